This design comes from an exercise in tuning for small area, a short achievable clock period and few clock cycles per item on the open sky130 flow, not from production work.
In this exercise RTL edits were held to simulation tests only and were not proved equivalent to the original.
Order is by start time. A run may have started before the one above it ended, and the first run may already hold edits.
Some runs may be left out. An edit can pass the tests and still lose a function that they never use.
No activity file was given, so power comes from the tool's default toggle rates.

===== flow/run.sh =====
#!/bin/bash
# synth_recipe.tcl (not shown) runs the flow's synth.tcl, then flattens the netlist and writes it again
# the make line also repeats each setting of config.mk as NAME=value (left out here)
make -C /OpenROAD-flow-scripts/flow DESIGN_CONFIG=/design/flow/config.mk WORK_HOME=/design/flow/orfs CLKGATE_MAP_FILE= SYNTH_SCRIPT=/design/flow/synth_recipe.tcl finish

===== flow/config.mk =====
export PLATFORM = sky130hd
export DESIGN_NAME = priority_round_robin_task_scheduler_core
export DESIGN_NICKNAME = priority_round_robin_task_scheduler_core
export VERILOG_FILES = /design/flow/design.v
export SDC_FILE = /design/flow/constraint.sdc
export NUM_CORES = 4
export LEC_CHECK = 0
export CAP_MARGIN = 20
export CORE_MARGIN = 2
export CORE_UTILIZATION = 40
export SLEW_MARGIN = 20

===== flow/constraint.sdc =====
create_clock -name core_clock -period 10.0 [get_ports {clk}]
set_input_delay 2.0000 -clock core_clock [delete_from_list [all_inputs] [get_ports {clk}]]
set_output_delay 2.0000 -clock core_clock [all_outputs]
set_load 0.01 [all_outputs]

===== flow/design.v =====
`timescale 1ns / 1ps
package prrts_pkg;
    localparam int MAX_TASKS = 16;
    localparam int IDX_W     = (MAX_TASKS > 1) ? $clog2(MAX_TASKS) : 1;
    localparam int CNT_W     = $clog2(MAX_TASKS + 1);
    localparam logic [7:0] IDLE_PRIO = 8'd255;
    typedef enum logic [2:0] {
        FN_CREATE = 3'd0,
        FN_TICK   = 3'd1,
        FN_DELAY  = 3'd2,
        FN_SWITCH = 3'd3,
        FN_START  = 3'd4
    } func_t;
    typedef enum logic [1:0] {
        RES_OK       = 2'd0,
        RES_FULL     = 2'd1,
        RES_NO_TASKS = 2'd2,
        RES_IGNORED  = 2'd3
    } status_t;
    localparam logic [1:0] RS_READY   = 2'd0;
    localparam logic [1:0] RS_RUNNING = 2'd1;
    localparam logic [1:0] RS_BLOCKED = 2'd2;
    typedef enum logic [2:0] {
        OP_NONE,
        OP_CREATE,
        OP_TICK,
        OP_DELAY,
        OP_DEMOTE,
        OP_RUN
    } cell_op_t;
    typedef enum logic [1:0] {
        S_IDLE,
        S_EXEC,
        S_SCAN,
        S_FINISH
    } state_t;
    typedef struct packed {
        cell_op_t          op;
        logic [IDX_W-1:0]  target;
        logic [7:0]        prio;
        logic [31:0]       sp;
        logic [31:0]       ticks;
        logic [IDX_W-1:0]  cur;
        logic [CNT_W-1:0]  count;
    } cell_cmd_t;
    typedef struct packed {
        logic              found;
        logic [7:0]        prio;
        logic [CNT_W-1:0]  gap;
        logic [IDX_W-1:0]  idx;
        logic [31:0]       sp;
    } cand_t;
    localparam int CAND_W = 1 + 8 + CNT_W + IDX_W + 32;
endpackage
`timescale 1ns / 1ps
module prrts_cell (
    input  logic                            clk,
    input  logic [prrts_pkg::IDX_W-1:0]     cell_idx,
    input  prrts_pkg::cell_cmd_t            cmd,
    input  prrts_pkg::cand_t                cand_in,
    output prrts_pkg::cand_t                cand_out
);
    logic [1:0]  run_state_reg, run_state_next;
    logic [7:0]  prio_reg, prio_next;
    logic [31:0] ticks_reg, ticks_next;
    logic [31:0] sp_reg, sp_next;
    prrts_pkg::cand_t cand_reg, cand_next;
    logic                        hit;
    logic                        in_table;
    logic                        eligible;
    logic                        take;
    logic [prrts_pkg::CNT_W-1:0] idx_ext;
    logic [prrts_pkg::CNT_W-1:0] cur_ext;
    logic [prrts_pkg::CNT_W-1:0] gap;
    always_comb
    begin
        hit            = (cmd.target == cell_idx);
        idx_ext        = prrts_pkg::CNT_W'(cell_idx);
        in_table       = (idx_ext < cmd.count);
        run_state_next = run_state_reg;
        prio_next      = prio_reg;
        ticks_next     = ticks_reg;
        sp_next        = sp_reg;
        unique case (cmd.op)
            prrts_pkg::OP_CREATE:
            begin
                if (hit)
                begin
                    run_state_next = prrts_pkg::RS_READY;
                    prio_next      = cmd.prio;
                    ticks_next     = '0;
                    sp_next        = cmd.sp;
                end
            end
            prrts_pkg::OP_TICK:
            begin
                if ((cell_idx != '0) && in_table &&
                    (run_state_reg == prrts_pkg::RS_BLOCKED) && (ticks_reg != '0))
                begin
                    ticks_next = ticks_reg - 32'd1;
                    if (ticks_reg == 32'd1)
                    begin
                        run_state_next = prrts_pkg::RS_READY;
                    end
                end
            end
            prrts_pkg::OP_DELAY:
            begin
                if (hit)
                begin
                    ticks_next     = cmd.ticks;
                    run_state_next = prrts_pkg::RS_BLOCKED;
                end
            end
            prrts_pkg::OP_DEMOTE:
            begin
                if (hit)
                begin
                    sp_next = cmd.sp;
                    if (run_state_reg == prrts_pkg::RS_RUNNING)
                    begin
                        run_state_next = prrts_pkg::RS_READY;
                    end
                end
            end
            prrts_pkg::OP_RUN:
            begin
                if (hit)
                begin
                    run_state_next = prrts_pkg::RS_RUNNING;
                end
            end
            default:
            begin
            end
        endcase
    end
    always_comb
    begin
        cur_ext = prrts_pkg::CNT_W'(cmd.cur);
        if (idx_ext > cur_ext)
        begin
            gap = idx_ext - cur_ext - prrts_pkg::CNT_W'(1);
        end
        else
        begin
            gap = idx_ext + cmd.count - cur_ext - prrts_pkg::CNT_W'(1);
        end
        eligible = in_table && (prio_reg != prrts_pkg::IDLE_PRIO) &&
                   ((run_state_reg == prrts_pkg::RS_READY) ||
                    (run_state_reg == prrts_pkg::RS_RUNNING));
        take = eligible && (!cand_in.found || (prio_reg < cand_in.prio) ||
                            ((prio_reg == cand_in.prio) && (gap < cand_in.gap)));
        cand_next = cand_in;
        if (take)
        begin
            cand_next.found = 1'b1;
            cand_next.prio  = prio_reg;
            cand_next.gap   = gap;
            cand_next.idx   = cell_idx;
            cand_next.sp    = sp_reg;
        end
        else if (!cand_in.found && (cell_idx == '0))
        begin
            cand_next.sp = sp_reg;
        end
    end
    always_ff @(posedge clk)
    begin
        run_state_reg <= run_state_next;
        prio_reg      <= prio_next;
        ticks_reg     <= ticks_next;
        sp_reg        <= sp_next;
        cand_reg      <= cand_next;
    end
    assign cand_out = cand_reg;
endmodule
`timescale 1ns / 1ps
module prrts_ctrl (
    input  logic                         clk,
    input  logic                         rst_n,
    input  logic                         in_valid,
    output logic                         in_ready,
    input  logic [2:0]                   func,
    input  logic [7:0]                   priority_req,
    input  logic [31:0]                  stack_pointer,
    input  logic [31:0]                  delay_ticks,
    output logic                         out_valid,
    input  logic                         out_ready,
    output logic [1:0]                   status,
    output logic [3:0]                   task_index,
    output logic [31:0]                  task_sp,
    output logic                         switch_request,
    output prrts_pkg::cell_cmd_t         cmd,
    input  prrts_pkg::cand_t             cand
);
    prrts_pkg::state_t  state_reg, state_next;
    prrts_pkg::func_t   func_reg, func_next;
    logic [7:0]         prio_reg, prio_next;
    logic [31:0]        sp_reg, sp_next;
    logic [31:0]        dly_reg, dly_next;
    logic [prrts_pkg::CNT_W-1:0] count_reg, count_next;
    logic [prrts_pkg::IDX_W-1:0] cur_reg, cur_next;
    logic               cur_valid_reg, cur_valid_next;
    logic               running_reg, running_next;
    logic [prrts_pkg::IDX_W-1:0] scan_cnt_reg, scan_cnt_next;
    logic               out_valid_reg, out_valid_next;
    prrts_pkg::status_t status_reg, status_next;
    logic [3:0]         index_reg, index_next;
    logic [31:0]        tsp_reg, tsp_next;
    logic               req_reg, req_next;
    logic               out_free;
    logic               load_out;
    assign out_free = !out_valid_reg || out_ready;
    always_comb
    begin
        state_next = state_reg;
        unique case (state_reg)
            prrts_pkg::S_IDLE:
            begin
                if (in_valid)
                begin
                    state_next = prrts_pkg::S_EXEC;
                end
            end
            prrts_pkg::S_EXEC:
            begin
                if ((func_reg == prrts_pkg::FN_SWITCH) && (count_reg != '0))
                begin
                    state_next = prrts_pkg::S_SCAN;
                end
                else if (out_free)
                begin
                    state_next = prrts_pkg::S_IDLE;
                end
            end
            prrts_pkg::S_SCAN:
            begin
                if (scan_cnt_reg == '0)
                begin
                    state_next = prrts_pkg::S_FINISH;
                end
            end
            prrts_pkg::S_FINISH:
            begin
                if (out_free)
                begin
                    state_next = prrts_pkg::S_IDLE;
                end
            end
        endcase
    end
    always_comb
    begin
        in_ready       = (state_reg == prrts_pkg::S_IDLE);
        func_next      = func_reg;
        prio_next      = prio_reg;
        sp_next        = sp_reg;
        dly_next       = dly_reg;
        count_next     = count_reg;
        cur_next       = cur_reg;
        cur_valid_next = cur_valid_reg;
        running_next   = running_reg;
        scan_cnt_next  = scan_cnt_reg;
        load_out       = 1'b0;
        status_next    = status_reg;
        index_next     = index_reg;
        tsp_next       = tsp_reg;
        req_next       = req_reg;
        cmd        = '0;
        cmd.op     = prrts_pkg::OP_NONE;
        cmd.cur    = cur_reg;
        cmd.count  = count_reg;
        unique case (state_reg)
            prrts_pkg::S_IDLE:
            begin
                if (in_valid)
                begin
                    func_next = prrts_pkg::func_t'(func);
                    prio_next = priority_req;
                    sp_next   = stack_pointer;
                    dly_next  = delay_ticks;
                end
            end
            prrts_pkg::S_EXEC:
            begin
                status_next = prrts_pkg::RES_OK;
                index_next  = '0;
                tsp_next    = '0;
                req_next    = 1'b0;
                unique case (func_reg)
                    prrts_pkg::FN_CREATE:
                    begin
                        load_out = out_free;
                        if (count_reg >= prrts_pkg::CNT_W'(prrts_pkg::MAX_TASKS))
                        begin
                            status_next = prrts_pkg::RES_FULL;
                        end
                        else
                        begin
                            index_next = 4'(count_reg[prrts_pkg::IDX_W-1:0]);
                            if (out_free)
                            begin
                                cmd.op     = prrts_pkg::OP_CREATE;
                                cmd.target = count_reg[prrts_pkg::IDX_W-1:0];
                                cmd.prio   = prio_reg;
                                cmd.sp     = sp_reg;
                                count_next = count_reg + prrts_pkg::CNT_W'(1);
                            end
                        end
                    end
                    prrts_pkg::FN_TICK:
                    begin
                        load_out = out_free;
                        if (out_free)
                        begin
                            cmd.op = prrts_pkg::OP_TICK;
                        end
                    end
                    prrts_pkg::FN_DELAY:
                    begin
                        load_out = out_free;
                        if (cur_valid_reg && (dly_reg != '0))
                        begin
                            req_next = running_reg;
                            if (out_free)
                            begin
                                cmd.op     = prrts_pkg::OP_DELAY;
                                cmd.target = cur_reg;
                                cmd.ticks  = dly_reg;
                            end
                        end
                        else
                        begin
                            status_next = prrts_pkg::RES_IGNORED;
                        end
                    end
                    prrts_pkg::FN_SWITCH:
                    begin
                        if (count_reg == '0)
                        begin
                            load_out    = out_free;
                            status_next = prrts_pkg::RES_NO_TASKS;
                        end
                        else
                        begin
                            if (cur_valid_reg)
                            begin
                                cmd.op     = prrts_pkg::OP_DEMOTE;
                                cmd.target = cur_reg;
                                cmd.sp     = sp_reg;
                            end
                            scan_cnt_next = prrts_pkg::IDX_W'(prrts_pkg::MAX_TASKS - 1);
                        end
                    end
                    prrts_pkg::FN_START:
                    begin
                        load_out = out_free;
                        if (count_reg == '0)
                        begin
                            status_next = prrts_pkg::RES_NO_TASKS;
                        end
                        else
                        begin
                            req_next = 1'b1;
                            if (out_free)
                            begin
                                running_next   = 1'b1;
                                cur_valid_next = 1'b0;
                            end
                        end
                    end
                    default:
                    begin
                        load_out    = out_free;
                        status_next = prrts_pkg::RES_IGNORED;
                    end
                endcase
            end
            prrts_pkg::S_SCAN:
            begin
                scan_cnt_next = scan_cnt_reg - prrts_pkg::IDX_W'(1);
            end
            prrts_pkg::S_FINISH:
            begin
                load_out    = out_free;
                status_next = prrts_pkg::RES_OK;
                index_next  = 4'(cand.idx);
                tsp_next    = cand.sp;
                req_next    = 1'b0;
                if (out_free)
                begin
                    cmd.op         = prrts_pkg::OP_RUN;
                    cmd.target     = cand.idx;
                    cur_next       = cand.idx;
                    cur_valid_next = 1'b1;
                end
            end
        endcase
        if (load_out)
        begin
            out_valid_next = 1'b1;
        end
        else if (out_ready)
        begin
            out_valid_next = 1'b0;
        end
        else
        begin
            out_valid_next = out_valid_reg;
        end
    end
    always_ff @(posedge clk or negedge rst_n)
    begin
        if (!rst_n)
        begin
            state_reg     <= prrts_pkg::S_IDLE;
            count_reg     <= '0;
            cur_reg       <= '0;
            cur_valid_reg <= 1'b0;
            running_reg   <= 1'b0;
            scan_cnt_reg  <= '0;
            out_valid_reg <= 1'b0;
        end
        else
        begin
            state_reg     <= state_next;
            count_reg     <= count_next;
            cur_reg       <= cur_next;
            cur_valid_reg <= cur_valid_next;
            running_reg   <= running_next;
            scan_cnt_reg  <= scan_cnt_next;
            out_valid_reg <= out_valid_next;
        end
    end
    always_ff @(posedge clk)
    begin
        func_reg <= func_next;
        prio_reg <= prio_next;
        sp_reg   <= sp_next;
        dly_reg  <= dly_next;
        if (load_out)
        begin
            status_reg <= status_next;
            index_reg  <= index_next;
            tsp_reg    <= tsp_next;
            req_reg    <= req_next;
        end
    end
    assign out_valid      = out_valid_reg;
    assign status         = status_reg;
    assign task_index     = index_reg;
    assign task_sp        = tsp_reg;
    assign switch_request = req_reg;
endmodule
`timescale 1ns / 1ps
module priority_round_robin_task_scheduler_core (
    input  logic        clk,
    input  logic        rst_n,
    input  logic        in_valid,
    output logic        in_ready,
    input  logic [2:0]  func,
    input  logic [7:0]  priority_req,
    input  logic [31:0] stack_pointer,
    input  logic [31:0] delay_ticks,
    output logic        out_valid,
    input  logic        out_ready,
    output logic [1:0]  status,
    output logic [3:0]  task_index,
    output logic [31:0] task_sp,
    output logic        switch_request
);
    prrts_pkg::cell_cmd_t cmd;
    logic [prrts_pkg::MAX_TASKS:0][prrts_pkg::CAND_W-1:0] cand_chain;
    assign cand_chain[0] = '0;
    for (genvar k = 0; k < prrts_pkg::MAX_TASKS; k++)
    begin : g_cell
        prrts_cell u_cell (
            .clk      (clk),
            .cell_idx (prrts_pkg::IDX_W'(k)),
            .cmd      (cmd),
            .cand_in  (cand_chain[k]),
            .cand_out (cand_chain[k+1])
        );
    end
    prrts_ctrl u_ctrl (
        .clk            (clk),
        .rst_n          (rst_n),
        .in_valid       (in_valid),
        .in_ready       (in_ready),
        .func           (func),
        .priority_req   (priority_req),
        .stack_pointer  (stack_pointer),
        .delay_ticks    (delay_ticks),
        .out_valid      (out_valid),
        .out_ready      (out_ready),
        .status         (status),
        .task_index     (task_index),
        .task_sp        (task_sp),
        .switch_request (switch_request),
        .cmd            (cmd),
        .cand           (cand_chain[prrts_pkg::MAX_TASKS])
    );
endmodule

==> run summary, run 1 <==
* Outcome: no timing/DRC/antenna violations
* Post-synth EDFFs at 1266
* Skew-Pair Late Insertion Delay at 880 ps
* Die height at 462.0 um
* Clock Tree Buf Depth at 3
* Power share of the clock group at around 31%
* Comb pwr share at between 20% and 30%
* Unrepaired setup endpoints after global routing: no
* All-Layer GR Usage at between 10% and 20%
* Worst Path Required at 10740 ps
* Worst path most repeated cell: ha_1
* List of most frequent post-synthesis cells: 1266 x edfxtp_1, 771 x dfxtp_1, 629 x mux2_2, 556 x o21ai_0, 315 x xnor2_1
* GPL Wtd Cong at 0.9366
* Setup violators final at 0
* Ys async rst share at less than 1%
* Worst-path cell chain: inv_1, ha_1, inv_1, ha_1, a21o_1, a21oi_1, xnor2_1, o21ai_1, ha_1, nor3b_1, nand4_1, or2_2, o221ai_1, o21a_2, buf_4, mux2_2
* PortBufs at approximately 120
* Site Rows at around 170
* Ratio of cells with drive above 1 in the final layout at between 10% and 20%
* Hpwl dp at 132.3 mm
* First-pass GRT wire length at 316.0 mm
* Synth top area share at a little under half
* WS Path Type: reg -> reg
* Hold Buf Count CTS at 0
* Worst VDD drop at 0.2150 mV
* 1st-iter DRT viols at 4365
* Share of the clock period used by the worst path at 57.30%
* Max reg flops at roughly 770
* Total core area at between 200000 and 250000 um^2
* TritonCTS clock tree: built
* CTS buffer count at 209
* Sequential share of power at 43.8%
* Syn Inst Count at 6327
* Die width at approximately 460 um
* Mean Syn Cell Area at 13.26 um^2
* Cell Pwr Density at 274.4 nW/um^2
* Total negative setup slack at 0 ps
* CP arrival at 6470 ps
* Worst path depth at 16
* Pins over their slew limit at 0
* Cell taking the most area after synthesis: edfxtp_1
* Hold Violations, Final at 0
* Critical path's slowest cell: dfrtp_1
* Crit-path leading delay family: compound AO/OA/AOI/OAI gates
* Crit path buffers/inverters at 3
* Syn_nets at between 6000 and 7000
* Initial core utilization at 40.15%
* Power Total at 26.43 mW
* Critical path endpoint category: flop
* Leakage power at 33.33 nW
* Initial antenna violation count at 11
* Clock transition at path regs at 60 ps
* CTS Root Cell: clkbuf_16
* Setup bufs post-CTS at 0
* Post-synthesis instance area at 83890 um^2
* Worst Setup Start Kind: flop
* Seq/Total Area, Yosys at 64.25%
* Crit path largest cell delay at about 740 ps
* Final WL at about 210 mm
* Hold path depth at 0
* Number of global-route vias before repair at 50026
* Max capacitance violation total at 0
* Post-DR vias/cell at 5.265
* Main area contributors after synthesis: edfxtp_1 45%, dfxtp_1 18%, mux2_2 8.4%, ha_1 3.8%, o21ai_0 3.3%
* Post-CTS sizing at 0
* Setup Skew at 60.05 ps
* Worst-path fanout max at 31
* Fmax at 0.1745 GHz
* Top_reg_cell synth: edfxtp_1
* Drt wl/cell at about 22 um
* Net switching power at 7.816 mW
* Most common cell in the netlist: edfxtp_1
* Setup slack after layout at 4270 ps
* DR vias at 50163
* Post-route DRC at 0
* Slew at the pin closest to its max-slew limit at about 1100 ps
* Sink Count at between 2000 and 2500
* Int Power at 18.62 mW
* Tmin final at ~5700 ps
* Drt first pass iters at 5
* Register-to-Register Path Depth at 16
* Setup WS pre-CTS at 3798 ps
* Max_slew headroom at between 20% and 30%
* Post-route ant nets at 0
* Largest net degree at the start of global routing at 199
* # IOs at 120
* H-Tree Depth at 4
* Switch share at ~30%
* Synth Register Bits at 2055
* Die Footprint at 213400 um^2
* Yosys warns at 2
* Area Growth Syn to Fin at 14.84%
* NumNets Final at 6876
* Gr ovfl total at 0
* Post-synth cell types at approximately 100
* Hold/Removal Path Class: reg -> reg
## stage by stage
step | utilization, % | cells | instance area (um^2) | hold WS (ps)
after global placement | 42.54 | 9123 | 88880 | 323.7
after detailed placement | 42.54 | 9123 | 88880 | 326.9
after CTS | 46.07 | 9518 | 96260 | 325.4
final | 46.11 | 9527 | 96340 | 330.4
after global routing | 46.10 | 9521 | 96320 | 340.2
after floorplan | - | 6327 | 83890 | 323.3
## path summary, 6_finish.rpt
check	from	end	slack [ps]
max	u_ctrl.count_reg[2]	g_cell[13].u_cell.cand_reg[21]	4270
min in group asynchronous	rst_n	u_ctrl.scan_cnt_reg[1]	1700
max in group asynchronous	rst_n	u_ctrl.cur_reg[0]	7640
min	g_cell[0].u_cell.sp_reg[13]	g_cell[0].u_cell.cand_reg[13]	330
min reg2reg	g_cell[0].u_cell.sp_reg[13]	g_cell[0].u_cell.cand_reg[13]	330
max reg2reg	u_ctrl.count_reg[2]	g_cell[13].u_cell.cand_reg[21]	4270
## per-layer routing
layer  track usage [%]  share of wire (%)  vias up  wire [um]
li1                  -                  -    23447          -
met1             27.40                 46    25137      95800
met2             30.82                 46     1265      95760
met3             3.293                5.8      314      12140
met4             6.420                3.0        0       6293
met5                 0                  0        -          0
## placed cells by master, fill, tap and decap left out, types with 85 or more instances in the layout
master / Yosys / final
a21oi_1: 115 / 110
and2_1: 92 / 91
buf_4: 4 / 102
clkbuf_16: 0 / 218
clkdlybuf4s50_1: 0 / 119
dfxtp_1: 771 / 771
edfxtp_1: 1266 / 1266
ha_1: 254 / 253
inv_1: 281 / 281
mux2_2: 629 / 629
nand2_1: 283 / 281
nor2_1: 281 / 266
nor3_1: 153 / 151
nor4_1: 109 / 108
o21ai_0: 556 / 551
or3_1: 85 / 85
xnor2_1: 315 / 315
xor2_1: 171 / 171
## power groups by stage
stage / Sequential, mW / Combinational, mW / Clock [mW]
detailed placement: 11.8 / 6.60 / 0
finish: 11.6 / 6.69 / 8.16
floorplan: 11.4 / 4.68 / 0
CTS: 11.6 / 6.66 / 8.35
global route: 11.8 / 7.36 / 8.67
global placement: 11.7 / 6.50 / 0
## layout make-up
cell class	instances	area [um^2]
fill	18608	112600
multi-input combinational	3759	28430
clock buffer	290	6086
clock inverter	105	1296
tap	2805	3510
sequential	2055	53900
inverter	282	1059
antenna	7	17.52
timing repair buffer	224	2032
## kinds of logic (layout without fill, tap and decap cells)
kind of cell | count (synthesis) | count (layout) | synth area share (%)
other | 0 | 7 | 0
and+or+nand+nor | 1430 | 1430 | 9.098
adders and majority gates | 266 | 266 | 4.075
buffers and inverters | 513 | 901 | 2.412
DFF | 2055 | 2055 | 64.25
AOI/OAI and AO/OA | 911 | 911 | 6.172
xor gates and xnor gates | 487 | 487 | 5.094
muxes | 665 | 665 | 8.895
Testbench counts, summed over its fixed seeds: cycles 49,679, items 5,719.
==> run 2: changes to the inputs <==
==> flow/design.v (replaced) <==
`timescale 1ns / 1ps
package prrts_pkg;
    localparam int MAX_TASKS = 16;
    localparam int IDX_W     = 4;
    localparam int CNT_W     = 5;
    localparam logic [2:0] FN_CREATE = 3'd0;
    localparam logic [2:0] FN_TICK   = 3'd1;
    localparam logic [2:0] FN_DELAY  = 3'd2;
    localparam logic [2:0] FN_SWITCH = 3'd3;
    localparam logic [2:0] FN_START  = 3'd4;
    localparam logic [1:0] RES_OK       = 2'd0;
    localparam logic [1:0] RES_FULL     = 2'd1;
    localparam logic [1:0] RES_NO_TASKS = 2'd2;
    localparam logic [1:0] RES_IGNORED  = 2'd3;
    localparam int KEY_W = 9;
endpackage
`timescale 1ns / 1ps
module prrts_cell (
    input  logic [prrts_pkg::KEY_W-1:0] key_l,
    input  logic [3:0]                  idx_l,
    input  logic [31:0]                 sp_l,
    input  logic                        cur_l,
    input  logic [prrts_pkg::KEY_W-1:0] key_r,
    input  logic [3:0]                  idx_r,
    input  logic [31:0]                 sp_r,
    input  logic                        cur_r,
    output logic [prrts_pkg::KEY_W-1:0] key_o,
    output logic [3:0]                  idx_o,
    output logic [31:0]                 sp_o,
    output logic                        cur_o
);
    logic pick_r;
    assign pick_r = (key_r < key_l);
    assign key_o  = pick_r ? key_r : key_l;
    assign idx_o  = pick_r ? idx_r : idx_l;
    assign sp_o   = pick_r ? sp_r  : sp_l;
    assign cur_o  = pick_r ? cur_r : cur_l;
endmodule
`timescale 1ns / 1ps
module prrts_ctrl (
    input  logic [15:0][prrts_pkg::KEY_W-1:0] key,
    input  logic [15:0][31:0]                 sp,
    input  logic [15:0]                       is_cur,
    output logic [3:0]                        win_idx,
    output logic [31:0]                       win_sp,
    output logic                              win_cur
);
    logic [30:0][prrts_pkg::KEY_W-1:0] nk;
    logic [30:0][3:0]                  ni;
    logic [30:0][31:0]                 ns;
    logic [30:0]                       nc;
    for (genvar i = 0; i < 16; i++)
    begin : g_leaf
        assign nk[15+i] = key[i];
        assign ni[15+i] = 4'(i);
        assign ns[15+i] = sp[i];
        assign nc[15+i] = is_cur[i];
    end
    for (genvar n = 0; n < 15; n++)
    begin : g_node
        prrts_cell u_node (
            .key_l (nk[2*n+1]), .idx_l (ni[2*n+1]), .sp_l (ns[2*n+1]), .cur_l (nc[2*n+1]),
            .key_r (nk[2*n+2]), .idx_r (ni[2*n+2]), .sp_r (ns[2*n+2]), .cur_r (nc[2*n+2]),
            .key_o (nk[n]),     .idx_o (ni[n]),     .sp_o (ns[n]),     .cur_o (nc[n])
        );
    end
    assign win_idx = ni[0];
    assign win_sp  = ns[0];
    assign win_cur = nc[0];
endmodule
`timescale 1ns / 1ps
module priority_round_robin_task_scheduler_core (
    input  logic        clk,
    input  logic        rst_n,
    input  logic        in_valid,
    output logic        in_ready,
    input  logic [2:0]  func,
    input  logic [7:0]  priority_req,
    input  logic [31:0] stack_pointer,
    input  logic [31:0] delay_ticks,
    output logic        out_valid,
    input  logic        out_ready,
    output logic [1:0]  status,
    output logic [3:0]  task_index,
    output logic [31:0] task_sp,
    output logic        switch_request
);
    logic [4:0]        count_q;
    logic [3:0]        cur_q;
    logic              cur_valid_q;
    logic              running_q;
    logic [15:0]       run_q;
    logic [31:0]       time_q;
    logic [15:0][31:0] sp_q;
    logic [15:0][7:0]  prio_q;
    logic [15:1][31:0] wake_q;
    logic              out_valid_q;
    logic [1:0]        status_q;
    logic [3:0]        index_q;
    logic [31:0]       tsp_q;
    logic              req_q;
    logic        take;
    logic        fn_create, fn_tick, fn_delay, fn_switch, fn_start;
    logic        full, empty, dly_ok;
    logic [31:0] time_inc;
    logic [31:0] wake_new;
    assign in_ready  = !out_valid_q || out_ready;
    assign take      = in_valid && in_ready;
    assign fn_create = (func == prrts_pkg::FN_CREATE);
    assign fn_tick   = (func == prrts_pkg::FN_TICK);
    assign fn_delay  = (func == prrts_pkg::FN_DELAY);
    assign fn_switch = (func == prrts_pkg::FN_SWITCH);
    assign fn_start  = (func == prrts_pkg::FN_START);
    assign full      = count_q[4];
    assign empty     = (count_q == '0);
    assign dly_ok    = cur_valid_q && (delay_ticks != '0);
    assign time_inc  = time_q + 32'd1;
    assign wake_new  = time_q + delay_ticks;
    logic [15:0][prrts_pkg::KEY_W-1:0] key;
    logic [15:0]            is_cur;
    logic [3:0]             win_idx;
    logic [31:0]            win_sp;
    logic                   win_cur;
    logic [31:0]            sel_sp;
    always_comb
    begin
        for (int i = 0; i < 16; i++)
        begin
            if (!run_q[i] || (prio_q[i] == 8'hFF))
                key[i] = '1;
            else
                key[i] = {prio_q[i], !(4'(i) > cur_q)};
            is_cur[i] = (4'(i) == cur_q);
        end
    end
    prrts_ctrl u_sel (
        .key     (key),
        .sp      (sp_q),
        .is_cur  (is_cur),
        .win_idx (win_idx),
        .win_sp  (win_sp),
        .win_cur (win_cur)
    );
    assign sel_sp = (cur_valid_q && win_cur) ? stack_pointer : win_sp;
    always_ff @(posedge clk)
    begin
        for (int i = 0; i < 16; i++)
        begin
            if (take && ((fn_create && (count_q == 5'(i))) ||
                         (fn_switch && cur_valid_q && (cur_q == 4'(i)))))
                sp_q[i] <= stack_pointer;
            if (take && fn_create && (count_q == 5'(i)))
                prio_q[i] <= priority_req;
        end
        for (int i = 1; i < 16; i++)
        begin
            if (take && fn_delay && dly_ok && (cur_q == 4'(i)))
                wake_q[i] <= wake_new;
        end
    end
    always_ff @(posedge clk or negedge rst_n)
    begin
        if (!rst_n)
        begin
            count_q     <= '0;
            cur_q       <= '0;
            cur_valid_q <= 1'b0;
            running_q   <= 1'b0;
            run_q       <= '0;
            time_q      <= '0;
        end
        else if (take)
        begin
            if (fn_create && !full)
            begin
                count_q              <= count_q + 5'd1;
                run_q[count_q[3:0]]  <= 1'b1;
            end
            if (fn_tick)
            begin
                time_q <= time_inc;
                for (int i = 1; i < 16; i++)
                begin
                    if ((5'(i) < count_q) && !run_q[i] && (wake_q[i] == time_inc))
                        run_q[i] <= 1'b1;
                end
            end
            if (fn_delay && dly_ok)
                run_q[cur_q] <= 1'b0;
            if (fn_switch && !empty)
            begin
                cur_q          <= win_idx;
                cur_valid_q    <= 1'b1;
                run_q[win_idx] <= 1'b1;
            end
            if (fn_start && !empty)
            begin
                running_q   <= 1'b1;
                cur_valid_q <= 1'b0;
            end
        end
    end
    always_ff @(posedge clk or negedge rst_n)
    begin
        if (!rst_n)
            out_valid_q <= 1'b0;
        else if (take)
            out_valid_q <= 1'b1;
        else if (out_ready)
            out_valid_q <= 1'b0;
    end
    always_ff @(posedge clk)
    begin
        if (take)
        begin
            status_q <= prrts_pkg::RES_OK;
            index_q  <= '0;
            tsp_q    <= '0;
            req_q    <= 1'b0;
            if (fn_create)
            begin
                if (full)
                    status_q <= prrts_pkg::RES_FULL;
                else
                    index_q <= count_q[3:0];
            end
            else if (fn_tick)
            begin
            end
            else if (fn_delay)
            begin
                if (dly_ok)
                    req_q <= running_q;
                else
                    status_q <= prrts_pkg::RES_IGNORED;
            end
            else if (fn_switch)
            begin
                if (empty)
                    status_q <= prrts_pkg::RES_NO_TASKS;
                else
                begin
                    index_q <= win_idx;
                    tsp_q   <= sel_sp;
                end
            end
            else if (fn_start)
            begin
                if (empty)
                    status_q <= prrts_pkg::RES_NO_TASKS;
                else
                    req_q <= 1'b1;
            end
            else
                status_q <= prrts_pkg::RES_IGNORED;
        end
    end
    assign out_valid      = out_valid_q;
    assign status         = status_q;
    assign task_index     = index_q;
    assign task_sp        = tsp_q;
    assign switch_request = req_q;
endmodule
==> run summary, run 2 <==
* CP arrival at 10100 ps (was 6470 ps)
* DP Area at 61980 um^2 (was 88880 um^2)
* Initial antenna violation count at 9 (was 11)
* Most common cell in the netlist: edfxtp_1 (unchanged)
* GPL Wtd Cong at 0.9296 (was 0.9366)
* Hpwl dp at 98.69 mm (was 132.3 mm)
* Drt first pass iters at 6 (was 5)
* Setup violators final at 0 (unchanged)
* Worst Setup Start Kind: flop (unchanged)
* Syn Inst Count at 4250 (was 6327)
* Setup WS pre-CTS at 78.75 ps (was 3798 ps)
* Most frequent cells in the layout: 1159 x edfxtp_1, 298 x mux2i_1, 283 x xnor2_1 (was 1266 x edfxtp_1, 771 x dfxtp_1, 629 x mux2_2)
* Critical path's slowest cell: or4_4 (was dfrtp_1)
* Post-synth EDFFs at 1159 (was 1266)
* Max capacitance violation total at 0 (unchanged)
* Critical path endpoint category: flop (unchanged)
* Top_reg_cell synth: edfxtp_1 (unchanged)
* Die width at 383.1 um (was 462.0 um)
* Gr ovfl total at 0 (unchanged)
* Clock transition at path regs at 60 ps (about the same)
* NumNets Final at 4703 (was 6876)
* Unrepaired setup endpoints after global routing: no (unchanged)
* Site Rows at 139 (was 168)
* H-Tree Depth at 4 (unchanged)
* CTS buffer count at 137 (was 209)
* Final WL at 160.0 mm (was 210.0 mm)
* Post-route ant nets at 0 (unchanged)
* Synth top area share at 60.56% (was 45.32%)
* 1st-iter DRT viols at 3342 (was 4365)
* Mean Syn Cell Area at 13.52 um^2 (was 13.26 um^2)
* Total negative setup slack at 0 ps (unchanged)
* Met2 usage at 34.50% (was 30.82%)
* Pins over their slew limit at 0 (unchanged)
* All-Layer GR Usage at 21.50% (was 19.56%)
* Initial core utilization at 40.15% (about the same)
* Total core area at 143100 um^2 (was 208900 um^2)
* GR Layer Usage met3 at 3.783% (was 3.293%)
* Final Cell Area at 66600 um^2 (was 96340 um^2)
* Met1 Use GR at 29.74% (was 27.40%)
* Area Growth Syn to Fin at 15.88% (was 14.84%)
* Die Footprint at 146700 um^2 (was 213400 um^2)
* Seq/Total Area, Yosys at 63.17% (was 64.25%)
* DR vias at 35896 (was 50163)
* Largest net degree at the start of global routing at 66 (was 199)
* Syn_nets at 4489 (was 6672)
* Post-route DRC at 0 (unchanged)
* First-pass GRT wire length at 233.2 mm (was 316.0 mm)
* Ys async rst share at 4.922% (was 0.8759%)
* Most common cell after layout, fill and taps aside: edfxtp_1 (unchanged)
* Ratio of cells with drive above 1 in the final layout at 11.84% (was 18.06%)
* WS Path Type: reg -> reg (unchanged)
* Number of global-route vias before repair at 35188 (was 50026)
* Main area contributors after synthesis: edfxtp_1 61%, mux2i_1 5.2%, xnor2_1 4.8%, xor2_1 4.0%, ha_1 3.5% (was edfxtp_1 45%, dfxtp_1 18%, mux2_2 8.4%, ha_1 3.8%, o21ai_0 3.3%)
* PortBufs at 119 (unchanged)
* Setup slack after layout at 578.0 ps (was 4270 ps)
* Slew at the pin closest to its max-slew limit at 1132 ps (was 1128 ps)
* Max reg flops at 512 (was 771)
* Hold Buf Count CTS at 0 (unchanged)
* List of most frequent post-synthesis cells: 1159 x edfxtp_1, 313 x xnor2_1, 299 x mux2i_1, 260 x xor2_1, 256 x nand2_1 (was 1266 x edfxtp_1, 771 x dfxtp_1, 629 x mux2_2, 556 x o21ai_0, 315 x xnor2_1)
* Hold Violations, Final at 0 (unchanged)
* Share of the clock period used by the worst path at 94.22% (was 57.30%)
* Post-DR vias/cell at 5.544 (was 5.265)
* Yosys warns at 1 (was 2)
* Cell taking the most area after synthesis: edfxtp_1 (unchanged)
* Crit-path leading delay family: compound AO/OA/AOI/OAI gates (unchanged)
* Die height at 383.1 um (was 462.0 um)
* Crit path buffers/inverters at 2 (was 3)
* Post-synth cell types at 81 (was 102)
* Crit path largest cell delay at 530 ps (was 740 ps)
* Drt wl/cell at 24.71 um (was 22.04 um)
* Setup Skew at 45.74 ps (was 60.05 ps)
* CTS Root Cell: clkbuf_16 (unchanged)
* Synth Register Bits at 1219 (was 2055)
* # IOs at 120 (unchanged)
* Skew-Pair Late Insertion Delay at 790 ps (was 880 ps)
* Worst path most repeated cell: a21o_1 (was ha_1)
* Max_slew headroom at 24.19% (was 24.13%)
* Fmax at 0.1061 GHz (was 0.1745 GHz)
* Worst Path Required at 10680 ps (was 10740 ps)
* Outcome: no timing/DRC/antenna violations (unchanged)
* Sink Count at 1219 (was 2055)
* Post-synthesis instance area at 57470 um^2 (was 83890 um^2)
* Hold/Removal Path Class: reg -> reg (unchanged)
* Tmin final at 9422 ps (was 5730 ps)
* Worst-path fanout max at 14 (was 31)
* TritonCTS clock tree: built (unchanged)
* Clock Tree Buf Depth at 3 (unchanged)
* Gr busiest metal: met2 (unchanged)
[run 2: cell types whose count changed after synthesis, sizes merged, moves of 107 or more]
cell	before	now
dfxtp	771	0
edfxtp	1266	1159
inv	282	71
mux2	641	65
mux2i	24	299
nor3	158	41
o21ai	603	138
[run 2: layout make-up]
type	count	area, um^2
Tap cell	1903	2381
Fill cell	12648	76540
Antenna cell	4	10.01
Multi-Input combinational cell	2766	20930
Clock buffer	174	3680
Sequential cell	1219	36310
Clock inverter	69	578.1
Inverter	71	267.8
Timing Repair Buffer	269	2436
[run 2: cell families (layout without fill, tap and decap cells)]
| logic type | after synthesis | after routing | synth area share [%] |
|---|---|---|---|
| flip-flops | 1219 | 1219 | 63.17 |
| AND/OR/NAND/NOR | 1000 | 1000 | 8.810 |
| AO/OA/AOI/OAI | 668 | 669 | 7.515 |
| XOR/XNOR | 573 | 573 | 8.732 |
| multiplexers | 364 | 364 | 6.481 |
| buffers and inverters | 266 | 583 | 1.796 |
| adder cells (fa/ha/maj) | 160 | 160 | 3.496 |
| other | 0 | 4 | 0 |
[run 2: worst reg2reg max path: cells and delay by family, from the launching register on]
kind                     cells  cell delay (ps)
flip-flops                   1              460
multiplexers                 1              240
buffers and inverters        2              330
AO/OA/AOI/OAI               32             5130
AND/OR/NAND/NOR             10             1670
adder cells (fa/ha/maj)      5             1500
[run 2: repair_timing]
action | 4_1_cts | 5_1_grt
endpoints found under the hold margin | 0 | 0
gates resized for setup | 0 | 20
setup buffers | 0 | 16
setup endpoints to repair | 0 | 50
[run 2: path summary, 6_finish.rpt]
check / start / to / slack, ps / depth (start not counted)
worst max-delay path: run_q[6] / run_q[15] / 580 / 50
worst min-delay path: running_q / running_q / 480 / 1
worst max register to register: run_q[6] / run_q[15] / 580 / 50
worst min register to register: running_q / running_q / 480 / 1
max in group asynchronous: rst_n / run_q[9] / 7870 / 1
min in group asynchronous: rst_n / time_q[19] / 1330 / 1
[run 2: metrics by stage]
stage	hold slack, ps	util [%]	cells
2_1_floorplan	437.7	-	4250
3_3_place_gp	448.9	43.27	6202
4_1_cts	477.3	46.28	6447
6_report	480.9	46.53	6475
5_1_grt	495.8	46.52	6471
3_5_place_dp	464.6	43.30	6204
[run 2: routing by layer]
metal | up-vias | part of all wire (%) | wire length [um]
li1 | 16370 | - | -
met1 | 18003 | 44 | 70500
met2 | 1229 | 47 | 74820
met3 | 286 | 6.5 | 10440
met4 | 8 | 2.6 | 4187
met5 | - | 0.027 | 43
Testbench counts for the RTL of run 2, summed over its fixed seeds: cycles 5,727, items 5,719.
Power of run 2 is left out: the tool's default activity adds up to more than one toggle a clock period on the data nets, which glitch-free logic cannot reach.
==> run 3: changes to the inputs <==
--- a/flow/design.v
+++ b/flow/design.v
@@ -30,7 +30,17 @@
     output logic                        cur_o
 );
     logic pick_r;
-    assign pick_r = (key_r < key_l);
+    always_comb
+    begin
+        logic eq_above;
+        pick_r   = 1'b0;
+        eq_above = 1'b1;
+        for (int b = prrts_pkg::KEY_W - 1; b >= 0; b--)
+        begin
+            pick_r   = pick_r | (eq_above & key_l[b] & ~key_r[b]);
+            eq_above = eq_above & ~(key_l[b] ^ key_r[b]);
+        end
+    end
     assign key_o  = pick_r ? key_r : key_l;
     assign idx_o  = pick_r ? idx_r : idx_l;
     assign sp_o   = pick_r ? sp_r  : sp_l;
==> run summary, run 3 <==
* Yosys warns at 2 (was 1)
* Cell taking the most area after synthesis: edfxtp_1 (unchanged)
* # IOs at 120 (unchanged)
* Cells after DPL at 6438 (was 6204)
* Worst Setup Start Kind: flop (unchanged)
* Skew-Pair Late Insertion Delay at 780 ps (was 790 ps)
* Slew at the pin closest to its max-slew limit at 1176 ps (was 1132 ps)
* Share of the clock period used by the worst path at 94.11% (was 94.22%)
* Critical path's slowest cell: dfrtp_1 (was or4_4)
* Post-synth EDFFs at 1159 (unchanged)
* Post-synth cell types at 106 (was 81)
* Hold_ws at 487.7 ps (was 480.9 ps)
* Gr ovfl total at 0 (unchanged)
* Max_slew headroom at 21.19% (was 24.19%)
* Non-Filler Instances at 6684 (was 6475)
* Post-synthesis simple-gate area fraction at 10.52% (was 8.810%)
* Top_reg_cell synth: edfxtp_1 (unchanged)
* Fmax at 0.1063 GHz (was 0.1061 GHz)
* Total core area at 143500 um^2 (was 143100 um^2)
* Synth top area share at 60.21% (was 60.56%)
* Clock Tree Buf Depth at 3 (unchanged)
* # fillers at 12708 (was 12648)
* Syn_nets at 4623 (was 4489)
* Drt wl/cell at 24.23 um (was 24.71 um)
* Seq/Total Area, Yosys at 62.81% (was 63.17%)
* Worst Path Required at 10630 ps (was 10680 ps)
* Max capacitance violation total at 0 (unchanged)
* Total negative setup slack at 0 ps (unchanged)
* CTS buffer count at 133 (was 137)
* Post-route ant nets at 0 (unchanged)
* Worst-path fanout max at 27 (was 14)
* CP arrival at 10050 ps (was 10100 ps)
* Hold/Removal Path Class: reg -> reg (unchanged)
* H-Tree Depth at 4 (unchanged)
* CTS Root Cell: clkbuf_16 (unchanged)
* Number of global-route vias before repair at 36535 (was 35188)
* Area Growth Syn to Fin at 15.15% (was 15.88%)
* Outcome: no timing/DRC/antenna violations (unchanged)
* Post-synthesis instance area at 57810 um^2 (was 57470 um^2)
* Hold Violations, Final at 0 (unchanged)
* Die width at 384.2 um (was 383.1 um)
* Main area contributors after synthesis: edfxtp_1 60%, xnor2_1 4.5%, xor2_1 4.2%, mux2i_1 3.5%, dfrtp_1 2.6% (was edfxtp_1 61%, mux2i_1 5.2%, xnor2_1 4.8%, xor2_1 4.0%, ha_1 3.5%)
* Hold path depth at 1 (unchanged)
* List of most frequent post-synthesis cells: 1159 x edfxtp_1, 393 x nor2_1, 300 x xnor2_1, 275 x xor2_1, 245 x nand2_1 (was 1159 x edfxtp_1, 313 x xnor2_1, 299 x mux2i_1, 260 x xor2_1, 256 x nand2_1)
* Ys async rst share at 4.922% (unchanged)
* Pins over their slew limit at 0 (unchanged)
* Clock transition at path regs at 60 ps (about the same)
* Max reg flops at 512 (unchanged)
* Synthesized-area fraction occupied by adder cells at 1.487% (was 3.496%)
* Compound-Gate Fraction of Synth Area at 9.223% (was 7.515%)
* Register-to-Register Path Depth at 37 (was 50)
* First-pass GRT wire length at 239.3 mm (was 233.2 mm)
* Die Footprint at 147600 um^2 (was 146700 um^2)
* NumNets Final at 4817 (was 4703)
* Setup bufs post-CTS at 0 (unchanged)
* XOR/XNOR Fraction of Synth Area at 8.712% (was 8.732%)
* Drt first pass iters at 5 (was 6)
* Initial core utilization at 40.29% (was 40.15%)
* Most frequent cells in the layout: 1159 x edfxtp_1, 374 x nor2_1, 267 x xnor2_1 (was 1159 x edfxtp_1, 298 x mux2i_1, 283 x xnor2_1)
* Multiplexer area fraction after synthesis at 5.201% (was 6.481%)
* Most common cell in the netlist: edfxtp_1 (unchanged)
* All-Layer GR Usage at 21.73% (was 21.50%)
* WS Path Type: reg -> reg (unchanged)
* Unrepaired setup endpoints after global routing: no (unchanged)
* Main combinational cell family by area after synthesis: simple AND/OR/NAND/NOR gates (unchanged)
* PortBufs at 119 (unchanged)
* DR vias at 37509 (was 35896)
* Synth Register Bits at 1219 (unchanged)
* Syn Inst Count at 4480 (was 4250)
* Critical path endpoint category: flop (unchanged)
* Setup violators final at 0 (unchanged)
* 1st-iter DRT viols at 3427 (was 3342)
* Hpwl dp at 104.3 mm (was 98.69 mm)
* Sink Count at 1219 (unchanged)
* Largest net degree at the start of global routing at 71 (was 66)
* Site Rows at 139 (unchanged)
* Mean Syn Cell Area at 12.90 um^2 (was 13.52 um^2)
* Crit path largest cell delay at 520 ps (was 530 ps)
* Ratio of cells with drive above 1 in the final layout at 11.46% (was 11.84%)
* Most common cell after layout, fill and taps aside: edfxtp_1 (unchanged)
* Final WL at 161.9 mm (was 160.0 mm)
* Post-DR vias/cell at 5.612 (was 5.544)
* Tmin final at 9411 ps (was 9422 ps)
* TritonCTS clock tree: built (unchanged)
* Setup Skew at 31.85 ps (was 45.74 ps)
* Post-route DRC at 0 (unchanged)
* Die height at 384.2 um (was 383.1 um)
* Initial antenna violation count at 10 (was 9)
* GPL Wtd Cong at 0.9336 (was 0.9296)
==> run 3: cell count changes in the layout (fill, tap and decap cells not counted), moves of 27 or more <==
cell,delta
a211oi_1,+66
a21oi_1,+27
and2_1,-32
ha_1,-95
inv_1,+28
mux2i_1,-95
nand3_1,+30
nand4_1,-41
nor2_1,+200
nor2b_1,+45
nor3_1,+43
o21ai_0,-27
o31ai_1,-27
==> run 3: worst max-delay path, delay by kind of cell, from the launching register on <==
family	cells	cell delay [ps]
AO/OA/AOI/OAI	20	5100
adder cells (fa/ha/maj)	5	1690
AND/OR/NAND/NOR	8	1010
buffers and inverters	3	630
flip-flops	1	520
multiplexers	1	340
==> run 3: path summary, 6_finish.rpt <==
kind | start | endpoint | slack [ps]
min in group asynchronous | rst_n | time_q[28] | 1380
hold reg to reg | running_q | running_q | 490
max in group asynchronous | rst_n | cur_q[1] | 7870
hold / removal | running_q | running_q | 490
setup reg to reg | cur_q[0] | run_q[15] | 590
setup / recovery | cur_q[0] | run_q[15] | 590
==> run 3: per-layer routing <==
layer	wire length, um	vias to the layer above	global-route usage [%]
li1	-	17160	-
met1	71640	18807	30.41
met2	75460	1290	34.66
met3	10530	244	3.611
met4	4266	8	6.536
met5	42	-	0
==> run 3: through the flow <==
step	util [%]	cell area (um^2)	setup WS [ps]
2_1_floorplan	-	57810	48.77
3_3_place_gp	43.45	62340	651.2
3_5_place_dp	43.47	62370	467.0
4_1_cts	46.30	66440	418.9
5_1_grt	46.39	66560	13.50
6_report	46.39	66560	588.6
==> run 3: kinds of logic (layout without fill, tap and decap cells) <==
| kind of cell | count (synthesis) | after routing |
|---|---|---|
| buffers and inverters | 297 | 597 |
| XOR/XNOR | 575 | 575 |
| AO/OA/AOI/OAI | 786 | 786 |
| adder cells (fa/ha/maj) | 69 | 69 |
| flip-flops | 1219 | 1219 |
| multiplexers | 289 | 289 |
| AND/OR/NAND/NOR | 1245 | 1245 |
| other | 0 | 1 |
==> run 3: timing repair <==
item	in CTS	in global routing
setup endpoints to repair	0	7
resized for setup	0	6
hold buffers	0	0
hold endpoints to repair	0	0
==> run 3: cell type report <==
class	instances	area, um^2	share of cell area [%]
Sequential cell	1219	36310	54.55
Multi-Input combinational cell	2964	21100	31.70
Clock buffer	172	3598	5.406
Tap cell	1903	2381	3.577
Timing Repair Buffer	257	2333	3.506
Clock inverter	69	467.9	0.7030
Inverter	99	372.9	0.5602
Antenna cell	1	2.502	0.003760
Testbench counts for the RTL of run 3, summed over its fixed seeds: cycles 5,727, items 5,719.
Power of run 3 is not shown: the default activity estimate is doubtful for this run.
==> run 4: changes to the inputs <==
==> flow/design.v (replaced) <==
`timescale 1ns / 1ps
package prrts_pkg;
    localparam int MAX_TASKS = 16;
    localparam int IDX_W     = 4;
    localparam int CNT_W     = 5;
    localparam logic [2:0] FN_CREATE = 3'd0;
    localparam logic [2:0] FN_TICK   = 3'd1;
    localparam logic [2:0] FN_DELAY  = 3'd2;
    localparam logic [2:0] FN_SWITCH = 3'd3;
    localparam logic [2:0] FN_START  = 3'd4;
    localparam logic [1:0] RES_OK       = 2'd0;
    localparam logic [1:0] RES_FULL     = 2'd1;
    localparam logic [1:0] RES_NO_TASKS = 2'd2;
    localparam logic [1:0] RES_IGNORED  = 2'd3;
endpackage
`timescale 1ns / 1ps
module prrts_cell (
    input  logic [255:0]      lt,
    input  logic [255:0]      eq,
    input  logic [15:0]       elig,
    input  logic [3:0]        cur,
    output logic [15:0]       win
);
    logic [15:0]       cur_oh;
    logic [15:0]       after_cur;
    logic [255:0]      beat;      
    logic              none;
    always_comb
    begin
        for (int k = 0; k < 16; k++)
            cur_oh[k] = (cur == 4'(k));
        after_cur[0] = 1'b0;
        for (int k = 1; k < 16; k++)
            after_cur[k] = after_cur[k-1] | cur_oh[k-1];
        beat = '0;
        for (int i = 1; i < 16; i++)
        begin
            for (int j = 0; j < i; j++)
            begin
                logic j_first;
                logic j_beats_i;
                j_first   = after_cur[j] | ~after_cur[i];
                j_beats_i = lt[j*16+i] | (eq[j*16+i] & j_first);
                beat[j*16+i] = elig[j] & j_beats_i;
                beat[i*16+j] = elig[i] & ~j_beats_i;
            end
        end
        none = ~|elig;
        for (int i = 0; i < 16; i++)
        begin
            logic beaten;
            beaten = 1'b0;
            for (int j = 0; j < 16; j++)
                beaten = beaten | beat[j*16+i];
            win[i] = elig[i] & ~beaten;
        end
        win[0] = win[0] | none;
    end
endmodule
`timescale 1ns / 1ps
`timescale 1ns / 1ps
module priority_round_robin_task_scheduler_core (
    input  logic        clk,
    input  logic        rst_n,
    input  logic        in_valid,
    output logic        in_ready,
    input  logic [2:0]  func,
    input  logic [7:0]  priority_req,
    input  logic [31:0] stack_pointer,
    input  logic [31:0] delay_ticks,
    output logic        out_valid,
    input  logic        out_ready,
    output logic [1:0]  status,
    output logic [3:0]  task_index,
    output logic [31:0] task_sp,
    output logic        switch_request
);
    logic [4:0]        count_q;
    logic [3:0]        cur_q;
    logic              cur_valid_q;
    logic              running_q;
    logic [15:0]       run_q;
    logic [31:0]       time_q;
    logic [15:0][31:0] sp_q;
    logic [15:0][7:0]  prio_q;
    logic [15:1][31:0] wake_q;
    logic [255:0]      lt_q;    
    logic [255:0]      eq_q;
    logic              pend_q;
    logic [3:0]        pend_idx_q;
    logic [31:0]       pend_dly_q;
    logic              ov_q;
    logic [1:0]        st_q;
    logic [3:0]        ix_q;
    logic [31:0]       tsp_q;
    logic              rq_q;
    logic              sk_q;
    logic [1:0]        sk_st_q;
    logic [3:0]        sk_ix_q;
    logic              sk_rq_q;
    logic              sk_sp_q;
    logic        take;
    logic        out_free;
    logic        fn_create, fn_tick, fn_delay, fn_switch, fn_start;
    logic        full, empty, dly_ok;
    logic [31:0] time_inc;
    assign in_ready  = !sk_q;
    assign take      = in_valid && !sk_q;
    assign out_free  = !ov_q || out_ready;
    assign fn_create = (func == prrts_pkg::FN_CREATE);
    assign fn_tick   = (func == prrts_pkg::FN_TICK);
    assign fn_delay  = (func == prrts_pkg::FN_DELAY);
    assign fn_switch = (func == prrts_pkg::FN_SWITCH);
    assign fn_start  = (func == prrts_pkg::FN_START);
    assign full      = count_q[4];
    assign empty     = (count_q == '0);
    assign dly_ok    = cur_valid_q && (delay_ticks != '0);
    assign time_inc  = time_q + 32'd1;
    logic [15:0] elig;
    logic [15:0] win;
    logic [15:0] cur_oh;
    logic [15:0] sel;
    logic [3:0]  win_idx;
    logic        win_cur;
    logic [31:0] sel_sp;
    always_comb
    begin
        for (int i = 0; i < 16; i++)
        begin
            elig[i]   = run_q[i] && (prio_q[i] != 8'hFF);
            cur_oh[i] = (cur_q == 4'(i));
        end
    end
    prrts_cell u_choice (
        .lt   (lt_q),
        .eq   (eq_q),
        .elig (elig),
        .cur  (cur_q),
        .win  (win)
    );
    always_comb
    begin
        win_idx = '0;
        for (int i = 0; i < 16; i++)
            if (win[i])
                win_idx = win_idx | 4'(i);
        win_cur = |(win & cur_oh);
        sel     = sk_q ? cur_oh : win;
        sel_sp  = '0;
        for (int i = 0; i < 16; i++)
            sel_sp = sel_sp | ({32{sel[i]}} & sp_q[i]);
        if (!sk_q && cur_valid_q && win_cur)
            sel_sp = stack_pointer;
    end
    always_ff @(posedge clk)
    begin
        for (int i = 0; i < 16; i++)
        begin
            if (take && ((fn_create && (count_q == 5'(i))) ||
                         (fn_switch && cur_valid_q && (cur_q == 4'(i)))))
                sp_q[i] <= stack_pointer;
            if (take && fn_create && (count_q == 5'(i)))
            begin
                prio_q[i] <= priority_req;
                for (int j = 0; j < i; j++)
                begin
                    lt_q[j*16+i] <= (prio_q[j] < priority_req);
                    eq_q[j*16+i] <= (prio_q[j] == priority_req);
                end
            end
        end
        for (int i = 1; i < 16; i++)
        begin
            if (pend_q && (pend_idx_q == 4'(i)))
                wake_q[i] <= time_q + pend_dly_q;
        end
        pend_idx_q <= cur_q;
        pend_dly_q <= delay_ticks;
    end
    always_ff @(posedge clk or negedge rst_n)
    begin
        if (!rst_n)
        begin
            count_q     <= '0;
            cur_q       <= '0;
            cur_valid_q <= 1'b0;
            running_q   <= 1'b0;
            run_q       <= '0;
            time_q      <= '0;
            pend_q      <= 1'b0;
        end
        else
        begin
            pend_q <= take && fn_delay && dly_ok;
            if (take)
            begin
                if (fn_create && !full)
                begin
                    count_q             <= count_q + 5'd1;
                    run_q[count_q[3:0]] <= 1'b1;
                end
                if (fn_tick)
                begin
                    time_q <= time_inc;
                    for (int i = 1; i < 16; i++)
                    begin
                        logic ends;
                        if (pend_q && (pend_idx_q == 4'(i)))
                            ends = (pend_dly_q == 32'd1);
                        else
                            ends = (wake_q[i] == time_inc);
                        if ((5'(i) < count_q) && !run_q[i] && ends)
                            run_q[i] <= 1'b1;
                    end
                end
                if (fn_delay && dly_ok)
                    run_q[cur_q] <= 1'b0;
                if (fn_switch && !empty)
                begin
                    cur_q          <= win_idx;
                    cur_valid_q    <= 1'b1;
                    run_q[win_idx] <= 1'b1;
                end
                if (fn_start && !empty)
                begin
                    running_q   <= 1'b1;
                    cur_valid_q <= 1'b0;
                end
            end
        end
    end
    logic [1:0] r_st;
    logic [3:0] r_ix;
    logic       r_rq;
    logic       r_sp;    
    always_comb
    begin
        r_st = prrts_pkg::RES_OK;
        r_ix = '0;
        r_rq = 1'b0;
        r_sp = 1'b0;
        if (fn_create)
        begin
            if (full)
                r_st = prrts_pkg::RES_FULL;
            else
                r_ix = count_q[3:0];
        end
        else if (fn_tick)
        begin
        end
        else if (fn_delay)
        begin
            if (dly_ok)
                r_rq = running_q;
            else
                r_st = prrts_pkg::RES_IGNORED;
        end
        else if (fn_switch)
        begin
            if (empty)
                r_st = prrts_pkg::RES_NO_TASKS;
            else
            begin
                r_ix = win_idx;
                r_sp = 1'b1;
            end
        end
        else if (fn_start)
        begin
            if (empty)
                r_st = prrts_pkg::RES_NO_TASKS;
            else
                r_rq = 1'b1;
        end
        else
            r_st = prrts_pkg::RES_IGNORED;
    end
    always_ff @(posedge clk or negedge rst_n)
    begin
        if (!rst_n)
        begin
            ov_q <= 1'b0;
            sk_q <= 1'b0;
        end
        else
        begin
            if (out_free)
                ov_q <= sk_q || take;
            sk_q <= !out_free && (sk_q || take);
        end
    end
    always_ff @(posedge clk)
    begin
        if (out_free && sk_q)
        begin
            st_q  <= sk_st_q;
            ix_q  <= sk_ix_q;
            rq_q  <= sk_rq_q;
            tsp_q <= sk_sp_q ? sel_sp : '0;
        end
        else if (out_free && take)
        begin
            st_q  <= r_st;
            ix_q  <= r_ix;
            rq_q  <= r_rq;
            tsp_q <= r_sp ? sel_sp : '0;
        end
        if (take)
        begin
            sk_st_q <= r_st;
            sk_ix_q <= r_ix;
            sk_rq_q <= r_rq;
            sk_sp_q <= r_sp;
        end
    end
    assign out_valid      = ov_q;
    assign status         = st_q;
    assign task_index     = ix_q;
    assign task_sp        = tsp_q;
    assign switch_request = rq_q;
endmodule
==> run summary, run 4 <==
* Yosys warns at 2 (unchanged)
* Hold/Removal Path Class: reg -> reg (unchanged)
* Leakage power at 24.79 nW
* Synthesized-area fraction occupied by adder cells at 3.173% (was 1.487%)
* Post-route DRC at 0 (unchanged)
* Most common cell after layout, fill and taps aside: edfxtp_1 (unchanged)
* Setup Skew at 70.09 ps (was 31.85 ps)
* 1st-iter DRT viols at 5452 (was 3427)
* Drt wl/cell at 30.34 um (was 24.23 um)
* Post-synth EDFFs at 1407 (was 1159)
* Critical path endpoint category: flop (unchanged)
* Site Rows at 149 (was 139)
* Worst Setup Start Kind: flop (unchanged)
* Top_reg_cell synth: edfxtp_1 (unchanged)
* Compound-Gate Fraction of Synth Area at 11.01% (was 9.223%)
* WS Path Type: reg -> reg (unchanged)
* Most frequent cells in the layout: 1407 x edfxtp_1, 259 x xnor2_1, 254 x xor2_1 (was 1159 x edfxtp_1, 374 x nor2_1, 267 x xnor2_1)
* CTS Root Cell: clkbuf_16 (unchanged)
* Non-Filler Instances at 7219 (was 6684)
* Drt first pass iters at 6 (was 5)
* Slew at the pin closest to its max-slew limit at 1164 ps (was 1176 ps)
* Setup violators final at 0 (unchanged)
* Critical path's slowest cell: or2_2 (was dfrtp_1)
* Hpwl dp at 137.0 mm (was 104.3 mm)
* Worst-path cell chain: inv_1, ha_2, buf_4, buf_4, or4_1, nand3_1, a31o_2, a2111oi_0, nand4b_1, nor4b_1, or2_2, a222oi_1, nor4bb_1, a221oi_1
* Worst Path Required at 10650 ps (was 10630 ps)
* Tmin final at 6479 ps (was 9411 ps)
* Unrepaired setup endpoints after global routing: no (unchanged)
* # fillers at 14330 (was 12708)
* First-pass GRT wire length at 312.1 mm (was 239.3 mm)
* Post-synthesis simple-gate area fraction at 9.228% (was 10.52%)
* XOR/XNOR Fraction of Synth Area at 7.384% (was 8.712%)
* Fmax at 0.1544 GHz (was 0.1063 GHz)
* Crit path largest cell delay at 960 ps (was 520 ps)
* Initial core utilization at 40.30% (was 40.29%)
* Mean Syn Cell Area at 14.28 um^2 (was 12.90 um^2)
* Pins over their slew limit at 0 (unchanged)
* DR vias at 44032 (was 37509)
* Skew-Pair Late Insertion Delay at 850 ps (was 780 ps)
* Share of the clock period used by the worst path at 64.79% (was 94.11%)
* Crit path buffers/inverters at 3 (unchanged)
* Hold_ws at 482.3 ps (was 487.7 ps)
* Main area contributors after synthesis: edfxtp_1 64%, xnor2_1 3.8%, xor2_1 3.5%, ha_1 3.1%, dfrtp_1 2.3% (was edfxtp_1 60%, xnor2_1 4.5%, xor2_1 4.2%, mux2i_1 3.5%, dfrtp_1 2.6%)
* Final core occ at 46.52% (was 46.39%)
* List of most frequent post-synthesis cells: 1407 x edfxtp_1, 288 x xnor2_1, 267 x xor2_1, 197 x nor2_1, 177 x nand2_1 (was 1159 x edfxtp_1, 393 x nor2_1, 300 x xnor2_1, 275 x xor2_1, 245 x nand2_1)
* PortBufs at 119 (unchanged)
* Area Growth Syn to Fin at 15.42% (was 15.15%)
* Number of global-route vias before repair at 43127 (was 36535)
* Outcome: no timing/DRC/antenna violations (unchanged)
* # IOs at 120 (unchanged)
* Syn_nets at 4902 (was 4623)
* Cells after DPL at 6917 (was 6438)
* Setup WS pre-CTS at 3668 ps (was 467.0 ps)
* Main combinational cell family by area after synthesis: compound AO/OA/AOI/OAI gates (was simple AND/OR/NAND/NOR gates)
* Clock transition at path regs at 60 ps (about the same)
* Gr ovfl total at 0 (unchanged)
* Setup bufs post-CTS at 0 (unchanged)
* Max capacitance violation total at 0 (unchanged)
* Final Cell Area at 76750 um^2 (was 66560 um^2)
* Die width at 411.7 um (was 384.2 um)
* Cell taking the most area after synthesis: edfxtp_1 (unchanged)
* Post-synth cell types at 111 (was 106)
* CP arrival at 7130 ps (was 10050 ps)
* DP Area at 71480 um^2 (was 62370 um^2)
* Hold Violations, Final at 0 (unchanged)
* GPL Wtd Cong at 1.053 (was 0.9336)
* Worst VDD drop at approximately 0.19 mV
* Post-route ant nets at 0 (unchanged)
* Worst path most repeated cell: buf_4
* Clock Tree Buf Depth at 3 (unchanged)
* Worst-path fanout max at 32 (was 27)
* NumNets Final at 5139 (was 4817)
* Ys async rst share at 4.120% (was 4.922%)
* Initial antenna violation count at 11 (was 10)
* Crit-path leading delay family: simple AND/OR/NAND/NOR gates (was compound AO/OA/AOI/OAI gates)
* Hold Buf Count CTS at 0 (unchanged)
* Cell Pwr Density at between 200 and 250 nW/um^2
* Post-DR vias/cell at 6.099 (was 5.612)
* Most common cell in the netlist: edfxtp_1 (unchanged)
* Largest net degree at the start of global routing at 65 (was 71)
* Synth Register Bits at 1505 (was 1219)
* Die Footprint at 169500 um^2 (was 147600 um^2)
* Power Total at 15.73 mW
* Die height at 411.7 um (was 384.2 um)
* Synth top area share at 63.54% (was 60.21%)
* CTS buffer count at 159 (was 133)
* Ratio of cells with drive above 1 in the final layout at 11.95% (was 11.46%)
* Multiplexer area fraction after synthesis at 0.1976% (was 5.201%)
* Post-CTS sizing at 0 (unchanged)
* Max_slew headroom at 22.33% (was 21.19%)
* Final WL at 219.1 mm (was 161.9 mm)
* Seq/Total Area, Yosys at 66.96% (was 62.81%)
* Total core area at 165000 um^2 (was 143500 um^2)
* H-Tree Depth at 4 (unchanged)
* Sink Count at 1505 (was 1219)
* Post-synthesis instance area at 66490 um^2 (was 57810 um^2)
* Setup slack after layout at 3521 ps (was 588.6 ps)
* TritonCTS clock tree: built (unchanged)
* Syn Inst Count at 4655 (was 4480)
* Max reg flops at 512 (unchanged)
* All-Layer GR Usage at 25.50% (was 21.73%)
* Total negative setup slack at 0 ps (unchanged)
==> run 4: area by class of cell <==
cell class	instances	area, um^2	area share [%]
well taps	2189	2739	3.569
clock buffers	193	4138	5.391
clock inverters	99	1042	1.358
diodes	7	17.52	0.02282
multi-input cells	2852	21490	28.00
inverters	91	341.6	0.4451
repair buffers	283	2455	3.199
flip-flops and latches	1505	44530	58.02
==> run 4: final timing paths <==
kind | start | endpoint | slack [ps] | cells after the start
max in group asynchronous | rst_n | sk_q | 7860 | 2
setup reg to reg | cur_q[0] | tsp_q[3] | 3520 | 14
min in group asynchronous | rst_n | time_q[9] | 1060 | 1
setup / recovery | cur_q[0] | tsp_q[3] | 3520 | 14
hold / removal | cur_q[3] | pend_idx_q[3] | 480 | 0
hold reg to reg | cur_q[3] | pend_idx_q[3] | 480 | 0
==> run 4: layer usage <==
metal | track usage [%] | up-vias | wire (um)
met2 | 41.40 | 2340 | 103200
met3 | 5.300 | 523 | 19110
met1 | 33.31 | 22292 | 87060
li1 | - | 18871 | -
met4 | 10.45 | 6 | 9664
met5 | 0 | - | 34
==> run 4: power breakdown <==
| part | switching, mW | internal, mW | total [mW] |
|---|---|---|---|
| registers | 0.0836 | 7.02 | 7.11 |
| clock network | 2.59 | 3.30 | 5.88 |
| logic | 1.93 | 0.815 | 2.74 |
==> run 4: worst reg2reg max path: cells and delay by family, from the launching register on <==
kind	cells	cell delay, ps
DFF	1	490
and+or+nand+nor	6	3060
buffers and inverters	3	950
adders and majority gates	1	180
AOI/OAI and AO/OA	4	1630
==> run 4: cells by family after synthesis <==
| family | Yosys count |
|---|---|
| buffers and inverters | 298 |
| adder cells (fa/ha/maj) | 168 |
| flip-flops | 1505 |
| XOR/XNOR | 558 |
| AND/OR/NAND/NOR | 1121 |
| AO/OA/AOI/OAI | 993 |
| multiplexers | 12 |
Testbench counts for the RTL of run 4, summed over its fixed seeds: cycles 5,727, items 5,719.
==> run 5: changes to the inputs <==
--- a/flow/config.mk
+++ b/flow/config.mk
@@ -7,5 +7,6 @@
 export LEC_CHECK = 0
 export CAP_MARGIN = 20
 export CORE_MARGIN = 2
-export CORE_UTILIZATION = 40
+export CORE_UTILIZATION = 55
+export SETUP_SLACK_MARGIN = 5
 export SLEW_MARGIN = 20
==> run summary, run 5 <==
* Post-DR vias/cell at 6.676 (was 6.099)
* Hpwl dp at 141.2 mm (was 137.0 mm)
* Post-synth cell types at 111 (unchanged)
* Int Power at 11.13 mW (was 11.14 mW)
* Cells after DPL at 6348 (was 6917)
* Ys async rst share at 4.120% (unchanged)
* Post-synth EDFFs at 1407 (unchanged)
* Worst-path fanout max at 13 (was 32)
* Clock transition at path regs at 60 ps (about the same)
* Power share of the clock group at 36.4% (was 37.4%)
* Tmin final at 5019 ps (was 6479 ps)
* Setup slack after layout at 4981 ps (was 3521 ps)
* Drt wl/cell at 33.53 um (was 30.34 um)
* Share of the clock period used by the worst path at 50.19% (was 64.79%)
* Seq/Total Area, Yosys at 66.96% (unchanged)
* Synth Register Bits at 1505 (unchanged)
* Total core area at 120000 um^2 (was 165000 um^2)
* Die height at 351.7 um (was 411.7 um)
* Ratio of cells with drive above 1 in the final layout at 13.15% (was 11.95%)
* GPL Wtd Cong at 1.060 (was 1.053)
* Yosys warns at 2 (unchanged)
* PortBufs at 119 (unchanged)
* Net switching power at 4.584 mW (was 4.594 mW)
* Outcome: no timing/DRC/antenna violations (unchanged)
* Syn_nets at 4902 (unchanged)
* Worst VDD drop at 0.1774 mV (was 0.1935 mV)
* Fmax at 0.1992 GHz (was 0.1544 GHz)
* Sink Count at 1505 (unchanged)
* Syn Inst Count at 4655 (unchanged)
* Initial core utilization at 55.42% (was 40.30%)
* DR vias at 44443 (was 44032)
* Leakage power at 24.94 nW (was 24.79 nW)
* Initial antenna violation count at 9 (was 11)
* List of most frequent post-synthesis cells: 1407 x edfxtp_1, 288 x xnor2_1, 267 x xor2_1, 197 x nor2_1, 177 x nand2_1 (unchanged)
* Mean Syn Cell Area at 14.28 um^2 (unchanged)
* Worst Path Required at 10730 ps (was 10650 ps)
* Hold Violations, Final at 0 (unchanged)
* First-pass GRT wire length at 314.5 mm (was 312.1 mm)
* Die width at 351.7 um (was 411.7 um)
* Unrepaired setup endpoints after global routing: yes (was no)
* Comb pwr share at 18.3% (was 17.4%)
* Die Footprint at 123700 um^2 (was 169500 um^2)
* Post-route ant nets at 0 (unchanged)
* WS Path Type: in -> reg (was reg -> reg)
* Post-synthesis instance area at 66490 um^2 (unchanged)
* Sequential share of power at 45.2% (about the same)
* TritonCTS clock tree: built (unchanged)
* Pins over their slew limit at 0 (unchanged)
* Switch share at 29.18% (was 29.21%)
* Worst Setup Start Kind: primary input (was flop)
* Site Rows at 127 (was 149)
* Cell Pwr Density at 205.4 nW/um^2 (was 205.0 nW/um^2)
* Critical path endpoint category: flop (unchanged)
* Setup Skew at 33.44 ps (was 70.09 ps)
* Setup WS pre-CTS at 3928 ps (was 3668 ps)
* Most common cell after layout, fill and taps aside: edfxtp_1 (unchanged)
* Max capacitance violation total at 0 (unchanged)
* Setup violators final at 0 (unchanged)
* CTS buffer count at 157 (was 159)
* Max_slew headroom at 12.00% (was 22.33%)
* Drt first pass iters at 9 (was 6)
* 1st-iter DRT viols at 5954 (was 5452)
* # fillers at 8889 (was 14330)
* Non-Filler Instances at 6657 (was 7219)
* Hold/Removal Path Class: reg -> reg (unchanged)
* Gr ovfl total at 0 (unchanged)
* Final WL at 223.2 mm (was 219.1 mm)
* Post-route DRC at 0 (unchanged)
* Total negative setup slack at 0 ps (unchanged)
* Main area contributors after synthesis: edfxtp_1 64%, xnor2_1 3.8%, xor2_1 3.5%, ha_1 3.1%, dfrtp_1 2.3% (unchanged)
* Max reg flops at 512 (unchanged)
* H-Tree Depth at 4 (unchanged)
* Area Growth Syn to Fin at 15.04% (was 15.42%)
* Largest net degree at the start of global routing at 63 (was 65)
* CP arrival at 5750 ps (was 7130 ps)
* Cell taking the most area after synthesis: edfxtp_1 (unchanged)
* Most common cell in the netlist: edfxtp_1 (unchanged)
* Number of global-route vias before repair at 43093 (was 43127)
* Slew at the pin closest to its max-slew limit at 1308 ps (was 1164 ps)
* All-Layer GR Usage at 36.07% (was 25.50%)
* Top_reg_cell synth: edfxtp_1 (unchanged)
* CTS Root Cell: clkbuf_16 (unchanged)
* Skew-Pair Late Insertion Delay at 810 ps (was 850 ps)
* NumNets Final at 5166 (was 5139)
* # IOs at 120 (unchanged)
* Most frequent cells in the layout: 1407 x edfxtp_1, 258 x xnor2_1, 254 x xor2_1 (was 1407 x edfxtp_1, 259 x xnor2_1, 254 x xor2_1)
* Synth top area share at 63.54% (unchanged)
* Clock Tree Buf Depth at 3 (unchanged)
-- run 5: area by class of cell --
cell class	instances	area (um^2)	area share [%]
antenna	5	12.51	0.01636
clock buffer	185	4065	5.314
clock inverter	95	932.1	1.219
inverter	91	345.3	0.4515
multi-input combinational	2854	21880	28.61
sequential	1505	44530	58.22
tap	1612	2017	2.637
timing repair buffer	310	2703	3.533
-- run 5: logic make-up (layout without fill, tap and decap cells) --
kind of cell / after synthesis / in the layout / synth area share, %
XOR/XNOR: 558 / 558 / 7.384
flip-flops: 1505 / 1505 / 66.96
multiplexers: 12 / 12 / 0.1976
AND/OR/NAND/NOR: 1121 / 1122 / 9.228
other: 0 / 5 / 0
buffers and inverters: 298 / 681 / 2.047
adder cells (fa/ha/maj): 168 / 168 / 3.173
AO/OA/AOI/OAI: 993 / 994 / 11.01
-- run 5: per-stage QoR --
step	area (um^2)	total power, mW	utilization, %	hold slack, ps
floorplan	66520	8.745	-	369.4
global placement	70790	9.868	59.01	454.4
detailed placement	70810	9.872	59.02	468.6
CTS	76090	15.59	63.42	481.9
global route	76490	16.10	63.76	491.4
finish	76490	15.71	63.76	481.8
-- run 5: timing repair --
item	4_1_cts	5_1_grt
endpoints found under the hold margin	0	0
pin swaps	6	10
resized for setup	44	52
gates cloned	2	0
hold buffers	0	0
setup buffers	4	17
endpoints found under the setup margin	184	228
-- run 5: worst paths after layout --
path                       startpoint       endpoint  slack, ps  cells after the start
setup / recovery              func[2]       run_q[9]       4980                     11
hold / removal               cur_q[1]  pend_idx_q[1]        480                      0
setup reg to reg             cur_q[3]        ix_q[2]       4990                     12
hold reg to reg              cur_q[1]  pend_idx_q[1]        480                      0
max in group asynchronous       rst_n       cur_q[3]       7800                      1
min in group asynchronous       rst_n      time_q[7]       1320                      1
-- run 5: power groups by stage --
stage | Combinational [mW] | Clock [mW] | Sequential [mW]
4_1_cts | 2.70 | 5.78 | 7.11
6_report | 2.88 | 5.72 | 7.11
2_1_floorplan | 1.55 | 0 | 7.20
5_1_grt | 2.96 | 6.02 | 7.11
3_5_place_dp | 2.64 | 0 | 7.24
3_3_place_gp | 2.63 | 0 | 7.24
-- run 5: worst max-delay path: stages --
cell	delay, ps
clkdlybuf4s50_1	570
nand2b_1	280
or2_2	430
a21oi_2	440
nand4_1	180
nor4_1	330
o2111ai_1	480
nor4_1	430
nand4_1	270
nand3_1	190
a32o_1	140
-- run 5: per-layer routing --
layer  track usage [%]  routed length (um)  vias up
li1                  -                   -    18948
met1             47.72               86560    22325
met2             57.69              104900     2555
met3             7.321               20370      607
met4             16.62               11310        8
met5                 0                  42        -
==> run 6: changes to the inputs <==
--- a/flow/config.mk
+++ b/flow/config.mk
@@ -8,5 +8,6 @@
 export CAP_MARGIN = 20
 export CORE_MARGIN = 2
 export CORE_UTILIZATION = 55
+export CTS_BUF_LIST = sky130_fd_sc_hd__clkbuf_4 sky130_fd_sc_hd__clkbuf_8
 export SETUP_SLACK_MARGIN = 5
 export SLEW_MARGIN = 20
==> run summary, run 6 <==
* Hold/Removal Path Class: reg -> reg (unchanged)
* Setup Skew at 45.05 ps (was 33.44 ps)
* Main area contributors after synthesis: edfxtp_1 64%, xnor2_1 3.8%, xor2_1 3.5%, ha_1 3.1%, dfrtp_1 2.3% (unchanged)
* Die Footprint at 123700 um^2 (unchanged)
* PortBufs at 119 (unchanged)
* Post-route DRC at 0 (unchanged)
* Hold Violations, Final at 0 (unchanged)
* List of most frequent post-synthesis cells: 1407 x edfxtp_1, 288 x xnor2_1, 267 x xor2_1, 197 x nor2_1, 177 x nand2_1 (unchanged)
* Die width at 351.7 um (unchanged)
* Synth top area share at 63.54% (unchanged)
* Sink Count at 1505 (unchanged)
* Leakage power at 24.99 nW (was 24.94 nW)
* Pins over their slew limit at 0 (unchanged)
* Largest net degree at the start of global routing at 63 (unchanged)
* NumNets Final at 5243 (was 5166)
* Clock transition at path regs at 60 ps (about the same)
* Hpwl dp at 141.2 mm (unchanged)
* Worst Setup Start Kind: flop (was primary input)
* # fillers at 8981 (was 8889)
* Total core area at 120000 um^2 (unchanged)
* Number of global-route vias before repair at 43469 (was 43093)
* Worst Path Required at 10770 ps (was 10730 ps)
* Fmax at 0.1989 GHz (was 0.1992 GHz)
* Syn Inst Count at 4655 (unchanged)
* TritonCTS clock tree: built (unchanged)
* GPL Wtd Cong at 1.060 (unchanged)
* All-Layer GR Usage at 36.11% (was 36.07%)
* Setup violators final at 0 (unchanged)
* Drt first pass iters at 6 (was 9)
* Most common cell after layout, fill and taps aside: edfxtp_1 (unchanged)
* Cells after DPL at 6348 (unchanged)
* WS Path Type: reg -> reg (was in -> reg)
* Tmin final at 5027 ps (was 5019 ps)
* Post-synth cell types at 111 (unchanged)
* Die height at 351.7 um (unchanged)
* Non-Filler Instances at 6816 (was 6657)
* Unrepaired setup endpoints after global routing: yes (unchanged)
* Syn_nets at 4902 (unchanged)
* 1st-iter DRT viols at 5783 (was 5954)
* Synth Register Bits at 1505 (unchanged)
* Skew-Pair Late Insertion Delay at 970 ps (was 810 ps)
* Post-synthesis instance area at 66490 um^2 (unchanged)
* Outcome: no timing/DRC/antenna violations (unchanged)
* Most frequent cells in the layout: 1407 x edfxtp_1, 258 x xnor2_1, 254 x xor2_1 (unchanged)
* Initial antenna violation count at 11 (was 9)
* Final WL at 223.9 mm (was 223.2 mm)
* Ratio of cells with drive above 1 in the final layout at 15.68% (was 13.15%)
* Post-synth EDFFs at 1407 (unchanged)
* Site Rows at 127 (unchanged)
* Max capacitance violation total at 0 (unchanged)
* Max reg flops at 512 (unchanged)
* Mean Syn Cell Area at 14.28 um^2 (unchanged)
* Clock Tree Buf Depth at 3 (unchanged)
* Initial core utilization at 55.42% (unchanged)
* # IOs at 120 (unchanged)
* CTS buffer count at 238 (was 157)
* Post-DR vias/cell at 6.593 (was 6.676)
* Worst VDD drop at 0.1565 mV (was 0.1774 mV)
* Most common cell in the netlist: edfxtp_1 (unchanged)
* First-pass GRT wire length at 315.3 mm (was 314.5 mm)
* CTS Root Cell: clkbuf_8 (was clkbuf_16)
* Area Growth Syn to Fin at 14.53% (was 15.04%)
* Critical path endpoint category: flop (unchanged)
* Total negative setup slack at 0 ps (unchanged)
* Final Cell Area at 76160 um^2 (was 76490 um^2)
* Post-route ant nets at 0 (unchanged)
* DR vias at 44941 (was 44443)
* H-Tree Depth at 4 (unchanged)
* CP arrival at 5790 ps (was 5750 ps)
* Gr ovfl total at 0 (unchanged)
* Worst-path fanout max at 32 (was 13)
* Yosys warns at 2 (unchanged)
* Drt wl/cell at 32.84 um (was 33.53 um)
* Top_reg_cell synth: edfxtp_1 (unchanged)
* DP Area at 70810 um^2 (unchanged)
* Cell taking the most area after synthesis: edfxtp_1 (unchanged)
* Slew at the pin closest to its max-slew limit at 1312 ps (was 1308 ps)
* Cell Pwr Density at 199.8 nW/um^2 (was 205.4 nW/um^2)
* Ys async rst share at 4.120% (unchanged)
* Share of the clock period used by the worst path at 50.27% (was 50.19%)
* Seq/Total Area, Yosys at 66.96% (unchanged)
* Max_slew headroom at 11.70% (was 12.00%)
## run 6: cells by family (layout without fill, tap and decap cells)
kind of cell / count (synthesis) / count (layout) / synth area share [%]
adders and majority gates: 168 / 168 / 3.173
and+or+nand+nor: 1121 / 1122 / 9.228
DFF: 1505 / 1505 / 66.96
muxes: 12 / 12 / 0.1976
buffers and inverters: 298 / 833 / 2.047
AOI/OAI and AO/OA: 993 / 994 / 11.01
xor gates and xnor gates: 558 / 558 / 7.384
other: 0 / 12 / 0
## run 6: final timing paths
check,to,from,slack [ps],depth (start not counted)
worst max-delay path,tsp_q[5],cur_q[1],4970,13
worst min-delay path,pend_idx_q[1],cur_q[1],490,0
worst max register to register,tsp_q[5],cur_q[1],4970,13
worst min register to register,pend_idx_q[1],cur_q[1],490,0
max in group asynchronous,cur_q[3],rst_n,7950,1
min in group asynchronous,time_q[1],rst_n,1150,1
## run 6: metal layers
layer | GRT usage (%) | up-vias | wire length (um)
met3 | 7.669 | 630 | 20720
met4 | 17.26 | 6 | 11320
li1 | - | 19139 | -
met1 | 47.43 | 22552 | 86580
met5 | 0 | - | 36
met2 | 57.58 | 2614 | 105200
## run 6: layout make-up
class,instances,area (um^2),share of cell area [%]
clock buffer,335,4060,5.331
antenna,12,30.03,0.03943
clock inverter,101,674.4,0.8856
inverter,91,345.3,0.4535
multi-input combinational,2854,21830,28.66
tap,1612,2017,2.648
timing repair buffer,306,2669,3.504
sequential,1505,44530,58.48
## run 6: what timing repair did
| action | in CTS | in global routing |
|---|---|---|
| cloned | 2 | 0 |
| setup buffers | 6 | 11 |
| setup endpoints to repair | 78 | 213 |
| pin swaps | 7 | 7 |
| hold buffers | 0 | 0 |
| gates resized for setup | 35 | 50 |
## run 6: metrics by stage
| step | util (%) | setup slack, ps | power, mW | hold slack [ps] |
|---|---|---|---|---|
| final | 63.48 | 4973 | 15.22 | 490.4 |
| after global routing | 63.47 | 4957 | 15.63 | 491.3 |
| after CTS | 63.18 | 4905 | 15.12 | 481.9 |
| after detailed placement | 59.02 | 3928 | 9.872 | 468.6 |
| after global placement | 59.01 | 3914 | 9.868 | 454.4 |
| after floorplan | - | 4882 | 8.745 | 369.4 |
## run 6: report_power, final
group / internal [mW] / switching, mW / leakage [nW] / total [mW]
combinational: 0.882 / 1.98 / 8.87 / 2.86
sequential: 7.03 / 0.0834 / 13.6 / 7.11
clock: 2.76 / 2.49 / 2.51 / 5.25
## run 6: critical path, cell delays in order (launching register included)
cell       delay, ps
dfrtp_2          460
inv_1            120
ha_2             330
clkbuf_8         370
or2_2            390
nand2_1          140
a31o_2           300
a2111oi_1        700
nand4b_1         230
nor4b_4          650
or2_4            460
a222oi_1         150
and4b_1          220
a221oi_2         230
==> run 7: changes to the inputs <==
--- a/flow/design.v
+++ b/flow/design.v
@@ -18,20 +18,13 @@
     input  logic [255:0]      lt,
     input  logic [255:0]      eq,
     input  logic [15:0]       elig,
-    input  logic [3:0]        cur,
+    input  logic [15:0]       after_cur,   
     output logic [15:0]       win
 );
-    logic [15:0]       cur_oh;
-    logic [15:0]       after_cur;
     logic [255:0]      beat;      
     logic              none;
     always_comb
     begin
-        for (int k = 0; k < 16; k++)
-            cur_oh[k] = (cur == 4'(k));
-        after_cur[0] = 1'b0;
-        for (int k = 1; k < 16; k++)
-            after_cur[k] = after_cur[k-1] | cur_oh[k-1];
         beat = '0;
         for (int i = 1; i < 16; i++)
         begin
@@ -77,6 +70,7 @@
 );
     logic [4:0]        count_q;
     logic [3:0]        cur_q;
+    logic [15:0]       after_q;      
     logic              cur_valid_q;
     logic              running_q;
     logic [15:0]       run_q;
@@ -135,7 +129,7 @@
         .lt   (lt_q),
         .eq   (eq_q),
         .elig (elig),
-        .cur  (cur_q),
+        .after_cur (after_q),
         .win  (win)
     );
     always_comb
@@ -183,6 +177,7 @@
         begin
             count_q     <= '0;
             cur_q       <= '0;
+            after_q     <= 16'hFFFE;
             cur_valid_q <= 1'b0;
             running_q   <= 1'b0;
             run_q       <= '0;
@@ -218,6 +213,8 @@
                 if (fn_switch && !empty)
                 begin
                     cur_q          <= win_idx;
+                    for (int k = 0; k < 16; k++)
+                        after_q[k] <= |(win & ((16'd1 << k) - 16'd1));
                     cur_valid_q    <= 1'b1;
                     run_q[win_idx] <= 1'b1;
                 end
==> flow/flow/run.sh (new file) <==
#!/bin/bash
# the standard layout, with timing repair aimed below the clock period:
# repair works on every path with less than SETUP_SLACK_MARGIN ns of slack
set -euo pipefail
bash standard.sh SETUP_SLACK_MARGIN=6.5 finish > run_standard.log 2>&1
==> flow/standard.sh (new file) <==
#!/bin/bash
# synth_recipe.tcl (not shown) runs the flow's synth.tcl, then flattens the netlist and writes it again
# the make line also repeats each setting of config.mk as NAME=value (left out here)
make -C /OpenROAD-flow-scripts/flow DESIGN_CONFIG=/design/flow/config.mk WORK_HOME=/design/flow/orfs CLKGATE_MAP_FILE= SYNTH_SCRIPT=/design/flow/synth_recipe.tcl "${@:-finish}"
--- a/flow/config.mk
+++ b/flow/config.mk
@@ -8,6 +8,4 @@
 export CAP_MARGIN = 20
 export CORE_MARGIN = 2
 export CORE_UTILIZATION = 55
-export CTS_BUF_LIST = sky130_fd_sc_hd__clkbuf_4 sky130_fd_sc_hd__clkbuf_8
-export SETUP_SLACK_MARGIN = 5
 export SLEW_MARGIN = 20
removed: flow/run.sh
==> run summary, run 7 <==
* Outcome: no timing/DRC/antenna violations (unchanged)
* All-Layer GR Usage at 40.04% (was 36.11%)
* TritonCTS clock tree: built (unchanged)
* GPL Wtd Cong at 0.9855 (was 1.060)
* Initial antenna violation count at 14 (was 11)
* Die height at 355.8 um (was 351.7 um)
* Top_reg_cell synth: edfxtp_1 (unchanged)
* Hold Buf Count CTS at 0 (unchanged)
* Most common cell after layout, fill and taps aside: edfxtp_1 (unchanged)
* PortBufs at 119 (unchanged)
* Gr ovfl total at 0 (unchanged)
* Max reg flops at 512 (unchanged)
* Cell Pwr Density at 218.2 nW/um^2 (was 199.8 nW/um^2)
* Synth Register Bits at 1520 (was 1505)
* Sink Count at 1520 (was 1505)
* Worst Path Required at 10710 ps (was 10770 ps)
* CTS buffer count at 161 (was 238)
* Post-route DRC at 0 (unchanged)
* Skew-Pair Late Insertion Delay at 810 ps (was 970 ps)
* Synth top area share at 62.06% (was 63.54%)
* Max_slew headroom at 28.40% (was 11.70%)
* Seq/Total Area, Yosys at 65.98% (was 66.96%)
* CP arrival at 4700 ps (was 5790 ps)
* Total negative setup slack at 0 ps (unchanged)
* Hold/Removal Path Class: reg -> reg (unchanged)
* Crit path largest cell delay at 450 ps (was 700 ps)
* First-pass GRT wire length at 355.8 mm (was 315.3 mm)
* Worst-path fanout max at 3 (was 32)
* Crit-path leading delay family: simple AND/OR/NAND/NOR gates (unchanged)
* Mean Syn Cell Area at 13.99 um^2 (was 14.28 um^2)
* Main area contributors after synthesis: edfxtp_1 62%, xnor2_1 4.0%, xor2_1 3.1%, ha_1 3.1%, dfrtp_1 2.3% (was edfxtp_1 64%, xnor2_1 3.8%, xor2_1 3.5%, ha_1 3.1%, dfrtp_1 2.3%)
* Max capacitance violation total at 0 (unchanged)
* Syn Inst Count at 4867 (was 4655)
* WS Path Type: in -> reg (was reg -> reg)
* Die Footprint at 126600 um^2 (was 123700 um^2)
* Post-synthesis instance area at 68080 um^2 (was 66490 um^2)
* Critical path endpoint category: flop (unchanged)
* CTS Root Cell: clkbuf_16 (was clkbuf_8)
* Cell taking the most area after synthesis: edfxtp_1 (unchanged)
* Drt first pass iters at 9 (was 6)
* List of most frequent post-synthesis cells: 1407 x edfxtp_1, 313 x xnor2_1, 239 x xor2_1, 199 x a22oi_1, 195 x nand2_1 (was 1407 x edfxtp_1, 288 x xnor2_1, 267 x xor2_1, 197 x nor2_1, 177 x nand2_1)
* Multiplexer area fraction after synthesis at 0.2205% (was 0.1976%)
* Post-route ant nets at 0 (unchanged)
* Most frequent cells in the layout: 1407 x edfxtp_1, 405 x buf_4, 288 x xnor2_1 (was 1407 x edfxtp_1, 258 x xnor2_1, 254 x xor2_1)
* Worst VDD drop at 0.2302 mV (was 0.1565 mV)
* 1st-iter DRT viols at 8764 (was 5783)
* Syn_nets at 5114 (was 4902)
* Unrepaired setup endpoints after global routing: yes (unchanged)
* Main combinational cell family by area after synthesis: compound AO/OA/AOI/OAI gates (unchanged)
* Post-synth EDFFs at 1407 (unchanged)
* Die width at 355.8 um (was 351.7 um)
* Worst Setup Start Kind: primary input (was flop)
* XOR/XNOR Fraction of Synth Area at 7.398% (was 7.384%)
* DR vias at 50902 (was 44941)
* Hold path depth at 1 (was 0)
* Worst-path cell chain: clkdlybuf4s15_2, nor4_2, nand4_1, o2111a_2, nand2_4, o21ai_4, nor4_2, nand4_1, o41ai_2, nand2_1, o211ai_1 (was inv_1, ha_2, clkbuf_8, or2_2, nand2_1, a31o_2, a2111oi_1, nand4b_1, nor4b_4, or2_4, a222oi_1, and4b_1, a221oi_2)
* Setup Skew at 34.20 ps (was 45.05 ps)
* Synthesized-area fraction occupied by adder cells at 3.099% (was 3.173%)
* Final WL at 261.3 mm (was 223.9 mm)
* Slew at the pin closest to its max-slew limit at 1060 ps (was 1312 ps)
* Yosys warns at 2 (unchanged)
* Non-Filler Instances at 7318 (was 6816)
* Compound-Gate Fraction of Synth Area at 11.96% (was 11.01%)
* Crit path buffers/inverters at 1 (was 2)
* Share of the clock period used by the worst path at 39.84% (was 50.27%)
* Drt wl/cell at 35.71 um (was 32.84 um)
* Hold Violations, Final at 0 (unchanged)
* Power Total at 19.04 mW (was 15.22 mW)
* Setup violators final at 0 (unchanged)
* Worst path depth at 11 (was 13)
* Total core area at 123300 um^2 (was 120000 um^2)
* Hpwl dp at 154.2 mm (was 141.2 mm)
* Hold_ws at 485.4 ps (was 490.4 ps)
* Site Rows at 129 (was 127)
* Fmax at 0.2510 GHz (was 0.1989 GHz)
* Most common cell in the netlist: edfxtp_1 (unchanged)
* Cells after DPL at 6574 (was 6348)
* Clock Tree Buf Depth at 3 (unchanged)
* # fillers at 8245 (was 8981)
* Initial core utilization at 55.21% (was 55.42%)
* Pins over their slew limit at 0 (unchanged)
* # IOs at 120 (unchanged)
* Area Growth Syn to Fin at 28.18% (was 14.53%)
* NumNets Final at 5791 (was 5243)
* Clock transition at path regs at 60 ps (about the same)
* H-Tree Depth at 4 (unchanged)
* Critical path's slowest cell: o2111a_2 (was a2111oi_1)
* Post-synth cell types at 98 (was 111)
* Post-synthesis simple-gate area fraction at 9.471% (was 9.228%)
* Leakage power at 29.36 nW (was 24.99 nW)
* Post-DR vias/cell at 6.956 (was 6.593)
* Register-to-Register Path Depth at 12 (was 13)
* Largest net degree at the start of global routing at 57 (was 63)
* Ys async rst share at 5.066% (was 4.120%)
* Number of global-route vias before repair at 47446 (was 43469)
* Tmin final at 3984 ps (was 5027 ps)
* Ratio of cells with drive above 1 in the final layout at 28.37% (was 15.68%)
## run 7: cell count changes after synthesis, sizes merged, moves of 25 or more
cell	delta
nand2b	+85
clkbuf	+37
a21oi	+28
o22ai	+38
nor2	-38
xor2	-30
xnor2	+35
a21o	+33
a22oi	+88
o2bb2ai	+25
## run 7: repair_timing
item	4_1_cts	5_1_grt
setup buffers	248	164
gates resized for setup	860	384
setup endpoints to repair	1548	848
pin swaps	186	185
cloned	21	11
hold endpoints to repair	0	0
## run 7: final timing paths
check                                startpoint    endpoint  slack, ps
worst min-delay path                  running_q   running_q        490
worst max register to register       time_q[15]   run_q[15]       6250
worst min register to register        running_q   running_q        490
worst max-delay path            delay_ticks[30]   run_q[10]       6020
max in group asynchronous                 rst_n  time_q[10]       7430
min in group asynchronous                 rst_n        ov_q       1110
## run 7: layout make-up
type,count,area (um^2),area share (%)
repair buffers,720,7421,8.504
repair inverters,1,7.507,0.008603
well taps,1637,2048,2.347
diodes,6,15.01,0.01721
multi-input cells,3062,27110,31.07
flip-flops and latches,1520,45020,51.59
clock inverters,84,943.4,1.081
inverters,78,364.1,0.4172
clock buffers,210,4337,4.970
## run 7: metrics by stage
| stage | instance area, um^2 | setup WS [ps] | utilization, % |
|---|---|---|---|
| 2_1_floorplan | 68760 | 5396 | - |
| 3_3_place_gp | 72730 | 3648 | 58.98 |
| 3_5_place_dp | 72800 | 3585 | 59.04 |
| 4_1_cts | 83780 | 6201 | 67.94 |
| 5_1_grt | 87250 | 5875 | 70.75 |
| 6_report | 87260 | 6016 | 70.77 |
## run 7: routing by layer
metal | track usage (%) | up-vias | routed length (um)
met5 | 0 | - | 112
met4 | 17.06 | 14 | 12390
met3 | 12.13 | 758 | 36920
met2 | 56.87 | 3893 | 110600
met1 | 57.35 | 25612 | 101300
li1 | - | 20625 | -
## run 7: kinds of logic after synthesis
logic type                 Yosys count
DFF                               1520
and+or+nand+nor                   1162
AOI/OAI and AO/OA                 1139
xor gates and xnor gates           563
buffers and inverters              301
adders and majority gates          168
muxes                               14
## run 7: where the power goes
part           total [mW]  internal (mW)  switching, mW  leakage, nW
clock network        6.05           3.53           2.53         2.58
registers            7.65           7.29          0.364         13.9
logic                5.33           2.13           3.20         12.8
Testbench counts for the RTL of run 7, summed over its fixed seeds: cycles 5,727, items 5,719.
==> run 8: changes to the inputs <==
--- a/flow/design.v
+++ b/flow/design.v
@@ -18,13 +18,20 @@
     input  logic [255:0]      lt,
     input  logic [255:0]      eq,
     input  logic [15:0]       elig,
-    input  logic [15:0]       after_cur,   
+    input  logic [3:0]        cur,
     output logic [15:0]       win
 );
+    logic [15:0]       cur_oh;
+    logic [15:0]       after_cur;
     logic [255:0]      beat;      
     logic              none;
     always_comb
     begin
+        for (int k = 0; k < 16; k++)
+            cur_oh[k] = (cur == 4'(k));
+        after_cur[0] = 1'b0;
+        for (int k = 1; k < 16; k++)
+            after_cur[k] = after_cur[k-1] | cur_oh[k-1];
         beat = '0;
         for (int i = 1; i < 16; i++)
         begin
@@ -70,7 +77,6 @@
 );
     logic [4:0]        count_q;
     logic [3:0]        cur_q;
-    logic [15:0]       after_q;      
     logic              cur_valid_q;
     logic              running_q;
     logic [15:0]       run_q;
@@ -129,7 +135,7 @@
         .lt   (lt_q),
         .eq   (eq_q),
         .elig (elig),
-        .after_cur (after_q),
+        .cur  (cur_q),
         .win  (win)
     );
     always_comb
@@ -177,7 +183,6 @@
         begin
             count_q     <= '0;
             cur_q       <= '0;
-            after_q     <= 16'hFFFE;
             cur_valid_q <= 1'b0;
             running_q   <= 1'b0;
             run_q       <= '0;
@@ -213,8 +218,6 @@
                 if (fn_switch && !empty)
                 begin
                     cur_q          <= win_idx;
-                    for (int k = 0; k < 16; k++)
-                        after_q[k] <= |(win & ((16'd1 << k) - 16'd1));
                     cur_valid_q    <= 1'b1;
                     run_q[win_idx] <= 1'b1;
                 end
==> flow/run.sh (new file) <==
#!/bin/bash
# synth_recipe.tcl (not shown) runs the flow's synth.tcl, then flattens the netlist and writes it again
# the make line also repeats each setting of config.mk as NAME=value (left out here)
make -C /OpenROAD-flow-scripts/flow DESIGN_CONFIG=/design/flow/config.mk WORK_HOME=/design/flow/orfs CLKGATE_MAP_FILE= SYNTH_SCRIPT=/design/flow/synth_recipe.tcl finish
--- a/flow/config.mk
+++ b/flow/config.mk
@@ -8,4 +8,8 @@
 export CAP_MARGIN = 20
 export CORE_MARGIN = 2
 export CORE_UTILIZATION = 55
+export CTS_BUF_LIST = sky130_fd_sc_hd__clkbuf_8 sky130_fd_sc_hd__clkbuf_16
+export CTS_CLUSTER_DIAMETER = 80
+export CTS_CLUSTER_SIZE = 30
+export SETUP_SLACK_MARGIN = 5
 export SLEW_MARGIN = 20
removed: flow/flow/run.sh
removed: flow/standard.sh
==> run summary, run 8 <==
* GPL Wtd Cong at 1.060 (was 0.9855)
* Final core occ at 61.70% (was 70.77%)
* Fmax at 0.1986 GHz (was 0.2510 GHz)
* Yosys warns at 2 (unchanged)
* Die Footprint at 123700 um^2 (was 126600 um^2)
* Largest net degree at the start of global routing at 63 (was 57)
* Critical path endpoint category: flop (unchanged)
* Most common cell in the netlist: edfxtp_1 (unchanged)
* Cell taking the most area after synthesis: edfxtp_1 (unchanged)
* Seq/Total Area, Yosys at 66.96% (was 65.98%)
* Die width at 351.7 um (was 355.8 um)
* All-Layer GR Usage at 35.63% (was 40.04%)
* Setup violators final at 0 (unchanged)
* Ratio of cells with drive above 1 in the final layout at 11.52% (was 28.37%)
* H-Tree Depth at 3 (was 4)
* Mean Syn Cell Area at 14.28 um^2 (was 13.99 um^2)
* Worst VDD drop at 0.2009 mV (was 0.2302 mV)
* Main area contributors after synthesis: edfxtp_1 64%, xnor2_1 3.8%, xor2_1 3.5%, ha_1 3.1%, dfrtp_1 2.3% (was edfxtp_1 62%, xnor2_1 4.0%, xor2_1 3.1%, ha_1 3.1%, dfrtp_1 2.3%)
* Hold/Removal Path Class: reg -> reg (unchanged)
* Area Growth Syn to Fin at 11.32% (was 28.18%)
* Syn_nets at 4902 (was 5114)
* Post-DR vias/cell at 6.756 (was 6.956)
* Hpwl dp at 141.2 mm (was 154.2 mm)
* Worst-path cell chain: ha_1, buf_4, or4_1, buf_4, a31oi_1, nand2_1, o2111a_1, nand4_1, o41ai_2, nor4_4, a31oi_4, buf_12, nor4bb_1, a221oi_1 (was clkdlybuf4s15_2, nor4_2, nand4_1, o2111a_2, nand2_4, o21ai_4, nor4_2, nand4_1, o41ai_2, nand2_1, o211ai_1)
* Setup Skew at 42.89 ps (was 34.20 ps)
* Reg area at 44530 um^2 (was 45020 um^2)
* Critical Path Sink: tsp_q[27] (was run_q[10])
* Max_slew headroom at 9.459% (was 28.40%)
* Total core area at 120000 um^2 (was 123300 um^2)
* Post-synth EDFFs at 1407 (unchanged)
* Multi-input gate area at 21890 um^2 (was 27110 um^2)
* Setup WS pre-CTS at 3928 ps (was 3585 ps)
* Share of the clock period used by the worst path at 50.36% (was 39.84%)
* Final WL at 221.4 mm (was 261.3 mm)
* Cell Pwr Density at 185.0 nW/um^2 (was 218.2 nW/um^2)
* CTS Root Cell: clkbuf_16 (unchanged)
* CTS buffer count at 74 (was 161)
* Top_reg_cell synth: edfxtp_1 (unchanged)
* Slew at the pin closest to its max-slew limit at 1346 ps (was 1060 ps)
* Register-to-Register Path Depth at 14 (was 12)
* Synth Register Bits at 1505 (was 1520)
* Pins over their slew limit at 0 (unchanged)
* Worst Setup Start Kind: flop (was primary input)
* Drt wl/cell at 34.05 um (was 35.71 um)
* Hold Violations, Final at 0 (unchanged)
* Gr ovfl total at 0 (unchanged)
* Post-route DRC at 0 (unchanged)
* Worst path most repeated cell: buf_4
* Critical path's slowest cell: a31oi_1 (was o2111a_2)
* # fillers at 9113 (was 8245)
* TritonCTS clock tree: built (unchanged)
* Syn Inst Count at 4655 (was 4867)
* Crit-path leading delay family: simple AND/OR/NAND/NOR gates (unchanged)
* # IOs at 120 (unchanged)
* NumNets Final at 5080 (was 5791)
* Total negative setup slack at 0 ps (unchanged)
* Worst-path fanout max at 42 (was 3)
* Tmin final at 5036 ps (was 3984 ps)
* Initial core utilization at 55.42% (was 55.21%)
* 1st-iter DRT viols at 6151 (was 8764)
* Number of global-route vias before repair at 41941 (was 47446)
* Synth top area share at 63.54% (was 62.06%)
* Die height at 351.7 um (was 355.8 um)
* List of most frequent post-synthesis cells: 1407 x edfxtp_1, 288 x xnor2_1, 267 x xor2_1, 197 x nor2_1, 177 x nand2_1 (was 1407 x edfxtp_1, 313 x xnor2_1, 239 x xor2_1, 199 x a22oi_1, 195 x nand2_1)
* Max reg flops at 512 (unchanged)
* Site Rows at 127 (was 129)
* Worst R2R Setup Slack at 4960 ps (was 6250 ps)
* Sink Count at 1505 (was 1520)
* Unrepaired setup endpoints after global routing: yes (unchanged)
* Hold Buf Count CTS at 0 (unchanged)
* R2R Path End: tsp_q[27] (was run_q[15])
* Crit path largest cell delay at 590 ps (was 450 ps)
* Worst Path Required at 10450 ps (was 10710 ps)
* Crit path buffers/inverters at 3 (was 1)
* DR vias at 43927 (was 50902)
* First-pass GRT wire length at 310.9 mm (was 355.8 mm)
* Post-synthesis instance area at 66490 um^2 (was 68080 um^2)
* Clock Tree Buf Depth at 3 (unchanged)
* Outcome: no timing/DRC/antenna violations (unchanged)
* Ys async rst share at 4.120% (was 5.066%)
* CP arrival at 5480 ps (was 4700 ps)
* Crit path from: cur_q[0] (was delay_ticks[30])
* Max capacitance violation total at 0 (unchanged)
* Post-synth cell types at 111 (was 98)
* Setup slack after layout at 4964 ps (was 6016 ps)
* Initial antenna violation count at 8 (was 14)
* Worst path depth at 14 (was 11)
* Skew-Pair Late Insertion Delay at 730 ps (was 810 ps)
* Most frequent cells in the layout: 1407 x edfxtp_1, 258 x xnor2_1, 254 x xor2_1 (was 1407 x edfxtp_1, 405 x buf_4, 288 x xnor2_1)
* Post-route ant nets at 0 (unchanged)
* WS Path Type: reg -> reg (was in -> reg)
* PortBufs at 119 (unchanged)
* Critical R2R Launch: cur_q[0] (was time_q[15])
* Power Total at 13.70 mW (was 19.04 mW)
* Leakage power at 23.75 nW (was 29.36 nW)
* Drt first pass iters at 7 (was 9)
* Clock transition at path regs at 120 ps (was 60 ps)
* Worst Min Path Start: cur_q[1] (was running_q)
* Most common cell after layout, fill and taps aside: edfxtp_1 (unchanged)
==> run 8: power breakdown <==
group          leakage [nW]  switching [mW]  internal, mW
sequential             13.6          0.0830          7.01
clock                  1.25            2.17          1.56
combinational          8.89            1.99         0.881
total                  23.8            4.24          9.45
==> run 8: worst min path at each step <==
| stage | slack [ps] | cells past startpoint | endpoint |
|---|---|---|---|
| after floorplan | 370 | 0 | pend_idx_q[3] |
| after global placement | 450 | 1 | running_q |
| after detailed placement | 470 | 1 | running_q |
| after CTS | 490 | 1 | running_q |
| after global routing | 500 | 1 | running_q |
| final | 480 | 0 | pend_idx_q[1] |
==> run 8: cell type report <==
cell class	instances	share of cell area [%]
sequential	1505	60.16
multi-input combinational	2854	29.57
timing repair buffer	307	3.649
tap	1612	2.725
clock buffer	76	2.554
clock inverter	54	0.8587
inverter	91	0.4665
antenna	3	0.01014
==> run 8: kinds of logic after synthesis <==
kind of cell / after synthesis / synth area share [%]
AND/OR/NAND/NOR: 1121 / 9.228
flip-flops: 1505 / 66.96
AO/OA/AOI/OAI: 993 / 11.01
adder cells (fa/ha/maj): 168 / 3.173
buffers and inverters: 298 / 2.047
XOR/XNOR: 558 / 7.384
multiplexers: 12 / 0.1976
==> run 8: metrics by stage <==
step           instances  cell area, um^2  hold WS [ps]
2_1_floorplan       4655            66520         369.4
3_3_place_gp        6348            70790         454.4
3_5_place_dp        6348            70810         468.6
4_1_cts             6485            73640         492.3
5_1_grt             6502            74020         503.2
6_report            6502            74020         476.7
==> run 8: worst register-to-register path, cell delays in order, from the launching register on <==
cell      delay [ps]
dfrtp_2          490
ha_1             220
buf_4            290
or4_1            520
buf_4            260
a31oi_1          610
nand2_1          200
o2111a_1         210
nand4_1          250
o41ai_2          160
nor4_4           590
a31oi_4          250
buf_12           250
nor4bb_1         370
a221oi_1         110
==> run 8: what timing repair did <==
action	in CTS	in global routing
pin swaps	7	11
endpoints found under the hold margin	0	0
cloned	2	0
endpoints found under the setup margin	272	217
setup buffers	5	13
gates resized for setup	48	56
==> run 8: layer usage <==
layer	vias up	share of wire (%)	track usage (%)
li1	18692	-	-
met1	22175	39	47.50
met2	2496	47	57.81
met3	556	8.9	6.667
met4	8	4.9	14.67
met5	-	0.024	0
Testbench counts for the RTL of run 8, summed over its fixed seeds: cycles 5,727, items 5,719.
==> run 9: changes to the inputs <==
--- a/flow/design.v
+++ b/flow/design.v
@@ -18,20 +18,13 @@
     input  logic [255:0]      lt,
     input  logic [255:0]      eq,
     input  logic [15:0]       elig,
-    input  logic [3:0]        cur,
+    input  logic [15:0]       after_cur,   
     output logic [15:0]       win
 );
-    logic [15:0]       cur_oh;
-    logic [15:0]       after_cur;
     logic [255:0]      beat;      
     logic              none;
     always_comb
     begin
-        for (int k = 0; k < 16; k++)
-            cur_oh[k] = (cur == 4'(k));
-        after_cur[0] = 1'b0;
-        for (int k = 1; k < 16; k++)
-            after_cur[k] = after_cur[k-1] | cur_oh[k-1];
         beat = '0;
         for (int i = 1; i < 16; i++)
         begin
@@ -77,6 +70,7 @@
 );
     logic [4:0]        count_q;
     logic [3:0]        cur_q;
+    logic [15:0]       after_q;      
     logic              cur_valid_q;
     logic              running_q;
     logic [15:0]       run_q;
@@ -135,7 +129,7 @@
         .lt   (lt_q),
         .eq   (eq_q),
         .elig (elig),
-        .cur  (cur_q),
+        .after_cur (after_q),
         .win  (win)
     );
     always_comb
@@ -183,6 +177,7 @@
         begin
             count_q     <= '0;
             cur_q       <= '0;
+            after_q     <= 16'hFFFE;
             cur_valid_q <= 1'b0;
             running_q   <= 1'b0;
             run_q       <= '0;
@@ -218,6 +213,8 @@
                 if (fn_switch && !empty)
                 begin
                     cur_q          <= win_idx;
+                    for (int k = 0; k < 16; k++)
+                        after_q[k] <= |(win & ((16'd1 << k) - 16'd1));
                     cur_valid_q    <= 1'b1;
                     run_q[win_idx] <= 1'b1;
                 end
==> flow/flow/run.sh (new file) <==
#!/bin/bash
# the standard layout, with timing repair aimed below the clock period:
# repair works on every path with less than SETUP_SLACK_MARGIN ns of slack
set -euo pipefail
bash standard.sh SETUP_SLACK_MARGIN=5.7 finish > run_standard.log 2>&1
==> flow/standard.sh (new file) <==
#!/bin/bash
# synth_recipe.tcl (not shown) runs the flow's synth.tcl, then flattens the netlist and writes it again
# the make line also repeats each setting of config.mk as NAME=value (left out here)
make -C /OpenROAD-flow-scripts/flow DESIGN_CONFIG=/design/flow/config.mk WORK_HOME=/design/flow/orfs CLKGATE_MAP_FILE= SYNTH_SCRIPT=/design/flow/synth_recipe.tcl "${@:-finish}"
--- a/flow/config.mk
+++ b/flow/config.mk
@@ -9,7 +9,6 @@
 export CORE_MARGIN = 2
 export CORE_UTILIZATION = 55
 export CTS_BUF_LIST = sky130_fd_sc_hd__clkbuf_8 sky130_fd_sc_hd__clkbuf_16
-export CTS_CLUSTER_DIAMETER = 80
-export CTS_CLUSTER_SIZE = 30
-export SETUP_SLACK_MARGIN = 5
+export CTS_CLUSTER_DIAMETER = 60
+export CTS_CLUSTER_SIZE = 24
 export SLEW_MARGIN = 20
removed: flow/run.sh
==> run summary, run 9 <==
* Outcome: no timing/DRC/antenna violations (unchanged)
* Setup WS pre-CTS at 3671 ps (was 3928 ps)
* Die Footprint at 126600 um^2 (was 123700 um^2)
* Worst-path fanout max at 18 (was 42)
* Hold Violations, Final at 0 (unchanged)
* Cell Pwr Density at 210.0 nW/um^2 (was 185.0 nW/um^2)
* DR vias at 47204 (was 43927)
* Sink Count at 1520 (was 1505)
* Slew at the pin closest to its max-slew limit at 1116 ps (was 1346 ps)
* Max reg flops at 512 (unchanged)
* CTS buffer count at 130 (was 74)
* Number of global-route vias before repair at 44751 (was 41941)
* Hold Buf Count CTS at 0 (unchanged)
* Drt first pass iters at 8 (was 7)
* Total core area at 123300 um^2 (was 120000 um^2)
* Post-synth cell types at 98 (was 111)
* Hold/Removal Path Class: reg -> reg (unchanged)
* Max_slew headroom at 25.34% (was 9.459%)
* Main area contributors after synthesis: edfxtp_1 62%, xnor2_1 4.0%, xor2_1 3.1%, ha_1 3.1%, dfrtp_1 2.3% (was edfxtp_1 64%, xnor2_1 3.8%, xor2_1 3.5%, ha_1 3.1%, dfrtp_1 2.3%)
* Max capacitance violation total at 0 (unchanged)
* CTS Root Cell: clkbuf_16 (unchanged)
* Drt wl/cell at 34.76 um (was 34.05 um)
* Mean Syn Cell Area at 13.99 um^2 (was 14.28 um^2)
* Critical path endpoint category: flop (unchanged)
* # IOs at 120 (unchanged)
* Post-synth EDFFs at 1407 (unchanged)
* Initial antenna violation count at 14 (was 8)
* PortBufs at 119 (unchanged)
* Critical Path Sink: tsp_q[7] (was tsp_q[27])
* NumNets Final at 5370 (was 5080)
* Pins over their slew limit at 0 (unchanged)
* List of most frequent post-synthesis cells: 1407 x edfxtp_1, 313 x xnor2_1, 239 x xor2_1, 199 x a22oi_1, 195 x nand2_1 (was 1407 x edfxtp_1, 288 x xnor2_1, 267 x xor2_1, 197 x nor2_1, 177 x nand2_1)
* Power Total at 16.47 mW (was 13.70 mW)
* Skew-Pair Late Insertion Delay at 780 ps (was 730 ps)
* 1st-iter DRT viols at 7390 (was 6151)
* Clock Tree Buf Depth at 3 (unchanged)
* First-pass GRT wire length at 332.7 mm (was 310.9 mm)
* Syn_nets at 5114 (was 4902)
* Setup slack after layout at 5669 ps (was 4964 ps)
* Synth Register Bits at 1520 (was 1505)
* Worst Setup Start Kind: flop (unchanged)
* WS Path Type: reg -> reg (unchanged)
* All-Layer GR Usage at 37.42% (was 35.63%)
* Final WL at 238.6 mm (was 221.4 mm)
* GPL Wtd Cong at 1.005 (was 1.060)
* DP Area at 72440 um^2 (was 70810 um^2)
* Worst Min Path Start: running_q (was cur_q[1])
* CP arrival at 4850 ps (was 5480 ps)
* Area Growth Syn to Fin at 15.19% (was 11.32%)
* Worst VDD drop at 0.2041 mV (was 0.2009 mV)
* Total negative setup slack at 0 ps (unchanged)
* Most common cell after layout, fill and taps aside: edfxtp_1 (unchanged)
* Most common cell in the netlist: edfxtp_1 (unchanged)
* Top_reg_cell synth: edfxtp_1 (unchanged)
* Most frequent cells in the layout: 1407 x edfxtp_1, 295 x xnor2_1, 233 x xor2_1 (was 1407 x edfxtp_1, 258 x xnor2_1, 254 x xor2_1)
* Post-route ant nets at 0 (unchanged)
* Cell taking the most area after synthesis: edfxtp_1 (unchanged)
* Clock transition at path regs at 70 ps (was 120 ps)
* # fillers at 9186 (was 9113)
* Ys async rst share at 5.066% (was 4.120%)
* Final Cell Area at 78420 um^2 (was 74020 um^2)
* Leakage power at 25.86 nW (was 23.75 nW)
* Die width at 355.8 um (was 351.7 um)
* Ratio of cells with drive above 1 in the final layout at 14.41% (was 11.52%)
* Worst Path Required at 10520 ps (was 10450 ps)
* Seq/Total Area, Yosys at 65.98% (was 66.96%)
* Initial core utilization at 55.21% (was 55.42%)
* Tmin final at 4331 ps (was 5036 ps)
* Worst R2R Setup Slack at 5670 ps (was 4960 ps)
* R2R Path End: tsp_q[7] (was tsp_q[27])
* Site Rows at 129 (was 127)
* Largest net degree at the start of global routing at 65 (was 63)
* Hpwl dp at 151.8 mm (was 141.2 mm)
* Critical R2R Launch: prio_q[9] (was cur_q[0])
* Post-synthesis instance area at 68080 um^2 (was 66490 um^2)
* TritonCTS clock tree: built (unchanged)
* H-Tree Depth at 4 (was 3)
* Syn Inst Count at 4867 (was 4655)
* Gr ovfl total at 0 (unchanged)
* Synth top area share at 62.06% (was 63.54%)
* Die height at 355.8 um (was 351.7 um)
* Share of the clock period used by the worst path at 43.31% (was 50.36%)
* Post-DR vias/cell at 6.876 (was 6.756)
* Post-route DRC at 0 (unchanged)
* Unrepaired setup endpoints after global routing: no (was yes)
* Setup Skew at 34.02 ps (was 42.89 ps)
* Setup violators final at 0 (unchanged)
* Register-to-Register Path Depth at 11 (was 14)
* Fmax at 0.2309 GHz (was 0.1986 GHz)
* Yosys warns at 2 (unchanged)
* Crit path from: prio_q[9] (was cur_q[0])
[run 9: area by class of cell]
cell class	instances	area, um^2	share of cell area (%)
repair inverters	1	5.005	0.006382
repair buffers	343	3115	3.973
clock buffers	137	3417	4.357
clock inverters	97	1116	1.423
flip-flops and latches	1520	44950	57.33
inverters	78	319.1	0.4069
diodes	3	7.507	0.009573
multi-input cells	3049	23440	29.89
well taps	1637	2048	2.612
[run 9: layer usage]
layer  track usage (%)  vias up  wire length (um)
met5            0.3396        -                53
met4             15.84        8             11430
met3             9.767      599             28770
met2             57.18     3317            107400
met1             51.00    23541             91010
li1                  -    19739                 -
[run 9: metrics by stage]
| step | hold slack [ps] | utilization, % | instances |
|---|---|---|---|
| after floorplan | 345.4 | - | 4867 |
| after global placement | 442.0 | 58.74 | 6579 |
| after detailed placement | 445.1 | 58.74 | 6580 |
| after CTS | 461.2 | 63.07 | 6841 |
| after global routing | 469.7 | 63.59 | 6863 |
| final | 461.0 | 63.59 | 6865 |
[run 9: cells by family after synthesis]
group	share of synthesized area, %
AO/OA/AOI/OAI	11.96
XOR/XNOR	7.398
adder cells (fa/ha/maj)	3.099
buffers and inverters	1.873
flip-flops	65.98
multiplexers	0.2206
AND/OR/NAND/NOR	9.471
[run 9: worst max-delay path: stages, from the launching register on]
cell,delay [ps]
edfxtp_1,380
nand4_1,320
o21a_1,520
a22oi_1,430
nand2_1,180
nor4_2,350
buf_4,430
or2_4,550
a22oi_1,230
nand4_1,160
a211oi_1,60
o31ai_1,440
[run 9: report_power, final]
part	total [mW]	switching, mW	internal, mW
logic	3.32	2.22	1.10
registers	7.74	0.474	7.27
clock network	5.41	2.55	2.86
total	16.5	5.24	11.2
[run 9: how the worst min path moves through the flow]
stage | to | depth (start not counted) | slack, ps
finish | running_q | 1 | 460
global route | running_q | 1 | 470
CTS | running_q | 1 | 460
detailed placement | running_q | 1 | 450
global placement | running_q | 1 | 440
floorplan | pend_idx_q[2] | 0 | 350
[run 9: what timing repair did]
item                       4_1_cts  5_1_grt
cloned                           4        0
setup endpoints to repair      741      394
resized for setup              131       94
setup buffers                   23       20
pin swaps                       14       25
Testbench counts for the RTL of run 9, summed over its fixed seeds: cycles 5,727, items 5,719.
==> run 10: changes to the inputs <==
--- a/flow/design.v
+++ b/flow/design.v
@@ -74,6 +74,8 @@
     logic              cur_valid_q;
     logic              running_q;
     logic [15:0]       run_q;
+    logic [15:0]       blk_q;        
+    logic [15:0]       run;          
     logic [31:0]       time_q;
     logic [15:0][31:0] sp_q;
     logic [15:0][7:0]  prio_q;
@@ -121,7 +123,8 @@
     begin
         for (int i = 0; i < 16; i++)
         begin
-            elig[i]   = run_q[i] && (prio_q[i] != 8'hFF);
+            run[i]    = run_q[i] && !blk_q[i];
+            elig[i]   = run[i] && (prio_q[i] != 8'hFF);
             cur_oh[i] = (cur_q == 4'(i));
         end
     end
@@ -170,6 +173,7 @@
         end
         pend_idx_q <= cur_q;
         pend_dly_q <= delay_ticks;
+        blk_q      <= (take && fn_delay && dly_ok) ? cur_oh : '0;
     end
     always_ff @(posedge clk or negedge rst_n)
     begin
@@ -187,6 +191,7 @@
         else
         begin
             pend_q <= take && fn_delay && dly_ok;
+            run_q  <= run;
             if (take)
             begin
                 if (fn_create && !full)
@@ -204,12 +209,10 @@
                             ends = (pend_dly_q == 32'd1);
                         else
                             ends = (wake_q[i] == time_inc);
-                        if ((5'(i) < count_q) && !run_q[i] && ends)
+                        if ((5'(i) < count_q) && !run[i] && ends)
                             run_q[i] <= 1'b1;
                     end
                 end
-                if (fn_delay && dly_ok)
-                    run_q[cur_q] <= 1'b0;
                 if (fn_switch && !empty)
                 begin
                     cur_q          <= win_idx;
==> flow/flow/run.sh (replaced) <==
#!/bin/bash
# the standard layout, with timing repair aimed below the clock period:
# repair works on every path with less than SETUP_SLACK_MARGIN ns of slack
set -euo pipefail
bash standard.sh SETUP_SLACK_MARGIN=6.5 finish > run_standard.log 2>&1
==> run summary, run 10 <==
* Skew-Pair Late Insertion Delay at 760 ps (was 780 ps)
* Final WL at 215.0 mm (was 238.6 mm)
* Drt wl/cell at 32.26 um (was 34.76 um)
* Main combinational cell family by area after synthesis: compound AO/OA/AOI/OAI gates (unchanged)
* Area Growth Syn to Fin at 24.78% (was 15.19%)
* H-Tree Depth at 4 (unchanged)
* Most frequent cells in the layout: 1407 x edfxtp_1, 309 x xnor2_1, 299 x buf_4 (was 1407 x edfxtp_1, 295 x xnor2_1, 233 x xor2_1)
* Worst R2R Setup Slack at 6310 ps (was 5670 ps)
* Post-route ant nets at 0 (unchanged)
* Gr ovfl total at 0 (unchanged)
* Worst-path fanout max at 4 (was 18)
* Ratio of cells with drive above 1 in the final layout at 26.20% (was 14.41%)
* Synthesized-area fraction occupied by adder cells at 3.126% (was 3.099%)
* Post-DR vias/cell at 6.579 (was 6.876)
* Crit path largest cell delay at 490 ps (was 550 ps)
* Multiplexer area fraction after synthesis at 0.2656% (was 0.2205%)
* Crit path from: func[1] (was prio_q[9])
* Most common cell in the netlist: edfxtp_1 (unchanged)
* Setup slack after layout at 6279 ps (was 5669 ps)
* Hold Violations, Final at 0 (unchanged)
* Worst-path cell chain: buf_12, nor3b_4, buf_6, o21ai_1, nor4_1, nand4_1, or4_1, nor4_4, nand4_1, nor4_4, o32a_1 (was nand4_1, o21a_1, a22oi_1, nand2_1, nor4_2, buf_4, or2_4, a22oi_1, nand4_1, a211oi_1, o31ai_1)
* Worst Path Required at 10690 ps (was 10520 ps)
* Outcome: no timing/DRC/antenna violations (unchanged)
* Hold path depth at 1 (unchanged)
* Unrepaired setup endpoints after global routing: yes (was no)
* Post-synth cell types at 96 (was 98)
* Number of global-route vias before repair at 41498 (was 44751)
* Synth Register Bits at 1536 (was 1520)
* Critical path's slowest cell: or4_1 (was or2_4)
* Worst VDD drop at 0.1866 mV (was 0.2041 mV)
* Compound-Gate Fraction of Synth Area at 9.554% (was 11.96%)
* Ys async rst share at 5.013% (was 5.066%)
* Max reg flops at 512 (unchanged)
* WS Path Type: in -> reg (was reg -> reg)
* Die Footprint at 121800 um^2 (was 126600 um^2)
* Share of the clock period used by the worst path at 37.21% (was 43.31%)
* Comb pwr share at 21.6% (was 20.2%)
* Largest net degree at the start of global routing at 47 (was 65)
* Worst Setup Start Kind: primary input (was flop)
* Post-route DRC at 0 (unchanged)
* DR vias at 43838 (was 47204)
* Die height at 349.1 um (was 355.8 um)
* GPL Wtd Cong at 0.9305 (was 1.005)
* NumNets Final at 5265 (was 5370)
* Critical Path Sink: run_q[13] (was tsp_q[7])
* Tmin final at 3721 ps (was 4331 ps)
* Crit-path leading delay family: simple AND/OR/NAND/NOR gates (was compound AO/OA/AOI/OAI gates)
* Fmax at 0.2688 GHz (was 0.2309 GHz)
* Hold Buf Count CTS at 0 (unchanged)
* Critical path endpoint category: flop (unchanged)
* Main area contributors after synthesis: edfxtp_1 65%, xnor2_1 4.6%, ha_1 3.1%, xor2_1 3.0%, dfrtp_1 2.4% (was edfxtp_1 62%, xnor2_1 4.0%, xor2_1 3.1%, ha_1 3.1%, dfrtp_1 2.3%)
* Setup violators final at 0 (unchanged)
* PortBufs at 119 (unchanged)
* Hold_ws at 506.4 ps (was 461.0 ps)
* Seq/Total Area, Yosys at 69.08% (was 65.98%)
* Yosys warns at 2 (unchanged)
* CTS Root Cell: clkbuf_16 (unchanged)
* Switch share at 29.85% (was 31.84%)
* Initial antenna violation count at 14 (unchanged)
* Sequential share of power at 45.9% (was 47.0%)
* Worst path depth at 11 (unchanged)
* Total negative setup slack at 0 ps (unchanged)
* Cell Pwr Density at 201.8 nW/um^2 (was 210.0 nW/um^2)
* Mean Syn Cell Area at 14.59 um^2 (was 13.99 um^2)
* Critical R2R Launch: time_q[1] (was prio_q[9])
* Slew at the pin closest to its max-slew limit at 1115 ps (was 1116 ps)
* Register-to-Register Path Depth at 12 (was 11)
* List of most frequent post-synthesis cells: 1407 x edfxtp_1, 341 x xnor2_1, 223 x xor2_1, 212 x a21oi_1, 204 x a22oi_1 (was 1407 x edfxtp_1, 313 x xnor2_1, 239 x xor2_1, 199 x a22oi_1, 195 x nand2_1)
* Crit path buffers/inverters at 2 (was 1)
* Synth top area share at 64.52% (was 62.06%)
* Die width at 349.1 um (was 355.8 um)
* Power share of the clock group at 32.6% (was 32.8%)
* CP arrival at 4410 ps (was 4850 ps)
* Hpwl dp at 124.8 mm (was 151.8 mm)
* Clock transition at path regs at 90 ps (was 70 ps)
* CTS buffer count at 130 (unchanged)
* All-Layer GR Usage at 34.25% (was 37.42%)
* Sink Count at 1536 (was 1520)
* Initial core utilization at 55.46% (was 55.21%)
* Post-synthesis simple-gate area fraction at 8.757% (was 9.471%)
* Setup WS pre-CTS at 2589 ps (was 3671 ps)
* Hold/Removal Path Class: reg -> reg (unchanged)
* Site Rows at 126 (was 129)
* Post-synthesis instance area at 65480 um^2 (was 68080 um^2)
* Pins over their slew limit at 0 (unchanged)
* Max_slew headroom at 25.49% (was 25.34%)
* Syn_nets at 4729 (was 5114)
* Cell taking the most area after synthesis: edfxtp_1 (unchanged)
* Net switching power at 4.921 mW (was 5.244 mW)
* R2R Path End: run_q[2] (was tsp_q[7])
* Syn Inst Count at 4487 (was 4867)
* TritonCTS clock tree: built (unchanged)
* # IOs at 120 (unchanged)
* XOR/XNOR Fraction of Synth Area at 7.660% (was 7.398%)
* Leakage power at 27.36 nW (was 25.86 nW)
* Int Power at 11.57 mW (was 11.22 mW)
* Total core area at 118100 um^2 (was 123300 um^2)
* 1st-iter DRT viols at 5798 (was 7390)
* Top_reg_cell synth: edfxtp_1 (unchanged)
* Setup Skew at 24.37 ps (was 34.02 ps)
* Drt first pass iters at 6 (was 8)
* Clock Tree Buf Depth at 3 (unchanged)
* Post-synth EDFFs at 1407 (unchanged)
* First-pass GRT wire length at 297.7 mm (was 332.7 mm)
* Most common cell after layout, fill and taps aside: edfxtp_1 (unchanged)
* Max capacitance violation total at 0 (unchanged)
run 10: changes by cell type after synthesis, sizes merged, moves of 23 or more:
cell     change
nor2        +28
a21o        -42
o2bb2ai     -25
clkbuf      -27
a221oi      -51
nand2       -81
a22o        -31
a222oi      -23
o21ai       -28
a21oi       +32
run 10: worst min-delay path by stage:
stage	start	to	slack, ps
after floorplan	cur_q[2]	pend_idx_q[2]	350
after global placement	running_q	running_q	490
after detailed placement	running_q	running_q	470
after CTS	running_q	running_q	500
after global routing	running_q	running_q	510
final	running_q	running_q	510
run 10: cell type report:
class / count / area, um^2
Sequential cell: 1536 / 45320
Clock buffer: 133 / 3328
Tap cell: 1536 / 1922
Multi-Input combinational cell: 2720 / 23630
Inverter: 63 / 276.5
Clock inverter: 101 / 1159
Antenna cell: 2 / 5.005
Fill cell: 7958 / 36370
Timing Repair Buffer: 571 / 6066
Timing Repair inverter: 1 / 6.256
run 10: logic make-up after synthesis:
family | count (synthesis)
flops | 1536
mux | 16
compound gates | 916
buf+inv | 237
simple gates | 1051
fa+ha+maj | 163
xor+xnor | 568
run 10: power by group through the flow:
| stage | logic (mW) | registers, mW | clock network, mW |
|---|---|---|---|
| after floorplan | 1.51 | 7.49 | 0 |
| after global placement | 2.24 | 7.77 | 0 |
| after detailed placement | 2.25 | 7.78 | 0 |
| after CTS | 2.99 | 7.55 | 5.41 |
| after global routing | 3.71 | 7.57 | 5.66 |
| final | 3.55 | 7.56 | 5.37 |
run 10: worst register-to-register path: cells and delay by family (launching register included):
kind            cells  cell delay, ps
compound gates      2             330
simple gates        5            1990
fa+ha+maj           1             200
xor+xnor            2             310
flops               1             470
buf+inv             2             280
run 10: routing by layer:
metal / vias to the layer above / part of all wire (%) / routed length [um] / GRT usage [%]
li1: 18552 / - / - / -
met1: 22255 / 41 / 88300 / 50.45
met2: 2553 / 45 / 97100 / 52.46
met3: 476 / 9.9 / 21350 / 5.184
met4: 2 / 3.8 / 8204 / 11.59
met5: - / 0.0060 / 13 / 0
run 10: per-stage QoR:
step,power [mW],cell area (um^2),utilization [%],cells
3_3_place_gp,10.01,70030,59.31,6094
3_5_place_dp,10.03,70060,59.33,6095
5_1_grt,16.94,81700,69.19,6661
4_1_cts,15.96,78870,66.80,6533
6_report,16.49,81710,69.20,6663
2_1_floorplan,9.001,66110,-,4487
run 10: timing repair:
item / in CTS / in global routing
setup endpoints to repair: 1481 / 813
pin swaps: 149 / 187
setup buffers: 191 / 114
hold endpoints to repair: 0 / 0
cloned: 13 / 12
gates resized for setup: 644 / 333
Testbench counts for the RTL of run 10, summed over its fixed seeds: cycles 5,727, items 5,719.
==> run 11: changes to the inputs <==
--- a/flow/design.v
+++ b/flow/design.v
@@ -68,23 +68,23 @@
     output logic [31:0] task_sp,
     output logic        switch_request
 );
+    logic              rv_q;
+    logic [2:0]        rfn_q;
+    logic [7:0]        rprio_q;
+    logic [31:0]       rsp_q;
+    logic [31:0]       rdly_q;
     logic [4:0]        count_q;
     logic [3:0]        cur_q;
     logic [15:0]       after_q;      
     logic              cur_valid_q;
     logic              running_q;
     logic [15:0]       run_q;
-    logic [15:0]       blk_q;        
-    logic [15:0]       run;          
     logic [31:0]       time_q;
     logic [15:0][31:0] sp_q;
     logic [15:0][7:0]  prio_q;
     logic [15:1][31:0] wake_q;
-    logic [255:0]      lt_q;    
+    logic [255:0]      lt_q;         
     logic [255:0]      eq_q;
-    logic              pend_q;
-    logic [3:0]        pend_idx_q;
-    logic [31:0]       pend_dly_q;
     logic              ov_q;
     logic [1:0]        st_q;
     logic [3:0]        ix_q;
@@ -96,22 +96,43 @@
     logic              sk_rq_q;
     logic              sk_sp_q;
     logic        take;
+    logic        exec;
     logic        out_free;
     logic        fn_create, fn_tick, fn_delay, fn_switch, fn_start;
     logic        full, empty, dly_ok;
     logic [31:0] time_inc;
-    assign in_ready  = !sk_q;
-    assign take      = in_valid && !sk_q;
+    assign in_ready  = !(rv_q && sk_q);
+    assign take      = in_valid && in_ready;
+    assign exec      = rv_q && !sk_q;
     assign out_free  = !ov_q || out_ready;
-    assign fn_create = (func == prrts_pkg::FN_CREATE);
-    assign fn_tick   = (func == prrts_pkg::FN_TICK);
-    assign fn_delay  = (func == prrts_pkg::FN_DELAY);
-    assign fn_switch = (func == prrts_pkg::FN_SWITCH);
-    assign fn_start  = (func == prrts_pkg::FN_START);
+    assign fn_create = (rfn_q == prrts_pkg::FN_CREATE);
+    assign fn_tick   = (rfn_q == prrts_pkg::FN_TICK);
+    assign fn_delay  = (rfn_q == prrts_pkg::FN_DELAY);
+    assign fn_switch = (rfn_q == prrts_pkg::FN_SWITCH);
+    assign fn_start  = (rfn_q == prrts_pkg::FN_START);
     assign full      = count_q[4];
     assign empty     = (count_q == '0);
-    assign dly_ok    = cur_valid_q && (delay_ticks != '0);
+    assign dly_ok    = cur_valid_q && (rdly_q != '0);
     assign time_inc  = time_q + 32'd1;
+    always_ff @(posedge clk or negedge rst_n)
+    begin
+        if (!rst_n)
+            rv_q <= 1'b0;
+        else if (take)
+            rv_q <= 1'b1;
+        else if (exec)
+            rv_q <= 1'b0;
+    end
+    always_ff @(posedge clk)
+    begin
+        if (take)
+        begin
+            rfn_q   <= func;
+            rprio_q <= priority_req;
+            rsp_q   <= stack_pointer;
+            rdly_q  <= delay_ticks;
+        end
+    end
     logic [15:0] elig;
     logic [15:0] win;
     logic [15:0] cur_oh;
@@ -123,17 +144,16 @@
     begin
         for (int i = 0; i < 16; i++)
         begin
-            run[i]    = run_q[i] && !blk_q[i];
-            elig[i]   = run[i] && (prio_q[i] != 8'hFF);
+            elig[i]   = run_q[i] && (prio_q[i] != 8'hFF);
             cur_oh[i] = (cur_q == 4'(i));
         end
     end
     prrts_cell u_choice (
-        .lt   (lt_q),
-        .eq   (eq_q),
-        .elig (elig),
+        .lt        (lt_q),
+        .eq        (eq_q),
+        .elig      (elig),
         .after_cur (after_q),
-        .win  (win)
+        .win       (win)
     );
     always_comb
     begin
@@ -147,33 +167,30 @@
         for (int i = 0; i < 16; i++)
             sel_sp = sel_sp | ({32{sel[i]}} & sp_q[i]);
         if (!sk_q && cur_valid_q && win_cur)
-            sel_sp = stack_pointer;
+            sel_sp = rsp_q;
     end
     always_ff @(posedge clk)
     begin
         for (int i = 0; i < 16; i++)
         begin
-            if (take && ((fn_create && (count_q == 5'(i))) ||
-                         (fn_switch && cur_valid_q && (cur_q == 4'(i)))))
-                sp_q[i] <= stack_pointer;
-            if (take && fn_create && (count_q == 5'(i)))
+            if (exec && ((fn_create && (count_q == 5'(i))) ||
+                         (fn_switch && cur_valid_q && cur_oh[i])))
+                sp_q[i] <= rsp_q;
+            if (exec && fn_create && (count_q == 5'(i)))
             begin
-                prio_q[i] <= priority_req;
+                prio_q[i] <= rprio_q;
                 for (int j = 0; j < i; j++)
                 begin
-                    lt_q[j*16+i] <= (prio_q[j] < priority_req);
-                    eq_q[j*16+i] <= (prio_q[j] == priority_req);
+                    lt_q[j*16+i] <= (prio_q[j] < rprio_q);
+                    eq_q[j*16+i] <= (prio_q[j] == rprio_q);
                 end
             end
         end
         for (int i = 1; i < 16; i++)
         begin
-            if (pend_q && (pend_idx_q == 4'(i)))
-                wake_q[i] <= time_q + pend_dly_q;
+            if (exec && fn_delay && dly_ok && cur_oh[i])
+                wake_q[i] <= time_q + rdly_q;
         end
-        pend_idx_q <= cur_q;
-        pend_dly_q <= delay_ticks;
-        blk_q      <= (take && fn_delay && dly_ok) ? cur_oh : '0;
     end
     always_ff @(posedge clk or negedge rst_n)
     begin
@@ -186,47 +203,38 @@
             running_q   <= 1'b0;
             run_q       <= '0;
             time_q      <= '0;
-            pend_q      <= 1'b0;
         end
-        else
+        else if (exec)
         begin
-            pend_q <= take && fn_delay && dly_ok;
-            run_q  <= run;
-            if (take)
+            if (fn_create && !full)
             begin
-                if (fn_create && !full)
-                begin
-                    count_q             <= count_q + 5'd1;
-                    run_q[count_q[3:0]] <= 1'b1;
-                end
-                if (fn_tick)
-                begin
-                    time_q <= time_inc;
-                    for (int i = 1; i < 16; i++)
-                    begin
-                        logic ends;
-                        if (pend_q && (pend_idx_q == 4'(i)))
-                            ends = (pend_dly_q == 32'd1);
-                        else
-                            ends = (wake_q[i] == time_inc);
-                        if ((5'(i) < count_q) && !run[i] && ends)
-                            run_q[i] <= 1'b1;
-                    end
-                end
-                if (fn_switch && !empty)
-                begin
-                    cur_q          <= win_idx;
-                    for (int k = 0; k < 16; k++)
-                        after_q[k] <= |(win & ((16'd1 << k) - 16'd1));
-                    cur_valid_q    <= 1'b1;
-                    run_q[win_idx] <= 1'b1;
-                end
-                if (fn_start && !empty)
+                count_q             <= count_q + 5'd1;
+                run_q[count_q[3:0]] <= 1'b1;
+            end
+            if (fn_tick)
+            begin
+                time_q <= time_inc;
+                for (int i = 1; i < 16; i++)
                 begin
-                    running_q   <= 1'b1;
-                    cur_valid_q <= 1'b0;
+                    if ((5'(i) < count_q) && !run_q[i] && (wake_q[i] == time_inc))
+                        run_q[i] <= 1'b1;
                 end
             end
+            if (fn_delay && dly_ok)
+                run_q[cur_q] <= 1'b0;
+            if (fn_switch && !empty)
+            begin
+                cur_q          <= win_idx;
+                cur_valid_q    <= 1'b1;
+                run_q[win_idx] <= 1'b1;
+                for (int k = 0; k < 16; k++)
+                    after_q[k] <= |(win & ((16'd1 << k) - 16'd1));
+            end
+            if (fn_start && !empty)
+            begin
+                running_q   <= 1'b1;
+                cur_valid_q <= 1'b0;
+            end
         end
     end
     logic [1:0] r_st;
@@ -286,8 +294,8 @@
         else
         begin
             if (out_free)
-                ov_q <= sk_q || take;
-            sk_q <= !out_free && (sk_q || take);
+                ov_q <= sk_q || exec;
+            sk_q <= !out_free && (sk_q || exec);
         end
     end
     always_ff @(posedge clk)
@@ -299,14 +307,14 @@
             rq_q  <= sk_rq_q;
             tsp_q <= sk_sp_q ? sel_sp : '0;
         end
-        else if (out_free && take)
+        else if (out_free && exec)
         begin
             st_q  <= r_st;
             ix_q  <= r_ix;
             rq_q  <= r_rq;
             tsp_q <= r_sp ? sel_sp : '0;
         end
-        if (take)
+        if (exec)
         begin
             sk_st_q <= r_st;
             sk_ix_q <= r_ix;
==> run summary, run 11 <==
* # IOs at 120 (unchanged)
* Setup slack after layout at 6192 ps (was 6279 ps)
* Drt first pass iters at 8 (was 6)
* Yosys warns at 2 (unchanged)
* Leakage power at 28.88 nW (was 27.36 nW)
* Tmin final at 3808 ps (was 3721 ps)
* Worst Path Required at 10690 ps (about the same)
* Worst Min Path Start: running_q (unchanged)
* Power Total at 17.69 mW (was 16.49 mW)
* Outcome: no timing/DRC/antenna violations (unchanged)
* Setup Skew at 37.73 ps (was 24.37 ps)
* Clock Tree Buf Depth at 3 (unchanged)
* Post-route DRC at 0 (unchanged)
* Skew-Pair Late Insertion Delay at 800 ps (was 760 ps)
* Worst R2R Setup Slack at 6190 ps (was 6310 ps)
* WS Path Type: reg -> reg (was in -> reg)
* 1st-iter DRT viols at 9020 (was 5798)
* Worst Setup Start Kind: flop (was primary input)
* CTS Root Cell: clkbuf_16 (unchanged)
* Sink Count at 1559 (was 1536)
* Worst-path fanout max at 16 (was 4)
* Drt wl/cell at 36.14 um (was 32.26 um)
* Worst VDD drop at 0.1715 mV (was 0.1866 mV)
* CTS buffer count at 132 (was 130)
* Ys async rst share at 4.939% (was 5.013%)
* Cell Pwr Density at 204.1 nW/um^2 (was 201.8 nW/um^2)
* TritonCTS clock tree: built (unchanged)
* Reg area at 46560 um^2 (was 45320 um^2)
* Multi-input gate area at 27040 um^2 (was 23630 um^2)
* Main area contributors after synthesis: edfxtp_1 63%, xnor2_1 4.3%, ha_1 3.0%, xor2_1 2.5%, a22oi_1 2.2% (was edfxtp_1 65%, xnor2_1 4.6%, ha_1 3.1%, xor2_1 3.0%, dfrtp_1 2.4%)
* Ratio of cells with drive above 1 in the final layout at 24.63% (was 26.20%)
* Most common cell after layout, fill and taps aside: edfxtp_1 (unchanged)
* Setup WS pre-CTS at 4735 ps (was 2589 ps)
* Top_reg_cell synth: edfxtp_1 (unchanged)
* List of most frequent post-synthesis cells: 1482 x edfxtp_1, 344 x xnor2_1, 238 x a21oi_1, 211 x a22oi_1, 200 x xor2_1 (was 1407 x edfxtp_1, 341 x xnor2_1, 223 x xor2_1, 212 x a21oi_1, 204 x a22oi_1)
* Critical R2R Launch: rfn_q[2] (was time_q[1])
* NumNets Final at 5822 (was 5265)
* Final core occ at 68.05% (was 69.20%)
* Syn_nets at 5329 (was 4729)
* Max capacitance violation total at 0 (unchanged)
* Most frequent cells in the layout: 1482 x edfxtp_1, 355 x buf_4, 314 x xnor2_1 (was 1407 x edfxtp_1, 309 x xnor2_1, 299 x buf_4)
* Post-synth cell types at 92 (was 96)
* CP arrival at 4500 ps (was 4410 ps)
* Post-synthesis instance area at 70500 um^2 (was 65480 um^2)
* Fmax at 0.2626 GHz (was 0.2688 GHz)
* Worst-path cell chain: or3b_4, nor2_4, buf_12, nand4_1, nor4_4, nand3_2, nor4_4, nand4_1, nor4_4, a311oi_2, o22ai_1 (was buf_12, nor3b_4, buf_6, o21ai_1, nor4_1, nand4_1, or4_1, nor4_4, nand4_1, nor4_4, o32a_1)
* Setup violators final at 0 (unchanged)
* Worst Hold End: running_q (unchanged)
* All-Layer GR Usage at 39.31% (was 34.25%)
* Largest net degree at the start of global routing at 56 (was 47)
* Site Rows at 131 (was 126)
* Unrepaired setup endpoints after global routing: yes (unchanged)
* Total negative setup slack at 0 ps (unchanged)
* Post-synth EDFFs at 1482 (was 1407)
* Critical path endpoint category: flop (unchanged)
* Pins over their slew limit at 0 (unchanged)
* Max reg flops at 512 (unchanged)
* Share of the clock period used by the worst path at 38.08% (was 37.21%)
* Die Footprint at 131100 um^2 (was 121800 um^2)
* Initial core utilization at 55.35% (was 55.46%)
* Slew at the pin closest to its max-slew limit at 1263 ps (was 1115 ps)
* Hold Violations, Final at 0 (unchanged)
* PortBufs at 119 (unchanged)
* Clock transition at path regs at 80 ps (was 90 ps)
* Mean Syn Cell Area at 13.87 um^2 (was 14.59 um^2)
* Hpwl dp at 153.6 mm (was 124.8 mm)
* GPL Wtd Cong at 1.036 (was 0.9305)
* # fillers at 8819 (was 7958)
* R2R Path End: run_q[5] (was run_q[2])
* First-pass GRT wire length at 363.9 mm (was 297.7 mm)
* Most common cell in the netlist: edfxtp_1 (unchanged)
* Initial antenna violation count at 5 (was 14)
* Worst path most repeated cell: nor4_4
* Post-route ant nets at 0 (unchanged)
* Final WL at 265.5 mm (was 215.0 mm)
* Crit path largest cell delay at 620 ps (was 490 ps)
* Hold path depth at 1 (unchanged)
* Seq/Total Area, Yosys at 65.89% (was 69.08%)
* Die width at 362.0 um (was 349.1 um)
* Crit-path leading delay family: simple AND/OR/NAND/NOR gates (unchanged)
* Hold Buf Count CTS at 0 (unchanged)
* H-Tree Depth at 4 (unchanged)
* Synth top area share at 63.13% (was 64.52%)
* Synth Register Bits at 1559 (was 1536)
* Hold/Removal Path Class: reg -> reg (unchanged)
* Cell taking the most area after synthesis: edfxtp_1 (unchanged)
* Critical path's slowest cell: nor4_4 (was or4_1)
* DR vias at 51896 (was 43838)
* Number of global-route vias before repair at 49563 (was 41498)
* Post-DR vias/cell at 7.064 (was 6.579)
* Die height at 362.0 um (was 349.1 um)
* Area Growth Syn to Fin at 22.93% (was 24.78%)
* Syn Inst Count at 5082 (was 4487)
* Crit path buffers/inverters at 1 (was 2)
* Total core area at 127400 um^2 (was 118100 um^2)
* Max_slew headroom at 15.48% (was 25.49%)
* Register-to-Register Path Depth at 11 (was 12)
* Gr ovfl total at 0 (unchanged)
run 11: cell count changes after synthesis, sizes merged, moves of 23 or more:
cell,previous run,this run
a2111oi,5,28
a221oi,17,114
clkbuf,103,197
nand4,170,195
o21ai,126,164
edfxtp,1407,1482
o22ai,47,91
a22o,13,112
a21o,31,59
dfxtp,52,0
nand2,115,181
run 11: what timing repair did:
item,in CTS,in global routing
pin swaps,106,164
setup buffers,194,106
gates cloned,12,6
gates resized for setup,667,354
setup endpoints to repair,1225,656
run 11: worst reg2reg max path, stage by stage (launching register included):
cell	delay [ps]
edfxtp_1	520
or3b_4	510
nor2_4	180
buf_12	220
nand4_1	210
nor4_4	260
nand3_2	160
nor4_4	620
nand4_1	380
nor4_4	460
a311oi_2	70
o22ai_1	150
run 11: kinds of logic (layout without fill, tap and decap cells):
logic type	count (synthesis)	after routing	share of synthesized area, %
flops	1559	1559	65.89
compound gates	1285	1285	12.95
simple gates	1155	1157	8.992
xor+xnor	552	554	6.968
buf+inv	348	942	1.979
fa+ha+maj	168	168	2.992
mux	15	16	0.2272
other cells	0	4	0
run 11: worst max-delay path by stage:
stage | cells after the start | endpoint | start
after floorplan | 8 | sp_q[480] | sk_q
after global placement | 11 | run_q[13] | time_q[7]
after detailed placement | 11 | run_q[13] | time_q[7]
after CTS | 13 | run_q[15] | time_q[0]
after global routing | 13 | wake_q[63] | time_q[12]
final | 11 | run_q[5] | rfn_q[2]
run 11: layout make-up:
class                   count  area share (%)
repair buffers            621           7.015
diodes                      4         0.01155
flip-flops and latches   1559           53.73
multi-input cells        3180           31.20
clock inverters           101           1.265
inverters                  81          0.3783
well taps                1662           2.400
clock buffers             139           4.001
run 11: report_power, final:
group | internal, mW | total, mW | switching (mW)
Clock | 2.75 | 5.44 | 2.69
Sequential | 7.49 | 7.88 | 0.387
Combinational | 1.73 | 4.37 | 2.64
Total | 12.0 | 17.7 | 5.72
run 11: layer usage:
metal	routed length, um	track usage [%]	part of all wire, %
met2	119900	61.31	45
met1	96310	51.47	36
met5	33	0	0.012
met4	17910	21.22	6.7
met3	31390	8.904	12
run 11: metrics by stage:
step	area (um^2)	instances	hold WS, ps
after detailed placement	74980	6785	466.1
after floorplan	70530	5082	443.1
after global routing	86650	7343	533.0
after global placement	74890	6783	473.1
after CTS	83990	7231	487.4
final	86660	7347	482.9
Testbench counts for the RTL of run 11, summed over its fixed seeds: cycles 5,735, items 5,719.
==> run 12: changes to the inputs <==
--- a/flow/config.mk
+++ b/flow/config.mk
@@ -7,8 +7,8 @@
 export LEC_CHECK = 0
 export CAP_MARGIN = 20
 export CORE_MARGIN = 2
-export CORE_UTILIZATION = 55
+export CORE_UTILIZATION = 62
 export CTS_BUF_LIST = sky130_fd_sc_hd__clkbuf_8 sky130_fd_sc_hd__clkbuf_16
-export CTS_CLUSTER_DIAMETER = 60
-export CTS_CLUSTER_SIZE = 24
+export CTS_CLUSTER_DIAMETER = 100
+export CTS_CLUSTER_SIZE = 28
 export SLEW_MARGIN = 20
==> run summary, run 12 <==
* DR vias at 52068 (was 51896)
* Outcome: no timing/DRC/antenna violations (unchanged)
* Site Rows at 123 (was 131)
* Hpwl dp at 149.3 mm (was 153.6 mm)
* Post-route DRC at 0 (unchanged)
* Drt first pass iters at 10 (was 8)
* Setup Skew at 33.01 ps (was 37.73 ps)
* Net switching power at 4.964 mW (was 5.715 mW)
* Top layer in use: met5 (unchanged)
* Max reg flops at 512 (unchanged)
* Total core area at 112700 um^2 (was 127400 um^2)
* H-Tree Depth at 3 (was 4)
* Pins over their slew limit at 0 (unchanged)
* Fmax at 0.2634 GHz (was 0.2626 GHz)
* Comb pwr share at 27.9% (was 24.7%)
* Setup WS pre-CTS at 4979 ps (was 4735 ps)
* Area Growth Syn to Fin at 19.31% (was 22.93%)
* # IOs at 120 (unchanged)
* Sequential share of power at 50.7% (was 44.5%)
* Critical R2R Launch: rfn_q[1] (was rfn_q[2])
* CTS Root Cell: clkbuf_16 (unchanged)
* Worst Path Required at 10650 ps (was 10690 ps)
* Leakage power at 27.82 nW (was 28.88 nW)
* List of most frequent post-synthesis cells: 1482 x edfxtp_1, 344 x xnor2_1, 238 x a21oi_1, 211 x a22oi_1, 200 x xor2_1 (unchanged)
* Post-synth EDFFs at 1482 (unchanged)
* Top_reg_cell synth: edfxtp_1 (unchanged)
* Initial core utilization at 62.58% (was 55.35%)
* WS Path Type: reg -> reg (unchanged)
* Die width at 341.2 um (was 362.0 um)
* Multi-input gate area at 27090 um^2 (was 27040 um^2)
* Worst Min Path Start: running_q (unchanged)
* Reg area at 46540 um^2 (was 46560 um^2)
* Post-synthesis instance area at 70500 um^2 (unchanged)
* Hold Buf Count CTS at 0 (unchanged)
* Hold/Removal Path Class: reg -> reg (unchanged)
* Post-DR vias/cell at 7.379 (was 7.064)
* Yosys warns at 2 (unchanged)
* Die Footprint at 116400 um^2 (was 131100 um^2)
* Critical path endpoint category: flop (unchanged)
* Hold Violations, Final at 0 (unchanged)
* Post-route ant nets at 0 (unchanged)
* Ys async rst share at 4.939% (unchanged)
* CTS buffer count at 66 (was 132)
* Worst R2R Setup Slack at 6200 ps (was 6190 ps)
* Most frequent cells in the layout: 1482 x edfxtp_1, 353 x buf_4, 313 x xnor2_1 (was 1482 x edfxtp_1, 355 x buf_4, 314 x xnor2_1)
* Gr ovfl total at 0 (unchanged)
* Worst Hold End: running_q (unchanged)
* GPL Wtd Cong at 1.046 (was 1.036)
* Worst-path fanout max at 5 (was 16)
* Syn_nets at 5329 (unchanged)
* Unrepaired setup endpoints after global routing: yes (unchanged)
* WL met1 at 88.05 mm (was 96.31 mm)
* Final WL at 254.3 mm (was 265.5 mm)
* Hold path depth at 1 (unchanged)
* First-pass GRT wire length at 353.9 mm (was 363.9 mm)
* NumNets Final at 5766 (was 5822)
* Power share of the clock group at 21.4% (was 30.8%)
* Total negative setup slack at 0 ps (unchanged)
* Syn Inst Count at 5082 (unchanged)
* All-Layer GR Usage at 42.70% (was 39.31%)
* Seq/Total Area, Yosys at 65.89% (unchanged)
* Initial antenna violation count at 4 (was 5)
* 1st-iter DRT viols at 9104 (was 9020)
* Setup slack after layout at 6203 ps (was 6192 ps)
* Slew at the pin closest to its max-slew limit at 1240 ps (was 1263 ps)
* Synth Register Bits at 1559 (unchanged)
* Largest net degree at the start of global routing at 61 (was 56)
* Synth top area share at 63.13% (unchanged)
* Mean Syn Cell Area at 13.87 um^2 (unchanged)
* PortBufs at 119 (unchanged)
* # fillers at 7085 (was 8819)
* Setup violators final at 0 (unchanged)
* Tmin final at 3797 ps (was 3808 ps)
* CP arrival at 4440 ps (was 4500 ps)
* Met3 WL at 34.48 mm (was 31.39 mm)
* Most common cell after layout, fill and taps aside: edfxtp_1 (unchanged)
* R2R Path End: run_q[3] (was run_q[5])
* Worst VDD drop at 0.1523 mV (was 0.1715 mV)
* Clock Tree Buf Depth at 3 (unchanged)
* Clock transition at path regs at 120 ps (was 80 ps)
* Main area contributors after synthesis: edfxtp_1 63%, xnor2_1 4.3%, ha_1 3.0%, xor2_1 2.5%, a22oi_1 2.2% (unchanged)
* Worst Setup Start Kind: flop (unchanged)
* Drt wl/cell at 36.04 um (was 36.14 um)
* Share of the clock period used by the worst path at 37.97% (was 38.08%)
* Ratio of cells with drive above 1 in the final layout at 22.64% (was 24.63%)
* Skew-Pair Late Insertion Delay at 710 ps (was 800 ps)
* DR WL met2 at 113.0 mm (was 119.9 mm)
* Max capacitance violation total at 0 (unchanged)
* Int Power at 10.45 mW (was 11.97 mW)
* Switch share at 32.20% (was 32.31%)
* Cell Pwr Density at 183.3 nW/um^2 (was 204.1 nW/um^2)
* Cell taking the most area after synthesis: edfxtp_1 (unchanged)
* TritonCTS clock tree: built (unchanged)
* Register-to-Register Path Depth at 10 (was 11)
* Max_slew headroom at 16.99% (was 15.48%)
* Die height at 341.2 um (was 362.0 um)
* Power Total at 15.42 mW (was 17.69 mW)
* Number of global-route vias before repair at 49600 (was 49563)
* Hold_ws at 489.6 ps (was 482.9 ps)
* Sink Count at 1559 (unchanged)
* Post-synth cell types at 92 (unchanged)
* Most common cell in the netlist: edfxtp_1 (unchanged)
==> run 12: cell counts after synthesis <==
No cell type changed its count.
==> run 12: per-layer routing <==
layer	track usage [%]	vias up
li1	-	20950
met5	0.4902	-
met1	56.43	25531
met3	10.37	1098
met2	65.53	4481
met4	23.75	8
==> run 12: worst max-delay path by stage <==
stage	from	to	slack (ps)	cells past startpoint
after floorplan	sk_q	sp_q[480]	6400	8
after global placement	time_q[7]	run_q[15]	4900	12
after detailed placement	time_q[7]	run_q[13]	4980	11
after CTS	time_q[0]	run_q[15]	6280	15
after global routing	after_q[7]	tsp_q[22]	6180	20
final	rfn_q[1]	run_q[3]	6200	10
==> run 12: power by group through the flow <==
stage | Clock, mW | Combinational, mW | Sequential, mW
floorplan | 0 | 1.80 | 7.75
global route | 3.48 | 4.43 | 7.83
detailed placement | 0 | 2.84 | 7.99
finish | 3.29 | 4.30 | 7.82
global placement | 0 | 2.85 | 7.97
CTS | 3.28 | 3.66 | 7.79
==> run 12: area by class of cell <==
cell class,count,share of cell area [%]
flip-flops and latches,1559,55.34
well taps,1500,2.231
clock inverters,33,0.2544
clock buffers,68,2.023
repair buffers,631,7.550
diodes,4,0.01190
multi-input cells,3180,32.21
inverters,81,0.3823
==> run 12: cell families (layout without fill, tap and decap cells) <==
kind of cell	after synthesis	count (layout)	share of synthesized area (%)
multiplexers	15	15	0.2272
other	0	4	0
flip-flops	1559	1559	65.89
buffers and inverters	348	813	1.979
XOR/XNOR	552	554	6.968
AO/OA/AOI/OAI	1285	1285	12.95
AND/OR/NAND/NOR	1155	1158	8.992
adder cells (fa/ha/maj)	168	168	2.992
==> run 12: critical path, stage by stage (launching register included) <==
cell and delay, ps:
edfxtp_1 540, or3b_4 530, or4_1 610, a311oi_1 320
nand4_1 250, nor4_4 320, nand4_1 370, nor4_2 230
nand4_1 220, a21o_1 250, nand3_1 80
==> run 12: timing repair <==
action                                   CTS  global route
gates cloned                              13             4
setup buffers                            199           120
endpoints found under the setup margin  1449           839
resized for setup                        628           323
pin swaps                                116           174
==> run 12: stage by stage <==
| stage | std cells | area [um^2] | util [%] |
|---|---|---|---|
| 5_1_grt | 7052 | 84100 | 74.65 |
| 3_3_place_gp | 6612 | 74610 | 66.23 |
| 6_report | 7056 | 84110 | 74.66 |
| 3_5_place_dp | 6613 | 74660 | 66.27 |
| 2_1_floorplan | 5082 | 70530 | - |
| 4_1_cts | 6926 | 81330 | 72.19 |
==> run 13: changes to the inputs <==
--- a/flow/design.v
+++ b/flow/design.v
@@ -72,14 +72,15 @@
     logic [2:0]        rfn_q;
     logic [7:0]        rprio_q;
     logic [31:0]       rsp_q;
-    logic [31:0]       rdly_q;
+    logic [31:0]       rdm1_q;       
     logic [4:0]        count_q;
     logic [3:0]        cur_q;
     logic [15:0]       after_q;      
     logic              cur_valid_q;
     logic              running_q;
     logic [15:0]       run_q;
-    logic [31:0]       time_q;
+    logic [31:0]       tnext_q;      
+    logic [15:0]       idle_q;       
     logic [15:0][31:0] sp_q;
     logic [15:0][7:0]  prio_q;
     logic [15:1][31:0] wake_q;
@@ -100,7 +101,7 @@
     logic        out_free;
     logic        fn_create, fn_tick, fn_delay, fn_switch, fn_start;
     logic        full, empty, dly_ok;
-    logic [31:0] time_inc;
+    logic [31:0] wake_new;
     assign in_ready  = !(rv_q && sk_q);
     assign take      = in_valid && in_ready;
     assign exec      = rv_q && !sk_q;
@@ -112,25 +113,49 @@
     assign fn_start  = (rfn_q == prrts_pkg::FN_START);
     assign full      = count_q[4];
     assign empty     = (count_q == '0);
-    assign dly_ok    = cur_valid_q && (rdly_q != '0);
-    assign time_inc  = time_q + 32'd1;
+    assign dly_ok    = cur_valid_q && (rdm1_q != '1);
+    function automatic logic [31:0] add32(input logic [31:0] x, input logic [31:0] y);
+        logic [31:0] g, p, gg, pp, ng, np;
+        g  = x & y;
+        p  = x ^ y;
+        gg = g;
+        pp = p;
+        for (int d = 1; d < 32; d = d * 2)
+        begin
+            for (int b = 0; b < 32; b++)
+            begin
+                if (b >= d)
+                begin
+                    ng[b] = gg[b] | (pp[b] & gg[b-d]);
+                    np[b] = pp[b] & pp[b-d];
+                end
+                else
+                begin
+                    ng[b] = gg[b];
+                    np[b] = pp[b];
+                end
+            end
+            gg = ng;
+            pp = np;
+        end
+        add32 = p ^ {gg[30:0], 1'b0};
+    endfunction
+    assign wake_new = add32(tnext_q, rdm1_q);
     always_ff @(posedge clk or negedge rst_n)
     begin
         if (!rst_n)
             rv_q <= 1'b0;
-        else if (take)
-            rv_q <= 1'b1;
-        else if (exec)
-            rv_q <= 1'b0;
+        else if (in_ready)
+            rv_q <= in_valid;
     end
     always_ff @(posedge clk)
     begin
-        if (take)
+        if (in_ready)
         begin
             rfn_q   <= func;
             rprio_q <= priority_req;
             rsp_q   <= stack_pointer;
-            rdly_q  <= delay_ticks;
+            rdm1_q  <= delay_ticks - 32'd1;
         end
     end
     logic [15:0] elig;
@@ -144,7 +169,7 @@
     begin
         for (int i = 0; i < 16; i++)
         begin
-            elig[i]   = run_q[i] && (prio_q[i] != 8'hFF);
+            elig[i]   = run_q[i] && !idle_q[i];
             cur_oh[i] = (cur_q == 4'(i));
         end
     end
@@ -179,6 +204,7 @@
             if (exec && fn_create && (count_q == 5'(i)))
             begin
                 prio_q[i] <= rprio_q;
+                idle_q[i] <= (rprio_q == 8'hFF);
                 for (int j = 0; j < i; j++)
                 begin
                     lt_q[j*16+i] <= (prio_q[j] < rprio_q);
@@ -189,7 +215,7 @@
         for (int i = 1; i < 16; i++)
         begin
             if (exec && fn_delay && dly_ok && cur_oh[i])
-                wake_q[i] <= time_q + rdly_q;
+                wake_q[i] <= wake_new;
         end
     end
     always_ff @(posedge clk or negedge rst_n)
@@ -202,7 +228,7 @@
             cur_valid_q <= 1'b0;
             running_q   <= 1'b0;
             run_q       <= '0;
-            time_q      <= '0;
+            tnext_q     <= 32'd1;
         end
         else if (exec)
         begin
@@ -213,10 +239,10 @@
             end
             if (fn_tick)
             begin
-                time_q <= time_inc;
+                tnext_q <= tnext_q + 32'd1;
                 for (int i = 1; i < 16; i++)
                 begin
-                    if ((5'(i) < count_q) && !run_q[i] && (wake_q[i] == time_inc))
+                    if ((5'(i) < count_q) && !run_q[i] && (wake_q[i] == tnext_q))
                         run_q[i] <= 1'b1;
                 end
             end
--- a/flow/config.mk
+++ b/flow/config.mk
@@ -7,8 +7,8 @@
 export LEC_CHECK = 0
 export CAP_MARGIN = 20
 export CORE_MARGIN = 2
-export CORE_UTILIZATION = 62
+export CORE_UTILIZATION = 55
 export CTS_BUF_LIST = sky130_fd_sc_hd__clkbuf_8 sky130_fd_sc_hd__clkbuf_16
-export CTS_CLUSTER_DIAMETER = 100
-export CTS_CLUSTER_SIZE = 28
+export CTS_CLUSTER_DIAMETER = 60
+export CTS_CLUSTER_SIZE = 24
 export SLEW_MARGIN = 20
==> run summary, run 13 <==
* Outcome: no timing/DRC/antenna violations (unchanged)
* Post-synth cell types at 87 (was 92)
* Fmax at 0.2684 GHz (was 0.2634 GHz)
* Hold/Removal Path Class: reg -> reg (unchanged)
* Leakage power at 27.74 nW (was 27.82 nW)
* Most common cell in the netlist: edfxtp_1 (unchanged)
* Post-route ant nets at 0 (unchanged)
* Max reg flops at 512 (unchanged)
* CTS buffer count at 134 (was 66)
* Hpwl dp at 135.5 mm (was 149.3 mm)
* Die Footprint at 127800 um^2 (was 116400 um^2)
* Die width at 357.5 um (was 341.2 um)
* Total negative setup slack at 0 ps (unchanged)
* Post-route DRC at 0 (unchanged)
* Final WL at 248.5 mm (was 254.3 mm)
* Syn Inst Count at 4717 (was 5082)
* Number of global-route vias before repair at 45482 (was 49600)
* Worst Path Required at 10710 ps (was 10650 ps)
* Worst VDD drop at 0.2078 mV (was 0.1523 mV)
* WS Path Type: reg -> reg (unchanged)
* Slew at the pin closest to its max-slew limit at 1192 ps (was 1240 ps)
* Hold Violations, Final at 0 (unchanged)
* Initial antenna violation count at 8 (was 4)
* TritonCTS clock tree: built (unchanged)
* Drt wl/cell at 36.38 um (was 36.04 um)
* Share of the clock period used by the worst path at 37.26% (was 37.97%)
* CP arrival at 4430 ps (was 4440 ps)
* Clock Tree Buf Depth at 3 (unchanged)
* Sink Count at 1567 (was 1559)
* Clock transition at path regs at 80 ps (was 120 ps)
* Yosys warns at 2 (unchanged)
* H-Tree Depth at 4 (was 3)
* All-Layer GR Usage at 38.35% (was 42.70%)
* Drt first pass iters at 9 (was 10)
* Skew-Pair Late Insertion Delay at 790 ps (was 710 ps)
* GPL Wtd Cong at 1.038 (was 1.046)
* Total core area at 123800 um^2 (was 112700 um^2)
* Worst-path fanout max at 6 (was 5)
* Main area contributors after synthesis: edfxtp_1 65%, xnor2_1 3.8%, xor2_1 3.5%, ha_1 3.1%, dfrtp_1 2.2% (was edfxtp_1 63%, xnor2_1 4.3%, ha_1 3.0%, xor2_1 2.5%, a22oi_1 2.2%)
* Most frequent cells in the layout: 1490 x edfxtp_1, 280 x xnor2_1, 275 x xor2_1 (was 1482 x edfxtp_1, 353 x buf_4, 313 x xnor2_1)
* Max_slew headroom at 19.80% (was 16.99%)
* Setup Skew at 41.00 ps (was 33.01 ps)
* Syn_nets at 4965 (was 5329)
* First-pass GRT wire length at 342.2 mm (was 353.9 mm)
* Post-DR vias/cell at 7.012 (was 7.379)
* Post-synth EDFFs at 1490 (was 1482)
* Critical path's slowest cell: dfstp_4 (was or4_1)
* PortBufs at 119 (unchanged)
* Cell Pwr Density at 208.6 nW/um^2 (was 183.3 nW/um^2)
* CTS Root Cell: clkbuf_16 (unchanged)
* Worst Setup Start Kind: flop (unchanged)
* Synth top area share at 65.10% (was 63.13%)
* Worst-path cell chain: nand2b_4, a21oi_4, o211ai_1, nor4b_2, and2_4, or4_4, nor2_4, inv_2, ha_4, or3_4, o31a_1, o21ai_1 (was or3b_4, or4_1, a311oi_1, nand4_1, nor4_4, nand4_1, nor4_2, nand4_1, a21o_1, nand3_1)
* Setup violators final at 0 (unchanged)
* Ys async rst share at 4.914% (was 4.939%)
* Synth Register Bits at 1567 (was 1559)
* Mean Syn Cell Area at 14.57 um^2 (was 13.87 um^2)
* DR vias at 47895 (was 52068)
* Post-synthesis instance area at 68730 um^2 (was 70500 um^2)
* Hold Buf Count CTS at 0 (unchanged)
* Most common cell after layout, fill and taps aside: edfxtp_1 (unchanged)
* Ratio of cells with drive above 1 in the final layout at 19.61% (was 22.64%)
* Top_reg_cell synth: edfxtp_1 (unchanged)
* Setup slack after layout at 6274 ps (was 6203 ps)
* Cell taking the most area after synthesis: edfxtp_1 (unchanged)
* Seq/Total Area, Yosys at 67.93% (was 65.89%)
* Area Growth Syn to Fin at 18.75% (was 19.31%)
* Tmin final at 3726 ps (was 3797 ps)
* Hold_ws at 483.8 ps (was 489.6 ps)
* Initial core utilization at 55.52% (was 62.58%)
* Power Total at 17.02 mW (was 15.42 mW)
* # IOs at 120 (unchanged)
* Gr ovfl total at 0 (unchanged)
* Pins over their slew limit at 0 (unchanged)
* Crit path largest cell delay at 640 ps (was 610 ps)
* Unrepaired setup endpoints after global routing: yes (unchanged)
* Max capacitance violation total at 0 (unchanged)
* NumNets Final at 5332 (was 5766)
* Die height at 357.5 um (was 341.2 um)
* List of most frequent post-synthesis cells: 1490 x edfxtp_1, 298 x xnor2_1, 277 x xor2_1, 192 x nand4_1, 187 x a22oi_1 (was 1482 x edfxtp_1, 344 x xnor2_1, 238 x a21oi_1, 211 x a22oi_1, 200 x xor2_1)
* Largest net degree at the start of global routing at 76 (was 61)
* Critical path endpoint category: flop (unchanged)
* 1st-iter DRT viols at 8256 (was 9104)
* Setup WS pre-CTS at 5223 ps (was 4979 ps)
* Site Rows at 129 (was 123)
* Final core occ at 65.93% (was 74.66%)
## run 13: per-stage QoR
step	cells	instance area, um^2
after floorplan	4717	69080
final	6830	81620
after global placement	6383	73090
after CTS	6749	80150
after global routing	6824	81610
after detailed placement	6383	73100
## run 13: what timing repair did
action                                  4_1_cts  5_1_grt
resized for setup                           436      191
setup buffers                               111       72
cloned                                       16        3
pin swaps                                    69       79
endpoints found under the setup margin     1730      700
endpoints found under the hold margin         0        0
## run 13: logic make-up after synthesis
kind of cell	Yosys count	synth area share [%]
muxes	9	0.1456
DFF	1567	67.93
xor gates and xnor gates	575	7.327
adders and majority gates	169	3.087
AOI/OAI and AO/OA	1054	11.32
buffers and inverters	298	1.791
and+or+nand+nor	1045	8.399
## run 13: path summary, 6_finish.rpt
check,cells after the start,start,slack (ps),endpoint
worst min register to register,1,running_q,480,running_q
worst min-delay path,1,running_q,480,running_q
max in group asynchronous,2,rst_n,7850,tnext_q[2]
min in group asynchronous,1,rst_n,1020,ov_q
worst max-delay path,12,after_q[3],6270,run_q[0]
worst max register to register,12,after_q[3],6270,run_q[0]
## run 13: per-layer routing
metal | global-route usage, % | wire length [um] | up-vias
li1 | - | - | 19398
met3 | 8.366 | 30830 | 813
met4 | 17.85 | 14300 | 4
met5 | 0 | 26 | -
met2 | 60.07 | 112700 | 3749
met1 | 51.53 | 90580 | 23931
## run 13: power breakdown
group          switching [mW]  internal, mW
sequential              0.337          7.55
clock                    2.63          2.78
combinational            2.33          1.40
total                    5.29          11.7
## run 13: final cells by class
cell class	instances	area [um^2]
Timing Repair inverter	1	5.005
Clock inverter	99	1015
Sequential cell	1567	46750
Fill cell	8802	42170
Timing Repair Buffer	459	4564
Antenna cell	6	15.01
Clock buffer	140	3492
Tap cell	1637	2048
Inverter	61	254.0
Multi-Input combinational cell	2860	23480
## run 13: critical path, delay by kind of cell, from the launching register on
family	cells	cell delay (ps)
DFF	1	640
and+or+nand+nor	6	1680
AOI/OAI and AO/OA	4	1030
adders and majority gates	1	220
buffers and inverters	1	90
Testbench counts for the RTL of run 13, summed over its fixed seeds: cycles 5,735, items 5,719.
==> run 14: changes to the inputs <==
--- a/flow/design.v
+++ b/flow/design.v
@@ -68,24 +68,24 @@
     output logic [31:0] task_sp,
     output logic        switch_request
 );
-    logic              rv_q;
-    logic [2:0]        rfn_q;
-    logic [7:0]        rprio_q;
-    logic [31:0]       rsp_q;
-    logic [31:0]       rdm1_q;       
     logic [4:0]        count_q;
     logic [3:0]        cur_q;
     logic [15:0]       after_q;      
     logic              cur_valid_q;
     logic              running_q;
     logic [15:0]       run_q;
+    logic [15:0]       blk_q;        
+    logic [15:0]       run;          
     logic [31:0]       tnext_q;      
     logic [15:0]       idle_q;       
     logic [15:0][31:0] sp_q;
     logic [15:0][7:0]  prio_q;
     logic [15:1][31:0] wake_q;
-    logic [255:0]      lt_q;         
+    logic [255:0]      lt_q;    
     logic [255:0]      eq_q;
+    logic              pend_q;
+    logic [3:0]        pend_idx_q;
+    logic [31:0]       pend_dm1_q;   
     logic              ov_q;
     logic [1:0]        st_q;
     logic [3:0]        ix_q;
@@ -97,23 +97,21 @@
     logic              sk_rq_q;
     logic              sk_sp_q;
     logic        take;
-    logic        exec;
     logic        out_free;
     logic        fn_create, fn_tick, fn_delay, fn_switch, fn_start;
     logic        full, empty, dly_ok;
     logic [31:0] wake_new;
-    assign in_ready  = !(rv_q && sk_q);
-    assign take      = in_valid && in_ready;
-    assign exec      = rv_q && !sk_q;
+    assign in_ready  = !sk_q;
+    assign take      = in_valid && !sk_q;
     assign out_free  = !ov_q || out_ready;
-    assign fn_create = (rfn_q == prrts_pkg::FN_CREATE);
-    assign fn_tick   = (rfn_q == prrts_pkg::FN_TICK);
-    assign fn_delay  = (rfn_q == prrts_pkg::FN_DELAY);
-    assign fn_switch = (rfn_q == prrts_pkg::FN_SWITCH);
-    assign fn_start  = (rfn_q == prrts_pkg::FN_START);
+    assign fn_create = (func == prrts_pkg::FN_CREATE);
+    assign fn_tick   = (func == prrts_pkg::FN_TICK);
+    assign fn_delay  = (func == prrts_pkg::FN_DELAY);
+    assign fn_switch = (func == prrts_pkg::FN_SWITCH);
+    assign fn_start  = (func == prrts_pkg::FN_START);
     assign full      = count_q[4];
     assign empty     = (count_q == '0);
-    assign dly_ok    = cur_valid_q && (rdm1_q != '1);
+    assign dly_ok    = cur_valid_q && (delay_ticks != '0);
     function automatic logic [31:0] add32(input logic [31:0] x, input logic [31:0] y);
         logic [31:0] g, p, gg, pp, ng, np;
         g  = x & y;
@@ -140,24 +138,7 @@
         end
         add32 = p ^ {gg[30:0], 1'b0};
     endfunction
-    assign wake_new = add32(tnext_q, rdm1_q);
-    always_ff @(posedge clk or negedge rst_n)
-    begin
-        if (!rst_n)
-            rv_q <= 1'b0;
-        else if (in_ready)
-            rv_q <= in_valid;
-    end
-    always_ff @(posedge clk)
-    begin
-        if (in_ready)
-        begin
-            rfn_q   <= func;
-            rprio_q <= priority_req;
-            rsp_q   <= stack_pointer;
-            rdm1_q  <= delay_ticks - 32'd1;
-        end
-    end
+    assign wake_new = add32(tnext_q, pend_dm1_q);
     logic [15:0] elig;
     logic [15:0] win;
     logic [15:0] cur_oh;
@@ -169,16 +150,17 @@
     begin
         for (int i = 0; i < 16; i++)
         begin
-            elig[i]   = run_q[i] && !idle_q[i];
+            run[i]    = run_q[i] && !blk_q[i];
+            elig[i]   = run[i] && !idle_q[i];
             cur_oh[i] = (cur_q == 4'(i));
         end
     end
     prrts_cell u_choice (
-        .lt        (lt_q),
-        .eq        (eq_q),
-        .elig      (elig),
+        .lt   (lt_q),
+        .eq   (eq_q),
+        .elig (elig),
         .after_cur (after_q),
-        .win       (win)
+        .win  (win)
     );
     always_comb
     begin
@@ -192,31 +174,34 @@
         for (int i = 0; i < 16; i++)
             sel_sp = sel_sp | ({32{sel[i]}} & sp_q[i]);
         if (!sk_q && cur_valid_q && win_cur)
-            sel_sp = rsp_q;
+            sel_sp = stack_pointer;
     end
     always_ff @(posedge clk)
     begin
         for (int i = 0; i < 16; i++)
         begin
-            if (exec && ((fn_create && (count_q == 5'(i))) ||
-                         (fn_switch && cur_valid_q && cur_oh[i])))
-                sp_q[i] <= rsp_q;
-            if (exec && fn_create && (count_q == 5'(i)))
+            if (take && ((fn_create && (count_q == 5'(i))) ||
+                         (fn_switch && cur_valid_q && (cur_q == 4'(i)))))
+                sp_q[i] <= stack_pointer;
+            if (take && fn_create && (count_q == 5'(i)))
             begin
-                prio_q[i] <= rprio_q;
-                idle_q[i] <= (rprio_q == 8'hFF);
+                prio_q[i] <= priority_req;
+                idle_q[i] <= (priority_req == 8'hFF);
                 for (int j = 0; j < i; j++)
                 begin
-                    lt_q[j*16+i] <= (prio_q[j] < rprio_q);
-                    eq_q[j*16+i] <= (prio_q[j] == rprio_q);
+                    lt_q[j*16+i] <= (prio_q[j] < priority_req);
+                    eq_q[j*16+i] <= (prio_q[j] == priority_req);
                 end
             end
         end
         for (int i = 1; i < 16; i++)
         begin
-            if (exec && fn_delay && dly_ok && cur_oh[i])
+            if (pend_q && (pend_idx_q == 4'(i)))
                 wake_q[i] <= wake_new;
         end
+        pend_idx_q <= cur_q;
+        pend_dm1_q <= delay_ticks - 32'd1;
+        blk_q      <= (take && fn_delay && dly_ok) ? cur_oh : '0;
     end
     always_ff @(posedge clk or negedge rst_n)
     begin
@@ -229,37 +214,46 @@
             running_q   <= 1'b0;
             run_q       <= '0;
             tnext_q     <= 32'd1;
+            pend_q      <= 1'b0;
         end
-        else if (exec)
+        else
         begin
-            if (fn_create && !full)
-            begin
-                count_q             <= count_q + 5'd1;
-                run_q[count_q[3:0]] <= 1'b1;
-            end
-            if (fn_tick)
+            pend_q <= take && fn_delay && dly_ok;
+            run_q  <= run;
+            if (take)
             begin
-                tnext_q <= tnext_q + 32'd1;
-                for (int i = 1; i < 16; i++)
+                if (fn_create && !full)
                 begin
-                    if ((5'(i) < count_q) && !run_q[i] && (wake_q[i] == tnext_q))
-                        run_q[i] <= 1'b1;
+                    count_q             <= count_q + 5'd1;
+                    run_q[count_q[3:0]] <= 1'b1;
+                end
+                if (fn_tick)
+                begin
+                    tnext_q <= tnext_q + 32'd1;
+                    for (int i = 1; i < 16; i++)
+                    begin
+                        logic ends;
+                        if (pend_q && (pend_idx_q == 4'(i)))
+                            ends = (pend_dm1_q == '0);
+                        else
+                            ends = (wake_q[i] == tnext_q);
+                        if ((5'(i) < count_q) && !run[i] && ends)
+                            run_q[i] <= 1'b1;
+                    end
+                end
+                if (fn_switch && !empty)
+                begin
+                    cur_q          <= win_idx;
+                    for (int k = 0; k < 16; k++)
+                        after_q[k] <= |(win & ((16'd1 << k) - 16'd1));
+                    cur_valid_q    <= 1'b1;
+                    run_q[win_idx] <= 1'b1;
+                end
+                if (fn_start && !empty)
+                begin
+                    running_q   <= 1'b1;
+                    cur_valid_q <= 1'b0;
                 end
-            end
-            if (fn_delay && dly_ok)
-                run_q[cur_q] <= 1'b0;
-            if (fn_switch && !empty)
-            begin
-                cur_q          <= win_idx;
-                cur_valid_q    <= 1'b1;
-                run_q[win_idx] <= 1'b1;
-                for (int k = 0; k < 16; k++)
-                    after_q[k] <= |(win & ((16'd1 << k) - 16'd1));
-            end
-            if (fn_start && !empty)
-            begin
-                running_q   <= 1'b1;
-                cur_valid_q <= 1'b0;
             end
         end
     end
@@ -320,8 +314,8 @@
         else
         begin
             if (out_free)
-                ov_q <= sk_q || exec;
-            sk_q <= !out_free && (sk_q || exec);
+                ov_q <= sk_q || take;
+            sk_q <= !out_free && (sk_q || take);
         end
     end
     always_ff @(posedge clk)
@@ -333,14 +327,14 @@
             rq_q  <= sk_rq_q;
             tsp_q <= sk_sp_q ? sel_sp : '0;
         end
-        else if (out_free && exec)
+        else if (out_free && take)
         begin
             st_q  <= r_st;
             ix_q  <= r_ix;
             rq_q  <= r_rq;
             tsp_q <= r_sp ? sel_sp : '0;
         end
-        if (exec)
+        if (take)
         begin
             sk_st_q <= r_st;
             sk_ix_q <= r_ix;
==> run summary, run 14 <==
* Final WL at 214.7 mm (was 248.5 mm)
* Total negative setup slack at 0 ps (unchanged)
* Setup Skew at 35.15 ps (was 41.00 ps)
* Max capacitance violation total at 0 (unchanged)
* Syn Inst Count at 4381 (was 4717)
* Max_slew headroom at 24.22% (was 19.80%)
* Crit path from: delay_ticks[4] (was after_q[3])
* Leakage power at 28.05 nW (was 27.74 nW)
* Synth Register Bits at 1544 (was 1567)
* CP arrival at 4810 ps (was 4430 ps)
* Syn_nets at 4624 (was 4965)
* Cell Pwr Density at 203.8 nW/um^2 (was 208.6 nW/um^2)
* GPL Wtd Cong at 0.9563 (was 1.038)
* Post-synth cell types at 108 (was 87)
* Setup violators final at 0 (unchanged)
* Post-route ant nets at 0 (unchanged)
* Main area contributors after synthesis: edfxtp_1 65%, xor2_1 4.8%, ha_1 3.1%, xnor2_1 2.8%, dfrtp_1 2.3% (was edfxtp_1 65%, xnor2_1 3.8%, xor2_1 3.5%, ha_1 3.1%, dfrtp_1 2.2%)
* Hold Buf Count CTS at 0 (unchanged)
* Clock Tree Buf Depth at 3 (unchanged)
* All-Layer GR Usage at 35.14% (was 38.35%)
* Post-DR vias/cell at 6.544 (was 7.012)
* Post-synth EDFFs at 1415 (was 1490)
* Initial core utilization at 55.36% (was 55.52%)
* NumNets Final at 5074 (was 5332)
* Seq/Total Area, Yosys at 69.66% (was 67.93%)
* Ys async rst share at 4.987% (was 4.914%)
* Unrepaired setup endpoints after global routing: yes (unchanged)
* Post-route DRC at 0 (unchanged)
* PortBufs at 119 (unchanged)
* Number of global-route vias before repair at 40881 (was 45482)
* First-pass GRT wire length at 300.9 mm (was 342.2 mm)
* Most common cell in the netlist: edfxtp_1 (unchanged)
* Crit-path leading delay family: simple AND/OR/NAND/NOR gates (unchanged)
* Yosys warns at 2 (unchanged)
* Post-synthesis instance area at 65290 um^2 (was 68730 um^2)
* Cells after DPL at 5971 (was 6383)
* Top_reg_cell synth: edfxtp_1 (unchanged)
* Cell taking the most area after synthesis: edfxtp_1 (unchanged)
* Most frequent cells in the layout: 1415 x edfxtp_1, 352 x xor2_1, 236 x buf_4 (was 1490 x edfxtp_1, 280 x xnor2_1, 275 x xor2_1)
* Site Rows at 126 (was 129)
* TritonCTS clock tree: built (unchanged)
* Worst-path fanout max at 4 (was 6)
* Hold Violations, Final at 0 (unchanged)
* Crit path buffers/inverters at 2 (was 1)
* Most common cell after layout, fill and taps aside: edfxtp_1 (unchanged)
* CTS Root Cell: clkbuf_16 (unchanged)
* Drt first pass iters at 9 (unchanged)
* # fillers at 8138 (was 8802)
* Die Footprint at 121500 um^2 (was 127800 um^2)
* Die width at 348.5 um (was 357.5 um)
* 1st-iter DRT viols at 5518 (was 8256)
* Synth top area share at 65.08% (was 65.10%)
* Power Total at 16.31 mW (was 17.02 mW)
* Non-Filler Instances at 6487 (was 6830)
* Worst Setup Start Kind: primary input (was flop)
* Skew-Pair Late Insertion Delay at 780 ps (was 790 ps)
* CTS buffer count at 136 (was 134)
* Initial antenna violation count at 20 (was 8)
* Critical R2R Launch: after_q[13] (was after_q[3])
* List of most frequent post-synthesis cells: 1415 x edfxtp_1, 361 x xor2_1, 212 x xnor2_1, 196 x a21oi_1, 180 x nor2_1 (was 1490 x edfxtp_1, 298 x xnor2_1, 277 x xor2_1, 192 x nand4_1, 187 x a22oi_1)
* Critical path's slowest cell: or4_4 (was dfstp_4)
* Worst VDD drop at 0.2114 mV (was 0.2078 mV)
* Mean Syn Cell Area at 14.90 um^2 (was 14.57 um^2)
* Max reg flops at 512 (unchanged)
* Gr ovfl total at 0 (unchanged)
* Clock transition at path regs at 80 ps (about the same)
* Pins over their slew limit at 0 (unchanged)
* H-Tree Depth at 4 (unchanged)
* Hold/Removal Path Class: reg -> reg (unchanged)
* Tmin final at 4166 ps (was 3726 ps)
* Hpwl dp at 115.9 mm (was 135.5 mm)
* Worst Path Required at 10640 ps (was 10710 ps)
* Largest net degree at the start of global routing at 46 (was 76)
* Fmax at 0.2400 GHz (was 0.2684 GHz)
* Worst Min Path Start: running_q (unchanged)
* Slew at the pin closest to its max-slew limit at 1137 ps (was 1192 ps)
* Share of the clock period used by the worst path at 41.66% (was 37.26%)
* Sink Count at 1544 (was 1567)
* Crit path largest cell delay at 540 ps (was 640 ps)
* Drt wl/cell at 33.10 um (was 36.38 um)
* Ratio of cells with drive above 1 in the final layout at 22.85% (was 19.61%)
* DR vias at 42453 (was 47895)
* Area Growth Syn to Fin at 22.56% (was 18.75%)
* Outcome: no timing/DRC/antenna violations (unchanged)
* WS Path Type: in -> reg (was reg -> reg)
* Die height at 348.5 um (was 357.5 um)
* Critical path endpoint category: flop (unchanged)
* # IOs at 120 (unchanged)
* Worst-path cell chain: buf_6, or4_4, or3_4, or2_4, nor2_4, nand4_1, nor4_4, nor3_4, buf_4, o21ai_2, nor2b_4, mux2_2 (was nand2b_4, a21oi_4, o211ai_1, nor4b_2, and2_4, or4_4, nor2_4, inv_2, ha_4, or3_4, o31a_1, o21ai_1)
* Total core area at 117900 um^2 (was 123800 um^2)
-- run 14: report_power, final --
part           internal [mW]  switching [mW]
sequential              7.31           0.258
combinational           1.13            1.85
clock                   3.18            2.58
total                   11.6            4.69
-- run 14: cells by family after synthesis --
| group | share of synthesized area (%) |
|---|---|
| AO/OA/AOI/OAI | 9.440 |
| XOR/XNOR | 7.712 |
| adder cells (fa/ha/maj) | 3.154 |
| buffers and inverters | 1.637 |
| flip-flops | 69.66 |
| multiplexers | 0.2012 |
| AND/OR/NAND/NOR | 8.197 |
-- run 14: routing by layer --
layer	GRT usage (%)	part of all wire, %
met3	7.088	9.6
met4	13.46	4.5
met5	0	0.019
met1	46.67	38
met2	57.36	48
-- run 14: layout make-up --
| type | count | area (um^2) | share of cell area (%) |
|---|---|---|---|
| Timing Repair Buffer | 483 | 5244 | 6.553 |
| Multi-Input combinational cell | 2589 | 22020 | 27.52 |
| Clock buffer | 146 | 3642 | 4.552 |
| Antenna cell | 5 | 12.51 | 0.01564 |
| Clock inverter | 107 | 1309 | 1.636 |
| Sequential cell | 1544 | 45530 | 56.89 |
| Inverter | 77 | 337.8 | 0.4222 |
| Tap cell | 1536 | 1922 | 2.402 |
-- run 14: final timing paths --
| check | endpoint | slack, ps | cells after the start |
|---|---|---|---|
| worst max-delay path | st_q[0] | 5830 | 12 |
| worst min-delay path | running_q | 510 | 1 |
| worst max register to register | tsp_q[20] | 6030 | 14 |
| worst min register to register | running_q | 510 | 1 |
| max in group asynchronous | ov_q | 7650 | 2 |
| min in group asynchronous | tnext_q[31] | 1230 | 1 |
-- run 14: through the flow --
stage	area [um^2]	utilization, %	hold slack, ps	worst slack, ps
final	80020	67.86	511.4	5834
after global routing	80010	67.85	548.2	5798
after CTS	79260	67.21	495.0	5917
after detailed placement	70160	59.50	477.9	4030
after global placement	70120	59.46	473.8	4082
after floorplan	66300	-	398.2	5605
-- run 14: what timing repair did --
| item | in CTS | in global routing |
|---|---|---|
| endpoints found under the setup margin | 1523 | 547 |
| cloned | 24 | 1 |
| endpoints found under the hold margin | 0 | 0 |
| resized for setup | 524 | 103 |
| pin swaps | 104 | 49 |
| setup buffers | 195 | 38 |
Testbench counts for the RTL of run 14, summed over its fixed seeds: cycles 5,727, items 5,719.
==> run 15: changes to the inputs <==
--- a/flow/design.v
+++ b/flow/design.v
@@ -68,24 +68,29 @@
     output logic [31:0] task_sp,
     output logic        switch_request
 );
+    logic              rv_q;
+    logic [2:0]        rfn_q;
+    logic [7:0]        rprio_q;
+    logic [31:0]       rsp_q;
+    logic [31:0]       rdm1_q;       
     logic [4:0]        count_q;
     logic [3:0]        cur_q;
     logic [15:0]       after_q;      
     logic              cur_valid_q;
     logic              running_q;
     logic [15:0]       run_q;
-    logic [15:0]       blk_q;        
-    logic [15:0]       run;          
     logic [31:0]       tnext_q;      
     logic [15:0]       idle_q;       
     logic [15:0][31:0] sp_q;
     logic [15:0][7:0]  prio_q;
     logic [15:1][31:0] wake_q;
-    logic [255:0]      lt_q;    
+    logic [255:0]      lt_q;         
     logic [255:0]      eq_q;
-    logic              pend_q;
-    logic [3:0]        pend_idx_q;
-    logic [31:0]       pend_dm1_q;   
+    logic              lv_q;
+    logic [1:0]        l_st_q;
+    logic [3:0]        l_ix_q;
+    logic              l_rq_q;
+    logic              l_sp_q;
     logic              ov_q;
     logic [1:0]        st_q;
     logic [3:0]        ix_q;
@@ -95,23 +100,25 @@
     logic [1:0]        sk_st_q;
     logic [3:0]        sk_ix_q;
     logic              sk_rq_q;
-    logic              sk_sp_q;
+    logic [31:0]       sk_tsp_q;
     logic        take;
+    logic        exec;
     logic        out_free;
     logic        fn_create, fn_tick, fn_delay, fn_switch, fn_start;
     logic        full, empty, dly_ok;
     logic [31:0] wake_new;
-    assign in_ready  = !sk_q;
-    assign take      = in_valid && !sk_q;
+    assign in_ready  = !(rv_q && sk_q);
+    assign take      = in_valid && in_ready;
+    assign exec      = rv_q && !sk_q;
     assign out_free  = !ov_q || out_ready;
-    assign fn_create = (func == prrts_pkg::FN_CREATE);
-    assign fn_tick   = (func == prrts_pkg::FN_TICK);
-    assign fn_delay  = (func == prrts_pkg::FN_DELAY);
-    assign fn_switch = (func == prrts_pkg::FN_SWITCH);
-    assign fn_start  = (func == prrts_pkg::FN_START);
+    assign fn_create = (rfn_q == prrts_pkg::FN_CREATE);
+    assign fn_tick   = (rfn_q == prrts_pkg::FN_TICK);
+    assign fn_delay  = (rfn_q == prrts_pkg::FN_DELAY);
+    assign fn_switch = (rfn_q == prrts_pkg::FN_SWITCH);
+    assign fn_start  = (rfn_q == prrts_pkg::FN_START);
     assign full      = count_q[4];
     assign empty     = (count_q == '0);
-    assign dly_ok    = cur_valid_q && (delay_ticks != '0);
+    assign dly_ok    = cur_valid_q && (rdm1_q != '1);
     function automatic logic [31:0] add32(input logic [31:0] x, input logic [31:0] y);
         logic [31:0] g, p, gg, pp, ng, np;
         g  = x & y;
@@ -138,29 +145,44 @@
         end
         add32 = p ^ {gg[30:0], 1'b0};
     endfunction
-    assign wake_new = add32(tnext_q, pend_dm1_q);
+    assign wake_new = add32(tnext_q, rdm1_q);
+    always_ff @(posedge clk or negedge rst_n)
+    begin
+        if (!rst_n)
+            rv_q <= 1'b0;
+        else if (in_ready)
+            rv_q <= in_valid;
+    end
+    always_ff @(posedge clk)
+    begin
+        if (in_ready)
+        begin
+            rfn_q   <= func;
+            rprio_q <= priority_req;
+            rsp_q   <= stack_pointer;
+            rdm1_q  <= delay_ticks - 32'd1;
+        end
+    end
     logic [15:0] elig;
     logic [15:0] win;
     logic [15:0] cur_oh;
-    logic [15:0] sel;
     logic [3:0]  win_idx;
-    logic        win_cur;
-    logic [31:0] sel_sp;
+    logic [31:0] cur_sp;
+    logic [31:0] l_tsp;
     always_comb
     begin
         for (int i = 0; i < 16; i++)
         begin
-            run[i]    = run_q[i] && !blk_q[i];
-            elig[i]   = run[i] && !idle_q[i];
+            elig[i]   = run_q[i] && !idle_q[i];
             cur_oh[i] = (cur_q == 4'(i));
         end
     end
     prrts_cell u_choice (
-        .lt   (lt_q),
-        .eq   (eq_q),
-        .elig (elig),
+        .lt        (lt_q),
+        .eq        (eq_q),
+        .elig      (elig),
         .after_cur (after_q),
-        .win  (win)
+        .win       (win)
     );
     always_comb
     begin
@@ -168,40 +190,34 @@
         for (int i = 0; i < 16; i++)
             if (win[i])
                 win_idx = win_idx | 4'(i);
-        win_cur = |(win & cur_oh);
-        sel     = sk_q ? cur_oh : win;
-        sel_sp  = '0;
+        cur_sp  = '0;
         for (int i = 0; i < 16; i++)
-            sel_sp = sel_sp | ({32{sel[i]}} & sp_q[i]);
-        if (!sk_q && cur_valid_q && win_cur)
-            sel_sp = stack_pointer;
+            cur_sp = cur_sp | ({32{cur_oh[i]}} & sp_q[i]);
+        l_tsp   = l_sp_q ? cur_sp : '0;
     end
     always_ff @(posedge clk)
     begin
         for (int i = 0; i < 16; i++)
         begin
-            if (take && ((fn_create && (count_q == 5'(i))) ||
-                         (fn_switch && cur_valid_q && (cur_q == 4'(i)))))
-                sp_q[i] <= stack_pointer;
-            if (take && fn_create && (count_q == 5'(i)))
+            if (exec && ((fn_create && (count_q == 5'(i))) ||
+                         (fn_switch && cur_valid_q && cur_oh[i])))
+                sp_q[i] <= rsp_q;
+            if (exec && fn_create && (count_q == 5'(i)))
             begin
-                prio_q[i] <= priority_req;
-                idle_q[i] <= (priority_req == 8'hFF);
+                prio_q[i] <= rprio_q;
+                idle_q[i] <= (rprio_q == 8'hFF);
                 for (int j = 0; j < i; j++)
                 begin
-                    lt_q[j*16+i] <= (prio_q[j] < priority_req);
-                    eq_q[j*16+i] <= (prio_q[j] == priority_req);
+                    lt_q[j*16+i] <= (prio_q[j] < rprio_q);
+                    eq_q[j*16+i] <= (prio_q[j] == rprio_q);
                 end
             end
         end
         for (int i = 1; i < 16; i++)
         begin
-            if (pend_q && (pend_idx_q == 4'(i)))
+            if (exec && fn_delay && dly_ok && cur_oh[i])
                 wake_q[i] <= wake_new;
         end
-        pend_idx_q <= cur_q;
-        pend_dm1_q <= delay_ticks - 32'd1;
-        blk_q      <= (take && fn_delay && dly_ok) ? cur_oh : '0;
     end
     always_ff @(posedge clk or negedge rst_n)
     begin
@@ -214,47 +230,38 @@
             running_q   <= 1'b0;
             run_q       <= '0;
             tnext_q     <= 32'd1;
-            pend_q      <= 1'b0;
         end
-        else
+        else if (exec)
         begin
-            pend_q <= take && fn_delay && dly_ok;
-            run_q  <= run;
-            if (take)
+            if (fn_create && !full)
             begin
-                if (fn_create && !full)
-                begin
-                    count_q             <= count_q + 5'd1;
-                    run_q[count_q[3:0]] <= 1'b1;
-                end
-                if (fn_tick)
-                begin
-                    tnext_q <= tnext_q + 32'd1;
-                    for (int i = 1; i < 16; i++)
-                    begin
-                        logic ends;
-                        if (pend_q && (pend_idx_q == 4'(i)))
-                            ends = (pend_dm1_q == '0);
-                        else
-                            ends = (wake_q[i] == tnext_q);
-                        if ((5'(i) < count_q) && !run[i] && ends)
-                            run_q[i] <= 1'b1;
-                    end
-                end
-                if (fn_switch && !empty)
-                begin
-                    cur_q          <= win_idx;
-                    for (int k = 0; k < 16; k++)
-                        after_q[k] <= |(win & ((16'd1 << k) - 16'd1));
-                    cur_valid_q    <= 1'b1;
-                    run_q[win_idx] <= 1'b1;
-                end
-                if (fn_start && !empty)
+                count_q             <= count_q + 5'd1;
+                run_q[count_q[3:0]] <= 1'b1;
+            end
+            if (fn_tick)
+            begin
+                tnext_q <= tnext_q + 32'd1;
+                for (int i = 1; i < 16; i++)
                 begin
-                    running_q   <= 1'b1;
-                    cur_valid_q <= 1'b0;
+                    if ((5'(i) < count_q) && !run_q[i] && (wake_q[i] == tnext_q))
+                        run_q[i] <= 1'b1;
                 end
             end
+            if (fn_delay && dly_ok)
+                run_q[cur_q] <= 1'b0;
+            if (fn_switch && !empty)
+            begin
+                cur_q          <= win_idx;
+                cur_valid_q    <= 1'b1;
+                run_q[win_idx] <= 1'b1;
+                for (int k = 0; k < 16; k++)
+                    after_q[k] <= |(win & ((16'd1 << k) - 16'd1));
+            end
+            if (fn_start && !empty)
+            begin
+                running_q   <= 1'b1;
+                cur_valid_q <= 1'b0;
+            end
         end
     end
     logic [1:0] r_st;
@@ -308,38 +315,48 @@
     begin
         if (!rst_n)
         begin
+            lv_q <= 1'b0;
             ov_q <= 1'b0;
             sk_q <= 1'b0;
         end
         else
         begin
+            if (!sk_q)
+                lv_q <= exec;
             if (out_free)
-                ov_q <= sk_q || take;
-            sk_q <= !out_free && (sk_q || take);
+                ov_q <= sk_q || lv_q;
+            sk_q <= !out_free && (sk_q || lv_q);
         end
     end
     always_ff @(posedge clk)
     begin
+        if (exec)
+        begin
+            l_st_q <= r_st;
+            l_ix_q <= r_ix;
+            l_rq_q <= r_rq;
+            l_sp_q <= r_sp;
+        end
         if (out_free && sk_q)
         begin
             st_q  <= sk_st_q;
             ix_q  <= sk_ix_q;
             rq_q  <= sk_rq_q;
-            tsp_q <= sk_sp_q ? sel_sp : '0;
+            tsp_q <= sk_tsp_q;
         end
-        else if (out_free && take)
+        else if (out_free && lv_q)
         begin
-            st_q  <= r_st;
-            ix_q  <= r_ix;
-            rq_q  <= r_rq;
-            tsp_q <= r_sp ? sel_sp : '0;
+            st_q  <= l_st_q;
+            ix_q  <= l_ix_q;
+            rq_q  <= l_rq_q;
+            tsp_q <= l_tsp;
         end
-        if (take)
+        if (!sk_q && lv_q)
         begin
-            sk_st_q <= r_st;
-            sk_ix_q <= r_ix;
-            sk_rq_q <= r_rq;
-            sk_sp_q <= r_sp;
+            sk_st_q  <= l_st_q;
+            sk_ix_q  <= l_ix_q;
+            sk_rq_q  <= l_rq_q;
+            sk_tsp_q <= l_tsp;
         end
     end
     assign out_valid      = ov_q;
--- a/flow/config.mk
+++ b/flow/config.mk
@@ -7,8 +7,8 @@
 export LEC_CHECK = 0
 export CAP_MARGIN = 20
 export CORE_MARGIN = 2
-export CORE_UTILIZATION = 55
+export CORE_UTILIZATION = 60
 export CTS_BUF_LIST = sky130_fd_sc_hd__clkbuf_8 sky130_fd_sc_hd__clkbuf_16
-export CTS_CLUSTER_DIAMETER = 60
+export CTS_CLUSTER_DIAMETER = 100
 export CTS_CLUSTER_SIZE = 24
 export SLEW_MARGIN = 20
==> run summary, run 15 <==
* Syn_nets at 4628 (was 4624)
* Max_slew headroom at 20.15% (was 24.22%)
* 1st-iter DRT viols at 5742 (was 5518)
* Post-synth EDFFs at 1529 (was 1415)
* Syn Inst Count at 4380 (was 4381)
* Hold Buf Count CTS at 0 (unchanged)
* Cell taking the most area after synthesis: edfxtp_1 (unchanged)
* H-Tree Depth at 3 (was 4)
* NumNets Final at 4868 (was 5074)
* Post-DR vias/cell at 6.657 (was 6.544)
* Yosys warns at 2 (unchanged)
* Max capacitance violation total at 0 (unchanged)
* Worst Min Path Start: l_ix_q[0] (was running_q)
* Critical R2R Launch: after_q[3] (was after_q[13])
* Post-synthesis instance area at 67180 um^2 (was 65290 um^2)
* Cells after DPL at 5918 (was 5971)
* Die Footprint at 114700 um^2 (was 121500 um^2)
* Setup violators final at 0 (unchanged)
* Ratio of cells with drive above 1 in the final layout at 13.93% (was 22.85%)
* Sink Count at 1607 (was 1544)
* Hold Violations, Final at 0 (unchanged)
* Area Growth Syn to Fin at 12.37% (was 22.56%)
* First-pass GRT wire length at 279.6 mm (was 300.9 mm)
* Total negative setup slack at 0 ps (unchanged)
* Crit path from: after_q[3] (was delay_ticks[4])
* Mean Syn Cell Area at 15.34 um^2 (was 14.90 um^2)
* Hpwl dp at 115.0 mm (was 115.9 mm)
* Pins over their slew limit at 0 (unchanged)
* Cell Pwr Density at 218.5 nW/um^2 (was 203.8 nW/um^2)
* Worst VDD drop at 0.1854 mV (was 0.2114 mV)
* Most frequent cells in the layout: 1529 x edfxtp_1, 339 x xor2_1, 213 x xnor2_1 (was 1415 x edfxtp_1, 352 x xor2_1, 236 x buf_4)
* Non-Filler Instances at 6157 (was 6487)
* Max reg flops at 512 (unchanged)
* # fillers at 7605 (was 8138)
* PortBufs at 119 (unchanged)
* Worst Setup Start Kind: flop (was primary input)
* CTS Root Cell: clkbuf_16 (unchanged)
* Register-to-Register Path Depth at 13 (was 14)
* Initial antenna violation count at 3 (was 20)
* Fmax at 0.2643 GHz (was 0.2400 GHz)
* Skew-Pair Late Insertion Delay at 720 ps (was 780 ps)
* All-Layer GR Usage at 34.03% (was 35.14%)
* Most common cell in the netlist: edfxtp_1 (unchanged)
* Main area contributors after synthesis: edfxtp_1 68%, xor2_1 4.5%, ha_1 3.1%, xnor2_1 3.0%, dfrtp_1 2.3% (was edfxtp_1 65%, xor2_1 4.8%, ha_1 3.1%, xnor2_1 2.8%, dfrtp_1 2.3%)
* Post-synth cell types at 84 (was 108)
* Site Rows at 122 (was 126)
* Post-route ant nets at 0 (unchanged)
* R2R Path End: run_q[11] (was tsp_q[20])
* CP arrival at 4410 ps (was 4810 ps)
* List of most frequent post-synthesis cells: 1529 x edfxtp_1, 344 x xor2_1, 229 x xnor2_1, 193 x a21oi_1, 168 x ha_1 (was 1415 x edfxtp_1, 361 x xor2_1, 212 x xnor2_1, 196 x a21oi_1, 180 x nor2_1)
* Die height at 338.6 um (was 348.5 um)
* Total core area at 110800 um^2 (was 117900 um^2)
* Post-route DRC at 0 (unchanged)
* Setup Skew at 31.34 ps (was 35.15 ps)
* Hold path depth at 0 (was 1)
* Drt first pass iters at 6 (was 9)
* Drt wl/cell at 32.54 um (was 33.10 um)
* Initial core utilization at 60.62% (was 55.36%)
* Tmin final at 3784 ps (was 4166 ps)
* Outcome: no timing/DRC/antenna violations (unchanged)
* Worst-path fanout max at 8 (was 4)
* Share of the clock period used by the worst path at 37.84% (was 41.66%)
* Slew at the pin closest to its max-slew limit at 1198 ps (was 1137 ps)
* Seq/Total Area, Yosys at 71.28% (was 69.66%)
* Clock transition at path regs at 110 ps (was 80 ps)
* DR vias at 40988 (was 42453)
* Most common cell after layout, fill and taps aside: edfxtp_1 (unchanged)
* GPL Wtd Cong at 0.9308 (was 0.9563)
* Die width at 338.6 um (was 348.5 um)
* Clock Tree Buf Depth at 3 (unchanged)
* Synth Register Bits at 1607 (was 1544)
* Ys async rst share at 4.854% (was 4.987%)
* Hold/Removal Path Class: reg -> reg (unchanged)
* Leakage power at 26.21 nW (was 28.05 nW)
* Worst R2R Setup Slack at 6220 ps (was 6030 ps)
* Largest net degree at the start of global routing at 48 (was 46)
* Number of global-route vias before repair at 39030 (was 40881)
* # IOs at 120 (unchanged)
* WS Path Type: reg -> reg (was in -> reg)
* Gr ovfl total at 0 (unchanged)
* Worst Path Required at 10630 ps (was 10640 ps)
* Critical path endpoint category: flop (unchanged)
* Unrepaired setup endpoints after global routing: yes (unchanged)
* Final WL at 200.3 mm (was 214.7 mm)
* Synth top area share at 68.34% (was 65.08%)
* Top_reg_cell synth: edfxtp_1 (unchanged)
* CTS buffer count at 77 (was 136)
* TritonCTS clock tree: built (unchanged)
* Critical Path Sink: run_q[11] (was st_q[0])
## run 15: cell types whose count changed in the layout (fill, tap and decap cells not counted), sizes merged, moves of 28 or more
cell and delta:
buf -129, edfxtp +114, clkbuf -64, dfxtp -52, nand3 +50, clkinv -37, mux2 +31, o21ai -30
o21a +28
## run 15: worst min path at each step
stage                 endpoint  slack (ps)
floorplan           sk_ix_q[0]         420
global placement    sk_ix_q[0]         440
detailed placement  sk_ix_q[0]         450
CTS                 sk_ix_q[0]         480
global route        sk_ix_q[0]         500
finish              sk_ix_q[0]         470
## run 15: layout make-up
cell class | count | area [um^2] | share of cell area (%)
Tap cell | 1488 | 1862 | 2.466
Clock inverter | 47 | 266.5 | 0.3530
Clock buffer | 79 | 1977 | 2.619
Timing Repair Buffer | 356 | 3281 | 4.346
Antenna cell | 2 | 5.005 | 0.006629
Inverter | 61 | 244.0 | 0.3232
Sequential cell | 1607 | 47940 | 63.50
Multi-Input combinational cell | 2517 | 19920 | 26.39
## run 15: kinds of logic (layout without fill, tap and decap cells)
| family | Yosys count | in the layout | share of synthesized area [%] |
|---|---|---|---|
| AOI/OAI and AO/OA | 810 | 810 | 8.420 |
| xor gates and xnor gates | 573 | 573 | 7.470 |
| adders and majority gates | 169 | 169 | 3.159 |
| buffers and inverters | 264 | 543 | 1.538 |
| DFF | 1607 | 1607 | 71.28 |
| muxes | 42 | 42 | 0.7003 |
| other | 0 | 2 | 0 |
| and+or+nand+nor | 915 | 923 | 7.435 |
## run 15: where the power goes
part	switching [mW]	leakage, nW	total [mW]	internal (mW)
Clock	2.08	1.24	3.55	1.46
Combinational	2.83	9.91	4.42	1.59
Sequential	0.439	15.1	8.53	8.10
## run 15: critical path, stage by stage (launching register included)
cell,delay [ps]
dfstp_4,710
buf_4,140
nand2b_1,160
a21oi_4,100
a22o_1,240
or4_4,440
nor4_4,340
nand4b_1,170
or4_4,220
inv_6,60
ha_4,180
or3_4,380
o32a_4,430
o21ai_1,120
## run 15: layer usage
metal	vias up	track usage [%]	routed length [um]
met3	426	4.946	19040
li1	17360	-	-
met2	2289	55.48	95450
met1	20909	47.59	77480
met4	4	11.34	8342
met5	-	0	23
## run 15: stage by stage
step	worst slack [ps]	instance area (um^2)	hold WS [ps]	util (%)	power, mW
after detailed placement	4998	71160	450.3	64.21	12.37
final	6216	75490	468.7	68.12	16.50
after global placement	5054	71140	438.2	64.19	12.32
after global routing	6198	75490	504.3	68.12	17.01
after floorplan	5755	67410	420.4	-	10.67
after CTS	6257	74430	477.4	67.16	16.09
## run 15: what timing repair did
| action | CTS | global route |
|---|---|---|
| setup buffers | 54 | 42 |
| cloned | 1 | 10 |
| setup endpoints to repair | 552 | 678 |
| resized for setup | 214 | 128 |
| pin swaps | 47 | 54 |
Testbench counts for the RTL of run 15, summed over its fixed seeds: cycles 5,743, items 5,719.
==> run 16: changes to the inputs <==
--- a/flow/design.v
+++ b/flow/design.v
@@ -75,7 +75,7 @@
     logic [31:0]       rdm1_q;       
     logic [4:0]        count_q;
     logic [3:0]        cur_q;
-    logic [15:0]       after_q;      
+    logic [15:1]       upto_q;       
     logic              cur_valid_q;
     logic              running_q;
     logic [15:0]       run_q;
@@ -181,7 +181,7 @@
         .lt        (lt_q),
         .eq        (eq_q),
         .elig      (elig),
-        .after_cur (after_q),
+        .after_cur ({~upto_q, 1'b0}),
         .win       (win)
     );
     always_comb
@@ -219,13 +219,30 @@
                 wake_q[i] <= wake_new;
         end
     end
+    logic [15:0] run_next;
+    always_comb
+    begin
+        run_next = run_q;
+        if (fn_create && !full)
+            run_next = run_q | (16'd1 << count_q[3:0]);
+        else if (fn_tick)
+        begin
+            for (int i = 1; i < 16; i++)
+                if ((5'(i) < count_q) && (wake_q[i] == tnext_q))
+                    run_next[i] = 1'b1;
+        end
+        else if (fn_delay && dly_ok)
+            run_next = run_q & ~cur_oh;
+        else if (fn_switch && !empty)
+            run_next = run_q | win;
+    end
     always_ff @(posedge clk or negedge rst_n)
     begin
         if (!rst_n)
         begin
             count_q     <= '0;
             cur_q       <= '0;
-            after_q     <= 16'hFFFE;
+            upto_q      <= '0;
             cur_valid_q <= 1'b0;
             running_q   <= 1'b0;
             run_q       <= '0;
@@ -233,29 +250,17 @@
         end
         else if (exec)
         begin
+            run_q <= run_next;
             if (fn_create && !full)
-            begin
-                count_q             <= count_q + 5'd1;
-                run_q[count_q[3:0]] <= 1'b1;
-            end
+                count_q <= count_q + 5'd1;
             if (fn_tick)
-            begin
                 tnext_q <= tnext_q + 32'd1;
-                for (int i = 1; i < 16; i++)
-                begin
-                    if ((5'(i) < count_q) && !run_q[i] && (wake_q[i] == tnext_q))
-                        run_q[i] <= 1'b1;
-                end
-            end
-            if (fn_delay && dly_ok)
-                run_q[cur_q] <= 1'b0;
             if (fn_switch && !empty)
             begin
-                cur_q          <= win_idx;
-                cur_valid_q    <= 1'b1;
-                run_q[win_idx] <= 1'b1;
-                for (int k = 0; k < 16; k++)
-                    after_q[k] <= |(win & ((16'd1 << k) - 16'd1));
+                cur_q       <= win_idx;
+                cur_valid_q <= 1'b1;
+                for (int k = 1; k < 16; k++)
+                    upto_q[k] <= ~|(win & ((16'd1 << k) - 16'd1));
             end
             if (fn_start && !empty)
             begin
==> run summary, run 16 <==
* Most common cell after layout, fill and taps aside: edfxtp_1 (unchanged)
* Clock Tree Buf Depth at 3 (unchanged)
* GPL Wtd Cong at 0.9640 (was 0.9308)
* Hold/Removal Path Class: reg -> reg (unchanged)
* Die height at 337.6 um (was 338.6 um)
* Yosys warns at 2 (unchanged)
* Total negative setup slack at 0 ps (unchanged)
* Register-to-Register Path Depth at 14 (was 13)
* Mean Syn Cell Area at 15.52 um^2 (was 15.34 um^2)
* Slew at the pin closest to its max-slew limit at 1168 ps (was 1198 ps)
* Post-synth cell types at 93 (was 84)
* Final WL at 192.1 mm (was 200.3 mm)
* Synthesized-area fraction occupied by adder cells at 3.010% (was 3.159%)
* Post-DR vias/cell at 6.554 (was 6.657)
* Post-synth EDFFs at 1529 (unchanged)
* Top_reg_cell synth: edfxtp_1 (unchanged)
* Worst Setup Start Kind: flop (unchanged)
* Unrepaired setup endpoints after global routing: yes (unchanged)
* Syn Inst Count at 4303 (was 4380)
* Worst-path fanout max at 15 (was 8)
* Ratio of cells with drive above 1 in the final layout at 11.22% (was 13.93%)
* Drt wl/cell at 31.78 um (was 32.54 um)
* Largest net degree at the start of global routing at 54 (was 48)
* Clock transition at path regs at 100 ps (was 110 ps)
* Cell taking the most area after synthesis: edfxtp_1 (unchanged)
* Net switching power at 4.565 mW (was 5.348 mW)
* Number of global-route vias before repair at 38011 (was 39030)
* Initial core utilization at 60.41% (was 60.62%)
* Cell Pwr Density at 203.7 nW/um^2 (was 218.5 nW/um^2)
* Drt first pass iters at 5 (was 6)
* DR vias at 39619 (was 40988)
* NumNets Final at 4740 (was 4868)
* Post-synthesis instance area at 66760 um^2 (was 67180 um^2)
* Compound-Gate Fraction of Synth Area at 8.491% (was 8.420%)
* Die Footprint at 114000 um^2 (was 114700 um^2)
* Critical R2R Launch: tnext_q[0] (was after_q[3])
* TritonCTS clock tree: built (unchanged)
* First-pass GRT wire length at 272.3 mm (was 279.6 mm)
* Max capacitance violation total at 0 (unchanged)
* Critical path endpoint category: flop (unchanged)
* Worst Hold End: running_q (was sk_ix_q[0])
* R2R Path End: wake_q[94] (was run_q[11])
* Setup Skew at 27.27 ps (was 31.34 ps)
* PortBufs at 119 (unchanged)
* Ys async rst share at 4.854% (unchanged)
* Gr busiest metal: met2 (unchanged)
* Non-Filler Instances at 6045 (was 6157)
* Seq/Total Area, Yosys at 71.70% (was 71.28%)
* H-Tree Depth at 3 (unchanged)
* Synth Register Bits at 1607 (unchanged)
* # IOs at 120 (unchanged)
* Sequential share of power at 56.4% (was 51.7%)
* Worst R2R Setup Slack at 6490 ps (was 6220 ps)
* Hpwl dp at 115.3 mm (was 115.0 mm)
* CTS buffer count at 77 (unchanged)
* Max reg flops at 512 (unchanged)
* Hold Violations, Final at 0 (unchanged)
* Power share of the clock group at 23.6% (was 21.5%)
* List of most frequent post-synthesis cells: 1529 x edfxtp_1, 306 x xnor2_1, 257 x xor2_1, 206 x a21oi_1, 202 x a22oi_1 (was 1529 x edfxtp_1, 344 x xor2_1, 229 x xnor2_1, 193 x a21oi_1, 168 x ha_1)
* Most common cell in the netlist: edfxtp_1 (unchanged)
* Tmin final at 3507 ps (was 3784 ps)
* Fmax at 0.2852 GHz (was 0.2643 GHz)
* Hold path depth at 2 (was 0)
* Outcome: no timing/DRC/antenna violations (unchanged)
* Int Power at 10.53 mW (was 11.15 mW)
* Setup violators final at 0 (unchanged)
* CP arrival at 3960 ps (was 4410 ps)
* All-Layer GR Usage at 33.80% (was 34.03%)
* Share of the clock period used by the worst path at 35.07% (was 37.84%)
* Switch share at 30.25% (was 32.42%)
* Total core area at 110500 um^2 (was 110800 um^2)
* Area Growth Syn to Fin at 10.95% (was 12.37%)
* Sink Count at 1607 (unchanged)
* Main area contributors after synthesis: edfxtp_1 69%, xnor2_1 4.0%, xor2_1 3.4%, ha_1 3.0%, dfrtp_1 2.9% (was edfxtp_1 68%, xor2_1 4.5%, ha_1 3.1%, xnor2_1 3.0%, dfrtp_1 2.3%)
* Syn_nets at 4542 (was 4628)
* Synth top area share at 68.77% (was 68.34%)
* Worst VDD drop at 0.2020 mV (was 0.1854 mV)
* Comb pwr share at 20.0% (was 26.8%)
* Main combinational cell family by area after synthesis: compound AO/OA/AOI/OAI gates (unchanged)
* WS Path Type: reg -> reg (unchanged)
* Gr ovfl total at 0 (unchanged)
* Max_slew headroom at 21.42% (was 20.15%)
* Met2 usage at 55.14% (was 55.48%)
* Multiplexer area fraction after synthesis at 0.6897% (was 0.7003%)
* Leakage power at 25.11 nW (was 26.21 nW)
* CTS Root Cell: clkbuf_16 (unchanged)
* Cells after DPL at 5862 (was 5918)
* XOR/XNOR Fraction of Synth Area at 7.410% (was 7.470%)
* Hold_ws at 485.8 ps (was 468.7 ps)
* Skew-Pair Late Insertion Delay at 700 ps (was 720 ps)
* Worst Min Path Start: running_q (was l_ix_q[0])
* Site Rows at 122 (unchanged)
* GR Layer Usage met3 at 5.180% (was 4.946%)
* Hold Buf Count CTS at 0 (unchanged)
* Worst Path Required at 10450 ps (was 10630 ps)
* Post-route ant nets at 0 (unchanged)
* Initial antenna violation count at 9 (was 3)
* Met1 Use GR at 47.43% (was 47.59%)
* Post-route DRC at 0 (unchanged)
* Post-synthesis simple-gate area fraction at 7.208% (was 7.435%)
* Die width at 337.6 um (was 338.6 um)
* 1st-iter DRT viols at 5162 (was 5742)
* Pins over their slew limit at 0 (unchanged)
* Most frequent cells in the layout: 1529 x edfxtp_1, 289 x xnor2_1, 251 x xor2_1 (was 1529 x edfxtp_1, 339 x xor2_1, 213 x xnor2_1)
==> run 16: cell count changes after synthesis, moves of 28 or more <==
| cell | before | now |
|---|---|---|
| xnor2_1 | 229 | 306 |
| o21ai_0 | 45 | 73 |
| a22oi_1 | 167 | 202 |
| nand4_1 | 127 | 164 |
| xor2_1 | 344 | 257 |
| clkbuf_1 | 155 | 122 |
==> run 16: stage by stage <==
stage	total power [mW]	instance area (um^2)	setup WS, ps	utilization [%]
2_1_floorplan	10.09	66920	6008	-
3_3_place_gp	11.54	70790	5312	64.05
3_5_place_dp	11.58	70840	5263	64.10
4_1_cts	15.03	73660	6430	66.65
5_1_grt	15.56	74070	6393	67.03
6_report	15.09	74080	6493	67.03
==> run 16: timing repair <==
action | 4_1_cts | 5_1_grt
pin swaps | 24 | 12
setup buffers | 29 | 9
gates cloned | 3 | 1
gates resized for setup | 162 | 54
endpoints found under the setup margin | 846 | 681
==> run 16: power groups by stage <==
stage | sequential (mW) | clock (mW) | combinational (mW)
6_report | 8.52 | 3.56 | 3.02
5_1_grt | 8.56 | 3.79 | 3.21
4_1_cts | 8.51 | 3.57 | 2.95
3_5_place_dp | 8.66 | 0 | 2.93
3_3_place_gp | 8.65 | 0 | 2.90
2_1_floorplan | 8.40 | 0 | 1.69
==> run 16: how the worst max path moves through the flow <==
stage | from | to | slack [ps]
after global routing | tnext_q[0] | wake_q[318] | 6390
final | tnext_q[0] | wake_q[94] | 6490
after detailed placement | delay_ticks[2] | rdm1_q[29] | 5260
after CTS | sk_q | wake_q[334] | 6430
after floorplan | delay_ticks[10] | rdm1_q[30] | 6010
after global placement | delay_ticks[2] | rdm1_q[29] | 5310
==> run 16: routing by layer <==
layer	share of wire, %	wire length, um	vias to the layer above
met1	40	76860	20266
met4	3.4	6579	2
met3	8.6	16550	346
li1	-	-	17042
met2	48	92110	1963
met5	0.0068	13	-
==> run 16: cell type report <==
cell class                      instances  area, um^2
Antenna cell                            1       2.502
Clock buffer                           80        2002
Clock inverter                         54       254.0
Fill cell                            7836       36440
Inverter                               47       177.7
Multi-Input combinational cell       2467       19120
Sequential cell                      1607       47870
Tap cell                             1488        1862
Timing Repair Buffer                  301        2784
==> run 16: cells by family after synthesis <==
logic type / after synthesis
AOI/OAI and AO/OA: 829
DFF: 1607
buffers and inverters: 230
adders and majority gates: 160
muxes: 41
xor gates and xnor gates: 564
and+or+nand+nor: 872
==> run 16: critical path: stages, from the launching register on <==
cell and delay (ps):
dfstp_2 560, buf_12 100, ha_2 190, inv_1 60
fa_2 370, nor2b_4 150, o2111ai_4 130, a32o_2 330
a211o_4 360, a2111oi_4 330, buf_4 180, o21ai_4 80
nand3_2 110, o311ai_4 120, buf_12 190
Testbench counts for the RTL of run 16, summed over its fixed seeds: cycles 5,743, items 5,719.
==> run 17: changes to the inputs <==
--- a/flow/config.mk
+++ b/flow/config.mk
@@ -12,3 +12,4 @@
 export CTS_CLUSTER_DIAMETER = 100
 export CTS_CLUSTER_SIZE = 24
 export SLEW_MARGIN = 20
+export TNS_END_PERCENT = 30
==> run summary, run 17 <==
* Largest net degree at the start of global routing at 54 (unchanged)
* Hold Buf Count CTS at 0 (unchanged)
* Share of the clock period used by the worst path at 36.60% (was 35.07%)
* Initial antenna violation count at 7 (was 9)
* Synth top area share at 68.77% (unchanged)
* Worst VDD drop at 0.1864 mV (was 0.2020 mV)
* Most common cell after layout, fill and taps aside: edfxtp_1 (unchanged)
* Final Cell Area at 73920 um^2 (was 74080 um^2)
* Worst Setup Start Kind: flop (unchanged)
* Synth Register Bits at 1607 (unchanged)
* Sink Count at 1607 (unchanged)
* Outcome: no timing/DRC/antenna violations (unchanged)
* Crit path largest cell delay at 560 ps (about the same)
* Gr ovfl total at 0 (unchanged)
* Initial core utilization at 60.41% (unchanged)
* First-pass GRT wire length at 272.2 mm (was 272.3 mm)
* Post-synth cell types at 93 (unchanged)
* Die width at 337.6 um (unchanged)
* Worst Path Required at 8000 ps (was 10450 ps)
* GPL Wtd Cong at 0.9601 (was 0.9640)
* Final WL at 191.5 mm (was 192.1 mm)
* Slew at the pin closest to its max-slew limit at 1159 ps (was 1168 ps)
* Crit path buffers/inverters at 1 (was 4)
* 1st-iter DRT viols at 5256 (was 5162)
* # IOs at 120 (unchanged)
* Main area contributors after synthesis: edfxtp_1 69%, xnor2_1 4.0%, xor2_1 3.4%, ha_1 3.0%, dfrtp_1 2.9% (unchanged)
* Setup Skew at 32.70 ps (was 27.27 ps)
* Die Footprint at 114000 um^2 (unchanged)
* Worst-path fanout max at 1 (was 15)
* Post-route DRC at 0 (unchanged)
* Final core occ at 66.88% (was 67.03%)
* Multi-input gate area at 18950 um^2 (was 19120 um^2)
* Mean Syn Cell Area at 15.52 um^2 (unchanged)
* Most frequent cells in the layout: 1529 x edfxtp_1, 290 x xnor2_1, 252 x xor2_1 (was 1529 x edfxtp_1, 289 x xnor2_1, 251 x xor2_1)
* Max_slew headroom at 22.03% (was 21.42%)
* List of most frequent post-synthesis cells: 1529 x edfxtp_1, 306 x xnor2_1, 257 x xor2_1, 206 x a21oi_1, 202 x a22oi_1 (unchanged)
* Ratio of cells with drive above 1 in the final layout at 10.61% (was 11.22%)
* Max capacitance violation total at 0 (unchanged)
* CP arrival at 1660 ps (was 3960 ps)
* Area Growth Syn to Fin at 10.71% (was 10.95%)
* Hold_ws at 457.0 ps (was 485.8 ps)
* Unrepaired setup endpoints after global routing: yes (unchanged)
* Hold/Removal Path Class: reg -> reg (unchanged)
* Max reg flops at 512 (unchanged)
* Clock transition at path regs at 100 ps (about the same)
* CTS buffer count at 77 (unchanged)
* Setup violators final at 0 (unchanged)
* CTS Root Cell: clkbuf_16 (unchanged)
* WS Path Type: reg -> out (was reg -> reg)
* Number of global-route vias before repair at 37975 (was 38011)
* All-Layer GR Usage at 33.81% (was 33.80%)
* Syn_nets at 4542 (unchanged)
* Syn Inst Count at 4303 (unchanged)
* NumNets Final at 4737 (was 4740)
* Crit-path leading delay family: buffers and inverters (was compound AO/OA/AOI/OAI gates)
* Post-route ant nets at 0 (unchanged)
* Setup slack after layout at 6340 ps (was 6493 ps)
* Reg area at 47880 um^2 (was 47870 um^2)
* TritonCTS clock tree: built (unchanged)
* H-Tree Depth at 3 (unchanged)
* Cell Pwr Density at 204.3 nW/um^2 (was 203.7 nW/um^2)
* DP Area at 70860 um^2 (was 70840 um^2)
* Clock Tree Buf Depth at 3 (unchanged)
* Tmin final at 3660 ps (was 3507 ps)
* Hpwl dp at 115.5 mm (was 115.3 mm)
* Yosys warns at 2 (unchanged)
* Setup WS pre-CTS at 5159 ps (was 5263 ps)
* Total negative setup slack at 0 ps (unchanged)
* Skew-Pair Late Insertion Delay at 710 ps (was 700 ps)
* Site Rows at 122 (unchanged)
* Worst-path cell chain: clkdlybuf4s50_1 (was buf_12, ha_2, inv_1, fa_2, nor2b_4, o2111ai_4, a32o_2, a211o_4, a2111oi_4, buf_4, o21ai_4, nand3_2, o311ai_4, buf_12)
* Cell taking the most area after synthesis: edfxtp_1 (unchanged)
* Post-synth EDFFs at 1529 (unchanged)
* Drt wl/cell at 31.73 um (was 31.78 um)
* Top_reg_cell synth: edfxtp_1 (unchanged)
* Seq/Total Area, Yosys at 71.70% (unchanged)
* Most common cell in the netlist: edfxtp_1 (unchanged)
* Critical path's slowest cell: clkdlybuf4s50_1 (was dfstp_2)
* Total core area at 110500 um^2 (unchanged)
* Ys async rst share at 4.854% (unchanged)
* Leakage power at 25.09 nW (was 25.11 nW)
* Critical path endpoint category: output port (was flop)
* # fillers at 7799 (was 7836)
* PortBufs at 119 (unchanged)
* DR vias at 39720 (was 39619)
* Pins over their slew limit at 0 (unchanged)
* Post-DR vias/cell at 6.583 (was 6.554)
* Die height at 337.6 um (unchanged)
* Drt first pass iters at 6 (was 5)
* Fmax at 0.2733 GHz (was 0.2852 GHz)
* Hold Violations, Final at 0 (unchanged)
* Post-synthesis instance area at 66760 um^2 (unchanged)
[run 17: path summary, 6_finish.rpt]
kind	from	endpoint	slack (ps)	cells after the start
max	tsp_q[30]	task_sp[30]	6340	1
min reg2reg	l_st_q[1]	sk_st_q[1]	460	0
max reg2reg	run_q[0]	l_ix_q[1]	6460	8
min	l_st_q[1]	sk_st_q[1]	460	0
max in group asynchronous	rst_n	tnext_q[0]	7530	2
min in group asynchronous	rst_n	upto_q[11]	1360	1
[run 17: area by class of cell]
class / instances / area share, %
diodes: 1 / 0.003385
clock buffers: 80 / 2.708
clock inverters: 46 / 0.3385
inverters: 47 / 0.2404
multi-input cells: 2467 / 25.64
flip-flops and latches: 1607 / 64.77
well taps: 1488 / 2.519
repair buffers: 298 / 3.780
[run 17: worst reg2reg max path: stages, from the launching register on]
cell and delay, ps:
dfrtp_1 420, nand2b_1 700, o221ai_1 420, or4_1 630, or4b_1 560, nand4_1 170, nor4b_1 120, buf_4 210
o22ai_1 150
[run 17: cell families (layout without fill, tap and decap cells)]
| group | Yosys count | count (layout) | share of synthesized area (%) |
|---|---|---|---|
| xor+xnor | 564 | 564 | 7.410 |
| buf+inv | 230 | 471 | 1.496 |
| flops | 1607 | 1607 | 71.70 |
| fa+ha+maj | 160 | 160 | 3.010 |
| other cells | 0 | 1 | 0 |
| compound gates | 829 | 829 | 8.491 |
| simple gates | 872 | 873 | 7.208 |
| mux | 41 | 41 | 0.6897 |
[run 17: timing repair]
action | in CTS | in global routing
pin swaps | 27 | 2
hold endpoints to repair | 0 | 0
resized for setup | 104 | 28
endpoints found under the setup margin | 881 | 845
setup buffers | 31 | 1
gates cloned | 1 | 0
[run 17: routing by layer]
metal | vias to the layer above | track usage, % | share of wire (%)
li1 | 17029 | - | -
met2 | 2049 | 54.45 | 48
met4 | 8 | 10.22 | 3.3
met3 | 350 | 5.570 | 9.2
met1 | 20284 | 47.86 | 40
met5 | - | 0 | 0.028
[run 17: through the flow]
stage                     total power [mW]  std cells
after floorplan                      10.09       4303
after global placement               11.54       5863
after detailed placement             11.59       5866
after CTS                            15.09       6024
after global routing                 15.59       6033
final                                15.10       6034
[run 17: report_power, final]
group          switching, mW  total (mW)  internal (mW)
clock network           2.07        3.56           1.49
registers              0.493        8.52           8.03
logic                   1.97        3.02           1.05
total                   4.53        15.1           10.6
==> run 18: changes to the inputs <==
--- a/flow/config.mk
+++ b/flow/config.mk
@@ -7,9 +7,8 @@
 export LEC_CHECK = 0
 export CAP_MARGIN = 20
 export CORE_MARGIN = 2
-export CORE_UTILIZATION = 60
+export CORE_UTILIZATION = 68
 export CTS_BUF_LIST = sky130_fd_sc_hd__clkbuf_8 sky130_fd_sc_hd__clkbuf_16
 export CTS_CLUSTER_DIAMETER = 100
 export CTS_CLUSTER_SIZE = 24
 export SLEW_MARGIN = 20
-export TNS_END_PERCENT = 30
==> run summary, run 18 <==
* Crit-path leading delay family: compound AO/OA/AOI/OAI gates (was buffers and inverters)
* Max_slew headroom at 18.74% (was 22.03%)
* Post-synthesis instance area at 66760 um^2 (unchanged)
* Syn_nets at 4542 (unchanged)
* XOR/XNOR Fraction of Synth Area at 7.410% (unchanged)
* Drt first pass iters at 7 (was 6)
* Ys async rst share at 4.854% (unchanged)
* Drt wl/cell at 32.39 um (was 31.73 um)
* TritonCTS clock tree: built (unchanged)
* Hold Buf Count CTS at 0 (unchanged)
* Gr ovfl total at 0 (unchanged)
* Top_reg_cell synth: edfxtp_1 (unchanged)
* Worst-path cell chain: buf_12, ha_4, inv_2, fa_2, nor2b_2, o2111ai_2, a32o_2, a211o_4, a2111oi_4, buf_4, o31ai_4, a21boi_2, buf_4, buf_12 (was clkdlybuf4s50_1)
* GPL Wtd Cong at 0.9642 (was 0.9601)
* DR vias at 40783 (was 39720)
* Die Footprint at 100700 um^2 (was 114000 um^2)
* Fmax at 0.2825 GHz (was 0.2733 GHz)
* Post-synthesis simple-gate area fraction at 7.208% (unchanged)
* Worst Path Required at 10540 ps (was 8000 ps)
* Die height at 317.3 um (was 337.6 um)
* Cell taking the most area after synthesis: edfxtp_1 (unchanged)
* Clock transition at path regs at 100 ps (about the same)
* Synthesized-area fraction occupied by adder cells at 3.010% (unchanged)
* Non-Filler Instances at 5822 (was 6034)
* Cells after DPL at 5656 (was 5866)
* CTS buffer count at 76 (was 77)
* PortBufs at 119 (unchanged)
* Hold/Removal Path Class: reg -> reg (unchanged)
* Setup Skew at 28.00 ps (was 32.70 ps)
* Outcome: no timing/DRC/antenna violations (unchanged)
* Crit path buffers/inverters at 5 (was 1)
* Unrepaired setup endpoints after global routing: yes (unchanged)
* Leakage power at 25.00 nW (was 25.09 nW)
* Sink Count at 1607 (unchanged)
* Die width at 317.3 um (was 337.6 um)
* Share of the clock period used by the worst path at 35.40% (was 36.60%)
* Ratio of cells with drive above 1 in the final layout at 11.22% (was 10.61%)
* All-Layer GR Usage at 37.38% (was 33.81%)
* Mean Syn Cell Area at 15.52 um^2 (unchanged)
* Hpwl dp at 112.8 mm (was 115.5 mm)
* Total core area at 96990 um^2 (was 110500 um^2)
* 1st-iter DRT viols at 6088 (was 5256)
* # IOs at 120 (unchanged)
* Number of global-route vias before repair at 39031 (was 37975)
* Critical path endpoint category: flop (was output port)
* Seq/Total Area, Yosys at 71.70% (unchanged)
* Synth Register Bits at 1607 (unchanged)
* Critical path's slowest cell: dfstp_2 (was clkdlybuf4s50_1)
* Crit path largest cell delay at 570 ps (was 560 ps)
* Hold_ws at 520.7 ps (was 457.0 ps)
* Tmin final at 3540 ps (was 3660 ps)
* Area Growth Syn to Fin at 10.09% (was 10.71%)
* Pins over their slew limit at 0 (unchanged)
* Worst VDD drop at 0.1598 mV (was 0.1864 mV)
* Skew-Pair Late Insertion Delay at 710 ps (about the same)
* Largest net degree at the start of global routing at 47 (was 54)
* Most common cell in the netlist: edfxtp_1 (unchanged)
* Cell Pwr Density at 203.8 nW/um^2 (was 204.3 nW/um^2)
* Post-DR vias/cell at 7.005 (was 6.583)
* CTS Root Cell: clkbuf_16 (unchanged)
* Final core occ at 75.78% (was 66.88%)
* Max reg flops at 512 (unchanged)
* First-pass GRT wire length at 267.0 mm (was 272.2 mm)
* List of most frequent post-synthesis cells: 1529 x edfxtp_1, 306 x xnor2_1, 257 x xor2_1, 206 x a21oi_1, 202 x a22oi_1 (unchanged)
* Most common cell after layout, fill and taps aside: edfxtp_1 (unchanged)
* Clock Tree Buf Depth at 3 (unchanged)
* Post-route DRC at 0 (unchanged)
* CP arrival at 4080 ps (was 1660 ps)
* Final WL at 188.6 mm (was 191.5 mm)
* NumNets Final at 4748 (was 4737)
* Max capacitance violation total at 0 (unchanged)
* Initial antenna violation count at 4 (was 7)
* Multiplexer area fraction after synthesis at 0.6897% (unchanged)
* Worst-path fanout max at 8 (was 1)
* Worst Setup Start Kind: flop (unchanged)
* Total negative setup slack at 0 ps (unchanged)
* Post-synth cell types at 93 (unchanged)
* H-Tree Depth at 3 (unchanged)
* Main combinational cell family by area after synthesis: compound AO/OA/AOI/OAI gates (unchanged)
* Initial core utilization at 68.83% (was 60.41%)
* Yosys warns at 2 (unchanged)
* Site Rows at 114 (was 122)
* Main area contributors after synthesis: edfxtp_1 69%, xnor2_1 4.0%, xor2_1 3.4%, ha_1 3.0%, dfrtp_1 2.9% (unchanged)
* Synth top area share at 68.77% (unchanged)
* Most frequent cells in the layout: 1529 x edfxtp_1, 289 x xnor2_1, 256 x xor2_1 (was 1529 x edfxtp_1, 290 x xnor2_1, 252 x xor2_1)
* Hold Violations, Final at 0 (unchanged)
* Post-route ant nets at 0 (unchanged)
* Slew at the pin closest to its max-slew limit at 1218 ps (was 1159 ps)
* WS Path Type: reg -> reg (was reg -> out)
* Compound-Gate Fraction of Synth Area at 8.491% (unchanged)
* Syn Inst Count at 4303 (unchanged)
* Setup violators final at 0 (unchanged)
* Post-synth EDFFs at 1529 (unchanged)
-- run 18: cell counts after synthesis --
No cell type changed its count.
-- run 18: path summary, 6_finish.rpt --
| check | startpoint | end | slack [ps] | cells past startpoint |
|---|---|---|---|---|
| max in group asynchronous | rst_n | upto_q[7] | 7560 | 2 |
| max | tnext_q[0] | wake_q[476] | 6460 | 14 |
| min reg2reg | tnext_q[28] | tnext_q[28] | 520 | 1 |
| min | tnext_q[28] | tnext_q[28] | 520 | 1 |
| min in group asynchronous | rst_n | tnext_q[30] | 1310 | 1 |
| max reg2reg | tnext_q[0] | wake_q[476] | 6460 | 14 |
-- run 18: routing by layer --
metal	global-route usage, %	vias to the layer above	part of all wire (%)
met1	51.36	20324	36
met2	59.63	2890	47
met4	14.85	2	5.0
met3	7.500	537	12
met5	0	-	0.0069
li1	-	17030	-
-- run 18: cells by family (layout without fill, tap and decap cells) --
group / after synthesis / in the layout
xor gates and xnor gates: 564 / 564
muxes: 41 / 41
other: 0 / 1
DFF: 1607 / 1607
adders and majority gates: 160 / 160
and+or+nand+nor: 872 / 873
AOI/OAI and AO/OA: 829 / 829
buffers and inverters: 230 / 471
-- run 18: layout make-up --
type | count | area (um^2)
clock buffer | 78 | 1952
clock inverter | 36 | 173.9
inverter | 47 | 177.7
tap | 1276 | 1597
fill | 5789 | 23500
sequential | 1607 | 47880
timing repair buffer | 310 | 2790
antenna | 1 | 2.502
multi-input combinational | 2467 | 18930
-- run 18: worst reg2reg max path, delay by kind of cell (launching register included) --
kind / cells / cell delay [ps]
compound gates: 6 / 1530
fa+ha+maj: 2 / 490
buf+inv: 5 / 650
flops: 1 / 570
simple gates: 1 / 160
-- run 18: power breakdown --
group,internal [mW],total [mW],switching (mW)
logic,1.03,3.03,2.00
clock network,1.43,3.45,2.02
registers,8.03,8.50,0.476
-- run 18: through the flow --
stage | worst slack (ps) | power (mW) | cell area (um^2)
floorplan | 6008 | 10.09 | 66920
CTS | 6442 | 14.87 | 73050
global placement | 5317 | 11.47 | 70460
detailed placement | 5270 | 11.56 | 70530
global route | 6371 | 15.40 | 73500
finish | 6460 | 14.98 | 73500
-- run 18: what timing repair did --
| item | in CTS | in global routing |
|---|---|---|
| setup buffers | 29 | 13 |
| resized for setup | 141 | 59 |
| pin swaps | 22 | 16 |
| setup endpoints to repair | 628 | 798 |
| gates cloned | 1 | 4 |
==> run 19: changes to the inputs <==
==> flow/flow/run.sh (replaced) <==
#!/bin/bash
# the standard layout, with timing repair aimed below the clock period:
# repair works on every path with less than SETUP_SLACK_MARGIN ns of slack.
# port buffers start as buf_2 (repair sizes them as needed)
set -euo pipefail
bash standard.sh SETUP_SLACK_MARGIN=6.5 "BUFFER_PORTS_ARGS=-buffer_cell sky130_fd_sc_hd__buf_2" finish > run_standard.log 2>&1
==> run summary, run 19 <==
* Main combinational cell family by area after synthesis: compound AO/OA/AOI/OAI gates (unchanged)
* XOR/XNOR Fraction of Synth Area at 7.410% (unchanged)
* Ant diodes at 0 (was 1)
* Post-synth cell types at 93 (unchanged)
* Leakage power at 24.86 nW (was 25.00 nW)
* Gr ovfl total at 0 (unchanged)
* GPL Wtd Cong at 0.9804 (was 0.9642)
* 1st-iter DRT viols at 5871 (was 6088)
* Worst-path fanout max at 4 (was 8)
* Cell Pwr Density at 205.0 nW/um^2 (was 203.8 nW/um^2)
* Post-synth EDFFs at 1529 (unchanged)
* DR vias at 40140 (was 40783)
* Main area contributors after synthesis: edfxtp_1 69%, xnor2_1 4.0%, xor2_1 3.4%, ha_1 3.0%, dfrtp_1 2.9% (unchanged)
* Most common cell after layout, fill and taps aside: edfxtp_1 (unchanged)
* Syn Inst Count at 4303 (unchanged)
* Most common cell in the netlist: edfxtp_1 (unchanged)
* Skew-Pair Late Insertion Delay at 700 ps (was 710 ps)
* H-Tree Depth at 3 (unchanged)
* CTS Root Cell: clkbuf_16 (unchanged)
* Worst path most repeated cell: or3_4
* Area Growth Syn to Fin at 8.911% (was 10.09%)
* Post-DR vias/cell at 6.908 (was 7.005)
* CTS buffer count at 76 (unchanged)
* Ratio of cells with drive above 1 in the final layout at 12.46% (was 11.22%)
* Crit path largest cell delay at 570 ps (about the same)
* Worst Setup Start Kind: primary input (was flop)
* Setup Skew at 28.84 ps (was 28.00 ps)
* Yosys warns at 2 (unchanged)
* Setup violators final at 0 (unchanged)
* Unrepaired setup endpoints after global routing: yes (unchanged)
* Critical path's slowest cell: or4_4 (was dfstp_2)
* PortBufs at 119 (unchanged)
* WS Path Type: in -> reg (was reg -> reg)
* Post-synthesis simple-gate area fraction at 7.208% (unchanged)
* Sink Count at 1607 (unchanged)
* Multi-input gate area at 18900 um^2 (was 18930 um^2)
* Die height at 317.3 um (unchanged)
* Max reg flops at 512 (unchanged)
* Number of global-route vias before repair at 38664 (was 39031)
* Synthesized-area fraction occupied by adder cells at 3.010% (unchanged)
* Synth Register Bits at 1607 (unchanged)
* Outcome: no timing/DRC/antenna violations (unchanged)
* Drt wl/cell at 32.10 um (was 32.39 um)
* Post-synthesis instance area at 66760 um^2 (unchanged)
* Multiplexer area fraction after synthesis at 0.6897% (unchanged)
* Synth top area share at 68.77% (unchanged)
* # IOs at 120 (unchanged)
* Reg area at 47870 um^2 (was 47880 um^2)
* TritonCTS clock tree: built (unchanged)
* Drt first pass iters at 6 (was 7)
* Critical path endpoint category: flop (unchanged)
* Hold Violations, Final at 0 (unchanged)
* Worst Path Required at 10450 ps (was 10540 ps)
* Site Rows at 114 (unchanged)
* Pins over their slew limit at 0 (unchanged)
* Top_reg_cell synth: edfxtp_1 (unchanged)
* Compound-Gate Fraction of Synth Area at 8.491% (unchanged)
* List of most frequent post-synthesis cells: 1529 x edfxtp_1, 306 x xnor2_1, 257 x xor2_1, 206 x a21oi_1, 202 x a22oi_1 (unchanged)
* Post-route DRC at 0 (unchanged)
* Total negative setup slack at 0 ps (unchanged)
* Slew at the pin closest to its max-slew limit at 1151 ps (was 1218 ps)
* Largest net degree at the start of global routing at 54 (was 47)
* Initial antenna violation count at 2 (was 4)
* Hpwl dp at 112.6 mm (was 112.8 mm)
* Tmin final at 3540 ps (about the same)
* Syn_nets at 4542 (unchanged)
* Cells after DPL at 5657 (was 5656)
* Worst VDD drop at 0.1728 mV (was 0.1598 mV)
* Power Total at 14.91 mW (was 14.98 mW)
* Clock transition at path regs at 100 ps (about the same)
* # fillers at 5859 (was 5789)
* Hold/Removal Path Class: reg -> reg (unchanged)
* Clock Tree Buf Depth at 3 (unchanged)
* Hold_ws at 488.0 ps (was 520.7 ps)
* Non-Filler Instances at 5811 (was 5822)
* Post-route ant nets at 0 (unchanged)
* Most frequent cells in the layout: 1529 x edfxtp_1, 289 x xnor2_1, 257 x xor2_1 (was 1529 x edfxtp_1, 289 x xnor2_1, 256 x xor2_1)
* Worst-path cell chain: buf_2, or4_4, or2_4, or3_4, nand2b_4, or3_4, xnor2_2 (was buf_12, ha_4, inv_2, fa_2, nor2b_2, o2111ai_2, a32o_2, a211o_4, a2111oi_4, buf_4, o31ai_4, a21boi_2, buf_4, buf_12)
* CP arrival at 3990 ps (was 4080 ps)
* NumNets Final at 4721 (was 4748)
* Share of the clock period used by the worst path at 35.40% (about the same)
* Final WL at 186.5 mm (was 188.6 mm)
* Max_slew headroom at 22.57% (was 18.74%)
* Ys async rst share at 4.854% (unchanged)
* Total core area at 96990 um^2 (unchanged)
* Mean Syn Cell Area at 15.52 um^2 (unchanged)
* Die Footprint at 100700 um^2 (unchanged)
* Seq/Total Area, Yosys at 71.70% (unchanged)
* Hold Buf Count CTS at 0 (unchanged)
* All-Layer GR Usage at 37.14% (was 37.38%)
* Initial core utilization at 68.83% (unchanged)
* Max capacitance violation total at 0 (unchanged)
* Die width at 317.3 um (unchanged)
* Cell taking the most area after synthesis: edfxtp_1 (unchanged)
* Fmax at 0.2825 GHz (about the same)
* First-pass GRT wire length at 264.9 mm (was 267.0 mm)
[run 19: cell counts after synthesis]
No cell type changed its count.
[run 19: power by group]
part / leakage [nW] / internal, mW / switching, mW
Sequential: 15.1 / 8.03 / 0.476
Combinational: 8.56 / 0.981 / 1.99
Clock: 1.23 / 1.40 / 2.03
Total: 24.9 / 10.4 / 4.49
[run 19: metrics by stage]
step	area, um^2	util, %	worst slack [ps]
5_1_grt	72710	74.97	6432
4_1_cts	72400	74.64	6453
3_3_place_gp	69920	72.08	5639
2_1_floorplan	66920	-	6008
6_report	72710	74.97	6460
3_5_place_dp	69940	72.10	5582
[run 19: final timing paths]
kind	from	to	slack, ps	cells after the start
setup reg to reg	tnext_q[0]	wake_q[476]	6510	12
min in group asynchronous	rst_n	tnext_q[22]	1260	1
setup / recovery	delay_ticks[9]	rdm1_q[30]	6460	7
hold / removal	running_q	running_q	490	2
hold reg to reg	running_q	running_q	490	2
max in group asynchronous	rst_n	sk_q	7460	2
[run 19: layer usage]
metal	vias to the layer above	global-route usage (%)	share of wire, %
met5	-	0	0
met4	0	13.59	4.3
met3	475	6.763	11
met2	2567	59.30	47
met1	20105	52.00	38
li1	16993	-	-
[run 19: worst max-delay path: cells and delay by family]
| kind | cells | cell delay [ps] |
|---|---|---|
| AND/OR/NAND/NOR | 5 | 1750 |
| XOR/XNOR | 1 | 130 |
| buffers and inverters | 1 | 120 |
[run 19: cell families after synthesis]
logic type | after synthesis
xor+xnor | 564
flops | 1607
mux | 41
compound gates | 829
simple gates | 872
buf+inv | 230
fa+ha+maj | 160
[run 19: what timing repair did]
item                                   CTS  global route
gates resized for setup                 43            42
gates cloned                             2             1
setup buffers                           10             7
pin swaps                                7            20
endpoints found under the hold margin    0             0
setup endpoints to repair              492           636
[run 19: cell type report]
type	instances	share of cell area, %
flip-flops and latches	1607	65.84
multi-input cells	2468	25.99
repair buffers	282	2.767
clock buffers	76	2.615
well taps	1276	2.196
clock inverters	55	0.3493
inverters	47	0.2443
==> run 20: changes to the inputs <==
==> flow/flow/run.sh (replaced) <==
#!/bin/bash
# the standard layout, with timing repair aimed below the clock period:
# repair works on every path with less than SETUP_SLACK_MARGIN ns of slack
set -euo pipefail
bash standard.sh SETUP_SLACK_MARGIN=6.7 finish > run_standard.log 2>&1
--- a/flow/config.mk
+++ b/flow/config.mk
@@ -7,7 +7,7 @@
 export LEC_CHECK = 0
 export CAP_MARGIN = 20
 export CORE_MARGIN = 2
-export CORE_UTILIZATION = 68
+export CORE_UTILIZATION = 60
 export CTS_BUF_LIST = sky130_fd_sc_hd__clkbuf_8 sky130_fd_sc_hd__clkbuf_16
 export CTS_CLUSTER_DIAMETER = 100
 export CTS_CLUSTER_SIZE = 24
==> run summary, run 20 <==
* Outcome: no timing/DRC/antenna violations (unchanged)
* Share of the clock period used by the worst path at 34.91% (was 35.40%)
* Post-DR vias/cell at 6.569 (was 6.908)
* Post-route DRC at 0 (unchanged)
* CP arrival at 1490 ps (was 3990 ps)
* Post-synth cell types at 93 (unchanged)
* Die height at 337.6 um (was 317.3 um)
* Worst Setup Start Kind: flop (was primary input)
* Largest net degree at the start of global routing at 45 (was 54)
* CTS Root Cell: clkbuf_16 (unchanged)
* Hpwl dp at 115.2 mm (was 112.6 mm)
* Clock Tree Buf Depth at 3 (unchanged)
* Clock transition at path regs at 100 ps (about the same)
* Syn_nets at 4542 (unchanged)
* Number of global-route vias before repair at 37565 (was 38664)
* Crit path largest cell delay at 510 ps (was 570 ps)
* First-pass GRT wire length at 270.9 mm (was 264.9 mm)
* Setup Skew at 30.92 ps (was 28.84 ps)
* Post-synth EDFFs at 1529 (unchanged)
* Worst Path Required at 8000 ps (was 10450 ps)
* PortBufs at 119 (unchanged)
* List of most frequent post-synthesis cells: 1529 x edfxtp_1, 306 x xnor2_1, 257 x xor2_1, 206 x a21oi_1, 202 x a22oi_1 (unchanged)
* Sink Count at 1607 (unchanged)
* Most common cell after layout, fill and taps aside: edfxtp_1 (unchanged)
* Slew at the pin closest to its max-slew limit at 1138 ps (was 1151 ps)
* Leakage power at 25.35 nW (was 24.86 nW)
* TritonCTS clock tree: built (unchanged)
* H-Tree Depth at 3 (unchanged)
* Setup violators final at 0 (unchanged)
* Syn Inst Count at 4303 (unchanged)
* Worst-path cell chain: nand2_8, buf_6 (was buf_2, or4_4, or2_4, or3_4, nand2b_4, or3_4, xnor2_2)
* Mean Syn Cell Area at 15.52 um^2 (unchanged)
* 1st-iter DRT viols at 5335 (was 5871)
* Most common cell in the netlist: edfxtp_1 (unchanged)
* Critical path endpoint category: output port (was flop)
* Area Growth Syn to Fin at 11.73% (was 8.911%)
* Seq/Total Area, Yosys at 71.70% (unchanged)
* Initial core utilization at 60.41% (was 68.83%)
* Power Total at 15.13 mW (was 14.91 mW)
* Die Footprint at 114000 um^2 (was 100700 um^2)
* Crit-path leading delay family: flip-flops (was simple AND/OR/NAND/NOR gates)
* Drt first pass iters at 7 (was 6)
* Top_reg_cell synth: edfxtp_1 (unchanged)
* Drt wl/cell at 31.73 um (was 32.10 um)
* Max_slew headroom at 23.44% (was 22.57%)
* Max capacitance violation total at 0 (unchanged)
* Crit path buffers/inverters at 1 (unchanged)
* Hold Buf Count CTS at 0 (unchanged)
* Ys async rst share at 4.854% (unchanged)
* Fmax at 0.2864 GHz (was 0.2825 GHz)
* Ratio of cells with drive above 1 in the final layout at 13.60% (was 12.46%)
* CTS buffer count at 77 (was 76)
* Hold Violations, Final at 0 (unchanged)
* Yosys warns at 2 (unchanged)
* Most frequent cells in the layout: 1529 x edfxtp_1, 287 x xnor2_1, 251 x xor2_1 (was 1529 x edfxtp_1, 289 x xnor2_1, 257 x xor2_1)
* All-Layer GR Usage at 33.71% (was 37.14%)
* # IOs at 120 (unchanged)
* Cell taking the most area after synthesis: edfxtp_1 (unchanged)
* NumNets Final at 4779 (was 4721)
* Pins over their slew limit at 0 (unchanged)
* Site Rows at 122 (was 114)
* Worst-path fanout max at 3 (was 4)
* Hold_ws at 453.9 ps (was 488.0 ps)
* DR vias at 39964 (was 40140)
* Total negative setup slack at 0 ps (unchanged)
* Cell Pwr Density at 202.8 nW/um^2 (was 205.0 nW/um^2)
* Main area contributors after synthesis: edfxtp_1 69%, xnor2_1 4.0%, xor2_1 3.4%, ha_1 3.0%, dfrtp_1 2.9% (unchanged)
* Synth Register Bits at 1607 (unchanged)
* GPL Wtd Cong at 0.9523 (was 0.9804)
* Hold/Removal Path Class: reg -> reg (unchanged)
* Critical path's slowest cell: dfrtp_2 (was or4_4)
* Total core area at 110500 um^2 (was 96990 um^2)
* Post-route ant nets at 0 (unchanged)
* Max reg flops at 512 (unchanged)
* Worst VDD drop at 0.1651 mV (was 0.1728 mV)
* Gr ovfl total at 0 (unchanged)
* WS Path Type: reg -> out (was in -> reg)
* Synth top area share at 68.77% (unchanged)
* Die width at 337.6 um (was 317.3 um)
* Unrepaired setup endpoints after global routing: yes (unchanged)
* Skew-Pair Late Insertion Delay at 700 ps (about the same)
* Final WL at 193.0 mm (was 186.5 mm)
* Initial antenna violation count at 5 (was 2)
* Post-synthesis instance area at 66760 um^2 (unchanged)
* Tmin final at 3491 ps (was 3540 ps)
==> run 20: power breakdown <==
part	internal, mW	switching [mW]	total, mW
clock	1.46	2.07	3.53
sequential	8.03	0.443	8.48
combinational	1.06	2.06	3.12
total	10.5	4.58	15.1
==> run 20: timing repair <==
item                       4_1_cts  5_1_grt
pin swaps                       34       20
gates resized for setup        304       90
cloned                           2        2
setup buffers                   42       31
setup endpoints to repair     1340     1015
==> run 20: area by class of cell <==
type	instances	area [um^2]
Sequential cell	1607	47900
Clock inverter	55	260.3
Multi-Input combinational cell	2467	19260
Timing Repair Buffer	340	3146
Clock buffer	79	1977
Inverter	47	185.2
Antenna cell	1	2.502
Fill cell	7764	35920
Tap cell	1488	1862
==> run 20: path summary, 6_finish.rpt <==
| check | from | slack, ps | to | depth (start not counted) |
|---|---|---|---|---|
| hold reg to reg | l_st_q[0] | 450 | sk_st_q[0] | 0 |
| setup / recovery | sk_q | 6510 | in_ready | 2 |
| setup reg to reg | sk_q | 6620 | sp_q[71] | 9 |
| max in group asynchronous | rst_n | 7460 | count_q[4] | 2 |
| hold / removal | l_st_q[0] | 450 | sk_st_q[0] | 0 |
| min in group asynchronous | rst_n | 1340 | upto_q[14] | 1 |
==> run 20: layer usage <==
metal | up-vias | wire (um) | global-route usage (%)
li1 | 17103 | - | -
met1 | 20288 | 76300 | 47.38
met2 | 2189 | 92660 | 54.97
met3 | 380 | 17270 | 5.088
met4 | 4 | 6791 | 10.19
met5 | - | 24 | 0
==> run 20: logic make-up (layout without fill, tap and decap cells) <==
| family | count (synthesis) | count (layout) | synth area share (%) |
|---|---|---|---|
| flops | 1607 | 1607 | 71.70 |
| simple gates | 872 | 873 | 7.208 |
| compound gates | 829 | 829 | 8.491 |
| xor+xnor | 564 | 564 | 7.410 |
| buf+inv | 230 | 521 | 1.496 |
| fa+ha+maj | 160 | 160 | 3.010 |
| mux | 41 | 41 | 0.6897 |
| other cells | 0 | 1 | 0 |
==> run 20: metrics by stage <==
stage	utilization [%]	setup WS (ps)	instance area (um^2)	cells
after detailed placement	64.14	5236	70890	5866
final	67.50	6509	74600	6084
after global placement	64.13	5335	70880	5865
after floorplan	-	6008	66930	4303
after CTS	66.81	6448	73830	6044
after global routing	67.50	6407	74590	6083
==> run 21: changes to the inputs <==
--- a/flow/design.v
+++ b/flow/design.v
@@ -246,7 +246,7 @@
             cur_valid_q <= 1'b0;
             running_q   <= 1'b0;
             run_q       <= '0;
-            tnext_q     <= 32'd1;
+            tnext_q     <= '0;
         end
         else if (exec)
         begin
==> flow/flow/run.sh (replaced) <==
#!/bin/bash
# the standard layout, with timing repair aimed below the clock period:
# repair works on every path with less than SETUP_SLACK_MARGIN ns of slack.
# port buffers start as buf_2 (repair sizes them as needed)
set -euo pipefail
bash standard.sh SETUP_SLACK_MARGIN=6.5 "BUFFER_PORTS_ARGS=-buffer_cell sky130_fd_sc_hd__buf_2" finish > run_standard.log 2>&1
--- a/flow/config.mk
+++ b/flow/config.mk
@@ -7,7 +7,7 @@
 export LEC_CHECK = 0
 export CAP_MARGIN = 20
 export CORE_MARGIN = 2
-export CORE_UTILIZATION = 60
+export CORE_UTILIZATION = 68
 export CTS_BUF_LIST = sky130_fd_sc_hd__clkbuf_8 sky130_fd_sc_hd__clkbuf_16
 export CTS_CLUSTER_DIAMETER = 100
 export CTS_CLUSTER_SIZE = 24
==> run summary, run 21 <==
* Outcome: no timing/DRC/antenna violations (unchanged)
* Critical path endpoint category: flop (was output port)
* Fmax at 0.2794 GHz (was 0.2864 GHz)
* Number of global-route vias before repair at 38790 (was 37565)
* Post-synthesis instance area at 66760 um^2 (about the same)
* # IOs at 120 (unchanged)
* Ratio of cells with drive above 1 in the final layout at 12.75% (was 13.60%)
* Tmin final at 3579 ps (was 3491 ps)
* CTS buffer count at 76 (was 77)
* Hold/Removal Path Class: reg -> reg (unchanged)
* All-Layer GR Usage at 37.07% (was 33.71%)
* Seq/Total Area, Yosys at 71.70% (about the same)
* Worst R2R Setup Slack at 6420 ps (was 6620 ps)
* Post-DR vias/cell at 6.974 (was 6.569)
* Crit path largest cell delay at 1070 ps (was 510 ps)
* Most frequent cells in the layout: 1529 x edfxtp_1, 289 x xnor2_1, 257 x xor2_1 (was 1529 x edfxtp_1, 287 x xnor2_1, 251 x xor2_1)
* WS Path Type: reg -> reg (was reg -> out)
* Site Rows at 114 (was 122)
* Register-to-Register Path Depth at 8 (was 9)
* Setup Skew at 25.38 ps (was 30.92 ps)
* Skew-Pair Late Insertion Delay at 700 ps (about the same)
* Gr ovfl total at 0 (unchanged)
* H-Tree Depth at 3 (unchanged)
* Drt first pass iters at 6 (was 7)
* Clock transition at path regs at 100 ps (about the same)
* Cell taking the most area after synthesis: edfxtp_1 (unchanged)
* Final WL at 186.0 mm (was 193.0 mm)
* Die Footprint at 100700 um^2 (was 114000 um^2)
* Worst-path cell chain: nand4_1, nor4_1, buf_4, a21oi_1, nand2_1, nor2_1, nand2_2, nor2_4 (was nand2_8, buf_6)
* CTS Root Cell: clkbuf_16 (unchanged)
* Die width at 317.3 um (was 337.6 um)
* DR vias at 40458 (was 39964)
* Cell Pwr Density at 204.6 nW/um^2 (was 202.8 nW/um^2)
* Hold Buf Count CTS at 0 (unchanged)
* Ys async rst share at 4.854% (unchanged)
* Worst-path fanout max at 32 (was 3)
* Hold Violations, Final at 0 (unchanged)
* Largest net degree at the start of global routing at 51 (was 45)
* Slew at the pin closest to its max-slew limit at 1109 ps (was 1138 ps)
* Yosys warns at 2 (unchanged)
* R2R Path End: wake_q[140] (was sp_q[71])
* Worst Hold End: running_q (was sk_st_q[0])
* # fillers at 5825 (was 7764)
* Drt wl/cell at 32.07 um (was 31.73 um)
* Pins over their slew limit at 0 (unchanged)
* Hold_ws at 479.9 ps (was 453.9 ps)
* Post-synth cell types at 92 (was 93)
* Clock Tree Buf Depth at 3 (unchanged)
* Worst Path Required at 10310 ps (was 8000 ps)
* Crit path from: rdm1_q[30] (was sk_q)
* Total core area at 96990 um^2 (was 110500 um^2)
* Most common cell after layout, fill and taps aside: edfxtp_1 (unchanged)
* Post-synth EDFFs at 1529 (unchanged)
* Syn_nets at 4542 (unchanged)
* Worst Setup Start Kind: flop (unchanged)
* Initial core utilization at 68.83% (was 60.41%)
* Die height at 317.3 um (was 337.6 um)
* GPL Wtd Cong at 0.9728 (was 0.9523)
* First-pass GRT wire length at 264.8 mm (was 270.9 mm)
* Main area contributors after synthesis: edfxtp_1 69%, xnor2_1 4.0%, xor2_1 3.4%, ha_1 3.0%, dfrtp_1 2.9% (unchanged)
* Total negative setup slack at 0 ps (unchanged)
* Mean Syn Cell Area at 15.52 um^2 (about the same)
* Post-route DRC at 0 (unchanged)
* Unrepaired setup endpoints after global routing: yes (unchanged)
* CP arrival at 3890 ps (was 1490 ps)
* NumNets Final at 4724 (was 4779)
* Hpwl dp at 111.5 mm (was 115.2 mm)
* Post-route ant nets at 0 (unchanged)
* Max_slew headroom at 25.89% (was 23.44%)
* List of most frequent post-synthesis cells: 1529 x edfxtp_1, 306 x xnor2_1, 257 x xor2_1, 206 x a21oi_1, 202 x a22oi_1 (unchanged)
* Max capacitance violation total at 0 (unchanged)
* Sink Count at 1607 (unchanged)
* Syn Inst Count at 4303 (unchanged)
* 1st-iter DRT viols at 5802 (was 5335)
* Top_reg_cell synth: edfxtp_1 (unchanged)
* PortBufs at 119 (unchanged)
* Worst VDD drop at 0.1634 mV (was 0.1651 mV)
* Initial antenna violation count at 5 (unchanged)
* Max reg flops at 512 (unchanged)
* Critical path's slowest cell: nor2_4 (was dfrtp_2)
* TritonCTS clock tree: built (unchanged)
* Worst Min Path Start: running_q (was l_st_q[0])
* Hold path depth at 2 (was 0)
* Leakage power at 24.85 nW (was 25.35 nW)
* Share of the clock period used by the worst path at 35.79% (was 34.91%)
* Setup violators final at 0 (unchanged)
* Most common cell in the netlist: edfxtp_1 (unchanged)
* Synth Register Bits at 1607 (unchanged)
* Critical R2R Launch: rdm1_q[30] (was sk_q)
* Area Growth Syn to Fin at 9.125% (was 11.73%)
* Synth top area share at 68.77% (about the same)
-- run 21: cell types whose count changed in the layout (fill, tap and decap cells not counted), sizes merged, moves of 2 or more --
| cell | before | now |
|---|---|---|
| clkdlybuf4s50 | 62 | 0 |
| buf | 269 | 284 |
| inv | 93 | 80 |
| dlygate4sd2 | 4 | 0 |
| clkdlybuf4s15 | 2 | 0 |
| clkinv | 7 | 5 |
| clkinvlp | 2 | 0 |
-- run 21: layout make-up --
| type | instances | area (um^2) | area share, % |
|---|---|---|---|
| inverters | 47 | 177.7 | 0.2439 |
| flip-flops and latches | 1607 | 47870 | 65.71 |
| clock inverters | 38 | 177.7 | 0.2439 |
| clock buffers | 79 | 1977 | 2.713 |
| repair buffers | 285 | 2155 | 2.957 |
| well taps | 1276 | 1597 | 2.191 |
| multi-input cells | 2468 | 18890 | 25.93 |
| diodes | 1 | 2.502 | 0.003435 |
-- run 21: power by group --
| part | switching [mW] | leakage [nW] | internal [mW] | total, mW |
|---|---|---|---|---|
| combinational | 1.95 | 8.61 | 0.981 | 2.94 |
| clock | 2.01 | 1.18 | 1.44 | 3.45 |
| sequential | 0.499 | 15.1 | 8.03 | 8.52 |
| total | 4.46 | 24.8 | 10.4 | 14.9 |
-- run 21: what timing repair did --
item / in CTS / in global routing
cloned: 2 / 1
setup buffers: 11 / 9
setup endpoints to repair: 716 / 750
pin swaps: 11 / 17
resized for setup: 50 / 42
-- run 21: metrics by stage --
step                util [%]  cells  cell area [um^2]  worst slack [ps]  power (mW)
detailed placement     72.06   5649             69890              5446       11.45
global route           75.11   5800             72850              6341       15.33
floorplan                  -   4303             66920              6008       10.09
global placement       72.02   5648             69850              5512       11.37
finish                 75.11   5801             72850              6421       14.91
CTS                    74.64   5779             72400              6445       14.83
-- run 21: how the worst max path moves through the flow --
stage               cells after the start     endpoint  slack, ps
floorplan                               6   rdm1_q[30]       6010
global placement                       10  wake_q[379]       5510
detailed placement                     10  wake_q[379]       5450
CTS                                     8  wake_q[438]       6450
global route                            8  wake_q[146]       6340
finish                                  8  wake_q[140]       6420
-- run 21: cells by family (layout without fill, tap and decap cells) --
family | Yosys count | after routing | synth area share [%]
buffers and inverters | 230 | 449 | 1.496
AO/OA/AOI/OAI | 829 | 829 | 8.492
XOR/XNOR | 564 | 564 | 7.410
multiplexers | 41 | 41 | 0.6897
AND/OR/NAND/NOR | 872 | 874 | 7.208
flip-flops | 1607 | 1607 | 71.70
other | 0 | 1 | 0
adder cells (fa/ha/maj) | 160 | 160 | 3.010
-- run 21: per-layer routing --
| layer | up-vias | wire length [um] | GRT usage, % |
|---|---|---|---|
| li1 | 17007 | - | - |
| met1 | 20338 | 69690 | 52.09 |
| met2 | 2659 | 87910 | 59.17 |
| met3 | 450 | 20190 | 6.274 |
| met4 | 4 | 8217 | 13.87 |
| met5 | - | 26 | 0 |
-- run 21: worst max-delay path: cells and delay by family, from the launching register on --
family	cells	cell delay, ps
flip-flops	1	510
buffers and inverters	1	160
AND/OR/NAND/NOR	6	2210
AO/OA/AOI/OAI	1	290
Testbench counts for the RTL of run 21, summed over its fixed seeds: cycles 5,743, items 5,719.
==> run 22: changes to the inputs <==
==> flow/flow/run.sh (replaced) <==
#!/bin/bash
# the standard layout, with timing repair aimed below the clock period:
# repair works on every path with less than SETUP_SLACK_MARGIN ns of slack.
# port buffers start as buf_2 (repair sizes them as needed)
set -euo pipefail
bash standard.sh SETUP_SLACK_MARGIN=6.7 "BUFFER_PORTS_ARGS=-buffer_cell sky130_fd_sc_hd__buf_2" finish > run_standard.log 2>&1
==> run summary, run 22 <==
* Initial antenna violation count at 2 (was 5)
* PortBufs at 119 (unchanged)
* List of most frequent post-synthesis cells: 1529 x edfxtp_1, 306 x xnor2_1, 257 x xor2_1, 206 x a21oi_1, 202 x a22oi_1 (unchanged)
* Met3 WL at 21.53 mm (was 20.19 mm)
* Most common cell in the netlist: edfxtp_1 (unchanged)
* Worst path most repeated cell: or3_4
* DR WL met2 at 89.97 mm (was 87.91 mm)
* Total core area at 96990 um^2 (unchanged)
* Fmax at 0.2843 GHz (was 0.2794 GHz)
* Unrepaired setup endpoints after global routing: yes (unchanged)
* # fillers at 5819 (was 5825)
* WS Path Type: in -> reg (was reg -> reg)
* Die Footprint at 100700 um^2 (unchanged)
* Top layer in use: met5 (unchanged)
* Final WL at 188.8 mm (was 186.0 mm)
* Worst Setup Start Kind: primary input (was flop)
* Yosys warns at 2 (unchanged)
* Main area contributors after synthesis: edfxtp_1 69%, xnor2_1 4.0%, xor2_1 3.4%, ha_1 3.0%, dfrtp_1 2.9% (unchanged)
* Largest net degree at the start of global routing at 53 (was 51)
* Hold/Removal Path Class: reg -> reg (unchanged)
* Die width at 317.3 um (unchanged)
* GPL Wtd Cong at 0.9507 (was 0.9728)
* Worst-path fanout max at 4 (was 32)
* Post-DR vias/cell at 6.964 (was 6.974)
* Drt first pass iters at 5 (was 6)
* Setup violators final at 0 (unchanged)
* WL met1 at 70.20 mm (was 69.69 mm)
* Syn_nets at 4542 (unchanged)
* Pins over their slew limit at 0 (unchanged)
* Crit-path leading delay family: simple AND/OR/NAND/NOR gates (unchanged)
* Hold Buf Count CTS at 0 (unchanged)
* Outcome: no timing/DRC/antenna violations (unchanged)
* Crit path buffers/inverters at 1 (unchanged)
* Critical path's slowest cell: or3_4 (was nor2_4)
* Synth top area share at 68.77% (unchanged)
* Number of global-route vias before repair at 38718 (was 38790)
* H-Tree Depth at 3 (unchanged)
* First-pass GRT wire length at 267.0 mm (was 264.8 mm)
* Leakage power at 25.11 nW (was 24.85 nW)
* DR vias at 40731 (was 40458)
* 1st-iter DRT viols at 6579 (was 5802)
* CTS buffer count at 77 (was 76)
* CP arrival at 3970 ps (was 3890 ps)
* Initial core utilization at 68.83% (unchanged)
* Setup Skew at 37.58 ps (was 25.38 ps)
* Most common cell after layout, fill and taps aside: edfxtp_1 (unchanged)
* Tmin final at 3517 ps (was 3579 ps)
* Post-route DRC at 0 (unchanged)
* Most frequent cells in the layout: 1529 x edfxtp_1, 290 x xnor2_1, 256 x xor2_1 (was 1529 x edfxtp_1, 289 x xnor2_1, 257 x xor2_1)
* All-Layer GR Usage at 37.37% (was 37.07%)
* Setup WS pre-CTS at 5593 ps (was 5446 ps)
* Post-synth EDFFs at 1529 (unchanged)
* Post-route ant nets at 0 (unchanged)
* Sink Count at 1607 (unchanged)
* Max_slew headroom at 19.26% (was 25.89%)
* Hpwl dp at 112.6 mm (was 111.5 mm)
* Non-Filler Instances at 5849 (was 5801)
* Cell taking the most area after synthesis: edfxtp_1 (unchanged)
* Gr ovfl total at 0 (unchanged)
* Share of the clock period used by the worst path at 35.17% (was 35.79%)
* Max capacitance violation total at 0 (unchanged)
* Clock Tree Buf Depth at 3 (unchanged)
* Clock transition at path regs at 100 ps (about the same)
* Mean Syn Cell Area at 15.52 um^2 (unchanged)
* Drt wl/cell at 32.28 um (was 32.07 um)
* Seq/Total Area, Yosys at 71.70% (unchanged)
* NumNets Final at 4757 (was 4724)
* Ant diodes at 0 (was 1)
* Slew at the pin closest to its max-slew limit at 1207 ps (was 1109 ps)
* TritonCTS clock tree: built (unchanged)
* Top_reg_cell synth: edfxtp_1 (unchanged)
* Worst Path Required at 10450 ps (was 10310 ps)
* Post-synth cell types at 92 (unchanged)
* # IOs at 120 (unchanged)
* Ys async rst share at 4.854% (unchanged)
* Post-synthesis instance area at 66760 um^2 (unchanged)
* Setup slack after layout at 6483 ps (was 6421 ps)
* Cell Pwr Density at 205.1 nW/um^2 (was 204.6 nW/um^2)
* CTS Root Cell: clkbuf_16 (unchanged)
* Skew-Pair Late Insertion Delay at 700 ps (about the same)
* Total negative setup slack at 0 ps (unchanged)
* Cells after DPL at 5650 (was 5649)
* Synth Register Bits at 1607 (unchanged)
* Crit path largest cell delay at 420 ps (was 1070 ps)
* Max reg flops at 512 (unchanged)
* Critical path endpoint category: flop (unchanged)
* Worst VDD drop at 0.1687 mV (was 0.1634 mV)
* Worst-path cell chain: buf_8, nor4_4, nand3_2, or2_4, or3_4, nand2b_4, or3_4, xnor2_2 (was nand4_1, nor4_1, buf_4, a21oi_1, nand2_1, nor2_1, nand2_2, nor2_4)
* Syn Inst Count at 4303 (unchanged)
* Ratio of cells with drive above 1 in the final layout at 14.06% (was 12.75%)
* Hold Violations, Final at 0 (unchanged)
* Die height at 317.3 um (unchanged)
* Site Rows at 114 (unchanged)
* Area Growth Syn to Fin at 10.05% (was 9.125%)
==> run 22: area by class of cell <==
type	instances	area [um^2]	share of cell area, %
sequential	1607	47890	65.18
multi-input combinational	2474	19140	26.05
tap	1276	1597	2.173
inverter	47	177.7	0.2418
timing repair buffer	311	2434	3.312
clock buffer	79	1977	2.691
clock inverter	55	262.8	0.3576
==> run 22: where the power goes <==
group          switching, mW  leakage (nW)  total, mW  internal [mW]
clock network           2.03          1.27       3.49           1.46
logic                   2.03          8.79       3.07           1.04
registers              0.475          15.1       8.51           8.03
==> run 22: path summary, 6_finish.rpt <==
kind | from | end | slack, ps | cells after the start
worst max register to register | upto_q[9] | l_ix_q[3] | 6680 | 7
min in group asynchronous | rst_n | tnext_q[30] | 1280 | 1
max in group asynchronous | rst_n | upto_q[15] | 7550 | 2
worst min-delay path | running_q | running_q | 480 | 2
worst max-delay path | delay_ticks[2] | rdm1_q[30] | 6480 | 8
worst min register to register | running_q | running_q | 480 | 2
==> run 22: layer usage <==
layer | vias up | track usage (%)
met5 | - | 0
met4 | 2 | 12.26
met3 | 428 | 6.221
met2 | 2714 | 59.98
met1 | 20493 | 53.05
li1 | 17094 | -
==> run 22: worst reg2reg max path, stage by stage, from the launching register on <==
cell      delay [ps]
dfrtp_1          710
a21oi_1          620
o221ai_1         210
nor4_1           550
nand4_1          280
and3_1           280
and4b_1          300
o22ai_1          200
==> run 22: per-stage QoR <==
stage	hold slack, ps	cell area [um^2]	utilization, %	total power [mW]
3_3_place_gp	445.0	69820	71.99	11.39
2_1_floorplan	422.2	66930	-	10.09
5_1_grt	537.9	73470	75.75	15.49
3_5_place_dp	458.6	69900	72.07	11.47
4_1_cts	481.1	72900	75.16	14.93
6_report	478.2	73470	75.75	15.07
==> run 22: repair_timing <==
item | CTS | global route
cloned | 4 | 7
pin swaps | 23 | 20
setup buffers | 34 | 13
gates resized for setup | 94 | 62
setup endpoints to repair | 1229 | 947
==> run 22: logic make-up after synthesis <==
| kind of cell | count (synthesis) | share of synthesized area, % |
|---|---|---|
| buffers and inverters | 230 | 1.496 |
| XOR/XNOR | 564 | 7.410 |
| adder cells (fa/ha/maj) | 160 | 3.010 |
| multiplexers | 41 | 0.6897 |
| flip-flops | 1607 | 71.70 |
| AND/OR/NAND/NOR | 872 | 7.208 |
| AO/OA/AOI/OAI | 829 | 8.492 |
==> run 23: changes to the inputs <==
--- a/flow/design.v
+++ b/flow/design.v
@@ -246,7 +246,7 @@
             cur_valid_q <= 1'b0;
             running_q   <= 1'b0;
             run_q       <= '0;
-            tnext_q     <= '0;
+            tnext_q     <= 32'd1;
         end
         else if (exec)
         begin
==> flow/flow/run.sh (replaced) <==
#!/bin/bash
# the standard layout, with timing repair aimed below the clock period:
# repair works on every path with less than SETUP_SLACK_MARGIN ns of slack.
# port buffers start as buf_2 (repair sizes them as needed)
set -euo pipefail
bash standard.sh SETUP_SLACK_MARGIN=6.9 "BUFFER_PORTS_ARGS=-buffer_cell sky130_fd_sc_hd__buf_2" finish > run_standard.log 2>&1
==> run summary, run 23 <==
* GPL Wtd Cong at 1.002 (was 0.9507)
* 1st-iter DRT viols at 6277 (was 6579)
* Critical path endpoint category: flop (unchanged)
* Slew at the pin closest to its max-slew limit at 1148 ps (was 1207 ps)
* Worst R2R Setup Slack at 6560 ps (was 6680 ps)
* Total negative setup slack at 0 ps (unchanged)
* Die height at 317.3 um (about the same)
* Clock transition at path regs at 100 ps (about the same)
* H-Tree Depth at 3 (unchanged)
* Skew-Pair Late Insertion Delay at 690 ps (was 700 ps)
* DP Area at 69990 um^2 (was 69900 um^2)
* NumNets Final at 4789 (was 4757)
* Die width at 317.3 um (about the same)
* R2R Path End: wake_q[222] (was l_ix_q[3])
* Most frequent cells in the layout: 1529 x edfxtp_1, 290 x xnor2_1, 254 x xor2_1 (was 1529 x edfxtp_1, 290 x xnor2_1, 256 x xor2_1)
* Syn Inst Count at 4303 (unchanged)
* Clock Tree Buf Depth at 3 (unchanged)
* Share of the clock period used by the worst path at 34.77% (was 35.17%)
* Main area contributors after synthesis: edfxtp_1 69%, xnor2_1 4.0%, xor2_1 3.4%, ha_1 3.0%, dfrtp_1 2.9% (unchanged)
* Initial antenna violation count at 6 (was 2)
* Ratio of cells with drive above 1 in the final layout at 15.86% (was 14.06%)
* Ys async rst share at 4.854% (unchanged)
* Post-route ant nets at 0 (unchanged)
* First-pass GRT wire length at 264.0 mm (was 267.0 mm)
* Fmax at 0.2876 GHz (was 0.2843 GHz)
* Worst-path fanout max at 3 (was 4)
* Crit path from: delay_ticks[9] (was delay_ticks[2])
* All-Layer GR Usage at 36.95% (was 37.37%)
* List of most frequent post-synthesis cells: 1529 x edfxtp_1, 306 x xnor2_1, 257 x xor2_1, 206 x a21oi_1, 202 x a22oi_1 (unchanged)
* Outcome: no timing/DRC/antenna violations (unchanged)
* Unrepaired setup endpoints after global routing: yes (unchanged)
* Post-synth EDFFs at 1529 (unchanged)
* Yosys warns at 2 (unchanged)
* Drt wl/cell at 31.93 um (was 32.28 um)
* Hold Buf Count CTS at 0 (unchanged)
* Reg area at 47910 um^2 (was 47890 um^2)
* Critical R2R Launch: tnext_q[0] (was upto_q[9])
* Most common cell in the netlist: edfxtp_1 (unchanged)
* Top_reg_cell synth: edfxtp_1 (unchanged)
* Initial core utilization at 68.83% (about the same)
* Mean Syn Cell Area at 15.52 um^2 (about the same)
* Seq/Total Area, Yosys at 71.70% (about the same)
* Final Cell Area at 74210 um^2 (was 73470 um^2)
* Drt first pass iters at 6 (was 5)
* Cell taking the most area after synthesis: edfxtp_1 (unchanged)
* Post-DR vias/cell at 6.939 (was 6.964)
* Leakage power at 25.29 nW (was 25.11 nW)
* Sink Count at 1607 (unchanged)
* Multi-input gate area at 19550 um^2 (was 19140 um^2)
* Number of global-route vias before repair at 38626 (was 38718)
* Area Growth Syn to Fin at 11.15% (was 10.05%)
* Cell Pwr Density at 203.1 nW/um^2 (was 205.1 nW/um^2)
* Synth Register Bits at 1607 (unchanged)
* Most common cell after layout, fill and taps aside: edfxtp_1 (unchanged)
* Worst VDD drop at 0.1731 mV (was 0.1687 mV)
* Gr ovfl total at 0 (unchanged)
* Final WL at 187.5 mm (was 188.8 mm)
* Site Rows at 114 (unchanged)
* DR vias at 40736 (was 40731)
* Register-to-Register Path Depth at 12 (was 7)
* Post-synthesis instance area at 66760 um^2 (about the same)
* # fillers at 5757 (was 5819)
* Total core area at 96990 um^2 (unchanged)
* Pins over their slew limit at 0 (unchanged)
* Worst Setup Start Kind: primary input (unchanged)
* WS Path Type: in -> reg (unchanged)
* CTS buffer count at 76 (was 77)
* Post-route DRC at 0 (unchanged)
* Max capacitance violation total at 0 (unchanged)
* Critical Path Sink: rdm1_q[30] (unchanged)
* Synth top area share at 68.77% (about the same)
* Max_slew headroom at 23.20% (was 19.26%)
* Hpwl dp at 111.1 mm (was 112.6 mm)
* CP arrival at 3920 ps (was 3970 ps)
* # IOs at 120 (unchanged)
* Setup Skew at 28.97 ps (was 37.58 ps)
* PortBufs at 119 (unchanged)
* Hold/Removal Path Class: reg -> reg (unchanged)
* Hold Violations, Final at 0 (unchanged)
* Largest net degree at the start of global routing at 60 (was 53)
* Post-synth cell types at 93 (was 92)
* Tmin final at 3477 ps (was 3517 ps)
* Worst Path Required at 10440 ps (was 10450 ps)
* Setup violators final at 0 (unchanged)
* Die Footprint at 100700 um^2 (about the same)
* TritonCTS clock tree: built (unchanged)
* Max reg flops at 512 (unchanged)
* CTS Root Cell: clkbuf_16 (unchanged)
* Syn_nets at 4542 (unchanged)
==> run 23: changes by cell type after synthesis, sizes merged <==
cell and change:
dfrtp -1, dfstp +1
==> run 23: how the worst min path moves through the flow <==
stage | from | end | slack [ps] | cells after the start
global placement | running_q | running_q | 440 | 2
floorplan | l_ix_q[0] | sk_ix_q[0] | 420 | 0
CTS | running_q | running_q | 480 | 2
finish | running_q | running_q | 480 | 2
global route | running_q | running_q | 510 | 2
detailed placement | running_q | running_q | 460 | 2
==> run 23: final cells by class <==
cell class | instances | area share [%]
timing repair buffer | 339 | 3.810
clock inverter | 40 | 0.2563
inverter | 47 | 0.2580
clock buffer | 77 | 2.596
multi-input combinational | 2479 | 26.34
antenna | 6 | 0.02023
tap | 1276 | 2.151
sequential | 1607 | 64.56
==> run 23: through the flow <==
stage | total power [mW] | utilization (%) | std cells | hold slack [ps] | setup WS (ps)
finish | 15.07 | 76.51 | 5871 | 478.4 | 6523
CTS | 14.86 | 75.58 | 5821 | 480.9 | 6520
global route | 15.49 | 76.50 | 5865 | 513.1 | 6463
floorplan | 10.12 | - | 4303 | 422.2 | 6008
detailed placement | 11.47 | 72.16 | 5654 | 457.0 | 5554
global placement | 11.41 | 72.13 | 5653 | 443.0 | 5678
==> run 23: power breakdown <==
part	total (mW)	leakage, nW	internal [mW]	switching [mW]
Clock	3.40	1.16	1.41	1.99
Combinational	3.19	9.09	1.09	2.10
Sequential	8.48	15.0	8.04	0.439
==> run 23: kinds of logic after synthesis <==
logic type	share of synthesized area, %
AOI/OAI and AO/OA	8.491
and+or+nand+nor	7.208
DFF	71.70
muxes	0.6897
xor gates and xnor gates	7.410
buffers and inverters	1.496
adders and majority gates	3.010
==> run 23: worst max-delay path: stages <==
cell	delay, ps
buf_6	90
or4_4	530
or2_4	270
or3_4	350
nand2b_4	180
or3_4	360
xnor2_2	130
==> run 23: repair_timing <==
| item | CTS | global route |
|---|---|---|
| setup buffers | 45 | 32 |
| resized for setup | 158 | 104 |
| endpoints found under the setup margin | 1026 | 1224 |
| pin swaps | 32 | 29 |
| gates cloned | 5 | 10 |
==> run 23: layer usage <==
layer  part of all wire, %  wire length [um]  up-vias  global-route usage, %
li1                      -                 -    17154                      -
met1                    38             70340    20388                  52.00
met2                    47             87780     2704                  58.73
met3                    11             20530      488                  5.850
met4                   4.7              8796        2                  14.92
met5                0.0091                17        -                      0
Testbench counts for the RTL of run 23, summed over its fixed seeds: cycles 5,743, items 5,719.

-- port drivers added, routing unchanged --
Ports are ideal in the flow. The routed layouts listed here were re-timed in OpenROAD. Step 1, drivers: a clkbuf_16 drives clk and a buf_2 each remaining input, both assumed. Step 2 times the ports against the registers' clock, not the clock port: input delays grow and output delays shrink by t, the midpoint of the rising clock arrivals with the driver on. a / b / c = ideal / step 1 / step 2; a / b = the first two.
| run | t, ns | slack for setup (ns) | pins driven straight from the clock port |
|---|---|---|---|
| run 1 | 0.927 | 4.270 / 4.270 / 3.960 | 1 |
| run 2 | 0.842 | 0.578 / 0.578 / 0.578 | 1 |
| run 3 | 0.830 | 0.589 / 0.589 / 0.589 | 1 |
| run 4 | 0.887 | 3.521 / 3.521 / 3.521 | 1 |
| run 5 | 0.866 | 4.981 / 4.966 / 4.100 | 1 |
| run 6 | 1.022 | 4.973 / 4.973 / 3.954 | 1 |
| run 7 | 0.879 | 6.016 / 6.015 / 5.137 | 1 |
| run 8 | 0.788 | 4.964 / 4.964 / 4.217 | 1 |
| run 9 | 0.843 | 5.669 / 5.653 / 4.868 | 1 |
| run 10 | 0.828 | 6.279 / 6.221 / 5.393 | 1 |
| run 11 | 0.863 | 6.192 / 6.192 / 5.736 | 1 |
| run 12 | 0.772 | 6.203 / 6.203 / 5.674 | 1 |
| run 13 | 0.852 | 6.274 / 6.274 / 5.716 | 1 |
| run 14 | 0.839 | 5.834 / 5.879 / 5.041 | 1 |
| run 15 | 0.782 | 6.216 / 6.216 / 5.668 | 1 |
| run 16 | 0.769 | 6.493 / 6.421 / 5.810 | 1 |
| run 17 | 0.778 | 6.340 / 6.256 / 5.741 | 1 |
| run 18 | 0.764 | 6.460 / 6.439 / 5.830 | 1 |
| run 19 | 0.766 | 6.460 / 6.406 / 5.746 | 1 |
| run 20 | 0.768 | 6.509 / 6.427 / 5.852 | 1 |
| run 21 | 0.762 | 6.421 / 6.421 / 5.785 | 1 |
| run 22 | 0.756 | 6.483 / 6.463 / 5.764 | 1 |
| run 23 | 0.760 | 6.523 / 6.489 / 5.808 | 1 |
After both steps every run listed still meets setup and hold. The setup slack of run 6, which loses most, moves by 0.000 ns with the drivers and by -1.019 ns with both steps.
